This is an optimization exercise on Yosys and OpenROAD, whose aim is small area, not a production implementation. Where RTL was checked, it was by simulation tests only, not by an equivalence proof against the original. Order is by start time. A run may have started before the one above it ended, and the first run may already hold edits. Some runs may be left out. An edit can pass the tests and still lose a function that they never use. For runs 3 to 7, only the layout was checked, not whether the RTL still works. Power figures rest on the tool's default switching activity, not on a simulated workload.

File: run.sh
#!/bin/bash
# synth_recipe.tcl (not shown) runs the flow's synth.tcl, then flattens the netlist and writes it again
# the make line also repeats each setting of config.mk as NAME=value (left out here)
make -C /OpenROAD-flow-scripts/flow DESIGN_CONFIG=/design/flow/config.mk WORK_HOME=/design/flow/orfs CLKGATE_MAP_FILE= SYNTH_SCRIPT=/design/flow/synth_recipe.tcl finish
File: config.mk
export PLATFORM = sky130hd
export DESIGN_NAME = yuv420_fb_reader
export DESIGN_NICKNAME = yuv420_fb_reader
export VERILOG_FILES = /design/flow/design.v
export SDC_FILE = /design/flow/constraint.sdc
export NUM_CORES = 4
export LEC_CHECK = 0
export CAP_MARGIN = 20
export CORE_MARGIN = 2
export CORE_UTILIZATION = 40
export SLEW_MARGIN = 20
File: constraint.sdc
create_clock -name core_clock -period 5.0 [get_ports {MIPI_PIXEL_CLK}]
set_input_delay 1.0000 -clock core_clock [delete_from_list [all_inputs] [get_ports {MIPI_PIXEL_CLK}]]
set_output_delay 1.0000 -clock core_clock [all_outputs]
set_load 0.01 [all_outputs]
File: design.v
package yuv_fb_pkg;
    localparam int unsigned Y_SAMPLES_PER_WORD = 5;
    localparam int unsigned C_SAMPLES_PER_WORD = 18;
    localparam int unsigned Y_WORD_W           = 40;
    localparam int unsigned C_WORD_W           = 144;
    typedef enum logic [2:0] {
        IDLE   = 3'b000,
        LOAD   = 3'b001,
        LOAD2  = 3'b011,
        STREAM = 3'b010,
        DONE   = 3'b100
    } fb_state_e;
endpackage
module packed_lane_unpacker #(
    parameter int unsigned SAMPLES = 5,
    parameter int unsigned OW      = $clog2(SAMPLES)
) (
    input  logic [SAMPLES*8-1:0] q,
    input  logic [OW-1:0]        sel,
    output logic [7:0]           sample
);
    logic [SAMPLES-1:0] hot;
    always_comb begin
        for (int unsigned k = 0; k < SAMPLES; k++)
            hot[k] = (sel == OW'(k));
        sample = '0;
        for (int unsigned k = 0; k < SAMPLES; k++)
            sample = sample | (q[8*k +: 8] & {8{hot[k]}});
    end
endmodule
module yuv420_fb_reader #(
    parameter int unsigned WIDTH  = 640,
    parameter int unsigned HEIGHT = 480,
    parameter int unsigned Y_AW   = 16,
    parameter int unsigned C_AW   = 13
) (
    input  logic                MIPI_PIXEL_CLK,
    input  logic                RESET_N,
    input  logic                frame_start,
    output logic                busy,
    output logic                frame_done,
    output logic [Y_AW-1:0]     y_rdaddress,
    input  logic [yuv_fb_pkg::Y_WORD_W-1:0] y_q,
    output logic [C_AW-1:0]     u_rdaddress,
    input  logic [yuv_fb_pkg::C_WORD_W-1:0] u_q,
    output logic [C_AW-1:0]     v_rdaddress,
    input  logic [yuv_fb_pkg::C_WORD_W-1:0] v_q,
    output logic                pix_valid,
    input  logic                pix_ready,
    output logic [7:0]          pix_y,
    output logic [7:0]          pix_u,
    output logic [7:0]          pix_v,
    output logic                pix_sof,
    output logic                pix_eol
);
    localparam int unsigned YS = yuv_fb_pkg::Y_SAMPLES_PER_WORD;
    localparam int unsigned CS = yuv_fb_pkg::C_SAMPLES_PER_WORD;
    localparam int unsigned LINE_YW = WIDTH / YS;                  
    localparam int unsigned LW  = $clog2(LINE_YW);                 
    localparam int unsigned YOW = $clog2(YS);
    localparam int unsigned COW = $clog2(CS);
    localparam int unsigned C_BACK_W = (WIDTH / 2) / CS;           
    localparam int unsigned C_BACK_O = (WIDTH / 2) % CS;           
    yuv_fb_pkg::fb_state_e state_q, state_d;
    logic [Y_AW-1:0] ya, ya_n;      
    logic [YOW-1:0]  yo, yo_n;      
    logic [C_AW-1:0] ca, ca_n;      
    logic [COW-1:0]  co, co_n;      
    logic start, xfer, y_wrap, eol, last_row, c_step, c_wrap, rewind, c_borrow;
    assign start    = (state_q == yuv_fb_pkg::IDLE) && frame_start;
    assign xfer     = (state_q == yuv_fb_pkg::STREAM) && pix_ready;
    assign y_wrap   = (yo == YOW'(YS - 1));
    assign eol      = y_wrap && (ya[LW-1:0] == {LW{1'b1}});
    assign last_row = (ya[Y_AW-1:LW] == (Y_AW-LW)'(HEIGHT - 1));
    assign c_step   = xfer && (ya[0] ^ yo[0]);
    assign c_wrap   = (co == COW'(CS - 1));
    assign rewind   = (state_q == yuv_fb_pkg::LOAD) && ya[LW];
    assign c_borrow = (co < COW'(C_BACK_O));
    always_comb begin
        state_d = state_q;
        case (state_q)
            yuv_fb_pkg::IDLE:    if (frame_start) state_d = yuv_fb_pkg::LOAD;
            yuv_fb_pkg::LOAD:    state_d = yuv_fb_pkg::LOAD2;
            yuv_fb_pkg::LOAD2:   state_d = yuv_fb_pkg::STREAM;
            yuv_fb_pkg::STREAM:  if (xfer && eol) state_d = last_row ? yuv_fb_pkg::DONE : yuv_fb_pkg::LOAD;
            yuv_fb_pkg::DONE:    state_d = yuv_fb_pkg::IDLE;
            default: state_d = yuv_fb_pkg::IDLE;
        endcase
    end
    always_comb begin
        if (start) begin
            ya_n = '0;
            yo_n = '0;
        end else begin
            ya_n = ya + Y_AW'(xfer && y_wrap);
            yo_n = !xfer ? yo : y_wrap ? '0 : yo + 1'b1;
        end
        if (start) begin
            ca_n = '0;
            co_n = '0;
        end else if (rewind) begin
            ca_n = ca - (c_borrow ? C_AW'(C_BACK_W + 1) : C_AW'(C_BACK_W));
            co_n = c_borrow ? co + COW'(CS - C_BACK_O) : co - COW'(C_BACK_O);
        end else begin
            ca_n = ca + C_AW'(c_step && c_wrap);
            co_n = !c_step ? co : c_wrap ? '0 : co + 1'b1;
        end
    end
    always_ff @(posedge MIPI_PIXEL_CLK) begin
        if (!RESET_N)
            state_q <= yuv_fb_pkg::IDLE;
        else
            state_q <= state_d;
        ya <= ya_n;
        yo <= yo_n;
        ca <= ca_n;
        co <= co_n;
    end
    packed_lane_unpacker #(.SAMPLES(YS)) u_y_sel (.q(y_q), .sel(yo), .sample(pix_y));
    packed_lane_unpacker #(.SAMPLES(CS)) u_u_sel (.q(u_q), .sel(co), .sample(pix_u));
    packed_lane_unpacker #(.SAMPLES(CS)) u_v_sel (.q(v_q), .sel(co), .sample(pix_v));
    assign busy        = (state_q != yuv_fb_pkg::IDLE);
    assign frame_done  = (state_q == yuv_fb_pkg::DONE);
    assign pix_valid   = (state_q == yuv_fb_pkg::STREAM);
    assign pix_sof     = (ya == '0) && (yo == '0);
    assign pix_eol     = eol;
    assign y_rdaddress = ya_n;
    assign u_rdaddress = ca_n;
    assign v_rdaddress = ca_n;
endmodule
==> reports/summary.txt, run 1 <==
Max-cap violations = 0
sequential cell fraction of total power = 0.212
Sum Neg Setup Slack = 0 ns
start point of the worst hold path = yo[1]
area enclosed by the die boundary = 13000 sq um
cells after synthesis = 675
final count of negative-setup-slack endpoints = 0
Unique masters post-synth = 51
sequential fraction of the synthesis area = 0.166
main combinational cell family by area after synthesis = compound AO/OA/AOI/OAI gates
xor/xnor share of the synthesized area = 0.0309
critical register-to-register path endpoint = ca[11]
Cell Pwr Density = 185 nW/um^2
largest net degree at the start of global routing = 55
total count of max-transition violations in the final report = 0
share of synthesized cell area in full adder, half adder and majority cells = 0.0794
area growth from synthesis to final layout = 93.2%
status = finished clean
Critical Path RT = 4.00 ns
leading cell type by number of instances after synthesis = sky130_fd_sc_hd__a22oi_1
1st-iter DRT viols = 1059
total congestion overflow after global routing = 0
number of nets produced by synthesis = 1037
final worst setup slack = 0.0752 ns
Port Buffer Count = 402
placed insts = 1199
switching share of power = 0.346
Worst Hold Depth = 2
root buffer cell = sky130_fd_sc_hd__clkbuf_16
mean cell area of the mapped netlist = 7.15 sq um
predominant post-synthesis flop cell = sky130_fd_sc_hd__dfxtp_1
overall fraction of global-route tracks in use = 0.450
top cell type's share of synthesized area = 0.166
ranking of synthesized cells by area = sky130_fd_sc_hd__dfxtp_1 17%, sky130_fd_sc_hd__a22oi_1 13%, sky130_fd_sc_hd__ha_1 7.5%
sort of element at the start of the critical path = input pin
filler cell count = 889
max frequency = 203 MHz
global-route wire length before repair = 44300 um
Max Buffers Root-to-Sink = 2
initial core utilization = 0.405
final hold violation count = 0
setup slack of the worst register-to-register path = 1.60 ns
Final min period = 4.92 ns
top cell type by total area after synthesis = sky130_fd_sc_hd__dfxtp_1
part of the power in the clock network = 0.193
clock tree from TritonCTS = done
Avg Vias per Cell = 6.27
Hold/Removal Path Class = reg -> reg
mean routed wirelength per cell = 25.2 um
post-synthesis mux area share = 0.00622
actual transition at the worst max-transition pin = 0.788 ns
total of flip-flops plus latches after synthesis = 40
final routed DRC violation total = 0
number of routed nets with antenna violations = 0
Post-Route WL = 30900 um
Post-Layout Cell Count = 1224
final period utilization = 0.985
first drt pass iteration count = 6
CTS HTree Levels = 2
worst clock skew = 0.00527 ns
number of warning messages in the yosys log = 3
leakage power = 3.56 nW
cell internal power dissipation = 1.13 mW
Die X-Extent = 114 um
vias in the first global route = 7386
share of flip-flops with an asynchronous set or reset after synthesis = 0
Worst R2R Start = co[1]
arrival time of data at the critical path endpoint = 3.92 ns
gp weighted congestion = 1.04
total CTS buffers = 5
hold_buf cts = 0
Setup Crit Path Kind = in -> out
setup slack after placement = -0.376 ns
Worst Reg-to-Reg Cells = 13
Compound-Gate Fraction of Synth Area = 0.408
crit end category = primary output
initial antenna violation count = 9
worst vdd rail ir drop = 0.400 mV
end of the worst hold path = yo[1]
HPWL after detailed placement = 24700 um
Total Nets Final = 1429
simple-gate portion of the synthesized area = 0.225
clock input transition at the sequential cells of the worst setup and hold paths = 0.06 ns
leading cell types by count after synthesis = 81 x sky130_fd_sc_hd__a22oi_1, 68 x sky130_fd_sc_hd__nand2_1, 41 x sky130_fd_sc_hd__nor2_1, 40 x sky130_fd_sc_hd__dfxtp_1, 39 x sky130_fd_sc_hd__nand3_1
relative slew slack = 0.474
crit-path max FO = 3
Die Y-Extent = 114 um
number of enable flip-flop cells after synthesis = 0
area of the core region = 11900 sq um
Clock Latency Late Sink = 0.29 ns
detailed-route via count = 7671
number of core rows = 40
TritonCTS Sinks = 40
Mapped Area = 4820 sq um
sw power = 598 uW
Top Ports = 403
layout cell share with drive strength beyond 1 = 0.0777
Gate power share = 0.595
[how the worst max path moves through the flow]
stage / to / depth (start not counted) / start
finish: v_rdaddress[12] / 15 / pix_ready
CTS: u_rdaddress[6] / 15 / pix_ready
global route: v_rdaddress[12] / 15 / pix_ready
floorplan: v_rdaddress[11] / 12 / pix_ready
global placement: v_rdaddress[12] / 11 / pix_ready
detailed placement: u_rdaddress[11] / 13 / pix_ready
[timing repair]
| item | 4_1_cts | 5_1_grt |
|---|---|---|
| setup buffers | 6 | 2 |
| setup endpoints to repair | 18 | 12 |
| pin swaps | 1 | 5 |
| gates resized for setup | 8 | 17 |
[state kept, by name, summed over array words and instances (netlist names)]
| name | flops |
|---|---|
| ya | 16 |
| ca | 13 |
| co | 5 |
| state_q | 3 |
| yo | 3 |
[cell type report]
cell class,count,area (sq um),area share
repair buffers,457,4440,0.477
flip-flops and latches,40,802,0.0861
clock buffers,5,125,0.0134
clock inverters,3,23.8,0.00255
well taps,147,184,0.0197
multi-input cells,545,3650,0.392
diodes,9,22.5,0.00242
inverters,18,67.6,0.00725
[per-stage QoR]
step | hold WS, ns | total power, mW | utilization | instance area, sq um
after floorplan | 0.465 | 0.774 | - | 4820
after global placement | 0.483 | 1.32 | 0.760 | 9060
after detailed placement | 0.516 | 1.34 | 0.760 | 9060
after CTS | 0.534 | 1.69 | 0.776 | 9240
after global routing | 0.571 | 1.79 | 0.781 | 9300
final | 0.540 | 1.73 | 0.782 | 9320
[kinds of logic (layout without fill, tap and decap cells)]
| logic type | count (synthesis) | count (layout) |
|---|---|---|
| muxes | 3 | 3 |
| other | 0 | 9 |
| xor gates and xnor gates | 17 | 17 |
| and+or+nand+nor | 226 | 226 |
| adders and majority gates | 30 | 30 |
| AOI/OAI and AO/OA | 269 | 269 |
| DFF | 40 | 40 |
| buffers and inverters | 90 | 483 |
[power by group through the flow]
stage               Sequential, mW  Clock, mW  Combinational (mW)
global placement             0.371          0               0.951
floorplan                    0.363          0               0.411
finish                       0.366      0.333                1.03
global route                 0.366      0.343                1.08
CTS                          0.364      0.328               0.994
detailed placement           0.371          0               0.964
[metal layers]
| metal | global-route usage | part of all wire |
|---|---|---|
| met1 | 0.531 | 0.35 |
| met3 | 0.156 | 0.14 |
| met4 | 0.211 | 0.057 |
| met2 | 0.734 | 0.45 |
| met5 | 0 | 0.0013 |
[cells in the final DEF (no fill, tap or decap), types with 7 or more instances in the layout]
cell type                           n
sky130_fd_sc_hd__a221oi_1           7
sky130_fd_sc_hd__dfxtp_1           39
sky130_fd_sc_hd__ha_1              24
sky130_fd_sc_hd__and2_1             7
sky130_fd_sc_hd__nor3_1            20
sky130_fd_sc_hd__o21a_1            10
sky130_fd_sc_hd__o22ai_1           27
sky130_fd_sc_hd__nor2_1            39
sky130_fd_sc_hd__dlymetal6s2s_1     7
sky130_fd_sc_hd__nand2b_1           7
sky130_fd_sc_hd__a211oi_1           7
sky130_fd_sc_hd__nor2b_1           10
sky130_fd_sc_hd__a32oi_1           10
sky130_fd_sc_hd__a22o_1             7
sky130_fd_sc_hd__nand3_1           39
sky130_fd_sc_hd__a222oi_1          22
sky130_fd_sc_hd__nand4_1            8
sky130_fd_sc_hd__o21ai_0           31
sky130_fd_sc_hd__clkdlybuf4s50_1  388
sky130_fd_sc_hd__inv_1             17
sky130_fd_sc_hd__diode_2            9
sky130_fd_sc_hd__buf_4             55
sky130_fd_sc_hd__a21oi_1           32
sky130_fd_sc_hd__nand2_1           68
sky130_fd_sc_hd__xor2_1            11
sky130_fd_sc_hd__a22oi_1           80
[critical path, cell delays in order]
cell                            delay, ns
sky130_fd_sc_hd__dlygate4sd2_1       0.26
sky130_fd_sc_hd__and4bb_2            0.28
sky130_fd_sc_hd__buf_4               0.12
sky130_fd_sc_hd__nand2_1             0.08
sky130_fd_sc_hd__a22oi_2             0.18
sky130_fd_sc_hd__ha_2                0.23
sky130_fd_sc_hd__fa_1                0.21
sky130_fd_sc_hd__nor2b_2             0.06
sky130_fd_sc_hd__o31a_1              0.26
sky130_fd_sc_hd__o21a_1              0.21
sky130_fd_sc_hd__o41ai_2             0.23
sky130_fd_sc_hd__mux2i_1             0.27
sky130_fd_sc_hd__buf_4               0.14
sky130_fd_sc_hd__buf_4               0.11
sky130_fd_sc_hd__dlygate4sd2_1       0.28
==> run 2: changes to the inputs <==
==> flow/run.sh (new file) <==
#!/bin/bash
# Standard ORFS layout; the only change is that port buffering uses the
# smallest buffer cell (buf_1) instead of the one buffer_ports picks itself.
set -euo pipefail
bash standard.sh "BUFFER_PORTS_ARGS=-buffer_cell sky130_fd_sc_hd__buf_1" finish > standard_flow.log 2>&1
==> standard.sh (new file) <==
#!/bin/bash
# synth_recipe.tcl (not shown) runs the flow's synth.tcl, then flattens the netlist and writes it again
# the make line also repeats each setting of config.mk as NAME=value (left out here)
make -C /OpenROAD-flow-scripts/flow DESIGN_CONFIG=/design/flow/config.mk WORK_HOME=/design/flow/orfs CLKGATE_MAP_FILE= SYNTH_SCRIPT=/design/flow/synth_recipe.tcl "${@:-finish}"
removed: run.sh
==> run 2 against run 1 <==
  * Flip-flop and latch count unchanged
  * Sequential share of layout area increased by 3.7 points
  * Via count decreased by 3.4%
  * Worst hold slack got worse by 0.034 ns
  * Non-clock buffer count decreased by 38
  * Clock skew increased by 0.0041 ns
  * Clock power increased by 16%
  * Cell area decreased by 30%
==> reports/summary.txt, run 2 <==
ranking of synthesized cells by area = sky130_fd_sc_hd__dfxtp_1 17%, sky130_fd_sc_hd__a22oi_1 13%, sky130_fd_sc_hd__ha_1 7.5% (unchanged)
cells after synthesis = 675 (unchanged)
root buffer cell = sky130_fd_sc_hd__clkbuf_16 (unchanged)
total count of max-transition violations in the final report = 0 (unchanged)
most used cell along the critical path = sky130_fd_sc_hd__buf_1 (was sky130_fd_sc_hd__buf_4)
first drt pass iteration count = 9 (was 6)
global-route wire length before repair = 39800 um (was 44300 um)
most frequent standard cell in the layout excluding fill and tap cells = sky130_fd_sc_hd__buf_1 (was sky130_fd_sc_hd__clkdlybuf4s50_1)
largest net degree at the start of global routing = 54 (was 55)
layout cell share with drive strength beyond 1 = 0.0350 (was 0.0777)
crit end category = primary output (unchanged)
mean routed wirelength per cell = 24.1 um (was 25.2 um)
Clock Latency Late Sink = 0.29 ns (about the same)
combined area of the multi-input logic cells = 3630 sq um (was 3650 sq um)
total of flip-flops plus latches after synthesis = 40 (unchanged)
peak per-stage delay on the critical path = 0.32 ns (was 0.28 ns)
overall fraction of global-route tracks in use = 0.418 (was 0.450)
number of nets produced by synthesis = 1037 (unchanged)
final routed DRC violation total = 0 (unchanged)
hold slack final = 0.506 ns (was 0.540 ns)
Port Buffer Count = 402 (unchanged)
sequential fraction of the synthesis area = 0.166 (unchanged)
Regs by FF count = ya x16, ca x13, co x5 (unchanged)
leakage power = 2.18 nW (was 3.56 nW)
number of routed nets with antenna violations = 0 (unchanged)
vias in the first global route = 6582 (was 7386)
1st-iter DRT viols = 854 (was 1059)
total CTS buffers = 5 (unchanged)
Cell Pwr Density = 212 nW/um^2 (was 185 nW/um^2)
Setup Crit Path Kind = in -> out (unchanged)
Die Y-Extent = 114 um (unchanged)
final hold violation count = 0 (unchanged)
top cell type by total area after synthesis = sky130_fd_sc_hd__dfxtp_1 (unchanged)
footprint of the flip-flops and latches = 802 sq um (unchanged)
Final min period = 4.63 ns (was 4.92 ns)
leading cell type by number of instances after synthesis = sky130_fd_sc_hd__a22oi_1 (unchanged)
status = finished clean (unchanged)
Total Power Consumption = 1.38 mW (was 1.73 mW)
TritonCTS Sinks = 40 (unchanged)
CP cell instances = buf_1, and4bb_2, nand2_1, a22oi_1, ha_1, fa_1, nor2b_1, o31a_1, o21a_1, o41ai_2, mux2i_1, buf_1 (was dlygate4sd2_1, and4bb_2, buf_4, nand2_1, a22oi_2, ha_2, fa_1, nor2b_2, o31a_1, o21a_1, o41ai_2, mux2i_1, buf_4, buf_4, dlygate4sd2_1)
crit-path max FO = 7 (was 3)
clock input transition at the sequential cells of the worst setup and hold paths = 0.06 ns (about the same)
number of core rows = 40 (unchanged)
Top Ports = 403 (unchanged)
Mapped Area = 4820 sq um (unchanged)
detailed-route via count = 7412 (was 7671)
post-cts repair resize count = 0 (was 8)
number of enable flip-flop cells after synthesis = 0 (unchanged)
clock tree from TritonCTS = done (unchanged)
Hold/Removal Path Class = reg -> reg (unchanged)
flip-flop count of the largest register, all copies and words added = 16 (unchanged)
setup repair after global routing missed its margin = no
CTS HTree Levels = 2 (unchanged)
predominant post-synthesis flop cell = sky130_fd_sc_hd__dfxtp_1 (unchanged)
Sum Neg Setup Slack = 0 ns (unchanged)
Die X-Extent = 114 um (unchanged)
Unique masters post-synth = 51 (unchanged)
master of the slowest instance on the critical path = sky130_fd_sc_hd__o41ai_2 (was sky130_fd_sc_hd__and4bb_2)
Avg Vias per Cell = 6.25 (was 6.27)
number of warning messages in the yosys log = 3 (unchanged)
Max-cap violations = 0 (unchanged)
arrival time of data at the critical path endpoint = 3.63 ns (was 3.92 ns)
initial antenna violation count = 15 (was 9)
sort of element at the start of the critical path = input pin (unchanged)
actual transition at the worst max-transition pin = 0.915 ns (was 0.788 ns)
area of the core region = 11900 sq um (unchanged)
Buf/Inv on CP = 2 (was 5)
most frequent cells in the layout = 402 x sky130_fd_sc_hd__buf_1, 81 x sky130_fd_sc_hd__a22oi_1, 68 x sky130_fd_sc_hd__nand2_1 (was 388 x sky130_fd_sc_hd__clkdlybuf4s50_1, 80 x sky130_fd_sc_hd__a22oi_1, 68 x sky130_fd_sc_hd__nand2_1)
critical path's top delay family = compound AO/OA/AOI/OAI gates (was buffers and inverters)
final standard cell utilization of the core = 0.547 (was 0.782)
max frequency = 216 MHz (was 203 MHz)
Post-Route WL = 28500 um (was 30900 um)
Max Buffers Root-to-Sink = 2 (unchanged)
gp weighted congestion = 1.04 (about the same)
Total Nets Final = 1391 (was 1429)
total congestion overflow after global routing = 0 (unchanged)
area enclosed by the die boundary = 13000 sq um (unchanged)
final period utilization = 0.926 (was 0.985)
mean cell area of the mapped netlist = 7.15 sq um (unchanged)
hold_buf cts = 0 (unchanged)
register ranked first by flip-flop count = ya (unchanged)
share of flip-flops with an asynchronous set or reset after synthesis = 0 (unchanged)
worst vdd rail ir drop = 0.269 mV (was 0.400 mV)
area growth from synthesis to final layout = 35.0% (was 93.2%)
Critical Path RT = 4.00 ns (about the same)
relative slew slack = 0.390 (was 0.474)
HPWL after detailed placement = 23400 um (was 24700 um)
filler cell count = 1317 (was 889)
top cell type's share of synthesized area = 0.166 (unchanged)
worst clock skew = 0.00934 ns (was 0.00527 ns)
leading cell types by count after synthesis = 81 x sky130_fd_sc_hd__a22oi_1, 68 x sky130_fd_sc_hd__nand2_1, 41 x sky130_fd_sc_hd__nor2_1, 40 x sky130_fd_sc_hd__dfxtp_1, 39 x sky130_fd_sc_hd__nand3_1 (unchanged)
initial core utilization = 0.405 (unchanged)
number of buffers inserted to repair setup after CTS = 0 (was 6)
final count of negative-setup-slack endpoints = 0 (unchanged)
run 2: per-layer routing:
metal / part of all wire / global-route usage
met1: 0.37 / 0.499
met2: 0.44 / 0.638
met3: 0.14 / 0.189
met4: 0.052 / 0.202
met5: 0.0036 / 0
run 2: cell type report:
class,count,area share
inverters,18,0.0104
clock buffers,6,0.0213
diodes,8,0.00307
repair buffers,419,0.251
flip-flops and latches,40,0.123
multi-input cells,545,0.557
well taps,147,0.0282
clock inverters,2,0.00595
run 2: cells by family (layout without fill, tap and decap cells):
group                    Yosys count  after routing  synth area share
XOR/XNOR                          17             17            0.0309
other                              0              8                 0
flip-flops                        40             40             0.166
AO/OA/AOI/OAI                    269            269             0.408
multiplexers                       3              3           0.00622
adder cells (fa/ha/maj)           30             30            0.0794
AND/OR/NAND/NOR                  226            226             0.225
buffers and inverters             90            445            0.0845
run 2: final timing paths:
check        startpoint         endpoint  slack (ns)  cells past startpoint
max           pix_ready  v_rdaddress[12]        0.37                     12
min               yo[1]            yo[1]        0.51                      2
max reg2reg       co[1]           ca[11]        1.84                     11
min reg2reg       yo[1]            yo[1]        0.51                      2
run 2: worst register-to-register path: stages (launching register included):
cell and delay, ns:
sky130_fd_sc_hd__dfxtp_1 0.39, sky130_fd_sc_hd__ha_1 0.27, sky130_fd_sc_hd__and2_0 0.25, sky130_fd_sc_hd__o21bai_1 0.31
sky130_fd_sc_hd__and2_1 0.23, sky130_fd_sc_hd__inv_1 0.06, sky130_fd_sc_hd__ha_1 0.26, sky130_fd_sc_hd__nor2b_1 0.14
sky130_fd_sc_hd__o31a_1 0.29, sky130_fd_sc_hd__o21a_1 0.25, sky130_fd_sc_hd__o41ai_2 0.31, sky130_fd_sc_hd__mux2i_1 0.32
run 2: where the power goes:
group / internal, mW / leakage [nW] / switching (mW)
logic: 0.257 / 1.76 / 0.379
registers: 0.346 / 0.325 / 0.0147
clock network: 0.250 / 0.0871 / 0.136
total: 0.853 / 2.18 / 0.529
run 2: through the flow:
step / worst slack, ns / cell area [sq um] / instances
floorplan: 0.335 / 4820 / 675
global placement: 0.443 / 6320 / 1169
detailed placement: 0.380 / 6320 / 1169
CTS: 0.369 / 6490 / 1177
global route: 0.149 / 6500 / 1178
finish: 0.368 / 6510 / 1185
==> run 3: changes to the inputs <==
==> design.v (replaced) <==
package yuv_fb_pkg;
    localparam int unsigned Y_SAMPLES_PER_WORD = 5;
    localparam int unsigned C_SAMPLES_PER_WORD = 18;
    localparam int unsigned Y_WORD_W           = 40;
    localparam int unsigned C_WORD_W           = 144;
    typedef enum logic [2:0] {
        IDLE   = 3'b000,
        LOAD   = 3'b001,
        LOAD2  = 3'b011,
        STREAM = 3'b100,
        DONE   = 3'b010
    } fb_state_e;
endpackage
module yuv_aoi222 (
    input  logic a0, s0, a1, s1, a2, s2,
    output logic y
);
    assign y = ~((a0 & s0) | (a1 & s1) | (a2 & s2));
endmodule
module yuv_aoi22 (
    input  logic a0, s0, a1, s1,
    output logic y
);
    assign y = ~((a0 & s0) | (a1 & s1));
endmodule
module yuv_incbit (
    input  logic a, p, c,
    output logic y
);
    assign y = a ^ (c & p);
endmodule
module yuv_prefix_and #(
    parameter int unsigned W = 16
) (
    input  logic [W-1:0] a,
    output logic [W-1:0] p
);
    always_comb begin
        p[0] = 1'b1;
        for (int unsigned i = 1; i < W; i++)
            p[i] = p[i-1] & a[i-1];
    end
endmodule
module yuv_inc #(
    parameter int unsigned W = 16
) (
    input  logic [W-1:0] a,
    input  logic         c,
    output logic [W-1:0] y
);
    logic [W-1:0] p;
    yuv_prefix_and #(.W(W)) u_p (.a(a), .p(p));
    for (genvar i = 0; i < W; i++) begin : g_bit
        yuv_incbit u_b (.a(a[i]), .p(p[i]), .c(c), .y(y[i]));
    end
endmodule
module packed_lane_unpacker #(
    parameter int unsigned SAMPLES = 5
) (
    input  logic [SAMPLES*8-1:0] q,
    input  logic [SAMPLES-1:0]   hot,
    output logic [7:0]           sample
);
    localparam int unsigned G3 = SAMPLES / 3;
    localparam int unsigned G  = (SAMPLES + 2) / 3;
    localparam int unsigned R  = SAMPLES % 3;
    for (genvar b = 0; b < 8; b++) begin : g_bit
        logic [G-1:0] g_n;
        for (genvar g = 0; g < G3; g++) begin : g_3
            yuv_aoi222 u_s (
                .a0(q[8*(3*g) + b]),   .s0(hot[3*g]),
                .a1(q[8*(3*g+1) + b]), .s1(hot[3*g+1]),
                .a2(q[8*(3*g+2) + b]), .s2(hot[3*g+2]),
                .y(g_n[g])
            );
        end
        if (R == 2) begin : g_2
            yuv_aoi22 u_s (
                .a0(q[8*(3*G3) + b]),   .s0(hot[3*G3]),
                .a1(q[8*(3*G3+1) + b]), .s1(hot[3*G3+1]),
                .y(g_n[G3])
            );
        end else if (R == 1) begin : g_1
            assign g_n[G3] = ~(q[8*(3*G3) + b] & hot[3*G3]);
        end
        assign sample[b] = ~&g_n;
    end
endmodule
module yuv420_fb_reader #(
    parameter int unsigned WIDTH  = 640,
    parameter int unsigned HEIGHT = 480,
    parameter int unsigned Y_AW   = 16,
    parameter int unsigned C_AW   = 13
) (
    input  logic                MIPI_PIXEL_CLK,
    input  logic                RESET_N,
    input  logic                frame_start,
    output logic                busy,
    output logic                frame_done,
    output logic [Y_AW-1:0]     y_rdaddress,
    input  logic [yuv_fb_pkg::Y_WORD_W-1:0] y_q,
    output logic [C_AW-1:0]     u_rdaddress,
    input  logic [yuv_fb_pkg::C_WORD_W-1:0] u_q,
    output logic [C_AW-1:0]     v_rdaddress,
    input  logic [yuv_fb_pkg::C_WORD_W-1:0] v_q,
    output logic                pix_valid,
    input  logic                pix_ready,
    output logic [7:0]          pix_y,
    output logic [7:0]          pix_u,
    output logic [7:0]          pix_v,
    output logic                pix_sof,
    output logic                pix_eol
);
    localparam int unsigned YS = yuv_fb_pkg::Y_SAMPLES_PER_WORD;    
    localparam int unsigned CS = yuv_fb_pkg::C_SAMPLES_PER_WORD;    
    localparam int unsigned LW = $clog2(WIDTH / YS);                
    yuv_fb_pkg::fb_state_e state_q, state_d;
    logic [Y_AW-1:0] ya, y_next;    
    logic [2:0]      yo;            
    logic [C_AW-1:0] ca, c_next;    
    logic [4:0]      co;            
    logic            sof_q;         
    logic idle, load, load2, stream, xfer, y_wrap, eol, last_row;
    logic odd_row, c_step, c_wrap, y_inc, c_inc, c_ge14;
    logic [YS-1:0] y_hot;
    logic [CS-1:0] c_hot;
    assign idle     = (state_q == yuv_fb_pkg::IDLE);
    assign load     = (state_q == yuv_fb_pkg::LOAD);
    assign load2    = (state_q == yuv_fb_pkg::LOAD2);
    assign stream   = state_q[2];
    assign xfer     = stream && pix_ready;
    assign y_wrap   = yo[2];                                    
    assign eol      = y_wrap && (&ya[LW-1:0]);                  
    assign last_row = ya[LW+8] & ya[LW+7] & ya[LW+6] & ya[LW+4] & ya[LW+3]
                    & ya[LW+2] & ya[LW+1] & ya[LW];
    assign odd_row  = ya[LW];
    assign c_step   = xfer && (ya[0] ^ yo[0]);
    assign c_wrap   = co[4] & co[0];                            
    assign c_ge14   = co[4] | (co[3] & co[2] & co[1]);          
    assign y_inc    = xfer && y_wrap;
    assign c_inc    = c_step && c_wrap
                   || load2 && odd_row && !co[4] && !co[3] && !co[2];
    yuv_inc #(.W(Y_AW)) u_y_inc (.a(ya), .c(y_inc), .y(y_next));
    yuv_inc #(.W(C_AW)) u_c_inc (.a(ca), .c(c_inc), .y(c_next));
    always_comb begin
        state_d = state_q;
        case (state_q)
            yuv_fb_pkg::IDLE:    if (frame_start) state_d = yuv_fb_pkg::LOAD;
            yuv_fb_pkg::LOAD:    state_d = yuv_fb_pkg::LOAD2;
            yuv_fb_pkg::LOAD2:   state_d = yuv_fb_pkg::STREAM;
            yuv_fb_pkg::STREAM:  if (xfer && eol) state_d = last_row ? yuv_fb_pkg::DONE : yuv_fb_pkg::LOAD;
            yuv_fb_pkg::DONE:    state_d = yuv_fb_pkg::IDLE;
            default: state_d = yuv_fb_pkg::IDLE;
        endcase
    end
    always_ff @(posedge MIPI_PIXEL_CLK) begin
        if (!RESET_N)
            state_q <= yuv_fb_pkg::IDLE;
        else
            state_q <= state_d;
        if (idle) begin
            ya    <= '0;
            yo    <= '0;
            ca    <= '0;
            co    <= '0;
            sof_q <= 1'b1;
        end else begin
            ya <= y_next;
            if (xfer) begin
                yo    <= y_wrap ? 3'd0 : yo + 3'd1;
                sof_q <= 1'b0;
            end
            if (load && odd_row) begin
                ca <= ca - C_AW'(CS);
                co <= c_ge14 ? co - 5'd14 : co + 5'd4;
            end else begin
                ca <= c_next;
                if (c_step)
                    co <= c_wrap ? 5'd0 : co + 5'd1;
            end
        end
    end
    assign y_hot[0] = ~(yo[2] | yo[1] | yo[0]);
    assign y_hot[1] = ~yo[1] &  yo[0];
    assign y_hot[2] =  yo[1] & ~yo[0];
    assign y_hot[3] =  yo[1] &  yo[0];
    assign y_hot[4] =  yo[2];
    always_comb begin
        for (int unsigned k = 0; k < 16; k++)
            c_hot[k] = (co[3:0] == 4'(k)) && (k >= 2 || !co[4]);
        c_hot[16] = co[4] & ~co[0];
        c_hot[17] = co[4] &  co[0];
    end
    packed_lane_unpacker #(.SAMPLES(YS)) u_y_sel (.q(y_q), .hot(y_hot), .sample(pix_y));
    packed_lane_unpacker #(.SAMPLES(CS)) u_u_sel (.q(u_q), .hot(c_hot), .sample(pix_u));
    packed_lane_unpacker #(.SAMPLES(CS)) u_v_sel (.q(v_q), .hot(c_hot), .sample(pix_v));
    assign busy        = |state_q;
    assign frame_done  = (state_q == yuv_fb_pkg::DONE);
    assign pix_valid   = stream;
    assign pix_sof     = sof_q;
    assign pix_eol     = eol;
    assign y_rdaddress = y_next;
    assign u_rdaddress = c_next;
    assign v_rdaddress = c_next;
endmodule
--- a/config.mk
+++ b/config.mk
@@ -10,2 +10,4 @@
 export CORE_UTILIZATION = 40
 export SLEW_MARGIN = 20
+export SYNTH_HIERARCHICAL = 1
+export SYNTH_MINIMUM_KEEP_SIZE = 0
==> run 3 against run 2 <==
  * The flow now stops in I/O pin placement
  * Area after synthesis is 12% lower
  * Synthesized cell count down 24%
==> reports/summary.txt, run 3 <==
number of warning messages in the yosys log = 9 (was 3)
Mapped Area = 4240 sq um (was 4820 sq um)
sequential fraction of the synthesis area = 0.194 (was 0.166)
leading cell type by number of instances after synthesis = sky130_fd_sc_hd__a222oi_1 (was sky130_fd_sc_hd__a22oi_1)
predominant post-synthesis flop cell = sky130_fd_sc_hd__dfxtp_1 (unchanged)
mean cell area of the mapped netlist = 8.27 sq um (was 7.15 sq um)
ranking of synthesized cells by area = sky130_fd_sc_hd__a222oi_1 25%, sky130_fd_sc_hd__dfxtp_1 19%, sky130_fd_sc_hd__xnor2_1 8.1% (was sky130_fd_sc_hd__dfxtp_1 17%, sky130_fd_sc_hd__a22oi_1 13%, sky130_fd_sc_hd__ha_1 7.5%)
number of core rows = 37 (was 40)
status = stopped before the end (was finished clean)
leading cell types by count after synthesis = 104 x sky130_fd_sc_hd__a222oi_1, 52 x sky130_fd_sc_hd__nand2_1, 41 x sky130_fd_sc_hd__dfxtp_1, 39 x sky130_fd_sc_hd__xnor2_1, 31 x sky130_fd_sc_hd__and2_1 (was 81 x sky130_fd_sc_hd__a22oi_1, 68 x sky130_fd_sc_hd__nand2_1, 41 x sky130_fd_sc_hd__nor2_1, 40 x sky130_fd_sc_hd__dfxtp_1, 39 x sky130_fd_sc_hd__nand3_1)
share of flip-flops with an asynchronous set or reset after synthesis = 0 (unchanged)
Fail Step = I/O pin placement
top cell type by total area after synthesis = sky130_fd_sc_hd__a222oi_1 (was sky130_fd_sc_hd__dfxtp_1)
number of enable flip-flop cells after synthesis = 0 (unchanged)
Die X-Extent = 107 um (was 114 um)
Unique masters post-synth = 52 (was 51)
error message = [ERROR PPL-0024] Number of IO pins (403) exceeds maximum number of available positions (378). Increase the die perimeter from 427.66um to 548.08um.
number of nets produced by synthesis = 857 (was 1037)
total of flip-flops plus latches after synthesis = 41 (was 40)
Die Y-Extent = 107 um (was 114 um)
initial core utilization = 0.410 (was 0.405)
cells after synthesis = 512 (was 675)
top cell type's share of synthesized area = 0.246 (was 0.166)
==> run 3: changes by cell type after synthesis, moves of 19 or more <==
cell and delta:
sky130_fd_sc_hd__o21ai_0 -19, sky130_fd_sc_hd__xnor2_1 +33, sky130_fd_sc_hd__and2_1 +23, sky130_fd_sc_hd__clkbuf_1 -25, sky130_fd_sc_hd__a22oi_1 -80, sky130_fd_sc_hd__o22ai_1 -27, sky130_fd_sc_hd__a222oi_1 +82
==> run 3: logic make-up after synthesis <==
kind of cell	share of synthesized area
flops	0.194
fa+ha+maj	0.0384
other cells	0.00177
buf+inv	0.0594
compound gates	0.341
mux	0.0103
simple gates	0.275
xor+xnor	0.0806
==> run 3: modules after synthesis, one instance, submodules excluded, excerpt <==
module | cell area (sq um) | flops+latches | times used
yuv420_fb_reader | 2170 | 41 | 1
yuv_aoi22 | 12.5 | 0 | 8
yuv_incbit | 12.5 | 0 | 29
yuv_aoi222 | 10.0 | 0 | 104
==> run 4: changes to the inputs <==
==> flow/run.sh (replaced) <==
#!/bin/bash
# Standard ORFS layout with two changes: port buffering uses the smallest
# buffer cell (buf_1) instead of the one buffer_ports picks itself, and pins
# may sit one routing track apart so that the 403 ports fit a small die.
set -euo pipefail
bash standard.sh \
  "BUFFER_PORTS_ARGS=-buffer_cell sky130_fd_sc_hd__buf_1" \
  "PLACE_PINS_ARGS=-min_distance 1 -min_distance_in_tracks" \
  finish > standard_flow.log 2>&1
--- a/config.mk
+++ b/config.mk
@@ -7,6 +7,7 @@
 export LEC_CHECK = 0
 export CAP_MARGIN = 20
-export CORE_MARGIN = 2
-export CORE_UTILIZATION = 40
+export CORE_AREA = 2.5 2.5 93.5 93.5
+export DIE_AREA = 0 0 96 96
+export PLACE_DENSITY = 0.7
 export SLEW_MARGIN = 20
 export SYNTH_HIERARCHICAL = 1
==> run 4 against run 3 <==
  * The flow stops in global routing
  * Synthesized cell count stayed put
  * Area after synthesis is the same
==> reports/summary.txt, run 4 <==
cell area after placement = 5710 sq um
number of enable flip-flop cells after synthesis = 0 (unchanged)
total congestion overflow after global routing = 2
error message = [ERROR GRT-0116] Global routing finished with congestion. Check the congestion regions in the DRC Viewer. (was [ERROR PPL-0024] Number of IO pins (403) exceeds maximum number of available positions (378). Increase the die perimeter from 427.66um to 548.08um.)
status = stopped before the end (unchanged)
HPWL after detailed placement = 16100 um
overall fraction of global-route tracks in use = 0.487
hold_buf cts = 0
leading cell type by number of instances after synthesis = sky130_fd_sc_hd__a222oi_1 (unchanged)
number of nets produced by synthesis = 857 (unchanged)
share of flip-flops with an asynchronous set or reset after synthesis = 0 (unchanged)
total of flip-flops plus latches after synthesis = 41 (unchanged)
global-route wire length before repair = 34100 um
CTS HTree Levels = 2
mean cell area of the mapped netlist = 8.27 sq um (unchanged)
top cell type by total area after synthesis = sky130_fd_sc_hd__a222oi_1 (unchanged)
leading cell types by count after synthesis = 104 x sky130_fd_sc_hd__a222oi_1, 52 x sky130_fd_sc_hd__nand2_1, 41 x sky130_fd_sc_hd__dfxtp_1, 39 x sky130_fd_sc_hd__xnor2_1, 31 x sky130_fd_sc_hd__and2_1 (unchanged)
number of warning messages in the yosys log = 9 (unchanged)
top cell type's share of synthesized area = 0.246 (unchanged)
TritonCTS Sinks = 41
Fail Step = global routing (was I/O pin placement)
predominant post-synthesis flop cell = sky130_fd_sc_hd__dfxtp_1 (unchanged)
vias in the first global route = 6266
sequential fraction of the synthesis area = 0.194 (unchanged)
ranking of synthesized cells by area = sky130_fd_sc_hd__a222oi_1 25%, sky130_fd_sc_hd__dfxtp_1 19%, sky130_fd_sc_hd__xnor2_1 8.1% (unchanged)
gp weighted congestion = 1.14
cells after synthesis = 512 (unchanged)
post-cts repair resize count = 0
root buffer cell = sky130_fd_sc_hd__clkbuf_8
total CTS buffers = 5
Mapped Area = 4240 sq um (unchanged)
Unique masters post-synth = 52 (unchanged)
Max Buffers Root-to-Sink = 2
number of core rows = 33 (was 37)
initial core utilization = 0.521 (was 0.410)
Port Buffer Count = 402
number of buffers inserted to repair setup after CTS = 0
Die X-Extent = 96 um (was 107 um)
Top Ports = 403
largest net degree at the start of global routing = 25
Die Y-Extent = 96 um (was 107 um)
## run 4: logic make-up after synthesis
logic type,after synthesis,share of synthesized area
buf+inv,48,0.0594
mux,4,0.0103
fa+ha+maj,13,0.0384
compound gates,160,0.341
xor+xnor,39,0.0806
simple gates,205,0.275
flops,41,0.194
other cells,2,0.00177
## run 4: power by group through the flow
stage               logic (mW)  clock network (mW)  registers [mW]
global placement         0.147                   0           0.339
floorplan               0.0421                   0           0.337
CTS                      0.153               0.283           0.332
detailed placement       0.152                   0           0.339
## run 4: per-module statistics from Yosys, one instance, submodules excluded, excerpt
module	flip-flops and latches	copies in the design	area [sq um]
yuv_aoi22	0	8	12.5
yuv_aoi222	0	104	10.0
yuv420_fb_reader	41	1	2170
yuv_incbit	0	29	12.5
## run 4: worst max path at each step
stage | slack, ns | end
after floorplan | 1.65 | v_rdaddress[3]
after global placement | 1.36 | v_rdaddress[2]
after detailed placement | 1.24 | v_rdaddress[0]
after CTS | 1.24 | v_rdaddress[0]
## run 4: metrics by stage
stage / setup WS [ns] / cells
floorplan: 1.65 / 512
global placement: 1.36 / 992
detailed placement: 1.24 / 992
CTS: 1.24 / 1000
## run 4: per-layer routing
metal / overflow / track usage
met1: 0 / 0.542
met3: 0 / 0.286
met2: 2 / 0.692
met5: 0 / 0.0655
met4: 0 / 0.319
==> run 5: changes to the inputs <==
--- a/design.v
+++ b/design.v
@@ -31,7 +31,9 @@
 endmodule
 module yuv_prefix_and #(
-    parameter int unsigned W = 16
+    parameter int unsigned W  = 16,
+    parameter bit          UD = 1'b0      
 ) (
     input  logic [W-1:0] a,
+    input  logic         dn,
     output logic [W-1:0] p
 );
@@ -39,16 +41,18 @@
         p[0] = 1'b1;
         for (int unsigned i = 1; i < W; i++)
-            p[i] = p[i-1] & a[i-1];
+            p[i] = p[i-1] & (a[i-1] ^ (UD & dn));
     end
 endmodule
 module yuv_inc #(
-    parameter int unsigned W = 16
+    parameter int unsigned W  = 16,
+    parameter bit          UD = 1'b0      
 ) (
     input  logic [W-1:0] a,
+    input  logic         dn,
     input  logic         c,
     output logic [W-1:0] y
 );
     logic [W-1:0] p;
-    yuv_prefix_and #(.W(W)) u_p (.a(a), .p(p));
+    yuv_prefix_and #(.W(W), .UD(UD)) u_p (.a(a), .dn(dn), .p(p));
     for (genvar i = 0; i < W; i++) begin : g_bit
         yuv_incbit u_b (.a(a[i]), .p(p[i]), .c(c), .y(y[i]));
@@ -122,5 +126,6 @@
     logic            sof_q;         
     logic idle, load, load2, stream, xfer, y_wrap, eol, last_row;
-    logic odd_row, c_step, c_wrap, y_inc, c_inc, c_ge14;
+    logic odd_row, c_step, c_wrap, y_inc, c_ge14, c_bor;
+    logic c_dn, c0, c1, c4, c_t1, c_g;
     logic [YS-1:0] y_hot;
     logic [CS-1:0] c_hot;
@@ -139,8 +144,17 @@
     assign c_ge14   = co[4] | (co[3] & co[2] & co[1]);          
     assign y_inc    = xfer && y_wrap;
-    assign c_inc    = c_step && c_wrap
-                   || load2 && odd_row && !co[4] && !co[3] && !co[2];
-    yuv_inc #(.W(Y_AW)) u_y_inc (.a(ya), .c(y_inc), .y(y_next));
-    yuv_inc #(.W(C_AW)) u_c_inc (.a(ca), .c(c_inc), .y(c_next));
+    yuv_inc #(.W(Y_AW)) u_y_inc (.a(ya), .dn(1'b0), .c(y_inc), .y(y_next));
+    assign c_bor    = co[4] | co[3] | co[2];
+    assign c_dn     = odd_row && (load || load2);
+    assign c4       = load && odd_row;
+    assign c1       = load2 && odd_row && c_bor;
+    assign c0       = c_step && c_wrap || load2 && odd_row && !c_bor;
+    assign c_t1     = c0 && (ca[0] ^ c_dn) || c1;
+    assign c_g      = c_t1 && (ca[1] ^ c_dn) && (ca[2] ^ c_dn) && (ca[3] ^ c_dn) || c4;
+    assign c_next[0] = ca[0] ^ c0;
+    assign c_next[1] = ca[1] ^ c_t1;
+    assign c_next[2] = ca[2] ^ (c_t1 && (ca[1] ^ c_dn));
+    assign c_next[3] = ca[3] ^ (c_t1 && (ca[1] ^ c_dn) && (ca[2] ^ c_dn));
+    yuv_inc #(.W(C_AW-4), .UD(1'b1)) u_c_inc (.a(ca[C_AW-1:4]), .dn(c_dn), .c(c_g), .y(c_next[C_AW-1:4]));
     always_comb begin
         state_d = state_q;
@@ -171,12 +185,9 @@
                 sof_q <= 1'b0;
             end
-            if (load && odd_row) begin
-                ca <= ca - C_AW'(CS);
+            ca <= c_next;
+            if (c4)
                 co <= c_ge14 ? co - 5'd14 : co + 5'd4;
-            end else begin
-                ca <= c_next;
-                if (c_step)
-                    co <= c_wrap ? 5'd0 : co + 5'd1;
-            end
+            else if (c_step)
+                co <= c_wrap ? 5'd0 : co + 5'd1;
         end
     end
==> flow/run.sh (replaced) <==
#!/bin/bash
# ORFS layout with three changes:
#  - synthesis maps logic with an area-oriented ABC script (flow/abc_area.script)
#    in place of ORFS's speed script; everything else in synthesis, including
#    the standard flow's synthesis wrapper (flatten, renames) and the flip-flop mapping,
#    is unchanged;
#  - port buffering uses the smallest buffer cell (buf_1);
#  - pins may sit one routing track apart, so the 403 ports fit a small die.
# Each step's full output is in orfs/logs/; the make output is in synth.log and
# layout.log here.
set -euo pipefail
rm -rf scripts_area
cp -r "$FLOW_HOME/scripts" scripts_area
cp flow/abc_area.script scripts_area/abc_speed.script
bash standard.sh "SCRIPTS_DIR=$PWD/scripts_area" synth > synth.log 2>&1
bash standard.sh \
  "BUFFER_PORTS_ARGS=-buffer_cell sky130_fd_sc_hd__buf_1" \
  "PLACE_PINS_ARGS=-min_distance 1 -min_distance_in_tracks" \
  finish > layout.log 2>&1
==> flow/abc_area.script (new file) <==
strash
&get -n
&st
&dch
&nf -R 1000
&put
--- a/config.mk
+++ b/config.mk
@@ -7,8 +7,6 @@
 export LEC_CHECK = 0
 export CAP_MARGIN = 20
-export CORE_AREA = 2.5 2.5 93.5 93.5
-export DIE_AREA = 0 0 96 96
-export PLACE_DENSITY = 0.7
+export CORE_AREA = 2.5 2.5 101.5 101.5
+export DIE_AREA = 0 0 104 104
+export PLACE_DENSITY = 0.65
 export SLEW_MARGIN = 20
-export SYNTH_HIERARCHICAL = 1
-export SYNTH_MINIMUM_KEEP_SIZE = 0
==> run 5 against run 4 <==
  * The flow again stops in global routing
  * Area after synthesis down 9.0%
  * Synthesized cell count decreased by 11%
==> reports/summary.txt, run 5 <==
placed insts = 963 (was 992)
total CTS buffers = 5 (unchanged)
Max Buffers Root-to-Sink = 2 (unchanged)
error message = [ERROR GRT-0116] Global routing finished with congestion. Check the congestion regions in the DRC Viewer. (unchanged)
largest net degree at the start of global routing = 31
ranking of synthesized cells by area = sky130_fd_sc_hd__a222oi_1 25%, sky130_fd_sc_hd__dfxtp_1 21%, sky130_fd_sc_hd__buf_4 7.4% (was sky130_fd_sc_hd__a222oi_1 25%, sky130_fd_sc_hd__dfxtp_1 19%, sky130_fd_sc_hd__xnor2_1 8.1%)
number of warning messages in the yosys log = 3 (was 9)
cells after synthesis = 455 (was 512)
predominant post-synthesis flop cell = sky130_fd_sc_hd__dfxtp_1 (unchanged)
vias in the first global route = 6510
Port Buffer Count = 402 (unchanged)
share of flip-flops with an asynchronous set or reset after synthesis = 0 (unchanged)
CTS HTree Levels = 2 (unchanged)
initial core utilization = 0.400 (was 0.521)
Die X-Extent = 104 um (was 96 um)
Top Ports = 403 (unchanged)
total of flip-flops plus latches after synthesis = 41 (unchanged)
post-cts repair resize count = 0 (unchanged)
hold_buf cts = 0 (unchanged)
Die Y-Extent = 104 um (was 96 um)
leading cell types by count after synthesis = 97 x sky130_fd_sc_hd__a222oi_1, 44 x sky130_fd_sc_hd__and2_0, 41 x sky130_fd_sc_hd__dfxtp_1, 38 x sky130_fd_sc_hd__buf_4, 32 x sky130_fd_sc_hd__nand2_1 (was 104 x sky130_fd_sc_hd__a222oi_1, 52 x sky130_fd_sc_hd__nand2_1, 41 x sky130_fd_sc_hd__dfxtp_1, 39 x sky130_fd_sc_hd__xnor2_1, 31 x sky130_fd_sc_hd__and2_1)
cell area after placement = 5330 sq um (was 5710 sq um)
overall fraction of global-route tracks in use = 0.426
number of buffers inserted to repair setup after CTS = 0 (unchanged)
top cell type's share of synthesized area = 0.252 (was 0.246)
global-route wire length before repair = 36100 um
status = stopped before the end (unchanged)
Fail Step = global routing (unchanged)
number of core rows = 36 (was 33)
number of enable flip-flop cells after synthesis = 0 (unchanged)
Unique masters post-synth = 34 (was 52)
total congestion overflow after global routing = 5
root buffer cell = sky130_fd_sc_hd__clkbuf_8 (unchanged)
mean cell area of the mapped netlist = 8.47 sq um (was 8.27 sq um)
TritonCTS Sinks = 41 (unchanged)
gp weighted congestion = 1.18 (was 1.14)
Mapped Area = 3850 sq um (was 4240 sq um)
HPWL after detailed placement = 17700 um (was 16100 um)
leading cell type by number of instances after synthesis = sky130_fd_sc_hd__a222oi_1 (unchanged)
top cell type by total area after synthesis = sky130_fd_sc_hd__a222oi_1 (unchanged)
sequential fraction of the synthesis area = 0.213 (was 0.194)
number of nets produced by synthesis = 800 (was 857)
-- run 5: cell count changes after synthesis, sizes merged, moves of 11 or more --
cell | before | now
and2 | 33 | 44
buf | 18 | 38
inv | 20 | 0
xnor2 | 39 | 26
nand2 | 52 | 32
-- run 5: per-stage QoR --
| step | setup slack [ns] | utilization | hold slack, ns |
|---|---|---|---|
| floorplan | 0.581 | - | 0.467 |
| global placement | 0.899 | 0.553 | 0.431 |
| detailed placement | 0.770 | 0.553 | 0.441 |
| CTS | 0.736 | 0.564 | 0.455 |
-- run 5: power groups by stage --
stage / clock network, mW / registers, mW / logic [mW]
after floorplan: 0 / 0.345 / 0.0661
after global placement: 0 / 0.345 / 0.201
after detailed placement: 0 / 0.346 / 0.204
after CTS: 0.272 / 0.338 / 0.206
-- run 5: cell families after synthesis --
logic type               synth area share
AND/OR/NAND/NOR                     0.231
buffers and inverters              0.0828
AO/OA/AOI/OAI                       0.349
XOR/XNOR                           0.0818
flip-flops                          0.213
adder cells (fa/ha/maj)            0.0422
-- run 5: per-layer routing --
layer,GRT overflow,track usage
met2,1,0.654
met4,3,0.303
met5,0,0.0619
met3,0,0.187
met1,1,0.465
-- run 5: worst min path at each step --
stage / from / endpoint / slack, ns
2_1_floorplan: sof_q / sof_q / 0.47
3_5_place_dp: sof_q / sof_q / 0.44
4_1_cts: sof_q / sof_q / 0.45
3_3_place_gp: sof_q / sof_q / 0.43
==> run 6: changes to the inputs <==
==> flow/run.sh (replaced) <==
#!/bin/bash
# ORFS layout with two changes:
#  - synthesis maps logic with an area-oriented ABC script (flow/abc_area.script)
#    in place of ORFS's speed script; everything else in synthesis, including
#    the standard flow's synthesis wrapper (flatten, renames) and the flip-flop mapping,
#    is unchanged;
#  - port buffering uses the smallest buffer cell (buf_1).
# Each step's full output is in orfs/logs/; the make output is in synth.log and
# layout.log here.
set -euo pipefail
rm -rf scripts_area
cp -r "$FLOW_HOME/scripts" scripts_area
cp flow/abc_area.script scripts_area/abc_speed.script
bash standard.sh "SCRIPTS_DIR=$PWD/scripts_area" synth > synth.log 2>&1
bash standard.sh \
  "BUFFER_PORTS_ARGS=-buffer_cell sky130_fd_sc_hd__buf_1" \
  finish > layout.log 2>&1
--- a/config.mk
+++ b/config.mk
@@ -7,6 +7,6 @@
 export LEC_CHECK = 0
 export CAP_MARGIN = 20
-export CORE_AREA = 2.5 2.5 101.5 101.5
-export DIE_AREA = 0 0 104 104
-export PLACE_DENSITY = 0.65
+export CORE_AREA = 2.5 2.5 167.5 53.5
+export DIE_AREA = 0 0 170 56
+export PLACE_DENSITY = 0.7
 export SLEW_MARGIN = 20
==> run 6 against run 5 <==
  * The run now finishes clean
  * Synthesized cell count stayed put
  * Area after synthesis stayed put
==> reports/summary.txt, run 6 <==
filler cell count = 708
clock tree from TritonCTS = done
Port Buffer Count = 402 (unchanged)
crit end category = primary output
Max-cap violations = 0
final count of negative-setup-slack endpoints = 0
predominant post-synthesis flop cell = sky130_fd_sc_hd__dfxtp_1 (unchanged)
Final min period = 4.32 ns
critical path's top delay family = compound AO/OA/AOI/OAI gates
most used routing layer = met1
number of enable flip-flop cells after synthesis = 0 (unchanged)
final routed DRC violation total = 0
share of flip-flops with an asynchronous set or reset after synthesis = 0 (unchanged)
area of the core region = 8060 sq um
gp weighted congestion = 1.07 (was 1.18)
mean cell area of the mapped netlist = 8.47 sq um (unchanged)
number of logic stages on the critical path including buffering = 13
ranking of synthesized cells by area = sky130_fd_sc_hd__a222oi_1 25%, sky130_fd_sc_hd__dfxtp_1 21%, sky130_fd_sc_hd__buf_4 7.4% (unchanged)
largest net degree at the start of global routing = 30
Cell Pwr Density = 167 nW/um^2
crit-path max FO = 9
leading cell type by number of instances after synthesis = sky130_fd_sc_hd__a222oi_1 (unchanged)
Critical Path RT = 4.00 ns
number of routed nets with antenna violations = 0
layout cell share with drive strength beyond 1 = 0.0308
combined area of the multi-input logic cells = 2720 sq um
worst vdd rail ir drop = 0.171 mV
relative slew slack = 0.167
leakage power = 1.84 nW
total count of max-transition violations in the final report = 0
area enclosed by the die boundary = 9520 sq um
global-route wire length before repair = 35500 um
Die X-Extent = 170 um (was 104 um)
max frequency = 231 MHz
Setup Crit Path Kind = in -> out
TritonCTS Sinks = 41 (unchanged)
global-route met2 utilization = 0.680
Post-Route WL = 25200 um
number of nets produced by synthesis = 800 (unchanged)
critical path startpoint = pix_ready
Worst Hold Depth = 2
flip-flop count of the largest register, all copies and words added = 16
1st-iter DRT viols = 1727
worst clock skew = 0.00498 ns
number of warning messages in the yosys log = 3 (unchanged)
met1 Use GR = 0.680
hold slack final = 0.487 ns
Regs by FF count = ya x16, ca x13, co x5
Worst R2R Start = state_q[0]
start point of the worst hold path = sof_q
leading cell types by count after synthesis = 97 x sky130_fd_sc_hd__a222oi_1, 44 x sky130_fd_sc_hd__and2_0, 41 x sky130_fd_sc_hd__dfxtp_1, 38 x sky130_fd_sc_hd__buf_4, 32 x sky130_fd_sc_hd__nand2_1 (unchanged)
Total Nets Final = 1188
Clock Latency Late Sink = 0.29 ns
total CTS buffers = 5 (unchanged)
first drt pass iteration count = 14
most frequent standard cell in the layout excluding fill and tap cells = sky130_fd_sc_hd__buf_1
initial antenna violation count = 5
HPWL after detailed placement = 20600 um (was 17700 um)
peak per-stage delay on the critical path = 0.31 ns
CTS HTree Levels = 2 (unchanged)
Die Y-Extent = 56 um (was 104 um)
number of buffers inserted to repair setup after CTS = 0 (unchanged)
total congestion overflow after global routing = 0
Hold/Removal Path Class = reg -> reg
register ranked first by flip-flop count = ya
Mapped Area = 3850 sq um (unchanged)
Sum Neg Setup Slack = 0 ns
cells after synthesis = 455 (unchanged)
met3 usage = 0.315
sort of element at the start of the critical path = input pin
initial core utilization = 0.478 (was 0.400)
clock input transition at the sequential cells of the worst setup and hold paths = 0.07 ns
mean routed wirelength per cell = 26.3 um
sequential fraction of the synthesis area = 0.213 (unchanged)
Max Buffers Root-to-Sink = 2 (unchanged)
status = finished clean (was stopped before the end)
arrival time of data at the critical path endpoint = 3.32 ns
actual transition at the worst max-transition pin = 1.25 ns
master of the slowest instance on the critical path = sky130_fd_sc_hd__xnor2_1
total of flip-flops plus latches after synthesis = 41 (unchanged)
Unique masters post-synth = 34 (unchanged)
root buffer cell = sky130_fd_sc_hd__clkbuf_16 (was sky130_fd_sc_hd__clkbuf_8)
Layout Cell Area excl Fill = 5510 sq um
setup repair after global routing missed its margin = no
Top Ports = 403 (unchanged)
most frequent cells in the layout = 402 x sky130_fd_sc_hd__buf_1, 97 x sky130_fd_sc_hd__a222oi_1, 43 x sky130_fd_sc_hd__and2_0
top cell type by total area after synthesis = sky130_fd_sc_hd__a222oi_1 (unchanged)
cell area after placement = 5330 sq um (about the same)
vias in the first global route = 5896
Worst Reg-to-Reg Cells = 10
number of core rows = 18 (was 36)
Buf/Inv on CP = 4
area growth from synthesis to final layout = 42.9%
Avg Vias per Cell = 6.82
final period utilization = 0.865
final hold violation count = 0
post-cts repair resize count = 0 (unchanged)
CP cell instances = buf_1, and2_0, o21ai_0, a21oi_1, buf_4, a32oi_1, o32a_1, nand2b_1, o31ai_1, buf_4, nand4_1, xnor2_1, buf_1
detailed-route via count = 6518
hold_buf cts = 0 (unchanged)
top cell type's share of synthesized area = 0.252 (unchanged)
overall fraction of global-route tracks in use = 0.505
footprint of the flip-flops and latches = 821 sq um
run 6: cell counts after synthesis:
Identical to the previous run, type by type.
run 6: tightest hold or removal path, delay by kind of cell, from the launching register on:
family,cells,cell delay (ns)
simple gates,2,0.11
flops,1,0.33
run 6: cell type report:
type                       count  area share
clock buffer                   5      0.0227
sequential                    41       0.149
timing repair buffer         419       0.298
clock inverter                 3     0.00454
antenna                        2    0.000909
inverter                       9     0.00613
tap                          110      0.0250
multi-input combinational    367       0.494
run 6: worst paths after layout:
| path | slack [ns] | end |
|---|---|---|
| worst max register to register | 2.01 | ca[12] |
| worst min register to register | 0.49 | sof_q |
| worst max-delay path | 0.68 | u_rdaddress[12] |
| worst min-delay path | 0.49 | sof_q |
run 6: kinds of logic (layout without fill, tap and decap cells):
family | Yosys count | count (layout) | synth area share
buffers and inverters | 47 | 436 | 0.0828
xor gates and xnor gates | 36 | 36 | 0.0818
other | 0 | 2 | 0
and+or+nand+nor | 163 | 163 | 0.231
adders and majority gates | 13 | 13 | 0.0422
DFF | 41 | 41 | 0.213
AOI/OAI and AO/OA | 155 | 155 | 0.349
run 6: through the flow:
stage / instances / setup WS, ns / power [mW] / utilization
global placement: 944 / 0.886 / 0.567 / 0.661
CTS: 952 / 0.756 / 0.906 / 0.680
global route: 955 / 0.397 / 0.950 / 0.683
finish: 956 / 0.677 / 0.919 / 0.683
floorplan: 455 / 0.581 / 0.411 / -
detailed placement: 944 / 0.800 / 0.572 / 0.661
run 6: power breakdown:
group / internal, mW / switching (mW)
registers: 0.331 / 0.00898
clock network: 0.188 / 0.150
logic: 0.0960 / 0.144
total: 0.615 / 0.303
run 6: routing by layer:
layer | wire length, um | vias up
met3 | 5310 | 82
met2 | 9590 | 717
met5 | 168 | -
li1 | - | 2676
met4 | 495 | 8
met1 | 9600 | 3035
==> run 7: changes to the inputs <==
--- a/config.mk
+++ b/config.mk
@@ -7,6 +7,5 @@
 export LEC_CHECK = 0
 export CAP_MARGIN = 20
-export CORE_AREA = 2.5 2.5 167.5 53.5
-export DIE_AREA = 0 0 170 56
-export PLACE_DENSITY = 0.7
+export CORE_AREA = 2.5 2.5 137.5 89.5
+export DIE_AREA = 0 0 140 92
 export SLEW_MARGIN = 20
==> run 7 against run 6 <==
  * Total power is 6.5% higher
  * Utilization fell by 19 points
  * Area after synthesis unchanged
  * Via count decreased by 9.0%
  * Global-route usage down 19 points
  * Critical path type unchanged
  * Largest power group is now clock
  * Highest routed layer is now met4
==> reports/summary.txt, run 7 <==
status = finished clean (unchanged)
placed insts = 977 (was 944)
Worst R2R Start = state_q[0] (unchanged)
total congestion overflow after global routing = 0 (unchanged)
number of core rows = 31 (was 18)
top cell type's share of synthesized area = 0.252 (unchanged)
area growth from synthesis to final layout = 43.7% (was 42.9%)
initial core utilization = 0.340 (was 0.478)
vias in the first global route = 5535 (was 5896)
Final min period = 4.24 ns (was 4.32 ns)
setup slack after placement = 0.782 ns (was 0.800 ns)
CP cell instances = buf_1, and2_0, o21ai_0, a21oi_1, buf_4, a32oi_1, o32a_1, nand2b_1, o31ai_1, buf_4, nand2_1, xnor2_1, buf_1 (was buf_1, and2_0, o21ai_0, a21oi_1, buf_4, a32oi_1, o32a_1, nand2b_1, o31ai_1, buf_4, nand4_1, xnor2_1, buf_1)
Buf/Inv on CP = 4 (unchanged)
clock tree from TritonCTS = done (unchanged)
final period utilization = 0.849 (was 0.865)
top cell type by total area after synthesis = sky130_fd_sc_hd__a222oi_1 (unchanged)
total count of max-transition violations in the final report = 0 (unchanged)
Critical Path End = u_rdaddress[10] (was u_rdaddress[12])
mean routed wirelength per cell = 22.5 um (was 26.3 um)
final worst setup slack = 0.757 ns (was 0.677 ns)
Mapped Area = 3850 sq um (unchanged)
final count of negative-setup-slack endpoints = 0 (unchanged)
cell area after placement = 5340 sq um (was 5330 sq um)
Worst Reg-to-Reg Cells = 10 (unchanged)
area enclosed by the die boundary = 12900 sq um (was 9520 sq um)
area of the core region = 11300 sq um (was 8060 sq um)
leakage power = 1.83 nW (was 1.84 nW)
crit-path max FO = 9 (unchanged)
gp weighted congestion = 1.02 (was 1.07)
layout cell share with drive strength beyond 1 = 0.0227 (was 0.0308)
number of nets produced by synthesis = 800 (unchanged)
TritonCTS Sinks = 41 (unchanged)
worst clock skew = 0.0104 ns (was 0.00498 ns)
Max-cap violations = 0 (unchanged)
hold slack final = 0.459 ns (was 0.487 ns)
critical path startpoint = pix_ready (unchanged)
Sum Neg Setup Slack = 0 ns (unchanged)
Critical Path RT = 4.00 ns (about the same)
total of flip-flops plus latches after synthesis = 41 (unchanged)
most frequent standard cell in the layout excluding fill and tap cells = sky130_fd_sc_hd__buf_1 (unchanged)
largest net degree at the start of global routing = 31 (was 30)
root buffer cell = sky130_fd_sc_hd__clkbuf_16 (unchanged)
number of logic stages on the critical path including buffering = 13 (unchanged)
master of the slowest instance on the critical path = sky130_fd_sc_hd__xnor2_1 (unchanged)
Top Ports = 403 (unchanged)
global-route wire length before repair = 31500 um (was 35500 um)
Setup Crit Path Kind = in -> out (unchanged)
Layout Cell Area excl Fill = 5540 sq um (was 5510 sq um)
sort of element at the start of the critical path = input pin (unchanged)
share of flip-flops with an asynchronous set or reset after synthesis = 0 (unchanged)
sequential fraction of the synthesis area = 0.213 (unchanged)
post-cts repair resize count = 0 (unchanged)
HPWL after detailed placement = 18100 um (was 20600 um)
leading cell types by count after synthesis = 97 x sky130_fd_sc_hd__a222oi_1, 44 x sky130_fd_sc_hd__and2_0, 41 x sky130_fd_sc_hd__dfxtp_1, 38 x sky130_fd_sc_hd__buf_4, 32 x sky130_fd_sc_hd__nand2_1 (unchanged)
initial antenna violation count = 1 (was 5)
Regs by FF count = ya x16, ca x13, co x5 (unchanged)
arrival time of data at the critical path endpoint = 3.24 ns (was 3.32 ns)
final routed DRC violation total = 0 (unchanged)
clock input transition at the sequential cells of the worst setup and hold paths = 0.06 ns (was 0.07 ns)
Total Power Consumption = 979 uW (was 919 uW)
Die X-Extent = 140 um (was 170 um)
crit end category = primary output (unchanged)
register ranked first by flip-flop count = ya (unchanged)
ranking of synthesized cells by area = sky130_fd_sc_hd__a222oi_1 25%, sky130_fd_sc_hd__dfxtp_1 21%, sky130_fd_sc_hd__buf_4 7.4% (unchanged)
number of warning messages in the yosys log = 3 (unchanged)
Avg Vias per Cell = 6.01 (was 6.82)
predominant post-synthesis flop cell = sky130_fd_sc_hd__dfxtp_1 (unchanged)
worst vdd rail ir drop = 0.134 mV (was 0.171 mV)
max frequency = 236 MHz (was 231 MHz)
peak per-stage delay on the critical path = 0.27 ns (was 0.31 ns)
first drt pass iteration count = 12 (was 14)
number of buffers inserted to repair setup after CTS = 0 (unchanged)
Max Buffers Root-to-Sink = 2 (unchanged)
leading cell type by number of instances after synthesis = sky130_fd_sc_hd__a222oi_1 (unchanged)
Die Y-Extent = 92 um (was 56 um)
Port Buffer Count = 402 (unchanged)
Hold/Removal Path Class = reg -> reg (unchanged)
final standard cell utilization of the core = 0.489 (was 0.683)
Cell Pwr Density = 177 nW/um^2 (was 167 nW/um^2)
Total Nets Final = 1181 (was 1188)
1st-iter DRT viols = 867 (was 1727)
number of enable flip-flop cells after synthesis = 0 (unchanged)
cells after synthesis = 455 (unchanged)
setup repair after global routing missed its margin = no (unchanged)
Post-Layout Cell Count = 987 (was 956)
setup slack of the worst register-to-register path = 2.17 ns (was 2.01 ns)
critical path's top delay family = compound AO/OA/AOI/OAI gates (unchanged)
most frequent cells in the layout = 402 x sky130_fd_sc_hd__buf_1, 97 x sky130_fd_sc_hd__a222oi_1, 41 x sky130_fd_sc_hd__dfxtp_1 (was 402 x sky130_fd_sc_hd__buf_1, 97 x sky130_fd_sc_hd__a222oi_1, 43 x sky130_fd_sc_hd__and2_0)
flip-flop count of the largest register, all copies and words added = 16 (unchanged)
CTS HTree Levels = 2 (unchanged)
Clock Latency Late Sink = 0.29 ns (about the same)
critical register-to-register path endpoint = ca[6] (was ca[12])
Unique masters post-synth = 34 (unchanged)
actual transition at the worst max-transition pin = 1.19 ns (was 1.25 ns)
detailed-route via count = 5929 (was 6518)
total CTS buffers = 5 (unchanged)
mean cell area of the mapped netlist = 8.47 sq um (unchanged)
Post-Route WL = 22200 um (was 25200 um)
number of routed nets with antenna violations = 0 (unchanged)
relative slew slack = 0.206 (was 0.167)
hold_buf cts = 0 (unchanged)
overall fraction of global-route tracks in use = 0.316 (was 0.505)
final hold violation count = 0 (unchanged)
-- run 7: cell counts after synthesis --
No cell type changed its count.
-- run 7: report_power, final --
group / internal (mW) / leakage (nW) / switching (mW) / total, mW
sequential: 0.331 / 0.331 / 0.00772 / 0.339
clock: 0.288 / 0.0944 / 0.140 / 0.427
combinational: 0.0933 / 1.40 / 0.119 / 0.212
-- run 7: logic make-up after synthesis --
kind of cell	count (synthesis)	synth area share
buffers and inverters	47	0.0828
adder cells (fa/ha/maj)	13	0.0422
flip-flops	41	0.213
AO/OA/AOI/OAI	155	0.349
XOR/XNOR	36	0.0818
AND/OR/NAND/NOR	163	0.231
-- run 7: area by class of cell --
| cell class | count | area, sq um |
|---|---|---|
| Inverter | 9 | 33.8 |
| Clock buffer | 5 | 125 |
| Fill cell | 1242 | 5790 |
| Tap cell | 148 | 185 |
| Multi-Input combinational cell | 367 | 2720 |
| Timing Repair Buffer | 412 | 1580 |
| Clock inverter | 3 | 68.8 |
| Sequential cell | 41 | 821 |
| Antenna cell | 2 | 5.00 |
-- run 7: how the worst min path moves through the flow --
| stage | start | to | slack (ns) | cells past startpoint |
|---|---|---|---|---|
| 3_5_place_dp | sof_q | sof_q | 0.45 | 2 |
| 3_3_place_gp | sof_q | sof_q | 0.44 | 2 |
| 4_1_cts | sof_q | sof_q | 0.46 | 2 |
| 2_1_floorplan | sof_q | sof_q | 0.47 | 2 |
| 5_1_grt | sof_q | sof_q | 0.48 | 2 |
| 6_report | sof_q | sof_q | 0.46 | 2 |
-- run 7: metal layers --
layer  vias to the layer above  track usage  wire length [um]
met2                       444        0.533             10800
met3                        47       0.0966              2710
li1                       2667            -                 -
met5                         -            0                 0
met4                         0       0.0605               450
met1                      2771        0.401              8300
-- run 7: worst min-delay path, cell delays in order, from the launching register on --
cell	delay, ns
sky130_fd_sc_hd__dfxtp_1	0.32
sky130_fd_sc_hd__nand2_1	0.05
sky130_fd_sc_hd__nand2_1	0.04
==> run 8: changes to the inputs <==
--- a/design.v
+++ b/design.v
@@ -128,4 +128,6 @@
     logic odd_row, c_step, c_wrap, y_inc, c_ge14, c_bor;
     logic c_dn, c0, c1, c4, c_t1, c_g;
+    logic [2:0]    yo_inc;          
+    logic [4:0]    co_inc, co_add4;  
     logic [YS-1:0] y_hot;
     logic [CS-1:0] c_hot;
@@ -182,14 +184,27 @@
             ya <= y_next;
             if (xfer) begin
-                yo    <= y_wrap ? 3'd0 : yo + 3'd1;
+                yo    <= yo_inc;
                 sof_q <= 1'b0;
             end
             ca <= c_next;
             if (c4)
-                co <= c_ge14 ? co - 5'd14 : co + 5'd4;
+                co <= co_add4;
             else if (c_step)
-                co <= c_wrap ? 5'd0 : co + 5'd1;
+                co <= co_inc;
         end
     end
+    assign yo_inc[0]  = ~yo[0] & ~yo[2];
+    assign yo_inc[1]  = yo[1] ^ yo[0];
+    assign yo_inc[2]  = yo[1] & yo[0];
+    assign co_inc[0]  = ~co[0];
+    assign co_inc[1]  = (co[1] ^ co[0]) & ~co[4];
+    assign co_inc[2]  = co[2] ^ (co[1] & co[0]);
+    assign co_inc[3]  = co[3] ^ (co[2] & co[1] & co[0]);
+    assign co_inc[4]  = (co[3] & co[2] & co[1] & co[0]) | (co[4] & ~co[0]);
+    assign co_add4[0] = co[0];
+    assign co_add4[1] = co[1] ^ c_ge14;
+    assign co_add4[2] = ~co[2] & ~c_ge14;
+    assign co_add4[3] = (co[3] ^ co[2]) & ~c_ge14;
+    assign co_add4[4] = co[3] & co[2] & ~c_ge14;
     assign y_hot[0] = ~(yo[2] | yo[1] | yo[0]);
     assign y_hot[1] = ~yo[1] &  yo[0];
==> run 8 against run 7 <==
  * Utilization is 1.1 points lower
  * Global-route usage decreased by 0.16 points
  * Flip-flop and latch count unchanged
  * Count of clock-buffer cells in the layout up 1
  * Combinational power decreased by 18%
  * Critical endpoint is now u_rdaddress[8]
  * Register-to-register slack worse by 0.31 ns
  * Critical path depth stayed put
  * Sequential power shrank 2%
  * Synthesized cell count fell by 2.2%
  * Final cell count is 1.0% lower
  * Fmax down 6.4%
  * Still clean
  * Sequential share of layout area up 0.33 points
==> reports/summary.txt, run 8 <==
status = finished clean (unchanged)
final period utilization = 0.907 (was 0.849)
clock tree from TritonCTS = done (unchanged)
area enclosed by the die boundary = 12900 sq um (unchanged)
switching share of power = 0.275 (was 0.272)
most frequent cells in the layout = 402 x sky130_fd_sc_hd__buf_1, 98 x sky130_fd_sc_hd__a222oi_1, 41 x sky130_fd_sc_hd__and2_0, 41 x sky130_fd_sc_hd__dfxtp_1, 28 x sky130_fd_sc_hd__xnor2_1 (was 402 x sky130_fd_sc_hd__buf_1, 97 x sky130_fd_sc_hd__a222oi_1, 41 x sky130_fd_sc_hd__dfxtp_1)
leading cell type by number of instances after synthesis = sky130_fd_sc_hd__a222oi_1 (unchanged)
Clock Latency Late Sink = 0.28 ns (was 0.29 ns)
Top Ports = 403 (unchanged)
max frequency = 221 MHz (was 236 MHz)
flip-flop count of the largest register, all copies and words added = 16 (unchanged)
sw power = 226 uW (was 266 uW)
total congestion overflow after global routing = 0 (unchanged)
post-cts repair resize count = 0 (unchanged)
mean cell area of the mapped netlist = 8.52 sq um (was 8.47 sq um)
ranking of synthesized cells by area = sky130_fd_sc_hd__a222oi_1 26%, sky130_fd_sc_hd__dfxtp_1 22%, sky130_fd_sc_hd__buf_4 7.5% (was sky130_fd_sc_hd__a222oi_1 25%, sky130_fd_sc_hd__dfxtp_1 21%, sky130_fd_sc_hd__buf_4 7.4%)
part of the power in the clock network = 0.381 (was 0.437)
total of flip-flops plus latches after synthesis = 41 (unchanged)
Compound-Gate Fraction of Synth Area = 0.341 (was 0.349)
arrival time of data at the critical path endpoint = 3.53 ns (was 3.24 ns)
cell internal power dissipation = 594 uW (was 713 uW)
Hold/Removal Path Class = reg -> reg (unchanged)
worst vdd rail ir drop = 0.126 mV (was 0.134 mV)
Layout Cell Area excl Fill = 5420 sq um (was 5540 sq um)
placed insts = 966 (was 977)
Port Buffer Count = 402 (unchanged)
relative slew slack = 0.242 (was 0.206)
number of warning messages in the yosys log = 3 (unchanged)
TritonCTS Sinks = 41 (unchanged)
final count of negative-setup-slack endpoints = 0 (unchanged)
simple-gate portion of the synthesized area = 0.235 (was 0.231)
first drt pass iteration count = 11 (was 12)
post-synthesis mux area share = 0 (unchanged)
Post-Layout Cell Count = 977 (was 987)
sort of element at the start of the critical path = input pin (unchanged)
number of nets produced by synthesis = 789 (was 800)
area growth from synthesis to final layout = 42.9% (was 43.7%)
crit-path max FO = 7 (was 9)
share of synthesized cell area in full adder, half adder and majority cells = 0.0396 (was 0.0422)
clock input transition at the sequential cells of the worst setup and hold paths = 0.06 ns (about the same)
sequential cell fraction of total power = 0.406 (was 0.347)
root buffer cell = sky130_fd_sc_hd__clkbuf_16 (unchanged)
hold_buf cts = 0 (unchanged)
Post-Route WL = 22200 um (about the same)
main combinational cell family by area after synthesis = compound AO/OA/AOI/OAI gates (unchanged)
Final min period = 4.53 ns (was 4.24 ns)
xor/xnor share of the synthesized area = 0.0831 (was 0.0818)
Cell Pwr Density = 151 nW/um^2 (was 177 nW/um^2)
Mapped Area = 3790 sq um (was 3850 sq um)
total count of max-transition violations in the final report = 0 (unchanged)
setup repair after global routing missed its margin = no (unchanged)
number of buffers inserted to repair setup after CTS = 0 (unchanged)
share of flip-flops with an asynchronous set or reset after synthesis = 0 (unchanged)
Gate power share = 0.213 (was 0.217)
register ranked first by flip-flop count = ya (unchanged)
number of enable flip-flop cells after synthesis = 0 (unchanged)
initial antenna violation count = 3 (was 1)
number of core rows = 31 (unchanged)
Total Nets Final = 1169 (was 1181)
final routed DRC violation total = 0 (unchanged)
Max-cap violations = 0 (unchanged)
worst clock skew = 0.00392 ns (was 0.0104 ns)
number of routed nets with antenna violations = 0 (unchanged)
Max Buffers Root-to-Sink = 2 (unchanged)
crit end category = primary output (unchanged)
total CTS buffers = 5 (unchanged)
overall fraction of global-route tracks in use = 0.314 (was 0.316)
hold slack final = 0.458 ns (was 0.459 ns)
CTS HTree Levels = 2 (unchanged)
area of the core region = 11300 sq um (unchanged)
largest net degree at the start of global routing = 32 (was 31)
top cell type by total area after synthesis = sky130_fd_sc_hd__a222oi_1 (unchanged)
global-route wire length before repair = 31500 um (about the same)
predominant post-synthesis flop cell = sky130_fd_sc_hd__dfxtp_1 (unchanged)
actual transition at the worst max-transition pin = 1.14 ns (was 1.19 ns)
leading cell types by count after synthesis = 98 x sky130_fd_sc_hd__a222oi_1, 44 x sky130_fd_sc_hd__and2_0, 41 x sky130_fd_sc_hd__dfxtp_1, 38 x sky130_fd_sc_hd__buf_4, 28 x sky130_fd_sc_hd__xnor2_1 (was 97 x sky130_fd_sc_hd__a222oi_1, 44 x sky130_fd_sc_hd__and2_0, 41 x sky130_fd_sc_hd__dfxtp_1, 38 x sky130_fd_sc_hd__buf_4, 32 x sky130_fd_sc_hd__nand2_1)
mean routed wirelength per cell = 22.7 um (was 22.5 um)
top cell type's share of synthesized area = 0.259 (was 0.252)
Die X-Extent = 140 um (unchanged)
final hold violation count = 0 (unchanged)
cell area after placement = 5270 sq um (was 5340 sq um)
gp weighted congestion = 0.965 (was 1.02)
Setup Crit Path Kind = in -> out (unchanged)
initial core utilization = 0.335 (was 0.340)
1st-iter DRT viols = 875 (was 867)
Avg Vias per Cell = 5.96 (was 6.01)
most frequent standard cell in the layout excluding fill and tap cells = sky130_fd_sc_hd__buf_1 (unchanged)
HPWL after detailed placement = 18200 um (was 18100 um)
Critical Path RT = 4.00 ns (about the same)
detailed-route via count = 5820 (was 5929)
Sum Neg Setup Slack = 0 ns (unchanged)
layout cell share with drive strength beyond 1 = 0.0206 (was 0.0227)
Regs by FF count = ya x16, ca x13, co x5 (unchanged)
cells after synthesis = 445 (was 455)
leakage power = 1.74 nW (was 1.83 nW)
Unique masters post-synth = 31 (was 34)
sequential fraction of the synthesis area = 0.216 (was 0.213)
vias in the first global route = 5615 (was 5535)
Die Y-Extent = 92 um (unchanged)
run 8: changes by cell type after synthesis, sizes merged, moves of 2 or more:
cell   change
nand2      -6
nand3      +5
a21oi      -4
o21ai      -3
and3       +2
nor3       -2
xnor2      +2
xor2       -2
run 8: cell families (layout without fill, tap and decap cells):
kind of cell / after synthesis / in the layout
DFF: 41 / 41
and+or+nand+nor: 162 / 162
other: 0 / 3
AOI/OAI and AO/OA: 146 / 146
adders and majority gates: 12 / 12
xor gates and xnor gates: 36 / 36
buffers and inverters: 48 / 429
run 8: cell type report:
| cell class | instances | area (sq um) |
|---|---|---|
| inverter | 10 | 37.5 |
| antenna | 3 | 7.51 |
| timing repair buffer | 411 | 1580 |
| multi-input combinational | 356 | 2650 |
| clock inverter | 2 | 10.0 |
| tap | 148 | 185 |
| clock buffer | 6 | 129 |
| fill | 1202 | 5910 |
| sequential | 41 | 821 |
run 8: worst paths after layout:
check / startpoint / to / slack, ns / cells past startpoint
worst max-delay path: pix_ready / u_rdaddress[8] / 0.47 / 13
worst min-delay path: sof_q / sof_q / 0.46 / 2
worst max register to register: state_q[2] / ca[8] / 1.86 / 11
worst min register to register: sof_q / sof_q / 0.46 / 2
run 8: layer usage:
| layer | part of all wire | global-route usage | vias up |
|---|---|---|---|
| li1 | - | - | 2620 |
| met1 | 0.41 | 0.406 | 2793 |
| met2 | 0.49 | 0.547 | 379 |
| met3 | 0.091 | 0.0590 | 28 |
| met4 | 0.016 | 0.0686 | 0 |
| met5 | 0 | 0 | - |
run 8: power by group through the flow:
stage               Sequential [mW]  Clock [mW]  Combinational [mW]
detailed placement            0.340           0               0.171
global placement              0.340           0               0.168
floorplan                     0.339           0              0.0407
CTS                           0.333       0.315               0.172
finish                        0.333       0.312               0.174
global route                  0.333       0.329               0.190
run 8: per-stage QoR:
step,setup slack (ns),utilization,power [mW]
6_report,0.466,0.478,0.819
5_1_grt,0.157,0.478,0.853
4_1_cts,0.477,0.477,0.820
3_5_place_dp,0.499,0.465,0.511
3_3_place_gp,0.606,0.465,0.508
2_1_floorplan,0.630,-,0.380
run 8: critical path, cell delays in order:
cell and delay (ns):
sky130_fd_sc_hd__buf_1 0.14, sky130_fd_sc_hd__nand2_1 0.16, sky130_fd_sc_hd__nor2_1 0.30, sky130_fd_sc_hd__a32oi_1 0.15, sky130_fd_sc_hd__o32a_1 0.24, sky130_fd_sc_hd__nand2b_1 0.17
sky130_fd_sc_hd__nand2b_1 0.18, sky130_fd_sc_hd__o22ai_1 0.20, sky130_fd_sc_hd__and2_0 0.26, sky130_fd_sc_hd__nand2_1 0.11, sky130_fd_sc_hd__or2_0 0.23, sky130_fd_sc_hd__xnor2_1 0.22
sky130_fd_sc_hd__buf_1 0.18
==> run 9: changes to the inputs <==
--- a/config.mk
+++ b/config.mk
@@ -8,4 +8,7 @@
 export CAP_MARGIN = 20
 export CORE_AREA = 2.5 2.5 137.5 89.5
+export CTS_BUF_LIST = sky130_fd_sc_hd__clkbuf_4 sky130_fd_sc_hd__clkbuf_8
+export CTS_CLUSTER_DIAMETER = 200
+export CTS_CLUSTER_SIZE = 30
 export DIE_AREA = 0 0 140 92
 export SLEW_MARGIN = 20
==> run 9 against run 8 <==
  * Still clean
  * Register-to-register slack about the same
  * Global-route usage about the same
  * Flip-flop and latch count unchanged
  * Combinational power hardly changed
  * Final cell count is the same
  * Clock skew grew 0.0031 ns
  * Die area stayed put
  * Clock power down 29%
  * Synthesized cell count did not move
  * Sequential power about the same
  * Worst hold slack better by 0.0032 ns
==> reports/summary.txt, run 9 <==
status = finished clean (unchanged)
Worst Reg-to-Reg Cells = 11 (unchanged)
number of nets produced by synthesis = 789 (unchanged)
CTS HTree Levels = 2 (unchanged)
predominant post-synthesis flop cell = sky130_fd_sc_hd__dfxtp_1 (unchanged)
worst clock skew = 0.00703 ns (was 0.00392 ns)
Top Ports = 403 (unchanged)
area enclosed by the die boundary = 12900 sq um (unchanged)
Avg Vias per Cell = 5.99 (was 5.96)
area of the core region = 11300 sq um (unchanged)
Final min period = 4.54 ns (was 4.53 ns)
ranking of synthesized cells by area = sky130_fd_sc_hd__a222oi_1 26%, sky130_fd_sc_hd__dfxtp_1 22%, sky130_fd_sc_hd__buf_4 7.5% (unchanged)
number of core rows = 31 (unchanged)
filler cell count = 1207 (was 1202)
final count of negative-setup-slack endpoints = 0 (unchanged)
leading cell types by count after synthesis = 98 x sky130_fd_sc_hd__a222oi_1, 44 x sky130_fd_sc_hd__and2_0, 41 x sky130_fd_sc_hd__dfxtp_1, 38 x sky130_fd_sc_hd__buf_4, 28 x sky130_fd_sc_hd__xnor2_1 (unchanged)
footprint of the flip-flops and latches = 821 sq um (unchanged)
number of enable flip-flop cells after synthesis = 0 (unchanged)
total of flip-flops plus latches after synthesis = 41 (unchanged)
total count of max-transition violations in the final report = 0 (unchanged)
post-cts repair resize count = 0 (unchanged)
Cell Pwr Density = 135 nW/um^2 (was 151 nW/um^2)
vias in the first global route = 5614 (was 5615)
Mapped Area = 3790 sq um (unchanged)
first drt pass iteration count = 12 (was 11)
top cell type by total area after synthesis = sky130_fd_sc_hd__a222oi_1 (unchanged)
Unique masters post-synth = 31 (unchanged)
number of buffers inserted to repair setup after CTS = 0 (unchanged)
Worst R2R Start = state_q[2] (unchanged)
Max-cap violations = 0 (unchanged)
number of warning messages in the yosys log = 3 (unchanged)
critical path startpoint = pix_ready (unchanged)
share of flip-flops with an asynchronous set or reset after synthesis = 0 (unchanged)
final standard cell utilization of the core = 0.474 (was 0.478)
hold slack final = 0.461 ns (was 0.458 ns)
max frequency = 220 MHz (was 221 MHz)
final worst setup slack = 0.463 ns (was 0.466 ns)
Sum Neg Setup Slack = 0 ns (unchanged)
leading cell type by number of instances after synthesis = sky130_fd_sc_hd__a222oi_1 (unchanged)
mean routed wirelength per cell = 22.6 um (was 22.7 um)
final hold violation count = 0 (unchanged)
sequential fraction of the synthesis area = 0.216 (unchanged)
Critical Path RT = 4.00 ns (about the same)
Max Buffers Root-to-Sink = 2 (unchanged)
mean cell area of the mapped netlist = 8.52 sq um (unchanged)
flip-flop count of the largest register, all copies and words added = 16 (unchanged)
Regs by FF count = ya x16, ca x13, co x5 (unchanged)
overall fraction of global-route tracks in use = 0.314 (about the same)
Worst Hold Depth = 2 (unchanged)
initial antenna violation count = 3 (unchanged)
global-route wire length before repair = 31500 um (about the same)
number of routed nets with antenna violations = 0 (unchanged)
most frequent standard cell in the layout excluding fill and tap cells = sky130_fd_sc_hd__buf_1 (unchanged)
register ranked first by flip-flop count = ya (unchanged)
start point of the worst hold path = sof_q (unchanged)
clock tree from TritonCTS = done (unchanged)
critical register-to-register path endpoint = ca[8] (unchanged)
Post-Route WL = 22100 um (was 22200 um)
crit end category = primary output (unchanged)
hold_buf cts = 0 (unchanged)
cells after synthesis = 445 (unchanged)
top cell type's share of synthesized area = 0.259 (unchanged)
setup repair after global routing missed its margin = no (unchanged)
Die Y-Extent = 92 um (unchanged)
root buffer cell = sky130_fd_sc_hd__clkbuf_8 (was sky130_fd_sc_hd__clkbuf_16)
relative slew slack = 0.232 (was 0.242)
arrival time of data at the critical path endpoint = 3.54 ns (was 3.53 ns)
TritonCTS Sinks = 41 (unchanged)
area growth from synthesis to final layout = 41.5% (was 42.9%)
crit-path max FO = 7 (unchanged)
initial core utilization = 0.335 (unchanged)
worst vdd rail ir drop = 0.0881 mV (was 0.126 mV)
layout cell share with drive strength beyond 1 = 0.0218 (was 0.0206)
combined area of the multi-input logic cells = 2650 sq um (unchanged)
final period utilization = 0.907 (about the same)
total CTS buffers = 5 (unchanged)
setup slack after placement = 0.499 ns (unchanged)
Hold/Removal Path Class = reg -> reg (unchanged)
actual transition at the worst max-transition pin = 1.15 ns (was 1.14 ns)
Critical Path End = u_rdaddress[8] (unchanged)
total congestion overflow after global routing = 0 (unchanged)
Setup Crit Path Kind = in -> out (unchanged)
sort of element at the start of the critical path = input pin (unchanged)
1st-iter DRT viols = 807 (was 875)
final routed DRC violation total = 0 (unchanged)
clock input transition at the sequential cells of the worst setup and hold paths = 0.08 ns (was 0.06 ns)
Port Buffer Count = 402 (unchanged)
largest net degree at the start of global routing = 32 (unchanged)
setup slack of the worst register-to-register path = 1.87 ns (was 1.86 ns)
detailed-route via count = 5856 (was 5820)
Total Nets Final = 1169 (unchanged)
gp weighted congestion = 0.965 (unchanged)
leakage power = 1.72 nW (was 1.74 nW)
Die X-Extent = 140 um (unchanged)
Clock Latency Late Sink = 0.30 ns (was 0.28 ns)
most frequent cells in the layout = 402 x sky130_fd_sc_hd__buf_1, 98 x sky130_fd_sc_hd__a222oi_1, 41 x sky130_fd_sc_hd__and2_0, 41 x sky130_fd_sc_hd__dfxtp_1, 28 x sky130_fd_sc_hd__xnor2_1 (unchanged)
HPWL after detailed placement = 18200 um (unchanged)
-- run 9: worst min path at each step --
stage          endpoint  slack, ns
2_1_floorplan     sof_q       0.47
3_3_place_gp      sof_q       0.45
3_5_place_dp      sof_q       0.45
4_1_cts           sof_q       0.46
5_1_grt           sof_q       0.48
6_report          sof_q       0.46
-- run 9: area by class of cell --
type / instances / share of cell area
Antenna cell: 3 / 0.00140
Clock buffer: 6 / 0.0142
Clock inverter: 2 / 0.00187
Inverter: 10 / 0.00699
Multi-Input combinational cell: 356 / 0.494
Sequential cell: 41 / 0.153
Tap cell: 148 / 0.0345
Timing Repair Buffer: 411 / 0.294
-- run 9: routing by layer --
layer	vias up	routed length (um)	global-route usage
met5	-	0	0
met1	2802	8900	0.403
met4	0	443	0.0735
met3	32	2060	0.0606
met2	405	10700	0.547
li1	2617	-	-
-- run 9: metrics by stage --
stage | instance area [sq um] | total power, mW | instances
finish | 5370 | 0.727 | 977
global route | 5370 | 0.761 | 977
CTS | 5360 | 0.729 | 974
detailed placement | 5270 | 0.511 | 966
global placement | 5270 | 0.508 | 966
floorplan | 3790 | 0.380 | 445
-- run 9: where the power goes --
part | leakage (nW) | internal, mW | switching [mW]
registers | 0.331 | 0.328 | 0.00391
clock network | 0.0484 | 0.102 | 0.118
logic | 1.34 | 0.0813 | 0.0924
-- run 9: cell families (layout without fill, tap and decap cells) --
| kind of cell | count (synthesis) | after routing | share of synthesized area |
|---|---|---|---|
| compound gates | 146 | 146 | 0.341 |
| xor+xnor | 36 | 36 | 0.0831 |
| fa+ha+maj | 12 | 12 | 0.0396 |
| buf+inv | 48 | 429 | 0.0851 |
| flops | 41 | 41 | 0.216 |
| other cells | 0 | 3 | 0 |
| simple gates | 162 | 162 | 0.235 |
-- run 9: critical path, cell delays in order --
cell and delay, ns:
sky130_fd_sc_hd__buf_1 0.14, sky130_fd_sc_hd__nand2_1 0.16, sky130_fd_sc_hd__nor2_1 0.31, sky130_fd_sc_hd__a32oi_1 0.14
sky130_fd_sc_hd__o32a_1 0.24, sky130_fd_sc_hd__nand2b_1 0.18, sky130_fd_sc_hd__nand2b_1 0.18, sky130_fd_sc_hd__o22ai_1 0.20
sky130_fd_sc_hd__and2_0 0.26, sky130_fd_sc_hd__nand2_1 0.11, sky130_fd_sc_hd__or2_0 0.23, sky130_fd_sc_hd__xnor2_1 0.23
sky130_fd_sc_hd__buf_1 0.18
==> run 10: changes to the inputs <==
--- a/config.mk
+++ b/config.mk
@@ -6,9 +6,9 @@
 export NUM_CORES = 4
 export LEC_CHECK = 0
-export CAP_MARGIN = 20
-export CORE_AREA = 2.5 2.5 137.5 89.5
+export CAP_MARGIN = 0
+export CORE_AREA = 2.5 2.5 167.5 53.5
 export CTS_BUF_LIST = sky130_fd_sc_hd__clkbuf_4 sky130_fd_sc_hd__clkbuf_8
 export CTS_CLUSTER_DIAMETER = 200
 export CTS_CLUSTER_SIZE = 30
-export DIE_AREA = 0 0 140 92
-export SLEW_MARGIN = 20
+export DIE_AREA = 0 0 170 56
+export SLEW_MARGIN = 0
==> run 10 against run 9 <==
  * Sequential share of layout area rose by 0.050 points
  * Area after synthesis did not move
  * Final cell count fell by 3.5%
  * Synthesized cell count is the same
  * Clock power grew 4%
  * Flip-flop and latch count unchanged
  * Highest routed layer is now met5
==> reports/summary.txt, run 10 <==
crit end category = primary output (unchanged)
Sum Neg Setup Slack = 0 ns (unchanged)
mean cell area of the mapped netlist = 8.52 sq um (unchanged)
hold_buf cts = 0 (unchanged)
area enclosed by the die boundary = 9520 sq um (was 12900 sq um)
Post-Layout Cell Count = 943 (was 977)
total congestion overflow after global routing = 0 (unchanged)
critical path's top delay family = simple AND/OR/NAND/NOR gates (unchanged)
Buf/Inv on CP = 3 (was 2)
Post-Route WL = 22500 um (was 22100 um)
critical register-to-register path endpoint = ca[8] (unchanged)
Die Y-Extent = 56 um (was 92 um)
TritonCTS Sinks = 41 (unchanged)
simple-gate portion of the synthesized area = 0.235 (unchanged)
number of core rows = 18 (was 31)
master of the slowest instance on the critical path = sky130_fd_sc_hd__xnor2_1 (was sky130_fd_sc_hd__nor2_1)
Max-cap violations = 0 (unchanged)
initial core utilization = 0.470 (was 0.335)
number of nets produced by synthesis = 789 (unchanged)
leakage power = 1.73 nW (was 1.72 nW)
1st-iter DRT viols = 1348 (was 807)
final count of negative-setup-slack endpoints = 0 (unchanged)
clock input transition at the sequential cells of the worst setup and hold paths = 0.08 ns (about the same)
Regs by FF count = ya x16, ca x13, co x5 (unchanged)
most frequent standard cell in the layout excluding fill and tap cells = sky130_fd_sc_hd__buf_1 (unchanged)
actual transition at the worst max-transition pin = 1.27 ns (was 1.15 ns)
predominant post-synthesis flop cell = sky130_fd_sc_hd__dfxtp_1 (unchanged)
number of logic stages on the critical path including buffering = 14 (was 13)
area growth from synthesis to final layout = 41.0% (was 41.5%)
cells after synthesis = 445 (unchanged)
Worst R2R Start = state_q[2] (unchanged)
root buffer cell = sky130_fd_sc_hd__clkbuf_8 (unchanged)
Max Buffers Root-to-Sink = 2 (unchanged)
final standard cell utilization of the core = 0.663 (was 0.474)
total of flip-flops plus latches after synthesis = 41 (unchanged)
sort of element at the start of the critical path = input pin (unchanged)
setup repair after global routing missed its margin = no (unchanged)
number of buffers inserted to repair setup after CTS = 0 (unchanged)
Cell Pwr Density = 139 nW/um^2 (was 135 nW/um^2)
relative slew slack = 0.153 (was 0.232)
post-synthesis mux area share = 0 (unchanged)
top cell type's share of synthesized area = 0.259 (unchanged)
Worst Reg-to-Reg Cells = 13 (was 11)
sequential fraction of the synthesis area = 0.216 (unchanged)
xor/xnor share of the synthesized area = 0.0831 (unchanged)
area of the core region = 8060 sq um (was 11300 sq um)
max frequency = 221 MHz (was 220 MHz)
largest net degree at the start of global routing = 33 (was 32)
final routed DRC violation total = 0 (unchanged)
final hold violation count = 0 (unchanged)
total count of max-transition violations in the final report = 0 (unchanged)
status = finished clean (unchanged)
Mapped Area = 3790 sq um (unchanged)
share of flip-flops with an asynchronous set or reset after synthesis = 0 (unchanged)
post-cts repair resize count = 0 (unchanged)
peak per-stage delay on the critical path = 0.26 ns (was 0.31 ns)
leading cell type by number of instances after synthesis = sky130_fd_sc_hd__a222oi_1 (unchanged)
leading cell types by count after synthesis = 98 x sky130_fd_sc_hd__a222oi_1, 44 x sky130_fd_sc_hd__and2_0, 41 x sky130_fd_sc_hd__dfxtp_1, 38 x sky130_fd_sc_hd__buf_4, 28 x sky130_fd_sc_hd__xnor2_1 (unchanged)
share of synthesized cell area in full adder, half adder and majority cells = 0.0396 (unchanged)
worst vdd rail ir drop = 0.163 mV (was 0.0881 mV)
Final min period = 4.53 ns (was 4.54 ns)
first drt pass iteration count = 12 (unchanged)
Avg Vias per Cell = 6.45 (was 5.99)
CTS HTree Levels = 2 (unchanged)
vias in the first global route = 5344 (was 5614)
Hold/Removal Path Class = reg -> reg (unchanged)
total CTS buffers = 5 (unchanged)
worst clock skew = 0.00660 ns (was 0.00703 ns)
top cell type by total area after synthesis = sky130_fd_sc_hd__a222oi_1 (unchanged)
Clock Latency Late Sink = 0.31 ns (was 0.30 ns)
initial antenna violation count = 8 (was 3)
Top Ports = 403 (unchanged)
register ranked first by flip-flop count = ya (unchanged)
final period utilization = 0.906 (was 0.907)
number of warning messages in the yosys log = 3 (unchanged)
Port Buffer Count = 402 (unchanged)
clock tree from TritonCTS = done (unchanged)
CP cell instances = buf_1, nand2_1, nor2_1, a32oi_1, o32a_1, nand2b_1, nand2b_1, o22ai_1, buf_4, and2_0, nand2_1, or2_0, xnor2_1, buf_1 (was buf_1, nand2_1, nor2_1, a32oi_1, o32a_1, nand2b_1, nand2b_1, o22ai_1, and2_0, nand2_1, or2_0, xnor2_1, buf_1)
global-route wire length before repair = 31900 um (was 31500 um)
Critical Path End = u_rdaddress[8] (unchanged)
placed insts = 932 (was 966)
Compound-Gate Fraction of Synth Area = 0.341 (unchanged)
Critical Path RT = 4.00 ns (about the same)
Setup Crit Path Kind = in -> out (unchanged)
footprint of the flip-flops and latches = 821 sq um (unchanged)
number of enable flip-flop cells after synthesis = 0 (unchanged)
gp weighted congestion = 1.11 (was 0.965)
setup slack of the worst register-to-register path = 1.83 ns (was 1.87 ns)
main combinational cell family by area after synthesis = compound AO/OA/AOI/OAI gates (unchanged)
crit-path max FO = 7 (unchanged)
critical path startpoint = pix_ready (unchanged)
filler cell count = 739 (was 1207)
overall fraction of global-route tracks in use = 0.450 (was 0.314)
Die X-Extent = 170 um (was 140 um)
layout cell share with drive strength beyond 1 = 0.0253 (was 0.0218)
mean routed wirelength per cell = 23.9 um (was 22.6 um)
combined area of the multi-input logic cells = 2650 sq um (about the same)
Total Nets Final = 1173 (was 1169)
ranking of synthesized cells by area = sky130_fd_sc_hd__a222oi_1 26%, sky130_fd_sc_hd__dfxtp_1 22%, sky130_fd_sc_hd__buf_4 7.5% (unchanged)
flip-flop count of the largest register, all copies and words added = 16 (unchanged)
HPWL after detailed placement = 18800 um (was 18200 um)
Unique masters post-synth = 31 (unchanged)
detailed-route via count = 6087 (was 5856)
number of routed nets with antenna violations = 0 (unchanged)
arrival time of data at the critical path endpoint = 3.53 ns (was 3.54 ns)
most frequent cells in the layout = 402 x sky130_fd_sc_hd__buf_1, 98 x sky130_fd_sc_hd__a222oi_1, 44 x sky130_fd_sc_hd__and2_0 (was 402 x sky130_fd_sc_hd__buf_1, 98 x sky130_fd_sc_hd__a222oi_1, 41 x sky130_fd_sc_hd__and2_0, 41 x sky130_fd_sc_hd__dfxtp_1, 28 x sky130_fd_sc_hd__xnor2_1)
==> run 10: cell counts after synthesis <==
No cell type changed its count.
==> run 10: per-layer routing <==
layer / track usage / wire length [um] / vias to the layer above / part of all wire
li1: - / - / 2632 / -
met1: 0.637 / 9500 / 2854 / 0.42
met2: 0.576 / 8320 / 544 / 0.37
met3: 0.277 / 4340 / 51 / 0.19
met4: 0.0590 / 250 / 6 / 0.011
met5: 0 / 126 / - / 0.0056
==> run 10: how the worst min path moves through the flow <==
stage	end	depth (start not counted)	slack (ns)	from
3_3_place_gp	sof_q	2	0.43	sof_q
2_1_floorplan	sof_q	2	0.47	sof_q
5_1_grt	sof_q	2	0.49	sof_q
3_5_place_dp	sof_q	2	0.44	sof_q
6_report	sof_q	2	0.46	sof_q
4_1_cts	sof_q	2	0.45	sof_q
==> run 10: report_power, final <==
group | switching [mW] | internal, mW
Clock | 0.131 | 0.0991
Sequential | 0.00412 | 0.328
Combinational | 0.101 | 0.0795
==> run 10: worst reg2reg max path, delay by kind of cell (launching register included) <==
kind	cells	cell delay, ns
AO/OA/AOI/OAI	3	0.59
flip-flops	1	0.39
XOR/XNOR	1	0.26
buffers and inverters	1	0.17
AND/OR/NAND/NOR	8	1.70
==> run 10: cells by family after synthesis <==
family,Yosys count
AOI/OAI and AO/OA,146
xor gates and xnor gates,36
adders and majority gates,12
buffers and inverters,48
DFF,41
and+or+nand+nor,162
==> run 10: metrics by stage <==
stage | power [mW] | cell area [sq um] | hold slack [ns] | worst slack, ns
after floorplan | 0.380 | 3790 | 0.467 | 0.630
after global placement | 0.508 | 5250 | 0.433 | 0.631
after detailed placement | 0.511 | 5250 | 0.438 | 0.528
after CTS | 0.740 | 5340 | 0.453 | 0.523
after global routing | 0.778 | 5340 | 0.486 | 0.239
final | 0.743 | 5350 | 0.456 | 0.471
==> run 10: cell type report <==
class / count / area share
diodes: 3 / 0.00140
clock buffers: 5 / 0.0129
clock inverters: 3 / 0.00398
inverters: 10 / 0.00702
multi-input cells: 356 / 0.495
flip-flops and latches: 41 / 0.153
well taps: 110 / 0.0257
repair buffers: 415 / 0.300
==> run 11: changes to the inputs <==
--- a/flow/run.sh
+++ b/flow/run.sh
@@ -1,9 +1,10 @@
 #!/bin/bash
-# ORFS layout with two changes:
+# ORFS layout with these changes:
 #  - synthesis maps logic with an area-oriented ABC script (flow/abc_area.script)
 #    in place of ORFS's speed script; everything else in synthesis, including
 #    the standard flow's synthesis wrapper (flatten, renames) and the flip-flop mapping,
 #    is unchanged;
-#  - port buffering uses the smallest buffer cell (buf_1).
+#  - port buffering uses the smallest buffer cell (buf_1);
+#  - clock tree synthesis uses small clock buffers and no dummy load cells.
 # Each step's full output is in orfs/logs/; the make output is in synth.log and
 # layout.log here.
@@ -15,3 +16,4 @@
 bash standard.sh \
   "BUFFER_PORTS_ARGS=-buffer_cell sky130_fd_sc_hd__buf_1" \
+  "CTS_ARGS=-sink_clustering_enable -repair_clock_nets -dont_use_dummy_load -buf_list {sky130_fd_sc_hd__clkbuf_4 sky130_fd_sc_hd__clkbuf_8}" \
   finish > layout.log 2>&1
==> flow/abc_area.script (replaced) <==
strash
&get -n
&st
&dch
&nf -R 1000
&put
strash
&get -n
&st
&dch
&nf -R 1000
&put
==> config.mk (replaced) <==
export PLATFORM = sky130hd
export DESIGN_NAME = yuv420_fb_reader
export DESIGN_NICKNAME = yuv420_fb_reader
export VERILOG_FILES = /design/flow/design.v
export SDC_FILE = /design/flow/constraint.sdc
export NUM_CORES = 4
export LEC_CHECK = 0
export CAP_MARGIN = 10
export CORE_AREA = 2.5 2.5 137.5 89.5
export DIE_AREA = 0 0 140 92
export SLEW_MARGIN = 10
==> run 11 against run 10 <==
  * Sequential share of layout area fell by 0.068 points
  * Routed wire length fell by 1.2%
  * Die area rose by 35%
  * Sequential power barely moved
  * Flip-flop and latch count did not move
  * Highest routed layer is now met4
  * Register-to-register slack improved by 0.07 ns
  * Cell area rose by 0.44%
  * Final cell count rose by 3.4%
  * Clock skew rose by 0.012 ns
  * Clock power fell by 9.6%
  * Worst setup slack got worse by 0.082 ns
  * Global-route usage fell by 13 points
==> reports/summary.txt, run 11 <==
status = finished clean (unchanged)
met1 Use GR = 0.418 (was 0.637)
number of core rows = 31 (was 18)
hold slack final = 0.473 ns (was 0.456 ns)
total CTS buffers = 5 (unchanged)
Unique masters post-synth = 34 (was 31)
arrival time of data at the critical path endpoint = 3.61 ns (was 3.53 ns)
flip-flop count of the largest register, all copies and words added = 16 (unchanged)
overall fraction of global-route tracks in use = 0.319 (was 0.450)
worst vdd rail ir drop = 0.119 mV (was 0.163 mV)
Sum Neg Setup Slack = 0 ns (unchanged)
Hold/Removal Path Class = reg -> reg (unchanged)
max frequency = 217 MHz (was 221 MHz)
final period utilization = 0.922 (was 0.906)
TritonCTS Sinks = 41 (unchanged)
share of flip-flops with an asynchronous set or reset after synthesis = 0 (unchanged)
leading cell types by count after synthesis = 97 x sky130_fd_sc_hd__a222oi_1, 43 x sky130_fd_sc_hd__and2_0, 41 x sky130_fd_sc_hd__dfxtp_1, 38 x sky130_fd_sc_hd__buf_4 (was 98 x sky130_fd_sc_hd__a222oi_1, 44 x sky130_fd_sc_hd__and2_0, 41 x sky130_fd_sc_hd__dfxtp_1, 38 x sky130_fd_sc_hd__buf_4, 28 x sky130_fd_sc_hd__xnor2_1)
Total Nets Final = 1173 (unchanged)
Setup Crit Path Kind = in -> out (unchanged)
register ranked first by flip-flop count = ya (unchanged)
HPWL after detailed placement = 17800 um (was 18800 um)
Avg Vias per Cell = 6.09 (was 6.45)
Die X-Extent = 140 um (was 170 um)
number of nets produced by synthesis = 786 (was 789)
post-cts repair resize count = 0 (unchanged)
Max-cap violations = 0 (unchanged)
Top Ports = 403 (unchanged)
detailed-route via count = 5937 (was 6087)
initial core utilization = 0.333 (was 0.470)
clock input transition at the sequential cells of the worst setup and hold paths = 0.09 ns (was 0.08 ns)
combined area of the multi-input logic cells = 2640 sq um (was 2650 sq um)
Total Power Consumption = 714 uW (was 743 uW)
Critical Path RT = 4.00 ns (about the same)
total count of max-transition violations in the final report = 0 (unchanged)
sw power = 211 uW (was 236 uW)
Layout Cell Area excl Fill = 5370 sq um (was 5350 sq um)
part of the power in the clock network = 0.291 (was 0.309)
final hold violation count = 0 (unchanged)
mean cell area of the mapped netlist = 8.52 sq um (about the same)
CTS HTree Levels = 2 (unchanged)
most used routing layer = met2 (was met1)
global-route wire length before repair = 31700 um (was 31900 um)
Mapped Area = 3770 sq um (was 3790 sq um)
sequential fraction of the synthesis area = 0.218 (was 0.216)
ranking of synthesized cells by area = sky130_fd_sc_hd__a222oi_1 26%, sky130_fd_sc_hd__dfxtp_1 22%, sky130_fd_sc_hd__buf_4 7.6% (was sky130_fd_sc_hd__a222oi_1 26%, sky130_fd_sc_hd__dfxtp_1 22%, sky130_fd_sc_hd__buf_4 7.5%)
global-route met2 utilization = 0.545 (was 0.576)
layout cell share with drive strength beyond 1 = 0.0290 (was 0.0253)
most frequent standard cell in the layout excluding fill and tap cells = sky130_fd_sc_hd__buf_1 (unchanged)
sort of element at the start of the critical path = input pin (unchanged)
sequential cell fraction of total power = 0.466 (was 0.447)
Clock Latency Late Sink = 0.31 ns (about the same)
total of flip-flops plus latches after synthesis = 41 (unchanged)
area enclosed by the die boundary = 12900 sq um (was 9520 sq um)
largest net degree at the start of global routing = 34 (was 33)
leading cell type by number of instances after synthesis = sky130_fd_sc_hd__a222oi_1 (unchanged)
switching share of power = 0.296 (was 0.318)
crit-path max FO = 4 (was 7)
number of enable flip-flop cells after synthesis = 0 (unchanged)
cell internal power dissipation = 503 uW (was 507 uW)
gp weighted congestion = 1.00 (was 1.11)
vias in the first global route = 5586 (was 5344)
final count of negative-setup-slack endpoints = 0 (unchanged)
actual transition at the worst max-transition pin = 1.24 ns (was 1.27 ns)
Ant. Diodes = 0 (was 3)
hold_buf cts = 0 (unchanged)
Regs by FF count = ya x16, ca x13, co x5 (unchanged)
number of warning messages in the yosys log = 3 (unchanged)
met3 usage = 0.0689 (was 0.277)
crit end category = primary output (unchanged)
Port Buffer Count = 402 (unchanged)
setup slack after placement = 0.490 ns (was 0.528 ns)
top cell type's share of synthesized area = 0.258 (was 0.259)
Die Y-Extent = 92 um (was 56 um)
cells after synthesis = 442 (was 445)
leakage power = 1.77 nW (was 1.73 nW)
setup repair after global routing missed its margin = no (unchanged)
area growth from synthesis to final layout = 42.6% (was 41.0%)
clock tree from TritonCTS = done (unchanged)
Post-Route WL = 22300 um (was 22500 um)
Max Buffers Root-to-Sink = 2 (unchanged)
first drt pass iteration count = 14 (was 12)
number of buffers inserted to repair setup after CTS = 0 (unchanged)
most frequent cells in the layout = 402 x sky130_fd_sc_hd__buf_1, 97 x sky130_fd_sc_hd__a222oi_1, 43 x sky130_fd_sc_hd__and2_0 (was 402 x sky130_fd_sc_hd__buf_1, 98 x sky130_fd_sc_hd__a222oi_1, 44 x sky130_fd_sc_hd__and2_0)
mean routed wirelength per cell = 22.8 um (was 23.9 um)
footprint of the flip-flops and latches = 821 sq um (unchanged)
Final min period = 4.61 ns (was 4.53 ns)
cell area after placement = 5300 sq um (was 5250 sq um)
initial antenna violation count = 0 (was 8)
area of the core region = 11300 sq um (was 8060 sq um)
root buffer cell = sky130_fd_sc_hd__clkbuf_8 (unchanged)
predominant post-synthesis flop cell = sky130_fd_sc_hd__dfxtp_1 (unchanged)
relative slew slack = 0.175 (was 0.153)
final routed DRC violation total = 0 (unchanged)
filler cell count = 1187 (was 739)
Gate power share = 0.243 (about the same)
1st-iter DRT viols = 882 (was 1348)
total congestion overflow after global routing = 0 (unchanged)
Cell Pwr Density = 133 nW/um^2 (was 139 nW/um^2)
worst clock skew = 0.0185 ns (was 0.00660 ns)
number of routed nets with antenna violations = 0 (unchanged)
top cell type by total area after synthesis = sky130_fd_sc_hd__a222oi_1 (unchanged)
final worst setup slack = 0.389 ns (was 0.471 ns)
[run 11: logic make-up (layout without fill, tap and decap cells)]
group / count (synthesis) / count (layout) / share of synthesized area
buf+inv: 45 / 430 / 0.0827
mux: 1 / 1 / 0.00299
compound gates: 151 / 151 / 0.350
flops: 41 / 41 / 0.218
fa+ha+maj: 12 / 12 / 0.0399
xor+xnor: 33 / 33 / 0.0767
simple gates: 159 / 159 / 0.229
[run 11: critical path, cell delays in order]
cell and delay [ns]:
sky130_fd_sc_hd__buf_1 0.10, sky130_fd_sc_hd__and2_0 0.19, sky130_fd_sc_hd__o21ai_0 0.10, sky130_fd_sc_hd__a21oi_1 0.30, sky130_fd_sc_hd__a21oi_1 0.16, sky130_fd_sc_hd__o22ai_1 0.30
sky130_fd_sc_hd__nand3_1 0.17, sky130_fd_sc_hd__o22ai_1 0.29, sky130_fd_sc_hd__nand2_1 0.17, sky130_fd_sc_hd__a21oi_1 0.22, sky130_fd_sc_hd__and2_0 0.18, sky130_fd_sc_hd__xor2_1 0.22
sky130_fd_sc_hd__buf_1 0.19
[run 11: metrics by stage]
step,utilization,instances
after floorplan,-,442
after global placement,0.468,970
after detailed placement,0.468,970
after CTS,0.474,975
after global routing,0.474,975
final,0.474,975
[run 11: final timing paths]
path | start | endpoint | slack (ns) | depth (start not counted)
hold / removal | sof_q | sof_q | 0.47 | 2
setup / recovery | pix_ready | v_rdaddress[12] | 0.39 | 13
setup reg to reg | state_q[0] | ca[12] | 1.90 | 11
hold reg to reg | sof_q | sof_q | 0.47 | 2
[run 11: cell type report]
type	count	share of cell area
clock buffer	5	0.0128
inverter	7	0.00489
multi-input combinational	356	0.492
sequential	41	0.153
tap	148	0.0345
timing repair buffer	418	0.303
[run 11: power by group through the flow]
stage	clock network, mW	logic (mW)	registers (mW)
5_1_grt	0.224	0.188	0.333
3_5_place_dp	0	0.170	0.340
2_1_floorplan	0	0.0432	0.339
3_3_place_gp	0	0.166	0.340
6_report	0.208	0.173	0.333
4_1_cts	0.209	0.171	0.333
[run 11: per-layer routing]
| layer | wire length (um) | vias to the layer above |
|---|---|---|
| li1 | - | 2630 |
| met1 | 8620 | 2797 |
| met2 | 10700 | 457 |
| met3 | 2510 | 53 |
| met4 | 483 | 0 |
| met5 | 0 | - |
==> run 12: changes to the inputs <==
--- a/config.mk
+++ b/config.mk
@@ -6,6 +6,6 @@
 export NUM_CORES = 4
 export LEC_CHECK = 0
-export CAP_MARGIN = 10
+export CAP_MARGIN = 0
 export CORE_AREA = 2.5 2.5 137.5 89.5
 export DIE_AREA = 0 0 140 92
-export SLEW_MARGIN = 10
+export SLEW_MARGIN = 0
==> run 12 against run 11 <==
  * Still clean on timing, DRC and antenna
  * Fmax is the same
  * Final cell count is the same
  * Flip-flop and latch count is the same
  * Count of clock-buffer cells in the layout is the same
  * Cell area is the same
  * Area after synthesis is the same
  * First-iteration DRC count is the same
  * Global-route usage is the same
  * Clock power is essentially flat
  * Largest cell class unchanged
==> reports/summary.txt, run 12 <==
status = finished clean (unchanged)
register ranked first by flip-flop count = ya (unchanged)
Avg Vias per Cell = 6.09 (unchanged)
Mapped Area = 3770 sq um (unchanged)
Final min period = 4.61 ns (unchanged)
number of nets produced by synthesis = 786 (unchanged)
clock tree from TritonCTS = done (unchanged)
most frequent cells in the layout = 402 x sky130_fd_sc_hd__buf_1, 97 x sky130_fd_sc_hd__a222oi_1, 43 x sky130_fd_sc_hd__and2_0 (unchanged)
Setup Crit Path Kind = in -> out (unchanged)
area enclosed by the die boundary = 12900 sq um (unchanged)
detailed-route via count = 5937 (unchanged)
flip-flop count of the largest register, all copies and words added = 16 (unchanged)
total CTS buffers = 5 (unchanged)
overall fraction of global-route tracks in use = 0.319 (unchanged)
HPWL after detailed placement = 17800 um (unchanged)
Unique masters post-synth = 34 (unchanged)
number of buffers inserted to repair setup after CTS = 0 (unchanged)
1st-iter DRT viols = 882 (unchanged)
footprint of the flip-flops and latches = 821 sq um (unchanged)
worst clock skew = 0.0185 ns (unchanged)
clock input transition at the sequential cells of the worst setup and hold paths = 0.09 ns (about the same)
leading cell type by number of instances after synthesis = sky130_fd_sc_hd__a222oi_1 (unchanged)
Ant. Diodes = 0 (unchanged)
total congestion overflow after global routing = 0 (unchanged)
actual transition at the worst max-transition pin = 1.24 ns (unchanged)
critical path startpoint = pix_ready (unchanged)
leakage power = 1.77 nW (unchanged)
Total Nets Final = 1173 (unchanged)
Regs by FF count = ya x16, ca x13, co x5 (unchanged)
root buffer cell = sky130_fd_sc_hd__clkbuf_8 (unchanged)
Max Buffers Root-to-Sink = 2 (unchanged)
cells after synthesis = 442 (unchanged)
Worst R2R Start = state_q[0] (unchanged)
initial antenna violation count = 0 (unchanged)
post-cts repair resize count = 0 (unchanged)
total of flip-flops plus latches after synthesis = 41 (unchanged)
final period utilization = 0.922 (unchanged)
leading cell types by count after synthesis = 97 x sky130_fd_sc_hd__a222oi_1, 43 x sky130_fd_sc_hd__and2_0, 41 x sky130_fd_sc_hd__dfxtp_1, 38 x sky130_fd_sc_hd__buf_4 (unchanged)
Post-Route WL = 22300 um (unchanged)
top cell type's share of synthesized area = 0.258 (unchanged)
Worst Reg-to-Reg Cells = 11 (unchanged)
combined area of the multi-input logic cells = 2640 sq um (unchanged)
worst vdd rail ir drop = 0.119 mV (unchanged)
layout cell share with drive strength beyond 1 = 0.0290 (unchanged)
total count of max-transition violations in the final report = 0 (unchanged)
initial core utilization = 0.333 (unchanged)
most frequent standard cell in the layout excluding fill and tap cells = sky130_fd_sc_hd__buf_1 (unchanged)
final count of negative-setup-slack endpoints = 0 (unchanged)
gp weighted congestion = 1.00 (unchanged)
Die Y-Extent = 92 um (unchanged)
final hold violation count = 0 (unchanged)
crit end category = primary output (unchanged)
predominant post-synthesis flop cell = sky130_fd_sc_hd__dfxtp_1 (unchanged)
CTS HTree Levels = 2 (unchanged)
mean routed wirelength per cell = 22.8 um (unchanged)
ranking of synthesized cells by area = sky130_fd_sc_hd__a222oi_1 26%, sky130_fd_sc_hd__dfxtp_1 22%, sky130_fd_sc_hd__buf_4 7.6% (unchanged)
number of enable flip-flop cells after synthesis = 0 (unchanged)
Die X-Extent = 140 um (unchanged)
global-route wire length before repair = 31700 um (unchanged)
number of core rows = 31 (unchanged)
Cell Pwr Density = 133 nW/um^2 (unchanged)
first drt pass iteration count = 14 (unchanged)
top cell type by total area after synthesis = sky130_fd_sc_hd__a222oi_1 (unchanged)
Critical Path End = v_rdaddress[12] (unchanged)
Post-Layout Cell Count = 975 (unchanged)
Sum Neg Setup Slack = 0 ns (unchanged)
final worst setup slack = 0.389 ns (unchanged)
placed insts = 970 (unchanged)
Hold/Removal Path Class = reg -> reg (unchanged)
hold_buf cts = 0 (unchanged)
max frequency = 217 MHz (unchanged)
Critical Path RT = 4.00 ns (about the same)
sequential fraction of the synthesis area = 0.218 (unchanged)
TritonCTS Sinks = 41 (unchanged)
setup slack of the worst register-to-register path = 1.90 ns (about the same)
setup slack after placement = 0.490 ns (unchanged)
largest net degree at the start of global routing = 34 (unchanged)
critical register-to-register path endpoint = ca[12] (unchanged)
area of the core region = 11300 sq um (unchanged)
filler cell count = 1187 (unchanged)
number of warning messages in the yosys log = 3 (unchanged)
mean cell area of the mapped netlist = 8.52 sq um (unchanged)
relative slew slack = 0.175 (unchanged)
crit-path max FO = 4 (unchanged)
sort of element at the start of the critical path = input pin (unchanged)
number of routed nets with antenna violations = 0 (unchanged)
Max-cap violations = 0 (unchanged)
Clock Latency Late Sink = 0.31 ns (about the same)
share of flip-flops with an asynchronous set or reset after synthesis = 0 (unchanged)
setup repair after global routing missed its margin = no (unchanged)
Port Buffer Count = 402 (unchanged)
vias in the first global route = 5586 (unchanged)
Top Ports = 403 (unchanged)
area growth from synthesis to final layout = 42.6% (unchanged)
final routed DRC violation total = 0 (unchanged)
arrival time of data at the critical path endpoint = 3.61 ns (about the same)
run 12: cell counts after synthesis:
Identical to the previous run, type by type.
run 12: worst min path at each step:
stage               start    end  slack (ns)  depth (start not counted)
global placement    sof_q  sof_q        0.46                          2
floorplan           sof_q  sof_q        0.47                          2
finish              sof_q  sof_q        0.47                          2
global route        sof_q  sof_q        0.51                          2
detailed placement  sof_q  sof_q        0.46                          2
CTS                 sof_q  sof_q        0.47                          2
run 12: cell type report:
class | count | area share
multi-input combinational | 356 | 0.492
inverter | 7 | 0.00489
sequential | 41 | 0.153
tap | 148 | 0.0345
timing repair buffer | 418 | 0.303
clock buffer | 5 | 0.0128
run 12: layer usage:
metal  wire length, um  GRT usage  vias to the layer above
li1                  -          -                     2630
met1              8620      0.418                     2797
met2             10700      0.545                      457
met3              2510     0.0689                       53
met4               483     0.0670                        0
met5                 0          0                        -
run 12: critical path, stage by stage:
cell and delay [ns]:
sky130_fd_sc_hd__buf_1 0.10, sky130_fd_sc_hd__and2_0 0.19, sky130_fd_sc_hd__o21ai_0 0.10, sky130_fd_sc_hd__a21oi_1 0.30, sky130_fd_sc_hd__a21oi_1 0.16, sky130_fd_sc_hd__o22ai_1 0.30, sky130_fd_sc_hd__nand3_1 0.17, sky130_fd_sc_hd__o22ai_1 0.29
sky130_fd_sc_hd__nand2_1 0.17, sky130_fd_sc_hd__a21oi_1 0.22, sky130_fd_sc_hd__and2_0 0.18, sky130_fd_sc_hd__xor2_1 0.22, sky130_fd_sc_hd__buf_1 0.19
run 12: cell families (layout without fill, tap and decap cells):
| family | Yosys count | count (layout) | synth area share |
|---|---|---|---|
| xor+xnor | 33 | 33 | 0.0767 |
| buf+inv | 45 | 430 | 0.0827 |
| compound gates | 151 | 151 | 0.350 |
| simple gates | 159 | 159 | 0.229 |
| mux | 1 | 1 | 0.00299 |
| flops | 41 | 41 | 0.218 |
| fa+ha+maj | 12 | 12 | 0.0399 |
run 12: metrics by stage:
step	power, mW	instance area (sq um)	util	hold slack, ns
after floorplan	0.383	3770	-	0.467
after global placement	0.507	5300	0.468	0.465
after detailed placement	0.511	5300	0.468	0.460
after CTS	0.713	5370	0.474	0.473
after global routing	0.746	5370	0.474	0.506
final	0.714	5370	0.474	0.473
run 12: report_power, final:
part	switching, mW	internal, mW
clock network	0.117	0.0903
registers	0.00426	0.329
logic	0.0896	0.0836
total	0.211	0.503
==> run 13: changes to the inputs <==
--- a/design.v
+++ b/design.v
@@ -6,8 +6,8 @@
     typedef enum logic [2:0] {
         IDLE   = 3'b000,
-        LOAD   = 3'b001,
-        LOAD2  = 3'b011,
+        LOAD   = 3'b010,
+        LOAD2  = 3'b001,
         STREAM = 3'b100,
-        DONE   = 3'b010
+        DONE   = 3'b011
     } fb_state_e;
 endpackage
@@ -25,8 +25,8 @@
 endmodule
 module yuv_incbit (
-    input  logic a, p, c,
+    input  logic a, p, c, clr,
     output logic y
 );
-    assign y = a ^ (c & p);
+    assign y = a ^ ((c & p) | (clr & a));
 endmodule
 module yuv_prefix_and #(
@@ -51,4 +51,5 @@
     input  logic         dn,
     input  logic         c,
+    input  logic         clr,
     output logic [W-1:0] y
 );
@@ -56,5 +57,5 @@
     yuv_prefix_and #(.W(W), .UD(UD)) u_p (.a(a), .dn(dn), .p(p));
     for (genvar i = 0; i < W; i++) begin : g_bit
-        yuv_incbit u_b (.a(a[i]), .p(p[i]), .c(c), .y(y[i]));
+        yuv_incbit u_b (.a(a[i]), .p(p[i]), .c(c), .clr(clr), .y(y[i]));
     end
 endmodule
@@ -146,5 +147,5 @@
     assign c_ge14   = co[4] | (co[3] & co[2] & co[1]);          
     assign y_inc    = xfer && y_wrap;
-    yuv_inc #(.W(Y_AW)) u_y_inc (.a(ya), .dn(1'b0), .c(y_inc), .y(y_next));
+    yuv_inc #(.W(Y_AW)) u_y_inc (.a(ya), .dn(1'b0), .c(y_inc), .clr(idle), .y(y_next));
     assign c_bor    = co[4] | co[3] | co[2];
     assign c_dn     = odd_row && (load || load2);
@@ -154,9 +155,9 @@
     assign c_t1     = c0 && (ca[0] ^ c_dn) || c1;
     assign c_g      = c_t1 && (ca[1] ^ c_dn) && (ca[2] ^ c_dn) && (ca[3] ^ c_dn) || c4;
-    assign c_next[0] = ca[0] ^ c0;
-    assign c_next[1] = ca[1] ^ c_t1;
-    assign c_next[2] = ca[2] ^ (c_t1 && (ca[1] ^ c_dn));
-    assign c_next[3] = ca[3] ^ (c_t1 && (ca[1] ^ c_dn) && (ca[2] ^ c_dn));
-    yuv_inc #(.W(C_AW-4), .UD(1'b1)) u_c_inc (.a(ca[C_AW-1:4]), .dn(c_dn), .c(c_g), .y(c_next[C_AW-1:4]));
+    assign c_next[0] = ca[0] ^ (c0 || idle && ca[0]);
+    assign c_next[1] = ca[1] ^ (c_t1 || idle && ca[1]);
+    assign c_next[2] = ca[2] ^ (c_t1 && (ca[1] ^ c_dn) || idle && ca[2]);
+    assign c_next[3] = ca[3] ^ (c_t1 && (ca[1] ^ c_dn) && (ca[2] ^ c_dn) || idle && ca[3]);
+    yuv_inc #(.W(C_AW-4), .UD(1'b1)) u_c_inc (.a(ca[C_AW-1:4]), .dn(c_dn), .c(c_g), .clr(idle), .y(c_next[C_AW-1:4]));
     always_comb begin
         state_d = state_q;
@@ -175,17 +176,15 @@
         else
             state_q <= state_d;
+        ya <= y_next;      
+        ca <= c_next;      
         if (idle) begin
-            ya    <= '0;
             yo    <= '0;
-            ca    <= '0;
             co    <= '0;
             sof_q <= 1'b1;
         end else begin
-            ya <= y_next;
             if (xfer) begin
                 yo    <= yo_inc;
                 sof_q <= 1'b0;
             end
-            ca <= c_next;
             if (c4)
                 co <= co_add4;
--- a/flow/run.sh
+++ b/flow/run.sh
@@ -6,5 +6,6 @@
 #    is unchanged;
 #  - port buffering uses the smallest buffer cell (buf_1);
-#  - clock tree synthesis uses small clock buffers and no dummy load cells.
+#  - clock tree synthesis uses small clock buffers and no dummy load cells;
+#  - timing-driven global placement does not keep its trial buffering.
 # Each step's full output is in orfs/logs/; the make output is in synth.log and
 # layout.log here.
@@ -16,4 +17,5 @@
 bash standard.sh \
   "BUFFER_PORTS_ARGS=-buffer_cell sky130_fd_sc_hd__buf_1" \
+  "GPL_KEEP_OVERFLOW=0" \
   "CTS_ARGS=-sink_clustering_enable -repair_clock_nets -dont_use_dummy_load -buf_list {sky130_fd_sc_hd__clkbuf_4 sky130_fd_sc_hd__clkbuf_8}" \
   finish > layout.log 2>&1
==> run 13 against run 12 <==
  * The layout now fails its checks (max-capacitance violations, max-slew violations)
  * Worst setup slack lost 0.039 ns
  * Total power up 0.46%
  * Combinational power grew 7%
  * Via count down 0.61%
  * Fmax fell by 0.83%
  * Cell area is 4.4% lower
  * Largest cell class unchanged
  * Non-clock buffer count decreased by 14
  * Sequential power about the same
  * Register-to-register slack hardly changed
  * Count of clock-buffer cells in the layout unchanged
  * Clock power fell by 5%
==> reports/summary.txt, run 13 <==
status = complete, but fails checks (was finished clean)
failed layout checks = max-capacitance violations, max-slew violations
top cell type's share of synthesized area = 0.289 (was 0.258)
global-route wire length before repair = 32000 um (was 31700 um)
worst vdd rail ir drop = 0.137 mV (was 0.119 mV)
leakage power = 1.53 nW (was 1.77 nW)
largest net degree at the start of global routing = 37 (was 34)
Max Buffers Root-to-Sink = 2 (unchanged)
Total Nets Final = 1142 (was 1173)
clock tree from TritonCTS = done (unchanged)
worst clock skew = 0.0100 ns (was 0.0185 ns)
Setup Crit Path Kind = in -> out (unchanged)
leading cell type by number of instances after synthesis = sky130_fd_sc_hd__a222oi_1 (unchanged)
flip-flop count of the largest register, all copies and words added = 16 (unchanged)
post-cts repair resize count = 3 (was 0)
total CTS buffers = 5 (unchanged)
Top Ports = 403 (unchanged)
TritonCTS Sinks = 41 (unchanged)
cell area after placement = 5040 sq um (was 5300 sq um)
initial core utilization = 0.318 (was 0.333)
HPWL after detailed placement = 18200 um (was 17800 um)
number of enable flip-flop cells after synthesis = 0 (unchanged)
initial antenna violation count = 4 (was 0)
total of flip-flops plus latches after synthesis = 41 (unchanged)
Worst Hold Depth = 2 (unchanged)
Clock Latency Late Sink = 0.30 ns (was 0.31 ns)
Port Buffer Count = 402 (unchanged)
CTS HTree Levels = 2 (unchanged)
footprint of the flip-flops and latches = 821 sq um (unchanged)
Total Power Consumption = 717 uW (was 714 uW)
cells after synthesis = 426 (was 442)
most frequent standard cell in the layout excluding fill and tap cells = sky130_fd_sc_hd__buf_1 (unchanged)
Critical Path RT = 4.00 ns (about the same)
final routed DRC violation total = 0 (unchanged)
leading cell types by count after synthesis = 104 x sky130_fd_sc_hd__a222oi_1, 41 x sky130_fd_sc_hd__dfxtp_1, 38 x sky130_fd_sc_hd__buf_4, 31 x sky130_fd_sc_hd__nand2_1, 30 x sky130_fd_sc_hd__a21oi_1 (was 97 x sky130_fd_sc_hd__a222oi_1, 43 x sky130_fd_sc_hd__and2_0, 41 x sky130_fd_sc_hd__dfxtp_1, 38 x sky130_fd_sc_hd__buf_4)
final hold violation count = 0 (unchanged)
Die X-Extent = 140 um (unchanged)
Cell Pwr Density = 140 nW/um^2 (was 133 nW/um^2)
total congestion overflow after global routing = 0 (unchanged)
gp weighted congestion = 0.983 (was 1.00)
master of the slowest instance on the critical path = sky130_fd_sc_hd__nor2_4 (was sky130_fd_sc_hd__a21oi_1)
actual transition at the worst max-transition pin = 1.51 ns (was 1.24 ns)
area enclosed by the die boundary = 12900 sq um (unchanged)
number of core rows = 31 (unchanged)
area growth from synthesis to final layout = 42.6% (about the same)
arrival time of data at the critical path endpoint = 3.65 ns (was 3.61 ns)
layout cell share with drive strength beyond 1 = 0.0176 (was 0.0290)
Regs by FF count = ya x16, ca x13, co x5 (unchanged)
detailed-route via count = 5901 (was 5937)
max frequency = 215 MHz (was 217 MHz)
predominant post-synthesis flop cell = sky130_fd_sc_hd__dfxtp_1 (unchanged)
clock input transition at the sequential cells of the worst setup and hold paths = 0.07 ns (was 0.09 ns)
Unique masters post-synth = 31 (was 34)
mean routed wirelength per cell = 24.4 um (was 22.8 um)
relative slew slack = -0.00846 (was 0.175)
Worst Reg-to-Reg Cells = 11 (unchanged)
filler cell count = 1189 (was 1187)
crit end category = primary output (unchanged)
number of routed nets with antenna violations = 0 (unchanged)
CP cell instances = buf_1, nand2_1, nor2_4, a32o_1, a2bb2oi_1, nor2_1, nand2_1, o21ai_2, nand4_1, nor2_2, o21ai_0, nor2_1, a21oi_1, a21oi_1, buf_1 (was buf_1, and2_0, o21ai_0, a21oi_1, a21oi_1, o22ai_1, nand3_1, o22ai_1, nand2_1, a21oi_1, and2_0, xor2_1, buf_1)
total count of max-transition violations in the final report = 17 (was 0)
critical path's top delay family = simple AND/OR/NAND/NOR gates (was compound AO/OA/AOI/OAI gates)
Max-cap violations = 2 (was 0)
share of flip-flops with an asynchronous set or reset after synthesis = 0 (unchanged)
Post-Route WL = 23100 um (was 22300 um)
root buffer cell = sky130_fd_sc_hd__clkbuf_8 (unchanged)
peak per-stage delay on the critical path = 0.26 ns (was 0.30 ns)
setup repair after global routing missed its margin = no (unchanged)
number of buffers inserted to repair setup after CTS = 0 (unchanged)
hold_buf cts = 0 (unchanged)
1st-iter DRT viols = 1086 (was 882)
vias in the first global route = 5471 (was 5586)
mean cell area of the mapped netlist = 8.46 sq um (was 8.52 sq um)
Hold/Removal Path Class = reg -> reg (unchanged)
sort of element at the start of the critical path = input pin (unchanged)
top cell type by total area after synthesis = sky130_fd_sc_hd__a222oi_1 (unchanged)
area of the core region = 11300 sq um (unchanged)
number of warning messages in the yosys log = 3 (unchanged)
register ranked first by flip-flop count = ya (unchanged)
most frequent cells in the layout = 402 x sky130_fd_sc_hd__buf_1, 104 x sky130_fd_sc_hd__a222oi_1, 41 x sky130_fd_sc_hd__dfxtp_1 (was 402 x sky130_fd_sc_hd__buf_1, 97 x sky130_fd_sc_hd__a222oi_1, 43 x sky130_fd_sc_hd__and2_0)
Die Y-Extent = 92 um (unchanged)
final period utilization = 0.930 (was 0.922)
ranking of synthesized cells by area = sky130_fd_sc_hd__a222oi_1 29%, sky130_fd_sc_hd__dfxtp_1 23%, sky130_fd_sc_hd__buf_4 7.9% (was sky130_fd_sc_hd__a222oi_1 26%, sky130_fd_sc_hd__dfxtp_1 22%, sky130_fd_sc_hd__buf_4 7.6%)
Layout Cell Area excl Fill = 5140 sq um (was 5370 sq um)
sequential fraction of the synthesis area = 0.228 (was 0.218)
number of nets produced by synthesis = 769 (was 786)
Buf/Inv on CP = 2 (unchanged)
Avg Vias per Cell = 6.21 (was 6.09)
overall fraction of global-route tracks in use = 0.327 (was 0.319)
final count of negative-setup-slack endpoints = 0 (unchanged)
combined area of the multi-input logic cells = 2490 sq um (was 2640 sq um)
Mapped Area = 3600 sq um (was 3770 sq um)
crit-path max FO = 8 (was 4)
Final min period = 4.65 ns (was 4.61 ns)
number of logic stages on the critical path including buffering = 15 (was 13)
first drt pass iteration count = 11 (was 14)
==> run 13: cell types whose count changed after synthesis, sizes merged, moves of 4 or more <==
cell and change:
and2 -25, xor2 -16, a21oi +14, o21ai +12, a222oi +7, xnor2 -6, a22o -5, and4 +5
nand2 +4, nor3 -4
==> run 13: power breakdown <==
part	leakage, nW	internal (mW)	total, mW	switching [mW]
Combinational	1.17	0.0816	0.185	0.104
Sequential	0.331	0.329	0.335	0.00566
Clock	0.0360	0.0900	0.197	0.107
Total	1.53	0.501	0.717	0.216
==> run 13: worst min-delay path: cells and delay by family (launching register included) <==
kind             cells  cell delay (ns)
flip-flops           1             0.31
AND/OR/NAND/NOR      2             0.10
==> run 13: cells by family after synthesis <==
group	count (synthesis)	share of synthesized area
AOI/OAI and AO/OA	178	0.410
adders and majority gates	11	0.0382
and+or+nand+nor	136	0.201
xor gates and xnor gates	11	0.0267
DFF	41	0.228
buffers and inverters	46	0.0875
muxes	3	0.00868
==> run 13: area by class of cell <==
cell class                 count  area share
timing repair buffer         404       0.298
antenna                        5     0.00243
multi-input combinational    339       0.485
inverter                       8     0.00584
clock buffer                   5      0.0134
tap                          148      0.0360
sequential                    41       0.160
==> run 13: worst paths after layout <==
kind,to,startpoint,slack [ns]
worst max-delay path,v_rdaddress[12],pix_ready,0.35
worst min-delay path,sof_q,sof_q,0.45
worst max register to register,ya[15],yo[2],1.90
worst min register to register,sof_q,sof_q,0.45
==> run 13: stage by stage <==
stage                     setup TNS (ns)  hold WS, ns  worst slack [ns]  instances   util
after floorplan                        0        0.439             0.358        426      -
after global placement            -0.697        0.437            -0.269        938  0.443
after detailed placement          -0.208        0.439            -0.119        940  0.445
after CTS                              0        0.450            0.0309        945  0.451
after global routing                   0        0.483            0.0580        949  0.453
final                                  0        0.453             0.350        950  0.454
==> run 13: layer usage <==
metal,global-route usage,routed length (um),up-vias
li1,-,-,2602
met1,0.427,9150,2787
met2,0.491,10300,457
met3,0.127,3040,55
met4,0.116,661,0
met5,0,0,-
==> run 14: changes to the inputs <==
--- a/flow/run.sh
+++ b/flow/run.sh
@@ -6,6 +6,5 @@
 #    is unchanged;
 #  - port buffering uses the smallest buffer cell (buf_1);
-#  - clock tree synthesis uses small clock buffers and no dummy load cells;
-#  - timing-driven global placement does not keep its trial buffering.
+#  - clock tree synthesis uses small clock buffers and no dummy load cells.
 # Each step's full output is in orfs/logs/; the make output is in synth.log and
 # layout.log here.
@@ -17,5 +16,4 @@
 bash standard.sh \
   "BUFFER_PORTS_ARGS=-buffer_cell sky130_fd_sc_hd__buf_1" \
-  "GPL_KEEP_OVERFLOW=0" \
   "CTS_ARGS=-sink_clustering_enable -repair_clock_nets -dont_use_dummy_load -buf_list {sky130_fd_sc_hd__clkbuf_4 sky130_fd_sc_hd__clkbuf_8}" \
   finish > layout.log 2>&1
==> run 14 against run 13 <==
  * The run now finishes clean
  * Die area is the same
  * Cell area grew 1.7%
  * Fmax grew 0.27%
  * Critical path depth is the same
  * Synthesized cell count is the same
  * Total power grew 0.97%
  * Combinational power grew 4%
  * Flip-flop and latch count is the same
  * Non-clock buffer count grew 13
  * Register-to-register slack is essentially flat
  * Critical path type unchanged
  * Critical endpoint unchanged
  * Largest cell class unchanged
  * Largest power group unchanged
==> reports/summary.txt, run 14 <==
status = finished clean (was complete, but fails checks)
final hold violation count = 0 (unchanged)
Hold/Removal Path Class = reg -> reg (unchanged)
Layout Cell Area excl Fill = 5220 sq um (was 5140 sq um)
Worst Reg-to-Reg Cells = 14 (was 11)
clock tree from TritonCTS = done (unchanged)
Unique masters post-synth = 31 (unchanged)
detailed-route via count = 6047 (was 5901)
arrival time of data at the critical path endpoint = 3.64 ns (was 3.65 ns)
critical path startpoint = pix_ready (unchanged)
share of flip-flops with an asynchronous set or reset after synthesis = 0 (unchanged)
Clock Latency Late Sink = 0.30 ns (about the same)
Worst R2R Start = state_q[1] (was yo[2])
register ranked first by flip-flop count = ya (unchanged)
initial antenna violation count = 7 (was 4)
number of logic stages on the critical path including buffering = 15 (unchanged)
sort of element at the start of the critical path = input pin (unchanged)
overall fraction of global-route tracks in use = 0.329 (was 0.327)
Critical Path End = v_rdaddress[12] (unchanged)
TritonCTS Sinks = 41 (unchanged)
setup slack after placement = 0.409 ns (was -0.119 ns)
leakage power = 1.60 nW (was 1.53 nW)
sequential fraction of the synthesis area = 0.228 (unchanged)
Avg Vias per Cell = 6.27 (was 6.21)
number of core rows = 31 (unchanged)
met1 wire length = 9220 um (was 9150 um)
Met2 Wirelength = 10300 um (about the same)
leading cell types by count after synthesis = 104 x sky130_fd_sc_hd__a222oi_1, 41 x sky130_fd_sc_hd__dfxtp_1, 38 x sky130_fd_sc_hd__buf_4, 31 x sky130_fd_sc_hd__nand2_1, 30 x sky130_fd_sc_hd__a21oi_1 (unchanged)
final period utilization = 0.927 (was 0.930)
most used cell along the critical path = sky130_fd_sc_hd__nor2_1
final standard cell utilization of the core = 0.461 (was 0.454)
cell area after placement = 5130 sq um (was 5040 sq um)
Final min period = 4.64 ns (was 4.65 ns)
uppermost routed layer = met4 (unchanged)
vias in the first global route = 5495 (was 5471)
mean routed wirelength per cell = 24.1 um (was 24.4 um)
flip-flop count of the largest register, all copies and words added = 16 (unchanged)
Post-Route WL = 23300 um (was 23100 um)
Sum Neg Setup Slack = 0 ns (unchanged)
area enclosed by the die boundary = 12900 sq um (unchanged)
relative slew slack = 0.103 (was -0.00846)
gp weighted congestion = 1.00 (was 0.983)
Mapped Area = 3600 sq um (unchanged)
Setup Crit Path Kind = in -> out (unchanged)
final count of negative-setup-slack endpoints = 0 (unchanged)
most frequent standard cell in the layout excluding fill and tap cells = sky130_fd_sc_hd__buf_1 (unchanged)
global-route wire length before repair = 32500 um (was 32000 um)
setup slack of the worst register-to-register path = 1.91 ns (was 1.90 ns)
number of nets produced by synthesis = 769 (unchanged)
clock input transition at the sequential cells of the worst setup and hold paths = 0.07 ns (about the same)
final routed DRC violation total = 0 (unchanged)
Worst Hold Depth = 2 (unchanged)
layout cell share with drive strength beyond 1 = 0.0284 (was 0.0176)
Critical Path RT = 4.00 ns (about the same)
worst vdd rail ir drop = 0.116 mV (was 0.137 mV)
first drt pass iteration count = 12 (was 11)
Die Y-Extent = 92 um (unchanged)
cells after synthesis = 426 (unchanged)
number of buffers inserted to repair setup after CTS = 0 (unchanged)
Max-cap violations = 0 (was 2)
CP cell instances = buf_1, nand2_1, nor2_1, a32o_1, a2bb2oi_1, nor2_1, nand2_1, o21ai_0, nand4_1, nor2_1, o21ai_0, nor2_1, a21oi_1, a21oi_1, buf_1 (was buf_1, nand2_1, nor2_4, a32o_1, a2bb2oi_1, nor2_1, nand2_1, o21ai_2, nand4_1, nor2_2, o21ai_0, nor2_1, a21oi_1, a21oi_1, buf_1)
leading cell type by number of instances after synthesis = sky130_fd_sc_hd__a222oi_1 (unchanged)
most frequent cells in the layout = 402 x sky130_fd_sc_hd__buf_1, 104 x sky130_fd_sc_hd__a222oi_1, 41 x sky130_fd_sc_hd__dfxtp_1 (unchanged)
final worst setup slack = 0.363 ns (was 0.350 ns)
top cell type by total area after synthesis = sky130_fd_sc_hd__a222oi_1 (unchanged)
Total Nets Final = 1155 (was 1142)
top cell type's share of synthesized area = 0.289 (unchanged)
Regs by FF count = ya x16, ca x13, co x5 (unchanged)
area growth from synthesis to final layout = 45.0% (was 42.6%)
ranking of synthesized cells by area = sky130_fd_sc_hd__a222oi_1 29%, sky130_fd_sc_hd__dfxtp_1 23%, sky130_fd_sc_hd__buf_4 7.9% (unchanged)
predominant post-synthesis flop cell = sky130_fd_sc_hd__dfxtp_1 (unchanged)
root buffer cell = sky130_fd_sc_hd__clkbuf_8 (unchanged)
crit end category = primary output (unchanged)
metal3 WL = 3050 um (was 3040 um)
critical path's top delay family = simple AND/OR/NAND/NOR gates (unchanged)
master of the slowest instance on the critical path = sky130_fd_sc_hd__o21ai_0 (was sky130_fd_sc_hd__nor2_4)
CTS HTree Levels = 2 (unchanged)
number of warning messages in the yosys log = 3 (unchanged)
total count of max-transition violations in the final report = 0 (was 17)
Max Buffers Root-to-Sink = 2 (unchanged)
max frequency = 216 MHz (was 215 MHz)
total of flip-flops plus latches after synthesis = 41 (unchanged)
total congestion overflow after global routing = 0 (unchanged)
Port Buffer Count = 402 (unchanged)
area of the core region = 11300 sq um (unchanged)
crit-path max FO = 7 (was 8)
1st-iter DRT viols = 1046 (was 1086)
initial core utilization = 0.318 (unchanged)
HPWL after detailed placement = 18800 um (was 18200 um)
setup repair after global routing missed its margin = no (unchanged)
Cell Pwr Density = 139 nW/um^2 (was 140 nW/um^2)
total CTS buffers = 5 (unchanged)
Die X-Extent = 140 um (unchanged)
Top Ports = 403 (unchanged)
number of enable flip-flop cells after synthesis = 0 (unchanged)
Buf/Inv on CP = 2 (unchanged)
Post-Layout Cell Count = 965 (was 950)
mean cell area of the mapped netlist = 8.46 sq um (unchanged)
largest net degree at the start of global routing = 26 (was 37)
number of routed nets with antenna violations = 0 (unchanged)
placed insts = 953 (was 940)
worst clock skew = 0.0150 ns (was 0.0100 ns)
peak per-stage delay on the critical path = 0.27 ns (was 0.26 ns)
actual transition at the worst max-transition pin = 1.34 ns (was 1.51 ns)
critical register-to-register path endpoint = ca[12] (was ya[15])
[run 14: cell counts after synthesis]
No cell type changed its count.
[run 14: area by class of cell]
| type | instances | area (sq um) |
|---|---|---|
| diodes | 7 | 17.5 |
| clock buffers | 5 | 68.8 |
| fillers | 1182 | 6100 |
| inverters | 8 | 30.0 |
| multi-input cells | 339 | 2480 |
| flip-flops and latches | 41 | 821 |
| well taps | 148 | 185 |
| repair buffers | 417 | 1620 |
[run 14: how the worst min path moves through the flow]
stage | from | endpoint | slack [ns]
2_1_floorplan | ca[12] | ca[12] | 0.44
3_3_place_gp | sof_q | sof_q | 0.44
3_5_place_dp | sof_q | sof_q | 0.44
4_1_cts | sof_q | sof_q | 0.46
5_1_grt | sof_q | sof_q | 0.51
6_report | sof_q | sof_q | 0.46
[run 14: worst min-delay path: cells and delay by family, from the launching register on]
| family | cells | cell delay (ns) |
|---|---|---|
| flip-flops | 1 | 0.32 |
| AND/OR/NAND/NOR | 2 | 0.10 |
[run 14: kinds of logic (layout without fill, tap and decap cells)]
family / after synthesis / count (layout) / share of synthesized area
flops: 41 / 41 / 0.228
compound gates: 178 / 178 / 0.410
xor+xnor: 11 / 11 / 0.0267
other cells: 0 / 7 / 0
simple gates: 136 / 136 / 0.201
mux: 3 / 3 / 0.00868
fa+ha+maj: 11 / 11 / 0.0382
buf+inv: 46 / 430 / 0.0875
[run 14: metrics by stage]
| stage | power (mW) | hold slack (ns) |
|---|---|---|
| 2_1_floorplan | 0.394 | 0.439 |
| 3_3_place_gp | 0.523 | 0.437 |
| 3_5_place_dp | 0.526 | 0.442 |
| 4_1_cts | 0.724 | 0.458 |
| 5_1_grt | 0.758 | 0.508 |
| 6_report | 0.724 | 0.460 |
[run 14: metal layers]
layer / GRT usage / vias up
li1: - / 2633
met1: 0.444 / 2885
met2: 0.492 / 484
met3: 0.115 / 45
met4: 0.107 / 0
met5: 0 / -
[run 14: repair_timing]
item,CTS,global route
endpoints found under the setup margin,0,2
endpoints found under the hold margin,0,0
resized for setup,0,2
hold buffers,0,0
[run 14: report_power, final]
| group | internal [mW] | switching (mW) |
|---|---|---|
| combinational | 0.0846 | 0.108 |
| sequential | 0.329 | 0.00528 |
| clock | 0.0901 | 0.107 |
| total | 0.504 | 0.220 |
==> run 15: changes to the inputs <==
--- a/flow/run.sh
+++ b/flow/run.sh
@@ -6,5 +6,6 @@
 #    is unchanged;
 #  - port buffering uses the smallest buffer cell (buf_1);
-#  - clock tree synthesis uses small clock buffers and no dummy load cells.
+#  - clock tree synthesis uses small clock buffers and no dummy load cells;
+#  - timing-driven global placement does not keep its trial buffering.
 # Each step's full output is in orfs/logs/; the make output is in synth.log and
 # layout.log here.
@@ -16,4 +17,5 @@
 bash standard.sh \
   "BUFFER_PORTS_ARGS=-buffer_cell sky130_fd_sc_hd__buf_1" \
+  "GPL_KEEP_OVERFLOW=0" \
   "CTS_ARGS=-sink_clustering_enable -repair_clock_nets -dont_use_dummy_load -buf_list {sky130_fd_sc_hd__clkbuf_4 sky130_fd_sc_hd__clkbuf_8}" \
   finish > layout.log 2>&1
--- a/config.mk
+++ b/config.mk
@@ -6,6 +6,6 @@
 export NUM_CORES = 4
 export LEC_CHECK = 0
-export CAP_MARGIN = 0
+export CAP_MARGIN = 10
 export CORE_AREA = 2.5 2.5 137.5 89.5
 export DIE_AREA = 0 0 140 92
-export SLEW_MARGIN = 0
+export SLEW_MARGIN = 10
==> run 15 against run 14 <==
  * Still clean
  * Die area is the same
  * Global-route usage grew 0.085 points
  * Flip-flop and latch count is the same
  * Routed wire length shrank 1.2%
  * Clock skew grew 0.0082 ns
  * Critical path type unchanged
  * Largest cell class unchanged
==> reports/summary.txt, run 15 <==
overall fraction of global-route tracks in use = 0.330 (was 0.329)
Setup Crit Path Kind = in -> out (unchanged)
share of flip-flops with an asynchronous set or reset after synthesis = 0 (unchanged)
top cell type by total area after synthesis = sky130_fd_sc_hd__a222oi_1 (unchanged)
final count of negative-setup-slack endpoints = 0 (unchanged)
Sum Neg Setup Slack = 0 ns (unchanged)
number of routed nets with antenna violations = 0 (unchanged)
critical path's top delay family = simple AND/OR/NAND/NOR gates (unchanged)
1st-iter DRT viols = 1036 (was 1046)
sort of element at the start of the critical path = input pin (unchanged)
leading cell type by number of instances after synthesis = sky130_fd_sc_hd__a222oi_1 (unchanged)
total of flip-flops plus latches after synthesis = 41 (unchanged)
global-route wire length before repair = 32500 um (unchanged)
Compound-Gate Fraction of Synth Area = 0.410 (unchanged)
crit end category = primary output (unchanged)
gp weighted congestion = 0.983 (was 1.00)
root buffer cell = sky130_fd_sc_hd__clkbuf_8 (unchanged)
Top Ports = 403 (unchanged)
Buf/Inv on CP = 2 (unchanged)
final period utilization = 0.943 (was 0.927)
Max-cap violations = 0 (unchanged)
Clock Latency Late Sink = 0.30 ns (about the same)
top cell type's share of synthesized area = 0.289 (unchanged)
placed insts = 940 (was 953)
share of synthesized cell area in full adder, half adder and majority cells = 0.0382 (unchanged)
most frequent cells in the layout = 402 x sky130_fd_sc_hd__buf_1, 104 x sky130_fd_sc_hd__a222oi_1, 41 x sky130_fd_sc_hd__dfxtp_1 (unchanged)
Die Y-Extent = 92 um (unchanged)
Cell Pwr Density = 139 nW/um^2 (about the same)
clock input transition at the sequential cells of the worst setup and hold paths = 0.06 ns (was 0.07 ns)
first drt pass iteration count = 12 (unchanged)
final standard cell utilization of the core = 0.458 (was 0.461)
HPWL after detailed placement = 18200 um (was 18800 um)
cells after synthesis = 426 (unchanged)
Avg Vias per Cell = 6.27 (about the same)
number of enable flip-flop cells after synthesis = 0 (unchanged)
crit-path max FO = 7 (unchanged)
clock tree from TritonCTS = done (unchanged)
main combinational cell family by area after synthesis = compound AO/OA/AOI/OAI gates (unchanged)
arrival time of data at the critical path endpoint = 3.72 ns (was 3.64 ns)
leading cell types by count after synthesis = 104 x sky130_fd_sc_hd__a222oi_1, 41 x sky130_fd_sc_hd__dfxtp_1, 38 x sky130_fd_sc_hd__buf_4, 31 x sky130_fd_sc_hd__nand2_1, 30 x sky130_fd_sc_hd__a21oi_1 (unchanged)
status = finished clean (unchanged)
flip-flop count of the largest register, all copies and words added = 16 (unchanged)
peak per-stage delay on the critical path = 0.24 ns (was 0.27 ns)
Max Buffers Root-to-Sink = 2 (unchanged)
area of the core region = 11300 sq um (unchanged)
total count of max-transition violations in the final report = 0 (unchanged)
vias in the first global route = 5478 (was 5495)
master of the slowest instance on the critical path = sky130_fd_sc_hd__o21ai_2 (was sky130_fd_sc_hd__o21ai_0)
number of core rows = 31 (unchanged)
worst clock skew = 0.0232 ns (was 0.0150 ns)
CTS HTree Levels = 2 (unchanged)
total CTS buffers = 5 (unchanged)
Post-Route WL = 23000 um (was 23300 um)
Port Buffer Count = 402 (unchanged)
actual transition at the worst max-transition pin = 1.23 ns (was 1.34 ns)
hold_buf cts = 0 (unchanged)
relative slew slack = 0.179 (was 0.103)
register ranked first by flip-flop count = ya (unchanged)
mean routed wirelength per cell = 24.1 um (about the same)
most used cell along the critical path = sky130_fd_sc_hd__nor2_1 (unchanged)
detailed-route via count = 5980 (was 6047)
max frequency = 212 MHz (was 216 MHz)
area enclosed by the die boundary = 12900 sq um (unchanged)
leakage power = 1.57 nW (was 1.60 nW)
sequential fraction of the synthesis area = 0.228 (unchanged)
TritonCTS Sinks = 41 (unchanged)
most frequent standard cell in the layout excluding fill and tap cells = sky130_fd_sc_hd__buf_1 (unchanged)
Hold/Removal Path Class = reg -> reg (unchanged)
Post-Layout Cell Count = 954 (was 965)
mean cell area of the mapped netlist = 8.46 sq um (unchanged)
number of warning messages in the yosys log = 3 (unchanged)
largest net degree at the start of global routing = 37 (was 26)
layout cell share with drive strength beyond 1 = 0.0237 (was 0.0284)
total congestion overflow after global routing = 0 (unchanged)
predominant post-synthesis flop cell = sky130_fd_sc_hd__dfxtp_1 (unchanged)
simple-gate portion of the synthesized area = 0.201 (unchanged)
initial antenna violation count = 3 (was 7)
final hold violation count = 0 (unchanged)
Critical Path RT = 4.00 ns (about the same)
Total Nets Final = 1148 (was 1155)
number of nets produced by synthesis = 769 (unchanged)
post-synthesis mux area share = 0.00868 (unchanged)
area growth from synthesis to final layout = 44.0% (was 45.0%)
final worst setup slack = 0.283 ns (was 0.363 ns)
initial core utilization = 0.318 (unchanged)
Mapped Area = 3600 sq um (unchanged)
worst vdd rail ir drop = 0.106 mV (was 0.116 mV)
ranking of synthesized cells by area = sky130_fd_sc_hd__a222oi_1 29%, sky130_fd_sc_hd__dfxtp_1 23%, sky130_fd_sc_hd__buf_4 7.9% (unchanged)
CP cell instances = buf_1, nand2_1, nor2_4, a32o_1, a2bb2oi_1, nor2_1, nand2_1, o21ai_2, nand4_1, nor2_1, o21ai_0, nor2_1, a21oi_1, a21oi_1, buf_1 (was buf_1, nand2_1, nor2_1, a32o_1, a2bb2oi_1, nor2_1, nand2_1, o21ai_0, nand4_1, nor2_1, o21ai_0, nor2_1, a21oi_1, a21oi_1, buf_1)
Die X-Extent = 140 um (unchanged)
Unique masters post-synth = 31 (unchanged)
Regs by FF count = ya x16, ca x13, co x5 (unchanged)
xor/xnor share of the synthesized area = 0.0267 (unchanged)
Final min period = 4.72 ns (was 4.64 ns)
setup slack after placement = -0.164 ns (was 0.409 ns)
final routed DRC violation total = 0 (unchanged)
## run 15: report_power, final
| part | internal, mW | total (mW) | switching (mW) |
|---|---|---|---|
| Combinational | 0.0816 | 0.184 | 0.102 |
| Sequential | 0.329 | 0.335 | 0.00552 |
| Clock | 0.0902 | 0.201 | 0.110 |
| Total | 0.501 | 0.719 | 0.218 |
## run 15: final timing paths
| path | slack (ns) | depth (start not counted) | start | end |
|---|---|---|---|---|
| worst min register to register | 0.46 | 2 | sof_q | sof_q |
| worst max register to register | 1.82 | 12 | co[4] | ca[12] |
| worst max-delay path | 0.28 | 15 | pix_ready | v_rdaddress[12] |
| worst min-delay path | 0.46 | 2 | sof_q | sof_q |
## run 15: what timing repair did
action	CTS	global route
endpoints found under the setup margin	4	4
pin swaps	0	1
cloned	0	0
gates resized for setup	3	2
setup buffers	0	3
## run 15: per-stage QoR
stage / hold WS (ns) / total power, mW / instance area [sq um]
3_5_place_dp: 0.445 / 0.521 / 5040
6_report: 0.460 / 0.719 / 5190
5_1_grt: 0.488 / 0.752 / 5190
4_1_cts: 0.455 / 0.716 / 5110
2_1_floorplan: 0.439 / 0.394 / 3600
3_3_place_gp: 0.437 / 0.519 / 5010
## run 15: routing by layer
layer  up-vias  global-route usage  routed length [um]
li1       2617                   -                   -
met5         -                   0                   0
met2       464               0.509               10200
met4         0               0.102                 670
met1      2838               0.450                9370
met3        61              0.0888                2690
## run 15: worst reg2reg max path, cell delays in order (launching register included)
cell                        delay, ns
sky130_fd_sc_hd__dfxtp_1         0.50
sky130_fd_sc_hd__and2_2          0.60
sky130_fd_sc_hd__a32o_1          0.26
sky130_fd_sc_hd__a2bb2oi_1       0.12
sky130_fd_sc_hd__nor2_1          0.22
sky130_fd_sc_hd__nand2_1         0.13
sky130_fd_sc_hd__o21ai_2         0.24
sky130_fd_sc_hd__nand4_1         0.18
sky130_fd_sc_hd__nor2_1          0.22
sky130_fd_sc_hd__o21ai_0         0.18
sky130_fd_sc_hd__nor2_1          0.17
sky130_fd_sc_hd__a21oi_1         0.05
sky130_fd_sc_hd__a21oi_1         0.24
## run 15: cell families after synthesis
kind of cell	after synthesis
mux	3
buf+inv	46
xor+xnor	11
simple gates	136
flops	41
compound gates	178
fa+ha+maj	11
## run 15: cell type report
class	instances	area [sq um]
fill	1197	6140
multi-input combinational	339	2490
timing repair buffer	410	1590
sequential	41	821
tap	148	185
clock buffer	5	68.8
inverter	8	30.0
antenna	3	7.51
==> run 16: changes to the inputs <==
--- a/flow/run.sh
+++ b/flow/run.sh
@@ -2,7 +2,8 @@
 # ORFS layout with these changes:
 #  - synthesis maps logic with an area-oriented ABC script (flow/abc_area.script)
-#    in place of ORFS's speed script; everything else in synthesis, including
-#    the standard flow's synthesis wrapper (flatten, renames) and the flip-flop mapping,
-#    is unchanged;
+#    in place of ORFS's speed script, and leaves adders to ABC instead of
+#    pre-mapping them to half/full-adder cells; everything else in synthesis,
+#    including the standard flow's synthesis wrapper (flatten, renames) and the flip-flop
+#    mapping, is unchanged;
 #  - port buffering uses the smallest buffer cell (buf_1);
 #  - clock tree synthesis uses small clock buffers and no dummy load cells;
@@ -14,5 +15,5 @@
 cp -r "$FLOW_HOME/scripts" scripts_area
 cp flow/abc_area.script scripts_area/abc_speed.script
-bash standard.sh "SCRIPTS_DIR=$PWD/scripts_area" synth > synth.log 2>&1
+bash standard.sh "SCRIPTS_DIR=$PWD/scripts_area" "ADDER_MAP_FILE=" synth > synth.log 2>&1
 bash standard.sh \
   "BUFFER_PORTS_ARGS=-buffer_cell sky130_fd_sc_hd__buf_1" \
==> flow/abc_area.script (replaced) <==
strash
&get -n
&st
&dch
&nf -R 1000
&put
==> run 16 against run 15 <==
  * Flip-flop and latch count unchanged
  * Register-to-register slack improved by 0.11 ns
  * Worst setup slack gained 0.16 ns
  * Still clean
  * Routed wire length fell by 7.6%
  * Largest cell class unchanged
  * Area after synthesis decreased by 2.6%
  * Combinational power barely moved
==> reports/summary.txt, run 16 <==
register ranked first by flip-flop count = ya (unchanged)
mean routed wirelength per cell = 22.1 um (was 24.1 um)
Regs by FF count = ya x16, ca x13, co x5 (unchanged)
Worst Reg-to-Reg Cells = 12 (unchanged)
Critical Path RT = 4.00 ns (about the same)
gp weighted congestion = 0.942 (was 0.983)
total CTS buffers = 5 (unchanged)
Clock Latency Late Sink = 0.31 ns (was 0.30 ns)
Layout Cell Area excl Fill = 5140 sq um (was 5190 sq um)
Mapped Area = 3510 sq um (was 3600 sq um)
hold slack final = 0.463 ns (was 0.460 ns)
met1 Use GR = 0.385 (was 0.450)
total count of max-transition violations in the final report = 0 (unchanged)
sort of element at the start of the critical path = input pin (unchanged)
number of nets produced by synthesis = 765 (was 769)
filler cell count = 1231 (was 1197)
largest net degree at the start of global routing = 36 (was 37)
actual transition at the worst max-transition pin = 1.26 ns (was 1.23 ns)
critical register-to-register path endpoint = ca[12] (unchanged)
share of flip-flops with an asynchronous set or reset after synthesis = 0 (unchanged)
clock tree from TritonCTS = done (unchanged)
final hold violation count = 0 (unchanged)
first drt pass iteration count = 12 (unchanged)
flip-flop count of the largest register, all copies and words added = 16 (unchanged)
leading cell types by count after synthesis = 102 x sky130_fd_sc_hd__a222oi_1, 41 x sky130_fd_sc_hd__dfxtp_1, 40 x sky130_fd_sc_hd__nand2_1, 39 x sky130_fd_sc_hd__nand3_1, 38 x sky130_fd_sc_hd__buf_4 (was 104 x sky130_fd_sc_hd__a222oi_1, 41 x sky130_fd_sc_hd__dfxtp_1, 38 x sky130_fd_sc_hd__buf_4, 31 x sky130_fd_sc_hd__nand2_1, 30 x sky130_fd_sc_hd__a21oi_1)
layout cell share with drive strength beyond 1 = 0.0370 (was 0.0237)
vias in the first global route = 5250 (was 5478)
Setup Crit Path Kind = in -> out (unchanged)
Port Buffer Count = 402 (unchanged)
Total Nets Final = 1144 (was 1148)
total of flip-flops plus latches after synthesis = 41 (unchanged)
Worst Hold Depth = 2 (unchanged)
crit end category = primary output (unchanged)
Avg Vias per Cell = 6.17 (was 6.27)
leading cell type by number of instances after synthesis = sky130_fd_sc_hd__a222oi_1 (unchanged)
TritonCTS Sinks = 41 (unchanged)
crit-path max FO = 8 (was 7)
setup slack of the worst register-to-register path = 1.93 ns (was 1.82 ns)
number of enable flip-flop cells after synthesis = 0 (unchanged)
overall fraction of global-route tracks in use = 0.298 (was 0.330)
Cell Pwr Density = 140 nW/um^2 (was 139 nW/um^2)
start point of the worst hold path = sof_q (unchanged)
1st-iter DRT viols = 937 (was 1036)
predominant post-synthesis flop cell = sky130_fd_sc_hd__dfxtp_1 (unchanged)
worst clock skew = 0.0257 ns (was 0.0232 ns)
Sum Neg Setup Slack = 0 ns (unchanged)
cell area after placement = 5050 sq um (was 5040 sq um)
CP cell instances = buf_1, nand2_1, nor2_2, nand2_1, o21ai_0, a22oi_1, nor3_2, a21oi_1, nor2_1, o211ai_1, nor2_1, a21oi_1, a21oi_1, buf_1 (was buf_1, nand2_1, nor2_4, a32o_1, a2bb2oi_1, nor2_1, nand2_1, o21ai_2, nand4_1, nor2_1, o21ai_0, nor2_1, a21oi_1, a21oi_1, buf_1)
end of the worst hold path = sof_q (unchanged)
Die X-Extent = 140 um (unchanged)
cells after synthesis = 433 (was 426)
Die Y-Extent = 92 um (unchanged)
top cell type by total area after synthesis = sky130_fd_sc_hd__a222oi_1 (unchanged)
Worst R2R Start = state_q[2] (was co[4])
initial antenna violation count = 5 (was 3)
global-route wire length before repair = 29800 um (was 32500 um)
master of the slowest instance on the critical path = sky130_fd_sc_hd__nor2_2 (was sky130_fd_sc_hd__o21ai_2)
final period utilization = 0.911 (was 0.943)
total congestion overflow after global routing = 0 (unchanged)
relative slew slack = 0.154 (was 0.179)
Final min period = 4.55 ns (was 4.72 ns)
met3 usage = 0.109 (was 0.0888)
status = finished clean (unchanged)
sequential fraction of the synthesis area = 0.234 (was 0.228)
most used routing layer = met2 (unchanged)
global-route met2 utilization = 0.472 (was 0.509)
peak per-stage delay on the critical path = 0.34 ns (was 0.24 ns)
Hold/Removal Path Class = reg -> reg (unchanged)
setup slack after placement = 0.218 ns (was -0.164 ns)
Top Ports = 403 (unchanged)
worst vdd rail ir drop = 0.0669 mV (was 0.106 mV)
Max Buffers Root-to-Sink = 2 (unchanged)
clock input transition at the sequential cells of the worst setup and hold paths = 0.09 ns (was 0.06 ns)
mean cell area of the mapped netlist = 8.11 sq um (was 8.46 sq um)
final routed DRC violation total = 0 (unchanged)
most frequent standard cell in the layout excluding fill and tap cells = sky130_fd_sc_hd__buf_1 (unchanged)
max frequency = 220 MHz (was 212 MHz)
HPWL after detailed placement = 17300 um (was 18200 um)
top cell type's share of synthesized area = 0.291 (was 0.289)
setup repair after global routing missed its margin = no
initial core utilization = 0.310 (was 0.318)
number of routed nets with antenna violations = 0 (unchanged)
leakage power = 1.49 nW (was 1.57 nW)
final count of negative-setup-slack endpoints = 0 (unchanged)
area growth from synthesis to final layout = 46.3% (was 44.0%)
area of the core region = 11300 sq um (unchanged)
Max-cap violations = 0 (unchanged)
ranking of synthesized cells by area = sky130_fd_sc_hd__a222oi_1 29%, sky130_fd_sc_hd__dfxtp_1 23%, sky130_fd_sc_hd__buf_4 8.1% (was sky130_fd_sc_hd__a222oi_1 29%, sky130_fd_sc_hd__dfxtp_1 23%, sky130_fd_sc_hd__buf_4 7.9%)
final worst setup slack = 0.447 ns (was 0.283 ns)
area enclosed by the die boundary = 12900 sq um (unchanged)
Unique masters post-synth = 27 (was 31)
most used cell along the critical path = sky130_fd_sc_hd__a21oi_1 (was sky130_fd_sc_hd__nor2_1)
number of warning messages in the yosys log = 3 (unchanged)
CTS HTree Levels = 2 (unchanged)
detailed-route via count = 5925 (was 5980)
arrival time of data at the critical path endpoint = 3.55 ns (was 3.72 ns)
root buffer cell = sky130_fd_sc_hd__clkbuf_8 (unchanged)
Post-Route WL = 21200 um (was 23000 um)
number of core rows = 31 (unchanged)
most frequent cells in the layout = 402 x sky130_fd_sc_hd__buf_1, 102 x sky130_fd_sc_hd__a222oi_1, 41 x sky130_fd_sc_hd__dfxtp_1 (was 402 x sky130_fd_sc_hd__buf_1, 104 x sky130_fd_sc_hd__a222oi_1, 41 x sky130_fd_sc_hd__dfxtp_1)
==> run 16: worst max-delay path, delay by kind of cell <==
kind / cells / cell delay (ns)
AO/OA/AOI/OAI: 6 / 0.99
buffers and inverters: 2 / 0.27
AND/OR/NAND/NOR: 6 / 1.30
==> run 16: power by group <==
| group | internal (mW) | switching [mW] |
|---|---|---|
| logic | 0.0820 | 0.100 |
| clock network | 0.0901 | 0.110 |
| registers | 0.330 | 0.00535 |
==> run 16: worst max-delay path by stage <==
stage / from / end / slack, ns
3_3_place_gp: pix_ready / u_rdaddress[12] / 0.29
2_1_floorplan: pix_ready / u_rdaddress[12] / 0.81
3_5_place_dp: pix_ready / v_rdaddress[12] / 0.22
5_1_grt: pix_ready / u_rdaddress[12] / 0.1
6_report: pix_ready / v_rdaddress[12] / 0.45
4_1_cts: pix_ready / v_rdaddress[12] / 0.24
==> run 16: area by class of cell <==
cell class,count,area [sq um],share of cell area
Timing Repair Buffer,410,1590,0.310
Multi-Input combinational cell,351,2450,0.477
Sequential cell,41,821,0.160
Antenna cell,3,7.51,0.00146
Clock buffer,5,68.8,0.0134
Inverter,3,11.3,0.00219
Tap cell,148,185,0.0361
==> run 16: timing repair <==
item	4_1_cts	5_1_grt
endpoints found under the setup margin	2	4
setup buffers	0	0
hold buffers	0	0
gates resized for setup	1	3
==> run 16: stage by stage <==
stage                      util  std cells  total power [mW]
after floorplan               -        433             0.395
after global placement    0.434        945             0.517
after detailed placement  0.446        953             0.521
after CTS                 0.452        958             0.722
after global routing      0.453        960             0.754
final                     0.453        961             0.717
==> run 16: logic make-up after synthesis <==
logic type | synth area share
AO/OA/AOI/OAI | 0.404
XOR/XNOR | 0.0299
buffers and inverters | 0.0845
flip-flops | 0.234
multiplexers | 0.00856
AND/OR/NAND/NOR | 0.239
==> run 16: metal layers <==
metal | vias to the layer above | wire [um] | share of wire
li1 | 2639 | - | -
met1 | 2781 | 8430 | 0.40
met4 | 2 | 433 | 0.020
met2 | 463 | 9850 | 0.46
met3 | 40 | 2500 | 0.12
met5 | - | 17 | 0.00080
==> run 17: changes to the inputs <==
--- a/config.mk
+++ b/config.mk
@@ -7,5 +7,5 @@
 export LEC_CHECK = 0
 export CAP_MARGIN = 10
-export CORE_AREA = 2.5 2.5 137.5 89.5
-export DIE_AREA = 0 0 140 92
+export CORE_AREA = 2.5 2.5 147.5 67.5
+export DIE_AREA = 0 0 150 70
 export SLEW_MARGIN = 10
==> run 17 against run 16 <==
  * Total power up 1.2%
  * Still clean
  * Critical path depth unchanged
  * Cell area up 0.54%
  * Largest cell class unchanged
  * Count of clock-buffer cells in the layout unchanged
==> reports/summary.txt, run 17 <==
status = finished clean (unchanged)
flip-flop count of the largest register, all copies and words added = 16 (unchanged)
number of nets produced by synthesis = 765 (unchanged)
predominant post-synthesis flop cell = sky130_fd_sc_hd__dfxtp_1 (unchanged)
Avg Vias per Cell = 6.60 (was 6.17)
area of the core region = 9040 sq um (was 11300 sq um)
Worst Hold Depth = 2 (unchanged)
clock input transition at the sequential cells of the worst setup and hold paths = 0.07 ns (was 0.09 ns)
first drt pass iteration count = 10 (was 12)
Die X-Extent = 150 um (was 140 um)
total count of max-transition violations in the final report = 0 (unchanged)
Max-cap violations = 0 (unchanged)
final period utilization = 0.915 (was 0.911)
final worst setup slack = 0.426 ns (was 0.447 ns)
Total Nets Final = 1147 (was 1144)
crit-path max FO = 8 (unchanged)
cells after synthesis = 433 (unchanged)
Mapped Area = 3510 sq um (unchanged)
max frequency = 219 MHz (was 220 MHz)
area enclosed by the die boundary = 10500 sq um (was 12900 sq um)
start point of the worst hold path = sof_q (unchanged)
top cell type's share of synthesized area = 0.291 (unchanged)
top cell type by total area after synthesis = sky130_fd_sc_hd__a222oi_1 (unchanged)
worst clock skew = 0.0138 ns (was 0.0257 ns)
total congestion overflow after global routing = 0 (unchanged)
crit end category = primary output (unchanged)
Sum Neg Setup Slack = 0 ns (unchanged)
Max Buffers Root-to-Sink = 2 (unchanged)
Regs by FF count = ya x16, ca x13, co x5 (unchanged)
Final min period = 4.57 ns (was 4.55 ns)
Post-Layout Cell Count = 945 (was 961)
number of enable flip-flop cells after synthesis = 0 (unchanged)
vias in the first global route = 5551 (was 5250)
TritonCTS Sinks = 41 (unchanged)
Hold/Removal Path Class = reg -> reg (unchanged)
Buf/Inv on CP = 2 (unchanged)
Setup Crit Path Kind = in -> out (unchanged)
Critical Path RT = 4.00 ns (about the same)
critical register-to-register path endpoint = ca[12] (unchanged)
Top Ports = 403 (unchanged)
final count of negative-setup-slack endpoints = 0 (unchanged)
final hold violation count = 0 (unchanged)
global-route wire length before repair = 34700 um (was 29800 um)
Cell Pwr Density = 141 nW/um^2 (was 140 nW/um^2)
total CTS buffers = 5 (unchanged)
total of flip-flops plus latches after synthesis = 41 (unchanged)
register ranked first by flip-flop count = ya (unchanged)
Die Y-Extent = 70 um (was 92 um)
arrival time of data at the critical path endpoint = 3.57 ns (was 3.55 ns)
initial core utilization = 0.388 (was 0.310)
gp weighted congestion = 1.06 (was 0.942)
actual transition at the worst max-transition pin = 1.31 ns (was 1.26 ns)
placed insts = 933 (was 953)
relative slew slack = 0.125 (was 0.154)
final routed DRC violation total = 0 (unchanged)
overall fraction of global-route tracks in use = 0.447 (was 0.298)
mean cell area of the mapped netlist = 8.11 sq um (unchanged)
number of core rows = 23 (was 31)
most frequent standard cell in the layout excluding fill and tap cells = sky130_fd_sc_hd__buf_1 (unchanged)
setup slack of the worst register-to-register path = 1.87 ns (was 1.93 ns)
number of routed nets with antenna violations = 0 (unchanged)
clock tree from TritonCTS = done (unchanged)
leakage power = 1.51 nW (was 1.49 nW)
leading cell type by number of instances after synthesis = sky130_fd_sc_hd__a222oi_1 (unchanged)
CTS HTree Levels = 2 (unchanged)
Unique masters post-synth = 27 (unchanged)
area growth from synthesis to final layout = 47.1% (was 46.3%)
Port Buffer Count = 402 (unchanged)
mean routed wirelength per cell = 26.4 um (was 22.1 um)
number of warning messages in the yosys log = 3 (unchanged)
HPWL after detailed placement = 20700 um (was 17300 um)
worst vdd rail ir drop = 0.149 mV (was 0.0669 mV)
Post-Route WL = 25000 um (was 21200 um)
master of the slowest instance on the critical path = sky130_fd_sc_hd__nor2_2 (unchanged)
Clock Latency Late Sink = 0.30 ns (was 0.31 ns)
Worst R2R Start = co[0] (was state_q[2])
sequential fraction of the synthesis area = 0.234 (unchanged)
ranking of synthesized cells by area = sky130_fd_sc_hd__a222oi_1 29%, sky130_fd_sc_hd__dfxtp_1 23%, sky130_fd_sc_hd__buf_4 8.1% (unchanged)
share of flip-flops with an asynchronous set or reset after synthesis = 0 (unchanged)
end of the worst hold path = sof_q (unchanged)
detailed-route via count = 6236 (was 5925)
CP cell instances = buf_1, nand2_1, nor2_2, nand2_1, o21ai_0, a22oi_1, nor3_2, a21oi_1, nor2_2, o211ai_1, nor2_1, a21oi_1, a21oi_1, buf_1 (was buf_1, nand2_1, nor2_2, nand2_1, o21ai_0, a22oi_1, nor3_2, a21oi_1, nor2_1, o211ai_1, nor2_1, a21oi_1, a21oi_1, buf_1)
Worst Reg-to-Reg Cells = 11 (was 12)
most used cell along the critical path = sky130_fd_sc_hd__a21oi_1 (unchanged)
setup slack after placement = 0.115 ns (was 0.218 ns)
setup repair after global routing missed its margin = no (unchanged)
hold_buf cts = 0 (unchanged)
initial antenna violation count = 4 (was 5)
largest net degree at the start of global routing = 36 (unchanged)
leading cell types by count after synthesis = 102 x sky130_fd_sc_hd__a222oi_1, 41 x sky130_fd_sc_hd__dfxtp_1, 40 x sky130_fd_sc_hd__nand2_1, 39 x sky130_fd_sc_hd__nand3_1, 38 x sky130_fd_sc_hd__buf_4 (unchanged)
root buffer cell = sky130_fd_sc_hd__clkbuf_8 (unchanged)
most frequent cells in the layout = 402 x sky130_fd_sc_hd__buf_1, 102 x sky130_fd_sc_hd__a222oi_1, 41 x sky130_fd_sc_hd__dfxtp_1 (unchanged)
layout cell share with drive strength beyond 1 = 0.0431 (was 0.0370)
1st-iter DRT viols = 1305 (was 937)
critical path's top delay family = simple AND/OR/NAND/NOR gates (unchanged)
sort of element at the start of the critical path = input pin (unchanged)
peak per-stage delay on the critical path = 0.33 ns (was 0.34 ns)
[run 17: cell counts after synthesis]
No cell type changed its count.
[run 17: power breakdown]
part | switching [mW] | internal, mW | total [mW] | leakage, nW
combinational | 0.107 | 0.0820 | 0.189 | 1.14
sequential | 0.00531 | 0.329 | 0.335 | 0.331
clock | 0.112 | 0.0901 | 0.202 | 0.0360
total | 0.225 | 0.502 | 0.726 | 1.51
[run 17: logic make-up (layout without fill, tap and decap cells)]
kind of cell / count (synthesis) / in the layout / synth area share
flip-flops: 41 / 41 / 0.234
other: 0 / 7 / 0
AO/OA/AOI/OAI: 170 / 170 / 0.404
multiplexers: 3 / 3 / 0.00856
AND/OR/NAND/NOR: 166 / 166 / 0.239
buffers and inverters: 41 / 421 / 0.0845
XOR/XNOR: 12 / 12 / 0.0299
[run 17: worst max path at each step]
stage	startpoint	endpoint	slack, ns	cells past startpoint
final	pix_ready	v_rdaddress[12]	0.43	14
after global routing	pix_ready	u_rdaddress[12]	0.05	14
after CTS	co[0]	v_rdaddress[12]	0.1	12
after detailed placement	pix_ready	v_rdaddress[12]	0.11	14
after global placement	pix_ready	u_rdaddress[12]	0.23	14
after floorplan	pix_ready	u_rdaddress[12]	0.81	13
[run 17: worst register-to-register path, stage by stage, from the launching register on]
cell                       delay (ns)
sky130_fd_sc_hd__dfxtp_1         0.67
sky130_fd_sc_hd__and2_2          0.57
sky130_fd_sc_hd__nand2_1         0.08
sky130_fd_sc_hd__o21ai_0         0.15
sky130_fd_sc_hd__a22oi_1         0.19
sky130_fd_sc_hd__nor3_2          0.31
sky130_fd_sc_hd__a21oi_1         0.19
sky130_fd_sc_hd__nor2_2          0.27
sky130_fd_sc_hd__o211ai_1        0.18
sky130_fd_sc_hd__nor2_1          0.16
sky130_fd_sc_hd__a21oi_1         0.05
sky130_fd_sc_hd__a21oi_1         0.21
[run 17: final cells by class]
cell class,instances,area [sq um]
Antenna cell,7,17.5
Clock buffer,5,68.8
Fill cell,947,3870
Inverter,3,11.3
Multi-Input combinational cell,351,2460
Sequential cell,41,821
Tap cell,125,156
Timing Repair Buffer,413,1630
[run 17: per-layer routing]
metal  part of all wire  vias up  track usage
met5                  0        -            0
met4              0.027        0       0.0841
met3               0.18       81        0.194
met2               0.38      572        0.599
met1               0.42     2927        0.653
li1                   -     2656            -
[run 17: what timing repair did]
item / 4_1_cts / 5_1_grt
gates resized for setup: 1 / 4
endpoints found under the hold margin: 0 / 0
setup buffers: 0 / 0
pin swaps: 0 / 0
setup endpoints to repair: 6 / 8
[run 17: through the flow]
step	power, mW	hold slack, ns	utilization	area (sq um)
after CTS	0.724	0.458	0.567	5130
final	0.726	0.457	0.571	5160
after floorplan	0.395	0.439	-	3510
after global placement	0.522	0.442	0.541	4890
after global routing	0.756	0.492	0.570	5150
after detailed placement	0.523	0.447	0.560	5060
==> run 18: changes to the inputs <==
==> flow/run.sh (replaced) <==
#!/bin/bash
# ORFS layout with these changes:
#  - synthesis maps logic with an area-oriented ABC script (flow/abc_area.script)
#    in place of ORFS's speed script; everything else in synthesis, including
#    the standard flow's synthesis wrapper (flatten, renames) and the flip-flop mapping,
#    is unchanged;
#  - port buffering uses the smallest buffer cell (buf_1);
#  - clock tree synthesis uses small clock buffers and no dummy load cells;
#  - timing-driven global placement does not keep its trial buffering.
# Each step's full output is in orfs/logs/; the make output is in synth.log and
# layout.log here.
set -euo pipefail
rm -rf scripts_area
cp -r "$FLOW_HOME/scripts" scripts_area
cp flow/abc_area.script scripts_area/abc_speed.script
bash standard.sh "SCRIPTS_DIR=$PWD/scripts_area" synth > synth.log 2>&1
bash standard.sh \
  "BUFFER_PORTS_ARGS=-buffer_cell sky130_fd_sc_hd__buf_1" \
  "GPL_KEEP_OVERFLOW=0" \
  "CTS_ARGS=-sink_clustering_enable -repair_clock_nets -dont_use_dummy_load -buf_list {sky130_fd_sc_hd__clkbuf_4 sky130_fd_sc_hd__clkbuf_8}" \
  finish > layout.log 2>&1
==> flow/abc_area.script (replaced) <==
strash
&get -n
&st
&dch
&nf -R 1000
&put
strash
&get -n
&st
&dch
&nf -R 1000
&put
==> run 18 against run 17 <==
  * Critical endpoint unchanged
  * Critical path depth decreased by 1
  * Final cell count decreased by 1.9%
  * Highest routed layer is now met5
  * Largest cell class unchanged
  * Flip-flop and latch count unchanged
  * Fmax decreased by 0.42%
  * Die area unchanged
  * Global-route usage decreased by 4.1 points
  * Synthesized cell count decreased by 1.6%
  * Register-to-register slack got worse by 0.07 ns
  * Still clean
  * Worst setup slack got worse by 0.019 ns
  * Total power decreased by 0.78%
==> reports/summary.txt, run 18 <==
status = finished clean (unchanged)
Unique masters post-synth = 31 (was 27)
crit-path max FO = 17 (was 8)
final count of negative-setup-slack endpoints = 0 (unchanged)
setup slack after placement = -0.00855 ns (was 0.115 ns)
global-route met2 utilization = 0.542 (was 0.599)
area growth from synthesis to final layout = 41.7% (was 47.1%)
relative slew slack = 0.218 (was 0.125)
clock input transition at the sequential cells of the worst setup and hold paths = 0.07 ns (about the same)
Total Nets Final = 1141 (was 1147)
Die X-Extent = 150 um (unchanged)
number of warning messages in the yosys log = 3 (unchanged)
cells after synthesis = 426 (was 433)
clock tree from TritonCTS = done (unchanged)
sort of element at the start of the critical path = flip-flop (was input pin)
Post-Route WL = 22900 um (was 25000 um)
number of routed nets with antenna violations = 0 (unchanged)
most frequent cells in the layout = 402 x sky130_fd_sc_hd__buf_1, 104 x sky130_fd_sc_hd__a222oi_1, 41 x sky130_fd_sc_hd__dfxtp_1 (was 402 x sky130_fd_sc_hd__buf_1, 102 x sky130_fd_sc_hd__a222oi_1, 41 x sky130_fd_sc_hd__dfxtp_1)
root buffer cell = sky130_fd_sc_hd__clkbuf_8 (unchanged)
combined area of the multi-input logic cells = 2490 sq um (was 2460 sq um)
most used routing layer = met1 (unchanged)
gp weighted congestion = 1.07 (was 1.06)
register ranked first by flip-flop count = ya (unchanged)
hold slack final = 0.451 ns (was 0.457 ns)
Final min period = 4.59 ns (was 4.57 ns)
leading cell types by count after synthesis = 104 x sky130_fd_sc_hd__a222oi_1, 41 x sky130_fd_sc_hd__dfxtp_1, 38 x sky130_fd_sc_hd__buf_4, 31 x sky130_fd_sc_hd__nand2_1, 30 x sky130_fd_sc_hd__a21oi_1 (was 102 x sky130_fd_sc_hd__a222oi_1, 41 x sky130_fd_sc_hd__dfxtp_1, 40 x sky130_fd_sc_hd__nand2_1, 39 x sky130_fd_sc_hd__nand3_1, 38 x sky130_fd_sc_hd__buf_4)
total count of max-transition violations in the final report = 0 (unchanged)
number of core rows = 23 (unchanged)
met1 Use GR = 0.571 (was 0.653)
overall fraction of global-route tracks in use = 0.407 (was 0.447)
area of the core region = 9040 sq um (unchanged)
Post-Layout Cell Count = 927 (was 945)
Sum Neg Setup Slack = 0 ns (unchanged)
Avg Vias per Cell = 6.51 (was 6.60)
most frequent standard cell in the layout excluding fill and tap cells = sky130_fd_sc_hd__buf_1 (unchanged)
total of flip-flops plus latches after synthesis = 41 (unchanged)
Clock Latency Late Sink = 0.30 ns (about the same)
setup slack of the worst register-to-register path = 1.80 ns (was 1.87 ns)
final worst setup slack = 0.407 ns (was 0.426 ns)
flip-flop count of the largest register, all copies and words added = 16 (unchanged)
predominant post-synthesis flop cell = sky130_fd_sc_hd__dfxtp_1 (unchanged)
hold_buf cts = 0 (unchanged)
Top Ports = 403 (unchanged)
Hold/Removal Path Class = reg -> reg (unchanged)
final standard cell utilization of the core = 0.565 (was 0.571)
ranking of synthesized cells by area = sky130_fd_sc_hd__a222oi_1 29%, sky130_fd_sc_hd__dfxtp_1 23%, sky130_fd_sc_hd__buf_4 7.9% (was sky130_fd_sc_hd__a222oi_1 29%, sky130_fd_sc_hd__dfxtp_1 23%, sky130_fd_sc_hd__buf_4 8.1%)
detailed-route via count = 6032 (was 6236)
max frequency = 218 MHz (was 219 MHz)
first drt pass iteration count = 12 (was 10)
placed insts = 916 (was 933)
TritonCTS Sinks = 41 (unchanged)
initial core utilization = 0.399 (was 0.388)
Setup Crit Path Kind = reg -> out (was in -> out)
HPWL after detailed placement = 18900 um (was 20700 um)
final period utilization = 0.919 (was 0.915)
number of buffers inserted to repair setup after CTS = 0 (unchanged)
initial antenna violation count = 15 (was 4)
top cell type's share of synthesized area = 0.289 (was 0.291)
worst vdd rail ir drop = 0.101 mV (was 0.149 mV)
Mapped Area = 3600 sq um (was 3510 sq um)
Die Y-Extent = 70 um (unchanged)
arrival time of data at the critical path endpoint = 3.59 ns (was 3.57 ns)
leading cell type by number of instances after synthesis = sky130_fd_sc_hd__a222oi_1 (unchanged)
vias in the first global route = 5335 (was 5551)
filler cell count = 950 (was 947)
Critical Path RT = 4.00 ns (about the same)
mean cell area of the mapped netlist = 8.46 sq um (was 8.11 sq um)
Max-cap violations = 0 (unchanged)
top cell type by total area after synthesis = sky130_fd_sc_hd__a222oi_1 (unchanged)
footprint of the flip-flops and latches = 821 sq um (unchanged)
number of enable flip-flop cells after synthesis = 0 (unchanged)
mean routed wirelength per cell = 24.7 um (was 26.4 um)
global-route wire length before repair = 31900 um (was 34700 um)
Regs by FF count = ya x16, ca x13, co x5 (unchanged)
Cell Pwr Density = 141 nW/um^2 (about the same)
worst clock skew = 0.0200 ns (was 0.0138 ns)
final routed DRC violation total = 0 (unchanged)
layout cell share with drive strength beyond 1 = 0.0151 (was 0.0431)
total congestion overflow after global routing = 0 (unchanged)
setup repair after global routing missed its margin = no (unchanged)
actual transition at the worst max-transition pin = 1.17 ns (was 1.31 ns)
crit end category = primary output (unchanged)
share of flip-flops with an asynchronous set or reset after synthesis = 0 (unchanged)
largest net degree at the start of global routing = 37 (was 36)
CTS HTree Levels = 2 (unchanged)
total CTS buffers = 5 (unchanged)
final hold violation count = 0 (unchanged)
number of nets produced by synthesis = 769 (was 765)
sequential fraction of the synthesis area = 0.228 (was 0.234)
Port Buffer Count = 402 (unchanged)
leakage power = 1.53 nW (was 1.51 nW)
area enclosed by the die boundary = 10500 sq um (unchanged)
Max Buffers Root-to-Sink = 2 (unchanged)
met3 usage = 0.199 (was 0.194)
1st-iter DRT viols = 1118 (was 1305)
run 18: stage by stage:
stage	instance area (sq um)	power (mW)
after global placement	4980	0.516
after global routing	5090	0.750
after floorplan	3600	0.394
after detailed placement	5000	0.518
after CTS	5070	0.717
final	5100	0.721
run 18: kinds of logic after synthesis:
logic type	after synthesis	share of synthesized area
xor+xnor	11	0.0267
compound gates	178	0.410
buf+inv	46	0.0875
simple gates	136	0.201
flops	41	0.228
fa+ha+maj	11	0.0382
mux	3	0.00868
run 18: timing repair:
item	CTS	global route
gates resized for setup	2	6
endpoints found under the setup margin	2	8
pin swaps	0	0
run 18: worst max-delay path, stage by stage (launching register included):
cell and delay (ns):
sky130_fd_sc_hd__dfxtp_1 0.51, sky130_fd_sc_hd__and2_1 0.74, sky130_fd_sc_hd__a32o_1 0.26, sky130_fd_sc_hd__a2bb2oi_1 0.11, sky130_fd_sc_hd__nor2_1 0.19, sky130_fd_sc_hd__nand2_1 0.12, sky130_fd_sc_hd__o21ai_2 0.25, sky130_fd_sc_hd__nand4_1 0.20
sky130_fd_sc_hd__nor2_2 0.18, sky130_fd_sc_hd__o21ai_0 0.16, sky130_fd_sc_hd__nor2_1 0.16, sky130_fd_sc_hd__a21oi_1 0.05, sky130_fd_sc_hd__a21oi_1 0.20, sky130_fd_sc_hd__buf_1 0.17
run 18: final timing paths:
kind                             from               to  cells past startpoint
worst min-delay path            sof_q            sof_q                      2
worst min register to register  sof_q            sof_q                      2
worst max-delay path            co[0]  v_rdaddress[12]                     13
worst max register to register  co[0]           ca[12]                     12
run 18: routing by layer:
layer | up-vias | wire length, um
li1 | 2608 | -
met1 | 2879 | 9510
met2 | 459 | 9030
met3 | 74 | 3660
met4 | 12 | 621
met5 | - | 75
run 18: final cells by class:
class / instances / area share
flip-flops and latches: 41 / 0.161
clock buffers: 5 / 0.0135
well taps: 125 / 0.0306
inverters: 8 / 0.00588
repair buffers: 403 / 0.298
diodes: 6 / 0.00294
multi-input cells: 339 / 0.488
run 18: where the power goes:
part	internal (mW)	switching [mW]
Clock	0.0902	0.111
Sequential	0.329	0.00575
Combinational	0.0822	0.102
Total	0.502	0.219
==> run 19: changes to the inputs <==
--- a/config.mk
+++ b/config.mk
@@ -9,3 +9,4 @@
 export CORE_AREA = 2.5 2.5 147.5 67.5
 export DIE_AREA = 0 0 150 70
+export PLACE_DENSITY = 0.75
 export SLEW_MARGIN = 10
==> run 19 against run 18 <==
  * Area after synthesis unchanged
  * Total power down 0.14%
  * Still clean
  * Routed wire length up 5.0%
  * Critical path type is now in -> out
  * Non-clock buffer count unchanged
==> reports/summary.txt, run 19 <==
status = finished clean (unchanged)
number of routed nets with antenna violations = 0 (unchanged)
CTS HTree Levels = 2 (unchanged)
post-synthesis mux area share = 0.00868 (unchanged)
met1 Use GR = 0.610 (was 0.571)
final count of negative-setup-slack endpoints = 0 (unchanged)
worst clock skew = 0.0208 ns (was 0.0200 ns)
most used routing layer = met1 (unchanged)
Post-Route WL = 24000 um (was 22900 um)
most frequent standard cell in the layout excluding fill and tap cells = sky130_fd_sc_hd__buf_1 (unchanged)
critical register-to-register path endpoint = ca[12] (unchanged)
actual transition at the worst max-transition pin = 1.31 ns (was 1.17 ns)
Port Buffer Count = 402 (unchanged)
Regs by FF count = ya x16, ca x13, co x5 (unchanged)
first drt pass iteration count = 12 (unchanged)
final worst setup slack = 0.359 ns (was 0.407 ns)
top cell type by total area after synthesis = sky130_fd_sc_hd__a222oi_1 (unchanged)
final standard cell utilization of the core = 0.564 (was 0.565)
mean cell area of the mapped netlist = 8.46 sq um (unchanged)
number of nets produced by synthesis = 769 (unchanged)
met3 usage = 0.208 (was 0.199)
top cell type's share of synthesized area = 0.289 (unchanged)
cell area after placement = 5000 sq um (about the same)
Top Ports = 403 (unchanged)
Post-Layout Cell Count = 929 (was 927)
Avg Vias per Cell = 6.61 (was 6.51)
setup repair after global routing missed its margin = no (unchanged)
Final min period = 4.64 ns (was 4.59 ns)
initial antenna violation count = 10 (was 15)
setup slack of the worst register-to-register path = 1.74 ns (was 1.80 ns)
end of the worst hold path = sof_q (unchanged)
clock input transition at the sequential cells of the worst setup and hold paths = 0.06 ns (was 0.07 ns)
share of synthesized cell area in full adder, half adder and majority cells = 0.0382 (unchanged)
Total Power Consumption = 719 uW (was 721 uW)
Compound-Gate Fraction of Synth Area = 0.410 (unchanged)
combined area of the multi-input logic cells = 2480 sq um (was 2490 sq um)
layout cell share with drive strength beyond 1 = 0.0126 (was 0.0151)
leading cell type by number of instances after synthesis = sky130_fd_sc_hd__a222oi_1 (unchanged)
share of flip-flops with an asynchronous set or reset after synthesis = 0 (unchanged)
max frequency = 215 MHz (was 218 MHz)
register ranked first by flip-flop count = ya (unchanged)
arrival time of data at the critical path endpoint = 3.64 ns (was 3.59 ns)
hold_buf cts = 0 (unchanged)
Layout Cell Area excl Fill = 5090 sq um (was 5100 sq um)
simple-gate portion of the synthesized area = 0.201 (unchanged)
final hold violation count = 0 (unchanged)
global-route wire length before repair = 34000 um (was 31900 um)
clock tree from TritonCTS = done (unchanged)
area enclosed by the die boundary = 10500 sq um (unchanged)
total of flip-flops plus latches after synthesis = 41 (unchanged)
number of enable flip-flop cells after synthesis = 0 (unchanged)
xor/xnor share of the synthesized area = 0.0267 (unchanged)
filler cell count = 930 (was 950)
sort of element at the start of the critical path = input pin (was flip-flop)
predominant post-synthesis flop cell = sky130_fd_sc_hd__dfxtp_1 (unchanged)
leading cell types by count after synthesis = 104 x sky130_fd_sc_hd__a222oi_1, 41 x sky130_fd_sc_hd__dfxtp_1, 38 x sky130_fd_sc_hd__buf_4, 31 x sky130_fd_sc_hd__nand2_1, 30 x sky130_fd_sc_hd__a21oi_1 (unchanged)
largest net degree at the start of global routing = 37 (unchanged)
TritonCTS Sinks = 41 (unchanged)
worst vdd rail ir drop = 0.127 mV (was 0.101 mV)
placed insts = 916 (unchanged)
Setup Crit Path Kind = in -> out (was reg -> out)
total CTS buffers = 5 (unchanged)
start point of the worst hold path = sof_q (unchanged)
Unique masters post-synth = 31 (unchanged)
crit end category = primary output (unchanged)
Total Nets Final = 1141 (unchanged)
setup slack after placement = 0.0859 ns (was -0.00855 ns)
total count of max-transition violations in the final report = 0 (unchanged)
vias in the first global route = 5493 (was 5335)
footprint of the flip-flops and latches = 821 sq um (unchanged)
Max Buffers Root-to-Sink = 2 (unchanged)
global-route met2 utilization = 0.571 (was 0.542)
cells after synthesis = 426 (unchanged)
root buffer cell = sky130_fd_sc_hd__clkbuf_8 (unchanged)
total congestion overflow after global routing = 0 (unchanged)
1st-iter DRT viols = 1284 (was 1118)
Worst Reg-to-Reg Cells = 12 (unchanged)
flip-flop count of the largest register, all copies and words added = 16 (unchanged)
number of warning messages in the yosys log = 3 (unchanged)
initial core utilization = 0.399 (unchanged)
Mapped Area = 3600 sq um (unchanged)
Die Y-Extent = 70 um (unchanged)
Worst Hold Depth = 2 (unchanged)
crit-path max FO = 8 (was 17)
area growth from synthesis to final layout = 41.4% (was 41.7%)
final period utilization = 0.928 (was 0.919)
main combinational cell family by area after synthesis = compound AO/OA/AOI/OAI gates (unchanged)
Max-cap violations = 0 (unchanged)
relative slew slack = 0.124 (was 0.218)
gp weighted congestion = 1.07 (about the same)
number of core rows = 23 (unchanged)
most frequent cells in the layout = 402 x sky130_fd_sc_hd__buf_1, 104 x sky130_fd_sc_hd__a222oi_1, 41 x sky130_fd_sc_hd__dfxtp_1 (unchanged)
HPWL after detailed placement = 19800 um (was 18900 um)
ranking of synthesized cells by area = sky130_fd_sc_hd__a222oi_1 29%, sky130_fd_sc_hd__dfxtp_1 23%, sky130_fd_sc_hd__buf_4 7.9% (unchanged)
Clock Latency Late Sink = 0.30 ns (about the same)
Die X-Extent = 150 um (unchanged)
area of the core region = 9040 sq um (unchanged)
Hold/Removal Path Class = reg -> reg (unchanged)
sequential fraction of the synthesis area = 0.228 (unchanged)
Cell Pwr Density = 141 nW/um^2 (about the same)
final routed DRC violation total = 0 (unchanged)
Critical Path RT = 4.00 ns (about the same)
overall fraction of global-route tracks in use = 0.430 (was 0.407)
Worst R2R Start = co[0] (unchanged)
detailed-route via count = 6140 (was 6032)
leakage power = 1.52 nW (was 1.53 nW)
mean routed wirelength per cell = 25.9 um (was 24.7 um)
[run 19: changes by cell type in the layout (fill, tap and decap cells not counted)]
cell | before | now
sky130_fd_sc_hd__diode_2 | 6 | 8
sky130_fd_sc_hd__nor3b_1 | 1 | 3
sky130_fd_sc_hd__nor3b_2 | 2 | 0
sky130_fd_sc_hd__buf_4 | 0 | 1
sky130_fd_sc_hd__buf_6 | 1 | 0
sky130_fd_sc_hd__nor2_1 | 18 | 17
sky130_fd_sc_hd__nor2_2 | 1 | 2
sky130_fd_sc_hd__o21ai_1 | 1 | 2
sky130_fd_sc_hd__o21ai_2 | 1 | 0
[run 19: critical path, stage by stage]
cell,delay [ns]
sky130_fd_sc_hd__buf_1,0.11
sky130_fd_sc_hd__nand2_1,0.18
sky130_fd_sc_hd__nor2_4,0.25
sky130_fd_sc_hd__a32o_1,0.19
sky130_fd_sc_hd__a2bb2oi_1,0.12
sky130_fd_sc_hd__nor2_1,0.18
sky130_fd_sc_hd__nand2_1,0.10
sky130_fd_sc_hd__o21ai_1,0.29
sky130_fd_sc_hd__nand4_1,0.19
sky130_fd_sc_hd__nor2_1,0.24
sky130_fd_sc_hd__o21ai_0,0.18
sky130_fd_sc_hd__nor2_1,0.16
sky130_fd_sc_hd__a21oi_1,0.05
sky130_fd_sc_hd__a21oi_1,0.20
sky130_fd_sc_hd__buf_1,0.18
[run 19: how the worst max path moves through the flow]
stage | startpoint | end | slack [ns] | cells past startpoint
CTS | pix_ready | u_rdaddress[12] | 0.07 | 15
floorplan | state_q[2] | u_rdaddress[12] | 0.36 | 14
global placement | state_q[2] | v_rdaddress[12] | -0.17 | 14
global route | pix_ready | u_rdaddress[12] | 0.05 | 15
detailed placement | pix_ready | u_rdaddress[12] | 0.09 | 15
finish | pix_ready | u_rdaddress[12] | 0.36 | 15
[run 19: area by class of cell]
type | instances | area share
clock buffers | 5 | 0.0135
well taps | 125 | 0.0307
inverters | 8 | 0.00589
repair buffers | 403 | 0.298
flip-flops and latches | 41 | 0.161
multi-input cells | 339 | 0.487
diodes | 8 | 0.00393
[run 19: routing by layer]
| metal | share of wire | up-vias |
|---|---|---|
| met4 | 0.024 | 8 |
| li1 | - | 2606 |
| met5 | 0.0020 | - |
| met3 | 0.17 | 73 |
| met2 | 0.39 | 574 |
| met1 | 0.41 | 2879 |
[run 19: kinds of logic after synthesis]
kind of cell | after synthesis
AO/OA/AOI/OAI | 178
XOR/XNOR | 11
adder cells (fa/ha/maj) | 11
buffers and inverters | 46
flip-flops | 41
multiplexers | 3
AND/OR/NAND/NOR | 136
[run 19: where the power goes]
part	total [mW]	internal, mW	switching [mW]
registers	0.335	0.330	0.00511
logic	0.189	0.0815	0.108
clock network	0.196	0.0901	0.105
[run 19: per-stage QoR]
step                      TNS, ns  hold WS (ns)
after CTS                       0         0.450
final                           0         0.452
after floorplan                 0         0.439
after detailed placement        0         0.439
after global placement     -0.424         0.451
after global routing            0         0.487
[run 19: timing repair]
item,CTS,global route
endpoints found under the hold margin,0,0
setup buffers,0,0
endpoints found under the setup margin,0,8
resized for setup,0,4
==> run 20: changes to the inputs <==
--- a/flow/run.sh
+++ b/flow/run.sh
@@ -7,5 +7,6 @@
 #  - port buffering uses the smallest buffer cell (buf_1);
 #  - clock tree synthesis uses small clock buffers and no dummy load cells;
-#  - timing-driven global placement does not keep its trial buffering.
+#  - timing-driven global placement does not keep its trial buffering;
+#  - repair may resize a gate to a cell of another footprint (MATCH_CELL_FOOTPRINT=0).
 # Each step's full output is in orfs/logs/; the make output is in synth.log and
 # layout.log here.
@@ -18,4 +19,5 @@
   "BUFFER_PORTS_ARGS=-buffer_cell sky130_fd_sc_hd__buf_1" \
   "GPL_KEEP_OVERFLOW=0" \
+  "MATCH_CELL_FOOTPRINT=0" \
   "CTS_ARGS=-sink_clustering_enable -repair_clock_nets -dont_use_dummy_load -buf_list {sky130_fd_sc_hd__clkbuf_4 sky130_fd_sc_hd__clkbuf_8}" \
   finish > layout.log 2>&1
--- a/config.mk
+++ b/config.mk
@@ -9,4 +9,3 @@
 export CORE_AREA = 2.5 2.5 147.5 67.5
 export DIE_AREA = 0 0 150 70
-export PLACE_DENSITY = 0.75
 export SLEW_MARGIN = 10
==> run 20 against run 19 <==
  * Clock skew fell by 0.00082 ns
  * Fmax grew 1.0%
  * Register-to-register slack improved by 0.06 ns
  * Cell area rose by 0.20%
  * Count of clock-buffer cells in the layout stayed put
  * Clock power is 3% higher
  * Combinational power is 3% lower
  * Die area is the same
  * First-iteration DRC count down 13%
  * Sequential share of layout area barely moved
  * Total power grew 0.14%
  * Synthesized cell count is the same
  * Critical endpoint is now v_rdaddress[12]
  * Largest power group unchanged
==> reports/summary.txt, run 20 <==
total CTS buffers = 5 (unchanged)
number of buffers inserted to repair setup after CTS = 0 (unchanged)
top cell type's share of synthesized area = 0.289 (unchanged)
relative slew slack = 0.218 (was 0.124)
Avg Vias per Cell = 6.51 (was 6.61)
final routed DRC violation total = 0 (unchanged)
detailed-route via count = 6032 (was 6140)
register ranked first by flip-flop count = ya (unchanged)
peak per-stage delay on the critical path = 0.74 ns (was 0.29 ns)
worst vdd rail ir drop = 0.101 mV (was 0.127 mV)
hold slack final = 0.451 ns (was 0.452 ns)
Setup Crit Path Kind = reg -> out (was in -> out)
setup slack of the worst register-to-register path = 1.80 ns (was 1.74 ns)
clock input transition at the sequential cells of the worst setup and hold paths = 0.07 ns (was 0.06 ns)
worst clock skew = 0.0200 ns (was 0.0208 ns)
number of warning messages in the yosys log = 3 (unchanged)
setup slack after placement = -0.00855 ns (was 0.0859 ns)
Die X-Extent = 150 um (unchanged)
filler cell count = 950 (was 930)
Total Nets Final = 1141 (unchanged)
Unique masters post-synth = 31 (unchanged)
status = finished clean (unchanged)
Critical Path RT = 4.00 ns (about the same)
final worst setup slack = 0.407 ns (was 0.359 ns)
crit-path max FO = 17 (was 8)
clock tree from TritonCTS = done (unchanged)
sort of element at the start of the critical path = flip-flop (was input pin)
number of logic stages on the critical path including buffering = 13 (was 15)
flip-flop count of the largest register, all copies and words added = 16 (unchanged)
Buf/Inv on CP = 1 (was 2)
Worst Hold Depth = 2 (unchanged)
largest net degree at the start of global routing = 37 (unchanged)
Mapped Area = 3600 sq um (unchanged)
CP cell instances = and2_1, a32o_1, a2bb2oi_1, nor2_1, nand2_1, o21ai_2, nand4_1, nor2_2, o21ai_0, nor2_1, a21oi_1, a21oi_1, buf_1 (was buf_1, nand2_1, nor2_4, a32o_1, a2bb2oi_1, nor2_1, nand2_1, o21ai_1, nand4_1, nor2_1, o21ai_0, nor2_1, a21oi_1, a21oi_1, buf_1)
final period utilization = 0.919 (was 0.928)
Max-cap violations = 0 (unchanged)
mean cell area of the mapped netlist = 8.46 sq um (unchanged)
predominant post-synthesis flop cell = sky130_fd_sc_hd__dfxtp_1 (unchanged)
ranking of synthesized cells by area = sky130_fd_sc_hd__a222oi_1 29%, sky130_fd_sc_hd__dfxtp_1 23%, sky130_fd_sc_hd__buf_4 7.9% (unchanged)
leakage power = 1.53 nW (was 1.52 nW)
initial antenna violation count = 15 (was 10)
Final min period = 4.59 ns (was 4.64 ns)
most frequent standard cell in the layout excluding fill and tap cells = sky130_fd_sc_hd__buf_1 (unchanged)
global-route wire length before repair = 31900 um (was 34000 um)
max frequency = 218 MHz (was 215 MHz)
hold_buf cts = 0 (unchanged)
vias in the first global route = 5335 (was 5493)
Regs by FF count = ya x16, ca x13, co x5 (unchanged)
Post-Route WL = 22900 um (was 24000 um)
Worst R2R Start = co[0] (unchanged)
critical register-to-register path endpoint = ca[12] (unchanged)
overall fraction of global-route tracks in use = 0.407 (was 0.430)
first drt pass iteration count = 12 (unchanged)
Post-Layout Cell Count = 927 (was 929)
sequential fraction of the synthesis area = 0.228 (unchanged)
gp weighted congestion = 1.07 (about the same)
number of enable flip-flop cells after synthesis = 0 (unchanged)
total count of max-transition violations in the final report = 0 (unchanged)
area enclosed by the die boundary = 10500 sq um (unchanged)
cells after synthesis = 426 (unchanged)
Clock Latency Late Sink = 0.30 ns (about the same)
layout cell share with drive strength beyond 1 = 0.0151 (was 0.0126)
CTS HTree Levels = 2 (unchanged)
final standard cell utilization of the core = 0.565 (was 0.564)
final hold violation count = 0 (unchanged)
Sum Neg Setup Slack = 0 ns (unchanged)
leading cell types by count after synthesis = 104 x sky130_fd_sc_hd__a222oi_1, 41 x sky130_fd_sc_hd__dfxtp_1, 38 x sky130_fd_sc_hd__buf_4, 31 x sky130_fd_sc_hd__nand2_1, 30 x sky130_fd_sc_hd__a21oi_1 (unchanged)
top cell type by total area after synthesis = sky130_fd_sc_hd__a222oi_1 (unchanged)
actual transition at the worst max-transition pin = 1.17 ns (was 1.31 ns)
Total Power Consumption = 721 uW (was 719 uW)
root buffer cell = sky130_fd_sc_hd__clkbuf_8 (unchanged)
share of flip-flops with an asynchronous set or reset after synthesis = 0 (unchanged)
most frequent cells in the layout = 402 x sky130_fd_sc_hd__buf_1, 104 x sky130_fd_sc_hd__a222oi_1, 41 x sky130_fd_sc_hd__dfxtp_1 (unchanged)
1st-iter DRT viols = 1118 (was 1284)
crit end category = primary output (unchanged)
Hold/Removal Path Class = reg -> reg (unchanged)
setup repair after global routing missed its margin = no (unchanged)
TritonCTS Sinks = 41 (unchanged)
leading cell type by number of instances after synthesis = sky130_fd_sc_hd__a222oi_1 (unchanged)
placed insts = 916 (unchanged)
Die Y-Extent = 70 um (unchanged)
Cell Pwr Density = 141 nW/um^2 (about the same)
Top Ports = 403 (unchanged)
number of routed nets with antenna violations = 0 (unchanged)
initial core utilization = 0.399 (unchanged)
master of the slowest instance on the critical path = sky130_fd_sc_hd__and2_1 (was sky130_fd_sc_hd__o21ai_1)
mean routed wirelength per cell = 24.7 um (was 25.9 um)
total congestion overflow after global routing = 0 (unchanged)
Max Buffers Root-to-Sink = 2 (unchanged)
Port Buffer Count = 402 (unchanged)
area growth from synthesis to final layout = 41.7% (was 41.4%)
arrival time of data at the critical path endpoint = 3.59 ns (was 3.64 ns)
number of nets produced by synthesis = 769 (unchanged)
total of flip-flops plus latches after synthesis = 41 (unchanged)
critical path's top delay family = simple AND/OR/NAND/NOR gates (unchanged)
Critical Path End = v_rdaddress[12] (was u_rdaddress[12])
Worst Reg-to-Reg Cells = 12 (unchanged)
cell area after placement = 5000 sq um (about the same)
critical path startpoint = co[0] (was pix_ready)
Layout Cell Area excl Fill = 5100 sq um (was 5090 sq um)
number of core rows = 23 (unchanged)
final count of negative-setup-slack endpoints = 0 (unchanged)
area of the core region = 9040 sq um (unchanged)
HPWL after detailed placement = 18900 um (was 19800 um)
## run 20: cell counts after synthesis
No cell type changed its count.
## run 20: report_power, final
| part | total [mW] | switching, mW | internal [mW] | leakage, nW |
|---|---|---|---|---|
| Clock | 0.201 | 0.111 | 0.0902 | 0.0360 |
| Combinational | 0.184 | 0.102 | 0.0822 | 1.16 |
| Sequential | 0.335 | 0.00575 | 0.329 | 0.331 |
| Total | 0.721 | 0.219 | 0.502 | 1.53 |
## run 20: what timing repair did
item | CTS | global route
endpoints found under the hold margin | 0 | 0
pin swaps | 0 | 0
gates resized for setup | 2 | 6
setup endpoints to repair | 2 | 8
## run 20: cell families (layout without fill, tap and decap cells)
group	count (synthesis)	count (layout)	synth area share
fa+ha+maj	11	11	0.0382
xor+xnor	11	11	0.0267
simple gates	136	136	0.201
compound gates	178	178	0.410
mux	3	3	0.00868
buf+inv	46	416	0.0875
flops	41	41	0.228
other cells	0	6	0
## run 20: metal layers
layer / vias to the layer above / global-route usage / wire (um)
met2: 459 / 0.542 / 9030
met1: 2879 / 0.571 / 9510
met5: - / 0 / 75
met4: 12 / 0.108 / 621
li1: 2608 / - / -
met3: 74 / 0.199 / 3660
## run 20: worst min-delay path by stage
| stage | from | to |
|---|---|---|
| after floorplan | ca[12] | ca[12] |
| after global placement | ca[12] | ca[12] |
| after detailed placement | sof_q | sof_q |
| after CTS | sof_q | sof_q |
| after global routing | sof_q | sof_q |
| final | sof_q | sof_q |
## run 20: worst register-to-register path, stage by stage (launching register included)
cell and delay (ns):
sky130_fd_sc_hd__dfxtp_1 0.51, sky130_fd_sc_hd__and2_1 0.74, sky130_fd_sc_hd__a32o_1 0.27, sky130_fd_sc_hd__a2bb2oi_1 0.11, sky130_fd_sc_hd__nor2_1 0.19, sky130_fd_sc_hd__nand2_1 0.12
sky130_fd_sc_hd__o21ai_2 0.25, sky130_fd_sc_hd__nand4_1 0.20, sky130_fd_sc_hd__nor2_2 0.18, sky130_fd_sc_hd__o21ai_0 0.16, sky130_fd_sc_hd__nor2_1 0.16, sky130_fd_sc_hd__a21oi_1 0.05
sky130_fd_sc_hd__a21oi_1 0.20
## run 20: layout make-up
class / count / area [sq um] / share of cell area
Timing Repair Buffer: 403 / 1520 / 0.298
Inverter: 8 / 30.0 / 0.00588
Sequential cell: 41 / 821 / 0.161
Antenna cell: 6 / 15.0 / 0.00294
Clock buffer: 5 / 68.8 / 0.0135
Multi-Input combinational cell: 339 / 2490 / 0.488
Tap cell: 125 / 156 / 0.0306
==> run 21: changes to the inputs <==
--- a/flow/run.sh
+++ b/flow/run.sh
@@ -2,7 +2,8 @@
 # ORFS layout with these changes:
 #  - synthesis maps logic with an area-oriented ABC script (flow/abc_area.script)
-#    in place of ORFS's speed script; everything else in synthesis, including
-#    the standard flow's synthesis wrapper (flatten, renames) and the flip-flop mapping,
-#    is unchanged;
+#    in place of ORFS's speed script, and leaves adders to ABC instead of
+#    pre-mapping them to half/full-adder cells; everything else in synthesis,
+#    including the standard flow's synthesis wrapper (flatten, renames) and the flip-flop
+#    mapping, is unchanged;
 #  - port buffering uses the smallest buffer cell (buf_1);
 #  - clock tree synthesis uses small clock buffers and no dummy load cells;
@@ -15,5 +16,5 @@
 cp -r "$FLOW_HOME/scripts" scripts_area
 cp flow/abc_area.script scripts_area/abc_speed.script
-bash standard.sh "SCRIPTS_DIR=$PWD/scripts_area" synth > synth.log 2>&1
+bash standard.sh "SCRIPTS_DIR=$PWD/scripts_area" "ADDER_MAP_FILE=" synth > synth.log 2>&1
 bash standard.sh \
   "BUFFER_PORTS_ARGS=-buffer_cell sky130_fd_sc_hd__buf_1" \
==> flow/abc_area.script (replaced) <==
strash
&get -n
&st
&dch
&nf -R 1000
&put
==> run 21 against run 20 <==
  * Worst setup slack better by 0.019 ns
  * Fmax is 0.42% higher
  * Synthesized cell count is 1.6% higher
  * Clock skew is 0.0062 ns lower
  * Non-clock buffer count is 10 higher
  * Area after synthesis is 2.6% lower
  * Critical endpoint unchanged
  * Largest power group unchanged
==> reports/summary.txt, run 21 <==
clock input transition at the sequential cells of the worst setup and hold paths = 0.07 ns (about the same)
number of enable flip-flop cells after synthesis = 0 (unchanged)
register ranked first by flip-flop count = ya (unchanged)
total CTS buffers = 5 (unchanged)
leakage power = 1.51 nW (was 1.53 nW)
crit end category = primary output (unchanged)
vias in the first global route = 5551 (was 5335)
leading cell types by count after synthesis = 102 x sky130_fd_sc_hd__a222oi_1, 41 x sky130_fd_sc_hd__dfxtp_1, 40 x sky130_fd_sc_hd__nand2_1, 39 x sky130_fd_sc_hd__nand3_1, 38 x sky130_fd_sc_hd__buf_4 (was 104 x sky130_fd_sc_hd__a222oi_1, 41 x sky130_fd_sc_hd__dfxtp_1, 38 x sky130_fd_sc_hd__buf_4, 31 x sky130_fd_sc_hd__nand2_1, 30 x sky130_fd_sc_hd__a21oi_1)
sw power = 225 uW (was 219 uW)
layout cell share with drive strength beyond 1 = 0.0431 (was 0.0151)
Gate power share = 0.260 (was 0.255)
overall fraction of global-route tracks in use = 0.447 (was 0.407)
actual transition at the worst max-transition pin = 1.31 ns (was 1.17 ns)
Max Buffers Root-to-Sink = 2 (unchanged)
Setup Crit Path Kind = in -> out (was reg -> out)
1st-iter DRT viols = 1305 (was 1118)
most frequent standard cell in the layout excluding fill and tap cells = sky130_fd_sc_hd__buf_1 (unchanged)
first drt pass iteration count = 10 (was 12)
sort of element at the start of the critical path = input pin (was flip-flop)
Sum Neg Setup Slack = 0 ns (unchanged)
max frequency = 219 MHz (was 218 MHz)
top cell type by total area after synthesis = sky130_fd_sc_hd__a222oi_1 (unchanged)
cell internal power dissipation = 502 uW (about the same)
worst clock skew = 0.0138 ns (was 0.0200 ns)
Mapped Area = 3510 sq um (was 3600 sq um)
Post-Route WL = 25000 um (was 22900 um)
area of the core region = 9040 sq um (unchanged)
gp weighted congestion = 1.06 (was 1.07)
part of the power in the clock network = 0.279 (was 0.280)
largest net degree at the start of global routing = 36 (was 37)
sequential cell fraction of total power = 0.461 (was 0.465)
switching share of power = 0.309 (was 0.304)
clock tree from TritonCTS = done (unchanged)
Max-cap violations = 0 (unchanged)
initial antenna violation count = 4 (was 15)
final count of negative-setup-slack endpoints = 0 (unchanged)
CTS HTree Levels = 2 (unchanged)
number of nets produced by synthesis = 765 (was 769)
Final min period = 4.57 ns (was 4.59 ns)
number of warning messages in the yosys log = 3 (unchanged)
HPWL after detailed placement = 20700 um (was 18900 um)
final routed DRC violation total = 0 (unchanged)
share of flip-flops with an asynchronous set or reset after synthesis = 0 (unchanged)
number of core rows = 23 (unchanged)
Total Nets Final = 1147 (was 1141)
total of flip-flops plus latches after synthesis = 41 (unchanged)
Clock Latency Late Sink = 0.30 ns (about the same)
number of buffers inserted to repair setup after CTS = 0 (unchanged)
setup repair after global routing missed its margin = no (unchanged)
cells after synthesis = 433 (was 426)
Regs by FF count = ya x16, ca x13, co x5 (unchanged)
relative slew slack = 0.125 (was 0.218)
worst vdd rail ir drop = 0.149 mV (was 0.101 mV)
arrival time of data at the critical path endpoint = 3.57 ns (was 3.59 ns)
status = finished clean (unchanged)
sequential fraction of the synthesis area = 0.234 (was 0.228)
root buffer cell = sky130_fd_sc_hd__clkbuf_8 (unchanged)
Hold/Removal Path Class = reg -> reg (unchanged)
total count of max-transition violations in the final report = 0 (unchanged)
Die X-Extent = 150 um (unchanged)
top cell type's share of synthesized area = 0.291 (was 0.289)
Die Y-Extent = 70 um (unchanged)
predominant post-synthesis flop cell = sky130_fd_sc_hd__dfxtp_1 (unchanged)
Critical Path RT = 4.00 ns (about the same)
Unique masters post-synth = 27 (was 31)
area enclosed by the die boundary = 10500 sq um (unchanged)
Total Power Consumption = 726 uW (was 721 uW)
crit-path max FO = 8 (was 17)
number of routed nets with antenna violations = 0 (unchanged)
most frequent cells in the layout = 402 x sky130_fd_sc_hd__buf_1, 102 x sky130_fd_sc_hd__a222oi_1, 41 x sky130_fd_sc_hd__dfxtp_1 (was 402 x sky130_fd_sc_hd__buf_1, 104 x sky130_fd_sc_hd__a222oi_1, 41 x sky130_fd_sc_hd__dfxtp_1)
mean cell area of the mapped netlist = 8.11 sq um (was 8.46 sq um)
flip-flop count of the largest register, all copies and words added = 16 (unchanged)
detailed-route via count = 6236 (was 6032)
mean routed wirelength per cell = 26.4 um (was 24.7 um)
Cell Pwr Density = 141 nW/um^2 (about the same)
Avg Vias per Cell = 6.60 (was 6.51)
Port Buffer Count = 402 (unchanged)
area growth from synthesis to final layout = 47.1% (was 41.7%)
leading cell type by number of instances after synthesis = sky130_fd_sc_hd__a222oi_1 (unchanged)
final standard cell utilization of the core = 0.571 (was 0.565)
total congestion overflow after global routing = 0 (unchanged)
initial core utilization = 0.388 (was 0.399)
Top Ports = 403 (unchanged)
ranking of synthesized cells by area = sky130_fd_sc_hd__a222oi_1 29%, sky130_fd_sc_hd__dfxtp_1 23%, sky130_fd_sc_hd__buf_4 8.1% (was sky130_fd_sc_hd__a222oi_1 29%, sky130_fd_sc_hd__dfxtp_1 23%, sky130_fd_sc_hd__buf_4 7.9%)
final hold violation count = 0 (unchanged)
final period utilization = 0.915 (was 0.919)
global-route wire length before repair = 34700 um (was 31900 um)
TritonCTS Sinks = 41 (unchanged)
run 21: critical path, stage by stage:
cell and delay (ns):
sky130_fd_sc_hd__buf_1 0.08, sky130_fd_sc_hd__nand2_1 0.17, sky130_fd_sc_hd__nor2_2 0.33, sky130_fd_sc_hd__nand2_1 0.08, sky130_fd_sc_hd__o21ai_0 0.15, sky130_fd_sc_hd__a22oi_1 0.19
sky130_fd_sc_hd__nor3_2 0.31, sky130_fd_sc_hd__a21oi_1 0.19, sky130_fd_sc_hd__nor2_2 0.27, sky130_fd_sc_hd__o211ai_1 0.18, sky130_fd_sc_hd__nor2_1 0.16, sky130_fd_sc_hd__a21oi_1 0.05
sky130_fd_sc_hd__a21oi_1 0.21, sky130_fd_sc_hd__buf_1 0.18
run 21: per-stage QoR:
stage	hold slack, ns	setup slack, ns	cell area, sq um	cells
2_1_floorplan	0.439	0.805	3510	433
3_3_place_gp	0.442	0.228	4890	922
3_5_place_dp	0.447	0.115	5060	933
4_1_cts	0.458	0.0972	5130	938
5_1_grt	0.492	0.0465	5150	938
6_report	0.457	0.426	5160	945
run 21: cells by family after synthesis:
family | after synthesis | share of synthesized area
AO/OA/AOI/OAI | 170 | 0.404
XOR/XNOR | 12 | 0.0299
buffers and inverters | 41 | 0.0845
flip-flops | 41 | 0.234
multiplexers | 3 | 0.00856
AND/OR/NAND/NOR | 166 | 0.239
run 21: power by group through the flow:
stage,sequential [mW],clock [mW],combinational [mW]
2_1_floorplan,0.341,0,0.0533
3_3_place_gp,0.342,0,0.180
3_5_place_dp,0.342,0,0.181
4_1_cts,0.335,0.207,0.182
5_1_grt,0.335,0.215,0.205
6_report,0.335,0.202,0.189
run 21: path summary, 6_finish.rpt:
kind         startpoint         endpoint  slack (ns)  depth (start not counted)
max           pix_ready  v_rdaddress[12]        0.43                         14
max reg2reg       co[0]           ca[12]        1.87                         11
min               sof_q            sof_q        0.46                          2
min reg2reg       sof_q            sof_q        0.46                          2
run 21: metal layers:
metal  vias up  part of all wire  global-route usage
met3        81              0.18               0.194
met2       572              0.38               0.599
met5         -                 0                   0
li1       2656                 -                   -
met1      2927              0.42               0.653
met4         0             0.027              0.0841
run 21: area by class of cell:
class | count | area (sq um)
clock buffers | 5 | 68.8
fillers | 947 | 3870
repair buffers | 413 | 1630
inverters | 3 | 11.3
well taps | 125 | 156
multi-input cells | 351 | 2460
flip-flops and latches | 41 | 821
diodes | 7 | 17.5
run 21: timing repair:
action,4_1_cts,5_1_grt
setup endpoints to repair,6,8
hold buffers,0,0
gates cloned,0,0
gates resized for setup,1,4
==> run 22: changes to the inputs <==
==> flow/run.sh (replaced) <==
#!/bin/bash
# ORFS layout with these changes:
#  - synthesis maps logic with an area-oriented ABC script (flow/abc_area.script)
#    in place of ORFS's speed script; everything else in synthesis, including
#    the standard flow's synthesis wrapper (flatten, renames) and the flip-flop mapping,
#    is unchanged;
#  - port buffering uses the smallest buffer cell (buf_1);
#  - clock tree synthesis uses small clock buffers and no dummy load cells;
#  - timing-driven global placement does not keep its trial buffering.
# Each step's full output is in orfs/logs/; the make output is in synth.log and
# layout.log here.
set -euo pipefail
rm -rf scripts_area
cp -r "$FLOW_HOME/scripts" scripts_area
cp flow/abc_area.script scripts_area/abc_speed.script
bash standard.sh "SCRIPTS_DIR=$PWD/scripts_area" synth > synth.log 2>&1
bash standard.sh \
  "BUFFER_PORTS_ARGS=-buffer_cell sky130_fd_sc_hd__buf_1" \
  "GPL_KEEP_OVERFLOW=0" \
  "CTS_ARGS=-sink_clustering_enable -repair_clock_nets -dont_use_dummy_load -buf_list {sky130_fd_sc_hd__clkbuf_4 sky130_fd_sc_hd__clkbuf_8}" \
  finish > layout.log 2>&1
==> flow/abc_area.script (replaced) <==
strash
&get -n
&st
&dch
&nf -R 1000
&put
strash
&get -n
&st
&dch
&nf -R 1000
&put
--- a/config.mk
+++ b/config.mk
@@ -9,3 +9,4 @@
 export CORE_AREA = 2.5 2.5 147.5 67.5
 export DIE_AREA = 0 0 150 70
+export PLACE_DENSITY = 0.85
 export SLEW_MARGIN = 10
==> run 22 against run 21 <==
  * Still clean
  * Count of clock-buffer cells in the layout did not move
  * Die area did not move
  * Area after synthesis rose by 2.7%
  * Flip-flop and latch count did not move
  * Fmax fell by 0.96%
  * Utilization fell by 0.53 points
  * Routed wire length fell by 7.7%
  * Register-to-register slack improved by 0.07 ns
  * Synthesized cell count fell by 1.6%
  * Worst hold slack improved by 0.019 ns
  * First-iteration DRC count fell by 12%
  * Critical path type unchanged
  * Highest routed layer is now met5
==> reports/summary.txt, run 22 <==
setup slack after placement = -0.0691 ns (was 0.115 ns)
Clock Latency Late Sink = 0.29 ns (was 0.30 ns)
total CTS buffers = 5 (unchanged)
detailed-route via count = 6166 (was 6236)
final standard cell utilization of the core = 0.566 (was 0.571)
crit-path max FO = 7 (was 8)
Unique masters post-synth = 31 (was 27)
Avg Vias per Cell = 6.63 (was 6.60)
setup repair after global routing missed its margin = no (unchanged)
Post-Layout Cell Count = 930 (was 945)
initial antenna violation count = 11 (was 4)
largest net degree at the start of global routing = 37 (was 36)
register ranked first by flip-flop count = ya (unchanged)
global-route wire length before repair = 32800 um (was 34700 um)
Total Nets Final = 1142 (was 1147)
predominant post-synthesis flop cell = sky130_fd_sc_hd__dfxtp_1 (unchanged)
top cell type by total area after synthesis = sky130_fd_sc_hd__a222oi_1 (unchanged)
number of core rows = 23 (unchanged)
area enclosed by the die boundary = 10500 sq um (unchanged)
master of the slowest instance on the critical path = sky130_fd_sc_hd__o21ai_2 (was sky130_fd_sc_hd__nor2_2)
placed insts = 916 (was 933)
mean cell area of the mapped netlist = 8.46 sq um (was 8.11 sq um)
initial core utilization = 0.399 (was 0.388)
hold_buf cts = 0 (unchanged)
total of flip-flops plus latches after synthesis = 41 (unchanged)
sequential fraction of the synthesis area = 0.228 (was 0.234)
clock tree from TritonCTS = done (unchanged)
Max-cap violations = 0 (unchanged)
first drt pass iteration count = 12 (was 10)
arrival time of data at the critical path endpoint = 3.62 ns (was 3.57 ns)
leading cell types by count after synthesis = 104 x sky130_fd_sc_hd__a222oi_1, 41 x sky130_fd_sc_hd__dfxtp_1, 38 x sky130_fd_sc_hd__buf_4, 31 x sky130_fd_sc_hd__nand2_1, 30 x sky130_fd_sc_hd__a21oi_1 (was 102 x sky130_fd_sc_hd__a222oi_1, 41 x sky130_fd_sc_hd__dfxtp_1, 40 x sky130_fd_sc_hd__nand2_1, 39 x sky130_fd_sc_hd__nand3_1, 38 x sky130_fd_sc_hd__buf_4)
Die Y-Extent = 70 um (unchanged)
worst vdd rail ir drop = 0.183 mV (was 0.149 mV)
overall fraction of global-route tracks in use = 0.409 (was 0.447)
Mapped Area = 3600 sq um (was 3510 sq um)
Post-Route WL = 23000 um (was 25000 um)
share of flip-flops with an asynchronous set or reset after synthesis = 0 (unchanged)
Cell Pwr Density = 140 nW/um^2 (was 141 nW/um^2)
met3 usage = 0.249 (was 0.194)
CP cell instances = buf_1, nand2_1, nor2_4, a32o_1, a2bb2oi_1, nor2_1, nand2_1, o21ai_2, nand4_1, nor2_1, o21ai_0, nor2_1, a21oi_1, a21oi_1, buf_1 (was buf_1, nand2_1, nor2_2, nand2_1, o21ai_0, a22oi_1, nor3_2, a21oi_1, nor2_2, o211ai_1, nor2_1, a21oi_1, a21oi_1, buf_1)
ranking of synthesized cells by area = sky130_fd_sc_hd__a222oi_1 29%, sky130_fd_sc_hd__dfxtp_1 23%, sky130_fd_sc_hd__buf_4 7.9% (was sky130_fd_sc_hd__a222oi_1 29%, sky130_fd_sc_hd__dfxtp_1 23%, sky130_fd_sc_hd__buf_4 8.1%)
most frequent standard cell in the layout excluding fill and tap cells = sky130_fd_sc_hd__buf_1 (unchanged)
most used cell along the critical path = sky130_fd_sc_hd__nor2_1 (was sky130_fd_sc_hd__a21oi_1)
TritonCTS Sinks = 41 (unchanged)
crit end category = primary output (unchanged)
leakage power = 1.54 nW (was 1.51 nW)
critical path's top delay family = simple AND/OR/NAND/NOR gates (unchanged)
total count of max-transition violations in the final report = 0 (unchanged)
final hold violation count = 0 (unchanged)
leading cell type by number of instances after synthesis = sky130_fd_sc_hd__a222oi_1 (unchanged)
cells after synthesis = 426 (was 433)
final routed DRC violation total = 0 (unchanged)
number of nets produced by synthesis = 769 (was 765)
Final min period = 4.62 ns (was 4.57 ns)
final count of negative-setup-slack endpoints = 0 (unchanged)
CTS HTree Levels = 2 (unchanged)
gp weighted congestion = 1.06 (about the same)
Total Power Consumption = 715 uW (was 726 uW)
final worst setup slack = 0.382 ns (was 0.426 ns)
flip-flop count of the largest register, all copies and words added = 16 (unchanged)
mean routed wirelength per cell = 24.8 um (was 26.4 um)
1st-iter DRT viols = 1149 (was 1305)
Hold/Removal Path Class = reg -> reg (unchanged)
Top Ports = 403 (unchanged)
area growth from synthesis to final layout = 42.0% (was 47.1%)
number of enable flip-flop cells after synthesis = 0 (unchanged)
peak per-stage delay on the critical path = 0.23 ns (was 0.33 ns)
clock input transition at the sequential cells of the worst setup and hold paths = 0.06 ns (was 0.07 ns)
number of warning messages in the yosys log = 3 (unchanged)
top cell type's share of synthesized area = 0.289 (was 0.291)
actual transition at the worst max-transition pin = 1.24 ns (was 1.31 ns)
area of the core region = 9040 sq um (unchanged)
total congestion overflow after global routing = 0 (unchanged)
Setup Crit Path Kind = in -> out (unchanged)
Critical Path RT = 4.00 ns (about the same)
Die X-Extent = 150 um (unchanged)
Buf/Inv on CP = 2 (unchanged)
sort of element at the start of the critical path = input pin (unchanged)
cell area after placement = 4990 sq um (was 5060 sq um)
relative slew slack = 0.167 (was 0.125)
global-route met2 utilization = 0.574 (was 0.599)
Max Buffers Root-to-Sink = 2 (unchanged)
layout cell share with drive strength beyond 1 = 0.0176 (was 0.0431)
met1 Use GR = 0.526 (was 0.653)
number of routed nets with antenna violations = 0 (unchanged)
Layout Cell Area excl Fill = 5120 sq um (was 5160 sq um)
vias in the first global route = 5584 (was 5551)
most used routing layer = met2 (was met1)
Port Buffer Count = 402 (unchanged)
most frequent cells in the layout = 402 x sky130_fd_sc_hd__buf_1, 104 x sky130_fd_sc_hd__a222oi_1, 41 x sky130_fd_sc_hd__dfxtp_1 (was 402 x sky130_fd_sc_hd__buf_1, 102 x sky130_fd_sc_hd__a222oi_1, 41 x sky130_fd_sc_hd__dfxtp_1)
worst clock skew = 0.0163 ns (was 0.0138 ns)
HPWL after detailed placement = 19000 um (was 20700 um)
max frequency = 217 MHz (was 219 MHz)
final period utilization = 0.924 (was 0.915)
status = finished clean (unchanged)
Regs by FF count = ya x16, ca x13, co x5 (unchanged)
root buffer cell = sky130_fd_sc_hd__clkbuf_8 (unchanged)
[run 22: power by group]
group	internal, mW	switching, mW	leakage, nW
sequential	0.329	0.00564	0.331
combinational	0.0821	0.103	1.17
clock	0.0901	0.105	0.0360
total	0.502	0.213	1.54
[run 22: logic make-up after synthesis]
logic type | count (synthesis) | synth area share
compound gates | 178 | 0.410
xor+xnor | 11 | 0.0267
fa+ha+maj | 11 | 0.0382
flops | 41 | 0.228
simple gates | 136 | 0.201
buf+inv | 46 | 0.0875
mux | 3 | 0.00868
[run 22: timing repair]
action | in CTS | in global routing
setup buffers | 0 | 1
setup endpoints to repair | 4 | 10
pin swaps | 0 | 1
resized for setup | 2 | 7
[run 22: layout make-up]
type                       instances  area, sq um
fill                             898         3920
multi-input combinational        339         2500
timing repair buffer             404         1520
sequential                        41          821
tap                              125          156
clock buffer                       5         68.8
inverter                           8         30.0
antenna                            8         20.0
[run 22: worst paths after layout]
check                                  endpoint  startpoint  slack, ns  cells after the start
worst max-delay path            u_rdaddress[12]   pix_ready       0.38                     15
worst min-delay path                      sof_q       sof_q       0.48                      2
worst max register to register           ca[12]       co[0]       1.94                     12
worst min register to register            sof_q       sof_q       0.48                      2
[run 22: worst min-delay path, cell delays in order (launching register included)]
cell and delay, ns:
sky130_fd_sc_hd__dfxtp_1 0.32, sky130_fd_sc_hd__nand2_1 0.06, sky130_fd_sc_hd__nand2_1 0.05
[run 22: metrics by stage]
step                TNS [ns]  hold WS (ns)
global route               0         0.508
detailed placement    -0.136         0.462
floorplan                  0         0.439
global placement      -0.120         0.451
finish                     0         0.475
CTS                        0         0.471
[run 22: layer usage]
layer  share of wire  vias up  wire (um)
li1                -     2612          -
met1            0.39     2892       9090
met2            0.41      570       9340
met3            0.17       84       3940
met4           0.026        8        598
met5          0.0023        -         52
==> run 23: changes to the inputs <==
--- a/design.v
+++ b/design.v
@@ -217,7 +217,14 @@
         c_hot[17] = co[4] &  co[0];
     end
-    packed_lane_unpacker #(.SAMPLES(YS)) u_y_sel (.q(y_q), .hot(y_hot), .sample(pix_y));
-    packed_lane_unpacker #(.SAMPLES(CS)) u_u_sel (.q(u_q), .hot(c_hot), .sample(pix_u));
-    packed_lane_unpacker #(.SAMPLES(CS)) u_v_sel (.q(v_q), .hot(c_hot), .sample(pix_v));
+    logic [7:0] y_s, u_s, v_s;
+    packed_lane_unpacker #(.SAMPLES(YS)) u_y_sel (.q(y_q), .hot(y_hot), .sample(y_s));
+    packed_lane_unpacker #(.SAMPLES(CS)) u_u_sel (.q(u_q), .hot(c_hot), .sample(u_s));
+    packed_lane_unpacker #(.SAMPLES(CS)) u_v_sel (.q(v_q), .hot(c_hot), .sample(v_s));
+    assign pix_y       = y_s;
+    assign pix_u       = u_s;
+    assign pix_v       = v_s;
+    assign y_rdaddress = y_next;
+    assign u_rdaddress = c_next;
+    assign v_rdaddress = c_next;
     assign busy        = |state_q;
     assign frame_done  = (state_q == yuv_fb_pkg::DONE);
@@ -225,6 +232,3 @@
     assign pix_sof     = sof_q;
     assign pix_eol     = eol;
-    assign y_rdaddress = y_next;
-    assign u_rdaddress = c_next;
-    assign v_rdaddress = c_next;
-endmodule
+endmodule
--- a/config.mk
+++ b/config.mk
@@ -9,4 +9,4 @@
 export CORE_AREA = 2.5 2.5 147.5 67.5
 export DIE_AREA = 0 0 150 70
-export PLACE_DENSITY = 0.85
+export PLACE_DENSITY = 0.75
 export SLEW_MARGIN = 10
==> run 23 against run 22 <==
  * Routed wire length is 4.4% higher
  * Synthesized cell count unchanged
  * Clock skew grew 0.0045 ns
  * Combinational power rose by 2%
  * Die area stayed put
  * Cell area decreased by 0.42%
  * Largest cell class unchanged
  * Worst setup slack got worse by 0.023 ns
  * Sequential power barely moved
  * Highest routed layer unchanged
  * Count of clock-buffer cells in the layout unchanged
  * Area after synthesis did not move
  * Final cell count fell by 0.11%
  * Critical endpoint unchanged
==> reports/summary.txt, run 23 <==
Die X-Extent = 150 um (unchanged)
Final min period = 4.64 ns (was 4.62 ns)
Top Ports = 403 (unchanged)
total CTS buffers = 5 (unchanged)
Post-Route WL = 24000 um (was 23000 um)
number of enable flip-flop cells after synthesis = 0 (unchanged)
crit-path max FO = 8 (was 7)
setup repair after global routing missed its margin = no (unchanged)
flip-flop count of the largest register, all copies and words added = 16 (unchanged)
setup slack after placement = 0.0859 ns (was -0.0691 ns)
clock input transition at the sequential cells of the worst setup and hold paths = 0.06 ns (about the same)
hold_buf cts = 0 (unchanged)
switching share of power = 0.304 (was 0.299)
initial antenna violation count = 10 (was 11)
number of nets produced by synthesis = 769 (unchanged)
final period utilization = 0.928 (was 0.924)
cell internal power dissipation = 501 uW (was 502 uW)
overall fraction of global-route tracks in use = 0.430 (was 0.409)
detailed-route via count = 6140 (was 6166)
Clock Latency Late Sink = 0.30 ns (was 0.29 ns)
worst clock skew = 0.0208 ns (was 0.0163 ns)
final worst setup slack = 0.359 ns (was 0.382 ns)
1st-iter DRT viols = 1284 (was 1149)
sort of element at the start of the critical path = input pin (unchanged)
area enclosed by the die boundary = 10500 sq um (unchanged)
Max Buffers Root-to-Sink = 2 (unchanged)
total count of max-transition violations in the final report = 0 (unchanged)
Port Buffer Count = 402 (unchanged)
Regs by FF count = ya x16, ca x13, co x5 (unchanged)
TritonCTS Sinks = 41 (unchanged)
final count of negative-setup-slack endpoints = 0 (unchanged)
Avg Vias per Cell = 6.61 (was 6.63)
Setup Crit Path Kind = in -> out (unchanged)
number of routed nets with antenna violations = 0 (unchanged)
area growth from synthesis to final layout = 41.4% (was 42.0%)
Cell Pwr Density = 141 nW/um^2 (was 140 nW/um^2)
predominant post-synthesis flop cell = sky130_fd_sc_hd__dfxtp_1 (unchanged)
crit end category = primary output (unchanged)
placed insts = 916 (unchanged)
vias in the first global route = 5493 (was 5584)
leading cell types by count after synthesis = 104 x sky130_fd_sc_hd__a222oi_1, 41 x sky130_fd_sc_hd__dfxtp_1, 38 x sky130_fd_sc_hd__buf_4, 31 x sky130_fd_sc_hd__nand2_1, 30 x sky130_fd_sc_hd__a21oi_1 (unchanged)
first drt pass iteration count = 12 (unchanged)
arrival time of data at the critical path endpoint = 3.64 ns (was 3.62 ns)
number of core rows = 23 (unchanged)
Unique masters post-synth = 31 (unchanged)
Max-cap violations = 0 (unchanged)
part of the power in the clock network = 0.272 (was 0.273)
Total Power Consumption = 719 uW (was 715 uW)
relative slew slack = 0.124 (was 0.167)
initial core utilization = 0.399 (unchanged)
CTS HTree Levels = 2 (unchanged)
top cell type by total area after synthesis = sky130_fd_sc_hd__a222oi_1 (unchanged)
leading cell type by number of instances after synthesis = sky130_fd_sc_hd__a222oi_1 (unchanged)
max frequency = 215 MHz (was 217 MHz)
number of warning messages in the yosys log = 3 (unchanged)
most frequent cells in the layout = 402 x sky130_fd_sc_hd__buf_1, 104 x sky130_fd_sc_hd__a222oi_1, 41 x sky130_fd_sc_hd__dfxtp_1 (unchanged)
worst vdd rail ir drop = 0.127 mV (was 0.183 mV)
HPWL after detailed placement = 19800 um (was 19000 um)
Hold/Removal Path Class = reg -> reg (unchanged)
ranking of synthesized cells by area = sky130_fd_sc_hd__a222oi_1 29%, sky130_fd_sc_hd__dfxtp_1 23%, sky130_fd_sc_hd__buf_4 7.9% (unchanged)
final routed DRC violation total = 0 (unchanged)
layout cell share with drive strength beyond 1 = 0.0126 (was 0.0176)
actual transition at the worst max-transition pin = 1.31 ns (was 1.24 ns)
root buffer cell = sky130_fd_sc_hd__clkbuf_8 (unchanged)
cells after synthesis = 426 (unchanged)
sequential cell fraction of total power = 0.465 (was 0.469)
top cell type's share of synthesized area = 0.289 (unchanged)
sw power = 218 uW (was 213 uW)
leakage power = 1.52 nW (was 1.54 nW)
most frequent standard cell in the layout excluding fill and tap cells = sky130_fd_sc_hd__buf_1 (unchanged)
sequential fraction of the synthesis area = 0.228 (unchanged)
total of flip-flops plus latches after synthesis = 41 (unchanged)
clock tree from TritonCTS = done (unchanged)
Post-Layout Cell Count = 929 (was 930)
status = finished clean (unchanged)
largest net degree at the start of global routing = 37 (unchanged)
total congestion overflow after global routing = 0 (unchanged)
filler cell count = 930 (was 898)
Critical Path RT = 4.00 ns (about the same)
global-route wire length before repair = 34000 um (was 32800 um)
share of flip-flops with an asynchronous set or reset after synthesis = 0 (unchanged)
Gate power share = 0.263 (was 0.259)
mean cell area of the mapped netlist = 8.46 sq um (unchanged)
final hold violation count = 0 (unchanged)
gp weighted congestion = 1.07 (was 1.06)
register ranked first by flip-flop count = ya (unchanged)
Die Y-Extent = 70 um (unchanged)
area of the core region = 9040 sq um (unchanged)
Total Nets Final = 1141 (was 1142)
Mapped Area = 3600 sq um (unchanged)
mean routed wirelength per cell = 25.9 um (was 24.8 um)
==> run 23: cells by family after synthesis <==
family / Yosys count / synth area share
DFF: 41 / 0.228
and+or+nand+nor: 136 / 0.201
buffers and inverters: 46 / 0.0875
xor gates and xnor gates: 11 / 0.0267
AOI/OAI and AO/OA: 178 / 0.410
muxes: 3 / 0.00868
adders and majority gates: 11 / 0.0382
==> run 23: through the flow <==
| stage | util | setup TNS [ns] | hold WS [ns] | instance area, sq um |
|---|---|---|---|---|
| global placement | 0.552 | -0.424 | 0.451 | 4980 |
| detailed placement | 0.553 | 0 | 0.439 | 5000 |
| CTS | 0.561 | 0 | 0.450 | 5060 |
| finish | 0.564 | 0 | 0.452 | 5090 |
| floorplan | - | 0 | 0.439 | 3600 |
| global route | 0.562 | 0 | 0.487 | 5070 |
==> run 23: per-layer routing <==
metal | global-route usage | routed length [um]
met1 | 0.610 | 9960
met2 | 0.571 | 9320
met3 | 0.208 | 4120
met4 | 0.108 | 581
met5 | 0 | 49
==> run 23: layout make-up <==
| type | instances | area [sq um] | area share |
|---|---|---|---|
| inverters | 8 | 30.0 | 0.00589 |
| well taps | 125 | 156 | 0.0307 |
| flip-flops and latches | 41 | 821 | 0.161 |
| multi-input cells | 339 | 2480 | 0.487 |
| diodes | 8 | 20.0 | 0.00393 |
| repair buffers | 403 | 1520 | 0.298 |
| clock buffers | 5 | 68.8 | 0.0135 |
==> run 23: worst max-delay path: stages <==
cell,delay (ns)
sky130_fd_sc_hd__buf_1,0.11
sky130_fd_sc_hd__nand2_1,0.18
sky130_fd_sc_hd__nor2_4,0.25
sky130_fd_sc_hd__a32o_1,0.19
sky130_fd_sc_hd__a2bb2oi_1,0.12
sky130_fd_sc_hd__nor2_1,0.18
sky130_fd_sc_hd__nand2_1,0.10
sky130_fd_sc_hd__o21ai_1,0.29
sky130_fd_sc_hd__nand4_1,0.19
sky130_fd_sc_hd__nor2_1,0.24
sky130_fd_sc_hd__o21ai_0,0.18
sky130_fd_sc_hd__nor2_1,0.16
sky130_fd_sc_hd__a21oi_1,0.05
sky130_fd_sc_hd__a21oi_1,0.20
sky130_fd_sc_hd__buf_1,0.18
==> run 23: final timing paths <==
check / startpoint / end / slack (ns) / cells past startpoint
max reg2reg: co[0] / ca[12] / 1.74 / 12
min: sof_q / sof_q / 0.45 / 2
max: pix_ready / u_rdaddress[12] / 0.36 / 15
min reg2reg: sof_q / sof_q / 0.45 / 2
==> run 23: power by group through the flow <==
stage          combinational, mW  clock (mW)  sequential (mW)
2_1_floorplan             0.0525           0            0.341
3_3_place_gp               0.178           0            0.342
3_5_place_dp               0.181           0            0.342
4_1_cts                    0.182       0.199            0.334
5_1_grt                    0.205       0.210            0.335
6_report                   0.189       0.196            0.335
==> run 23: what timing repair did <==
action,CTS,global route
endpoints found under the setup margin,0,8
setup buffers,0,0
resized for setup,0,4
==> run 24: changes to the inputs <==
--- a/flow/run.sh
+++ b/flow/run.sh
@@ -2,7 +2,8 @@
 # ORFS layout with these changes:
 #  - synthesis maps logic with an area-oriented ABC script (flow/abc_area.script)
-#    in place of ORFS's speed script; everything else in synthesis, including
-#    the standard flow's synthesis wrapper (flatten, renames) and the flip-flop mapping,
-#    is unchanged;
+#    in place of ORFS's speed script, and leaves adders to ABC instead of
+#    pre-mapping them to half/full-adder cells; everything else in synthesis,
+#    including the standard flow's synthesis wrapper (flatten, renames) and the flip-flop
+#    mapping, is unchanged;
 #  - port buffering uses the smallest buffer cell (buf_1);
 #  - clock tree synthesis uses small clock buffers and no dummy load cells;
@@ -14,5 +15,5 @@
 cp -r "$FLOW_HOME/scripts" scripts_area
 cp flow/abc_area.script scripts_area/abc_speed.script
-bash standard.sh "SCRIPTS_DIR=$PWD/scripts_area" synth > synth.log 2>&1
+bash standard.sh "SCRIPTS_DIR=$PWD/scripts_area" "ADDER_MAP_FILE=" synth > synth.log 2>&1
 bash standard.sh \
   "BUFFER_PORTS_ARGS=-buffer_cell sky130_fd_sc_hd__buf_1" \
==> flow/abc_area.script (replaced) <==
strash
&get -n
&st
&dch
&nf -R 1000
&put
==> run 24 against run 23 <==
  * Worst hold slack better by 0.0039 ns
  * Clock power down 2%
  * Highest routed layer unchanged
  * Still clean
  * Area after synthesis is 2.6% lower
  * Largest cell class unchanged
  * Critical path type unchanged
  * Worst setup slack gained 0.076 ns
  * Sequential power barely moved
  * Critical endpoint is now v_rdaddress[12]
  * Routed wire length grew 2.9%
  * Register-to-register slack better by 0.13 ns
  * Sequential share of layout area fell by 0.075 points
  * Fmax grew 1.7%
  * Critical path depth decreased by 1
  * Flip-flop and latch count is the same
==> reports/summary.txt, run 24 <==
status = finished clean (unchanged)
Post-Route WL = 24700 um (was 24000 um)
root buffer cell = sky130_fd_sc_hd__clkbuf_8 (unchanged)
final hold violation count = 0 (unchanged)
Total Nets Final = 1142 (was 1141)
setup repair after global routing missed its margin = no (unchanged)
Hold/Removal Path Class = reg -> reg (unchanged)
predominant post-synthesis flop cell = sky130_fd_sc_hd__dfxtp_1 (unchanged)
final period utilization = 0.913 (was 0.928)
total of flip-flops plus latches after synthesis = 41 (unchanged)
mean routed wirelength per cell = 26.1 um (was 25.9 um)
cells after synthesis = 433 (was 426)
Max-cap violations = 0 (unchanged)
total count of max-transition violations in the final report = 0 (unchanged)
Final min period = 4.56 ns (was 4.64 ns)
Port Buffer Count = 402 (unchanged)
top cell type's share of synthesized area = 0.291 (was 0.289)
Max Buffers Root-to-Sink = 2 (unchanged)
global-route wire length before repair = 33900 um (was 34000 um)
register ranked first by flip-flop count = ya (unchanged)
Regs by FF count = ya x16, ca x13, co x5 (unchanged)
first drt pass iteration count = 13 (was 12)
flip-flop count of the largest register, all copies and words added = 16 (unchanged)
Die Y-Extent = 70 um (unchanged)
most frequent standard cell in the layout excluding fill and tap cells = sky130_fd_sc_hd__buf_1 (unchanged)
arrival time of data at the critical path endpoint = 3.56 ns (was 3.64 ns)
sort of element at the start of the critical path = input pin (unchanged)
1st-iter DRT viols = 1347 (was 1284)
sequential fraction of the synthesis area = 0.234 (was 0.228)
initial core utilization = 0.388 (was 0.399)
most frequent cells in the layout = 402 x sky130_fd_sc_hd__buf_1, 102 x sky130_fd_sc_hd__a222oi_1, 41 x sky130_fd_sc_hd__dfxtp_1 (was 402 x sky130_fd_sc_hd__buf_1, 104 x sky130_fd_sc_hd__a222oi_1, 41 x sky130_fd_sc_hd__dfxtp_1)
CTS HTree Levels = 2 (unchanged)
number of enable flip-flop cells after synthesis = 0 (unchanged)
actual transition at the worst max-transition pin = 1.22 ns (was 1.31 ns)
Sum Neg Setup Slack = 0 ns (unchanged)
leading cell types by count after synthesis = 102 x sky130_fd_sc_hd__a222oi_1, 41 x sky130_fd_sc_hd__dfxtp_1, 40 x sky130_fd_sc_hd__nand2_1, 39 x sky130_fd_sc_hd__nand3_1, 38 x sky130_fd_sc_hd__buf_4 (was 104 x sky130_fd_sc_hd__a222oi_1, 41 x sky130_fd_sc_hd__dfxtp_1, 38 x sky130_fd_sc_hd__buf_4, 31 x sky130_fd_sc_hd__nand2_1, 30 x sky130_fd_sc_hd__a21oi_1)
TritonCTS Sinks = 41 (unchanged)
Top Ports = 403 (unchanged)
Cell Pwr Density = 140 nW/um^2 (was 141 nW/um^2)
area enclosed by the die boundary = 10500 sq um (unchanged)
final standard cell utilization of the core = 0.566 (was 0.564)
total congestion overflow after global routing = 0 (unchanged)
HPWL after detailed placement = 20000 um (was 19800 um)
leakage power = 1.48 nW (was 1.52 nW)
number of warning messages in the yosys log = 3 (unchanged)
hold slack final = 0.456 ns (was 0.452 ns)
Total Power Consumption = 714 uW (was 719 uW)
clock input transition at the sequential cells of the worst setup and hold paths = 0.07 ns (was 0.06 ns)
Critical Path RT = 4.00 ns (about the same)
setup slack after placement = 0.263 ns (was 0.0859 ns)
final routed DRC violation total = 0 (unchanged)
overall fraction of global-route tracks in use = 0.437 (was 0.430)
crit-path max FO = 8 (unchanged)
ranking of synthesized cells by area = sky130_fd_sc_hd__a222oi_1 29%, sky130_fd_sc_hd__dfxtp_1 23%, sky130_fd_sc_hd__buf_4 8.1% (was sky130_fd_sc_hd__a222oi_1 29%, sky130_fd_sc_hd__dfxtp_1 23%, sky130_fd_sc_hd__buf_4 7.9%)
filler cell count = 921 (was 930)
gp weighted congestion = 1.19 (was 1.07)
worst clock skew = 0.00915 ns (was 0.0208 ns)
mean cell area of the mapped netlist = 8.11 sq um (was 8.46 sq um)
final count of negative-setup-slack endpoints = 0 (unchanged)
share of flip-flops with an asynchronous set or reset after synthesis = 0 (unchanged)
area growth from synthesis to final layout = 45.8% (was 41.4%)
Avg Vias per Cell = 6.74 (was 6.61)
largest net degree at the start of global routing = 36 (was 37)
top cell type by total area after synthesis = sky130_fd_sc_hd__a222oi_1 (unchanged)
relative slew slack = 0.185 (was 0.124)
number of core rows = 23 (unchanged)
max frequency = 219 MHz (was 215 MHz)
total CTS buffers = 5 (unchanged)
area of the core region = 9040 sq um (unchanged)
leading cell type by number of instances after synthesis = sky130_fd_sc_hd__a222oi_1 (unchanged)
Die X-Extent = 150 um (unchanged)
layout cell share with drive strength beyond 1 = 0.0371 (was 0.0126)
vias in the first global route = 5542 (was 5493)
number of buffers inserted to repair setup after CTS = 0 (unchanged)
Clock Latency Late Sink = 0.29 ns (was 0.30 ns)
Setup Crit Path Kind = in -> out (unchanged)
number of nets produced by synthesis = 765 (was 769)
worst vdd rail ir drop = 0.139 mV (was 0.127 mV)
clock tree from TritonCTS = done (unchanged)
final worst setup slack = 0.435 ns (was 0.359 ns)
number of routed nets with antenna violations = 0 (unchanged)
Mapped Area = 3510 sq um (was 3600 sq um)
crit end category = primary output (unchanged)
initial antenna violation count = 21 (was 10)
Unique masters post-synth = 27 (was 31)
detailed-route via count = 6373 (was 6140)
[run 24: cell types whose count changed after synthesis, moves of 7 or more]
| cell | change |
|---|---|
| sky130_fd_sc_hd__and2_0 | -14 |
| sky130_fd_sc_hd__ha_1 | -11 |
| sky130_fd_sc_hd__nand2_1 | +9 |
| sky130_fd_sc_hd__nand3_1 | +11 |
| sky130_fd_sc_hd__nor2_1 | +11 |
| sky130_fd_sc_hd__nor3_1 | +7 |
[run 24: worst paths after layout]
kind	from	endpoint	slack, ns	cells after the start
hold / removal	sof_q	sof_q	0.46	2
setup reg to reg	co[0]	ca[12]	1.87	11
setup / recovery	pix_ready	v_rdaddress[12]	0.44	14
hold reg to reg	sof_q	sof_q	0.46	2
[run 24: area by class of cell]
class,count,area (sq um),share of cell area
multi-input cells,351,2460,0.480
repair buffers,408,1570,0.307
flip-flops and latches,41,821,0.160
well taps,125,156,0.0306
clock buffers,5,68.8,0.0134
diodes,13,32.5,0.00636
inverters,3,11.3,0.00220
[run 24: timing repair]
item                       4_1_cts  5_1_grt
hold buffers                     0        0
resized for setup                0        4
setup endpoints to repair        0       14
[run 24: critical path, cell delays in order]
cell,delay [ns]
sky130_fd_sc_hd__buf_1,0.09
sky130_fd_sc_hd__nand2_1,0.15
sky130_fd_sc_hd__nor2_2,0.32
sky130_fd_sc_hd__nand2_1,0.08
sky130_fd_sc_hd__o21ai_0,0.15
sky130_fd_sc_hd__a22oi_1,0.20
sky130_fd_sc_hd__nor3_2,0.32
sky130_fd_sc_hd__a21oi_1,0.19
sky130_fd_sc_hd__nor2_1,0.25
sky130_fd_sc_hd__o211ai_1,0.19
sky130_fd_sc_hd__nor2_1,0.17
sky130_fd_sc_hd__a21oi_1,0.05
sky130_fd_sc_hd__a21oi_1,0.20
sky130_fd_sc_hd__buf_1,0.18
[run 24: logic make-up (layout without fill, tap and decap cells)]
| logic type | count (synthesis) | in the layout | share of synthesized area |
|---|---|---|---|
| xor gates and xnor gates | 12 | 12 | 0.0299 |
| DFF | 41 | 41 | 0.234 |
| muxes | 3 | 3 | 0.00856 |
| and+or+nand+nor | 166 | 166 | 0.239 |
| AOI/OAI and AO/OA | 170 | 170 | 0.404 |
| buffers and inverters | 41 | 416 | 0.0845 |
| other | 0 | 13 | 0 |
[run 24: through the flow]
step	instance area, sq um	std cells
2_1_floorplan	3510	433
3_3_place_gp	4890	922
3_5_place_dp	5000	928
4_1_cts	5070	933
5_1_grt	5090	934
6_report	5120	946
[run 24: routing by layer]
layer / GRT usage / vias to the layer above / share of wire
met2: 0.611 / 623 / 0.39
met1: 0.553 / 2952 / 0.38
met3: 0.288 / 128 / 0.18
li1: - / 2650 / -
met5: 0 / - / 0.0058
met4: 0.0997 / 20 / 0.036
[run 24: report_power, final]
part	leakage (nW)	switching [mW]	internal, mW
Sequential	0.331	0.00527	0.330
Clock	0.0360	0.102	0.0900
Combinational	1.11	0.105	0.0820

## static timing again, ports no longer ideal
The flow's constraints put no driver on any port. The routed layouts listed below were extracted and timed again, unchanged, in two steps.
Step 1 sets driving cells, clkbuf_16 on the clock port and buf_2 on the other inputs (assumed; they add their load-dependent delay and slew).
Step 2 adds t to the input delays and takes it off the output delays; t is the mean of the earliest and latest rising clock arrival at the registers after step 1. Input paths then give back, and output paths get back, about the clock's delay inside the block.
Slacks: no drivers / after step 1 / after step 2; pairs: no drivers / after step 1.
| run | shift t [ns] | slack for setup (ns) | hold slack, ns | slew at the worst register clock pin (ns) |
|---|---|---|---|---|
| run 1 | 0.323 | 0.075 / 0.037 / 0.037 | 0.540 / 0.540 / 0.540 | 0.07 / 0.07 |
| run 2 | 0.321 | 0.368 / 0.289 / 0.289 | 0.506 / 0.506 / 0.506 | 0.07 / 0.07 |
| run 6 | 0.325 | 0.677 / 0.636 / 0.636 | 0.487 / 0.487 / 0.487 | 0.07 / 0.07 |
| run 7 | 0.325 | 0.757 / 0.708 / 0.708 | 0.459 / 0.459 / 0.459 | 0.06 / 0.06 |
| run 8 | 0.311 | 0.466 / 0.430 / 0.430 | 0.458 / 0.458 / 0.458 | 0.06 / 0.06 |
| run 9 | 0.321 | 0.463 / 0.426 / 0.426 | 0.461 / 0.461 / 0.461 | 0.08 / 0.08 |
| run 10 | 0.340 | 0.471 / 0.430 / 0.430 | 0.456 / 0.456 / 0.456 | 0.09 / 0.09 |
| run 11 | 0.328 | 0.389 / 0.351 / 0.351 | 0.473 / 0.473 / 0.473 | 0.09 / 0.09 |
| run 12 | 0.328 | 0.389 / 0.351 / 0.351 | 0.473 / 0.473 / 0.473 | 0.09 / 0.09 |
| run 13 | 0.321 | 0.350 / 0.308 / 0.308 | 0.453 / 0.453 / 0.453 | 0.08 / 0.08 |
| run 14 | 0.321 | 0.363 / 0.316 / 0.316 | 0.460 / 0.460 / 0.460 | 0.08 / 0.08 |
| run 15 | 0.321 | 0.283 / 0.241 / 0.241 | 0.460 / 0.460 / 0.460 | 0.09 / 0.09 |
| run 16 | 0.327 | 0.447 / 0.411 / 0.411 | 0.463 / 0.463 / 0.463 | 0.09 / 0.09 |
| run 17 | 0.331 | 0.426 / 0.393 / 0.393 | 0.457 / 0.457 / 0.457 | 0.08 / 0.08 |
| run 18 | 0.326 | 0.407 / 0.376 / 0.422 | 0.451 / 0.451 / 0.451 | 0.09 / 0.09 |
| run 19 | 0.315 | 0.359 / 0.324 / 0.324 | 0.452 / 0.452 / 0.452 | 0.09 / 0.09 |
| run 20 | 0.326 | 0.407 / 0.376 / 0.422 | 0.451 / 0.451 / 0.451 | 0.09 / 0.09 |
| run 21 | 0.331 | 0.426 / 0.393 / 0.393 | 0.457 / 0.457 / 0.457 | 0.08 / 0.08 |
| run 22 | 0.315 | 0.382 / 0.347 / 0.347 | 0.475 / 0.475 / 0.475 | 0.08 / 0.08 |
| run 23 | 0.315 | 0.359 / 0.324 / 0.324 | 0.452 / 0.452 / 0.452 | 0.09 / 0.09 |
| run 24 | 0.312 | 0.435 / 0.402 / 0.402 | 0.456 / 0.456 / 0.456 | 0.08 / 0.08 |
The setup slack of run 2, which loses most, moves by -0.079 ns with the drivers and by -0.079 ns with both steps.
